What follows belongs to an exercise in optimizing a design on an open flow for small area; a production flow would make more cautious choices.
RTL that was checked went through simulation tests only; none was proved equivalent to the original.
Order is by start time. A run may have started before the one above it ended, and the first run may already hold edits.
The series may have gaps, and a smaller design here may also do less where the tests do not look.
Function not checked in runs 1 to 5 and 22: the RTL went through the layout flow alone.
No activity file was given, so power comes from the tool's default toggle rates.

File: config.mk
export PLATFORM = sky130hd
export DESIGN_NAME = sp_noise_removal
export DESIGN_NICKNAME = sp_noise_removal
export VERILOG_FILES = /design/flow/design.v
export SDC_FILE = /design/flow/constraint.sdc
export NUM_CORES = 4
export LEC_CHECK = 0
export CAP_MARGIN = 20
export CORE_MARGIN = 2
export CORE_UTILIZATION = 40
export SLEW_MARGIN = 20
File: constraint.sdc
create_clock -name core_clock -period 6.0 [get_ports {clk}]
set_input_delay 1.2000 -clock core_clock [delete_from_list [all_inputs] [get_ports {clk}]]
set_output_delay 1.2000 -clock core_clock [all_outputs]
set_load 0.01 [all_outputs]
File: design.v
`default_nettype none
package sp_pixel_pkg;
    localparam int PIX_W   = 12;
    localparam int PIX_MAX = (1 << PIX_W) - 1;   
    localparam int WIN_N   = 5;
    localparam int WIN_MID = WIN_N / 2;   
    typedef logic [PIX_W-1:0] pixel_t;
    typedef union packed {
        logic [WIN_N*PIX_W-1:0] flat;
        pixel_t [0:WIN_N-1]     pix;
    } column_t;
    localparam int QUANT       = 68;
    localparam int QUANT_SHIFT = 4;
endpackage
`default_nettype wire
`default_nettype none
package sp_ctrl_pkg;
    typedef enum logic [1:0] {
        IDLE = 2'd0,   
        FILL = 2'd1,   
        RUN  = 2'd2    
    } win_state_t;
    localparam int CALC_LAT = 4;
    localparam int TOP_LAT = CALC_LAT + 1;
endpackage
`default_nettype wire
`timescale 1ns/1ps
`default_nettype none
module sp_noise_removal
#(
    parameter int SIGMA = 160
) (
    input  logic        clk,
    input  logic        rst_n,
    input  logic        en_i,
    input  logic [59:0] col_i,
    input  logic        border_pass_i,
    output logic [11:0] data_o,
    output logic        en_o
);
    localparam int THRESH = (SIGMA * 68) >> 4;   
    localparam logic [11:0] LO_LIM = 12'(THRESH);          
    localparam logic [11:0] HI_LIM = 12'(4095 - THRESH);   
    logic [11:0] r0, r1, r2, r3, r4;
    assign r0 = col_i[59:48];
    assign r1 = col_i[47:36];
    assign r2 = col_i[35:24];
    assign r3 = col_i[23:12];
    assign r4 = col_i[11:0];
    logic [11:0] p0_1, p0_2, p0_3, p0_4;
    logic [11:0] p1_1, p1_2, p1_3;
    logic [11:0] p2_1, p2_2, p2_3, p2_4;
    logic [11:0] p3_1, p3_2, p3_3;
    logic [11:0] p4_1, p4_2, p4_3, p4_4;
    always_ff @(posedge clk) begin
        p0_1 <= r0; p0_2 <= p0_1; p0_3 <= p0_2; p0_4 <= p0_3;
        p1_1 <= r1; p1_2 <= p1_1; p1_3 <= p1_2;
        p2_1 <= r2; p2_2 <= p2_1; p2_3 <= p2_2; p2_4 <= p2_3;
        p3_1 <= r3; p3_2 <= p3_1; p3_3 <= p3_2;
        p4_1 <= r4; p4_2 <= p4_1; p4_3 <= p4_2; p4_4 <= p4_3;
    end
    function automatic logic [11:0] absd(input logic [11:0] a, input logic [11:0] b);
        absd = (a > b) ? a - b : b - a;
    endfunction
    function automatic logic [11:0] avg(input logic [11:0] a, input logic [11:0] b);
        logic [12:0] s;
        s = {1'b0, a} + {1'b0, b} + 13'd1;
        avg = s[12:1];
    endfunction
    logic [12:0] g_h, g_v, g_d, g_z;
    assign g_h = {1'b0, absd(r2,   p2_4)} + {1'b0, absd(p2_1, p2_3)};
    assign g_v = {1'b0, absd(p0_2, p4_2)} + {1'b0, absd(p1_2, p3_2)};
    assign g_d = {1'b0, absd(r0,   p4_4)} + {1'b0, absd(p1_1, p3_3)};
    assign g_z = {1'b0, absd(p0_4, r4  )} + {1'b0, absd(p1_3, p3_1)};
    logic        sel_v, sel_z, sel_dz;
    logic [12:0] g_hv, g_dz;
    assign sel_v  = g_v < g_h;
    assign g_hv   = sel_v ? g_v : g_h;
    assign sel_z  = g_z < g_d;
    assign g_dz   = sel_z ? g_z : g_d;
    assign sel_dz = g_dz < g_hv;
    logic [11:0] oa, ob, ia, ib;
    always_comb begin
        case ({sel_dz, sel_dz ? sel_z : sel_v})
            2'b00:   begin oa = r2;   ob = p2_4; ia = p2_1; ib = p2_3; end
            2'b01:   begin oa = p0_2; ob = p4_2; ia = p1_2; ib = p3_2; end
            2'b10:   begin oa = r0;   ob = p4_4; ia = p1_1; ib = p3_3; end
            default: begin oa = p0_4; ob = r4;   ia = p1_3; ib = p3_1; end
        endcase
    end
    logic [11:0] intp;
    assign intp = avg(avg(oa, ob), avg(ia, ib));
    logic [11:0] intp_q;
    logic        border_q;
    always_ff @(posedge clk) begin
        intp_q   <= intp;
        border_q <= border_pass_i;
    end
    logic replace;
    assign replace = !border_q &&
                     (((p2_3 == 12'd0)    && (intp_q > LO_LIM)) ||
                      ((p2_3 == 12'hfff)  && (intp_q < HI_LIM)));
    always_ff @(posedge clk) begin
        data_o <= replace ? intp_q : p2_3;
    end
    logic [2:0] run_q;
    logic       full;
    logic       v1_q;
    assign full = run_q[2];
    always_ff @(posedge clk or negedge rst_n) begin
        if (!rst_n) begin
            run_q <= '0;
            v1_q  <= 1'b0;
            en_o  <= 1'b0;
        end else begin
            run_q <= !en_i ? 3'd0 : (full ? run_q : run_q + 3'd1);
            v1_q  <= en_i && full;
            en_o  <= v1_q;
        end
    end
endmodule
`default_nettype wire
File: run.sh
#!/bin/bash
# synth_recipe.tcl (not shown) runs the flow's synth.tcl, then flattens the netlist and writes it again
# the make line also repeats each setting of config.mk as NAME=value (left out here)
make -C /OpenROAD-flow-scripts/flow DESIGN_CONFIG=/design/flow/config.mk WORK_HOME=/design/flow/orfs CLKGATE_MAP_FILE= SYNTH_SCRIPT=/design/flow/synth_recipe.tcl finish
==> run summary, run 1 <==
Crit path buffers/inverters 7; CTS tree built; HP Start p2_2[4]; fillers 3969; maxcap violations 0; Yosys top cell area share 25.3%; mapped cell area 19000 µm²; Worst Path Max Fanout 7; top layer in use met4; number of H-tree levels 1; placed cell count 3707; Avg Inst Size Synth 8.27 µm²; utilization after layout 63.2%; I/O pin count 77; wire length of the first global-routing pass 106000 µm; CP most frequent cell a21o_1; Die Wd 222 µm; synth cell count leaders inv_1, ha_1, dfxtp_1; ANT nets after route 0; Seq cells post-synth 246; total grt overflow 0; CP top delay family compound AO/OA/AOI/OAI gates; root buffer cell clkbuf_16; RSZ-0062 raised after global routing true; slew margin rel. 61.7%; TritonRoute pass-1 iters 7; FF/Latch Area 4950 µm²; fin crit share 179%; pins over their slew limit 0; Design Area, Final 29500 µm²; DRC errors left 0; net count after synthesis 2691; Post-DP HPWL 56500 µm; flop2flop setup slack -4.68 ns; Clock transition at path regs 0.06 ns; Worst path slowest cell fa_2; main flop type after synthesis dfxtp_1; Final setup viols 12; Multi-input gate area 14100 µm²; vias in the first global route 20000; Critical Path Sink Type flop; Initial Utilization 40.7%; row count 79; Hold EP p2_3[4]; met3 WL 2900 µm; aggregate routed wire length 70200 µm; Unique masters post-synth 72; status finished with violations; clock latency at the later pin of the worst-skew pair 0.61 ns; Hold Violations, Final 0; CTS max path bufs 3; # port buffers 76; critical path class primary input to flop; Hold WS 0.320 ns; r2r worst-path depth 57; post-DR wirelength/cell 18.2 µm; hold depth 0; Iter 0 DRT Violations 1091; met2 WL post-DR 32800 µm; Synth area leaders dfxtp_1, ha_1, inv_1, a21oi_1, xnor2_1; share of cells above drive strength 1 37.0%; Worst-Margin Slew 0.570 ns; delay of the slowest critical-path stage 0.41 ns; detailed-route via count 19700; Violated Checks negative setup slack; CTS Buf Count 30; GRT Resource Usage Total 27.4%; Clock Skews 0.0453 ns; fin crit period 10.77 ns; core area 46800 µm²; synth-to-layout area growth 55.2%; Sink Count 246; antenna violations before repair 1; Synth area leader dfxtp_1; HP Class flop to flop; fin worst setup slack -4.77 ns; CP Data Required Time 6.48 ns; Die Height 222 µm; cell with the most instances after synthesis inv_1; Die Area 49400 µm²; fin cells 3856; fmax 0.0929 GHz; Async S/R FF share, synth 2.03%; Arrival @ worst endpoint 11.25 ns; RR Startpoint p1_1[0]; number of synthesized flops with an enable pin 0; Metal-1 WL 31000 µm; sequential-to-total area share from yosys stat 26.0%; cells after synthesis 2302; Syn. warnings 1; NumNets Final 3614; RR Endpoint intp_q[10]; Placement Cell Area 26500 µm²; largest net degree at the start of global routing 44; GPL Wtd Cong 0.985; Worst setup SP type primary input; vias per cell 5.11; number of diodes 0
## stage by stage
stage               worst slack (ns)  setup TNS (ns)
finish                         -4.77          -52.07
global route                   -5.34          -57.90
CTS                            -4.63          -49.90
detailed placement             -6.10          -66.01
global placement               -5.86          -63.81
floorplan                      -4.83          -50.19
## worst reg2reg max path: cells and delay by family (launching register included)
family / cells / cell delay (ns)
compound gates: 30 / 5.13
fa+ha+maj: 7 / 1.84
simple gates: 10 / 1.62
mux: 3 / 0.97
buf+inv: 6 / 0.54
flops: 1 / 0.33
xor+xnor: 1 / 0.11
## routing by layer
metal  track usage, %  vias up
li1                 -     9771
met1             34.9     9285
met2             47.1      483
met3             2.63      147
met4             12.0        0
met5                0        -
## cell type report
type / instances / share of cell area, %
Multi-Input combinational cell: 1679 / 47.7
Inverter: 318 / 4.10
Sequential cell: 246 / 16.8
Clock buffer: 40 / 2.80
Clock inverter: 16 / 0.771
Timing Repair Buffer: 950 / 25.3
Tap cell: 607 / 2.57
## placed cells by master, fill, tap and decap left out, types with 19 or more instances in the layout
master | synthesis | final
clkdlybuf4s50_1 | 0 | 62
o21ai_0 | 152 | 109
xnor2_1 | 98 | 83
buf_6 | 0 | 34
o21bai_1 | 26 | 25
nor2b_1 | 23 | 20
mux2_2 | 28 | 24
a21o_1 | 100 | 100
ha_4 | 0 | 31
o21a_1 | 19 | 19
mux2i_1 | 70 | 55
nor2_1 | 161 | 145
nand3_1 | 28 | 28
a21oi_2 | 2 | 34
buf_4 | 1 | 837
ha_1 | 302 | 268
clkbuf_16 | 0 | 30
a21oi_1 | 220 | 183
dfxtp_1 | 241 | 239
nand4_1 | 24 | 24
a211oi_1 | 37 | 32
xor2_1 | 30 | 26
o21ai_2 | 0 | 23
inv_1 | 318 | 304
nand2_1 | 132 | 125
o21ai_1 | 9 | 28
## what timing repair did
item                                   in CTS  in global routing
setup buffers                              86                 25
cloned                                      1                  0
setup endpoints to repair                  12                 12
endpoints found under the hold margin       0                  0
hold buffers                                0                  0
pin swaps                                 123                145
gates resized for setup                   166                157
## how the worst max path moves through the flow
stage,from,depth (start not counted),endpoint
final,col_i[48],58,intp_q[10]
after global routing,col_i[48],58,intp_q[10]
after CTS,col_i[48],58,intp_q[10]
after detailed placement,col_i[0],58,intp_q[10]
after global placement,col_i[0],59,intp_q[10]
after floorplan,col_i[24],63,intp_q[10]
## cell families (layout without fill, tap and decap cells)
| family | count (synthesis) | after routing | synth area share, % |
|---|---|---|---|
| XOR/XNOR | 128 | 128 | 5.89 |
| multiplexers | 98 | 98 | 5.34 |
| adder cells (fa/ha/maj) | 325 | 325 | 22.3 |
| flip-flops | 246 | 246 | 26.0 |
| buffers and inverters | 377 | 1324 | 7.53 |
| AO/OA/AOI/OAI | 678 | 678 | 22.2 |
| AND/OR/NAND/NOR | 450 | 450 | 10.8 |
Power of run 1 is left out: the tool's default activity adds up to more than one toggle a clock period on the data nets, which glitch-free logic cannot reach.
==> inputs of run 2 (changes only) <==
--- a/design.v
+++ b/design.v
@@ -72,36 +72,36 @@
     assign g_v = {1'b0, absd(p0_2, p4_2)} + {1'b0, absd(p1_2, p3_2)};
     assign g_d = {1'b0, absd(r0,   p4_4)} + {1'b0, absd(p1_1, p3_3)};
     assign g_z = {1'b0, absd(p0_4, r4  )} + {1'b0, absd(p1_3, p3_1)};
-    logic        sel_v, sel_z, sel_dz;
-    logic [12:0] g_hv, g_dz;
-    assign sel_v  = g_v < g_h;
-    assign g_hv   = sel_v ? g_v : g_h;
-    assign sel_z  = g_z < g_d;
-    assign g_dz   = sel_z ? g_z : g_d;
-    assign sel_dz = g_dz < g_hv;
-    logic [11:0] oa, ob, ia, ib;
-    always_comb begin
-        case ({sel_dz, sel_dz ? sel_z : sel_v})
-            2'b00:   begin oa = r2;   ob = p2_4; ia = p2_1; ib = p2_3; end
-            2'b01:   begin oa = p0_2; ob = p4_2; ia = p1_2; ib = p3_2; end
-            2'b10:   begin oa = r0;   ob = p4_4; ia = p1_1; ib = p3_3; end
-            default: begin oa = p0_4; ob = r4;   ia = p1_3; ib = p3_1; end
-        endcase
+    function automatic logic [11:0] intp4(input logic [11:0] oa, input logic [11:0] ob,
+                                          input logic [11:0] ia, input logic [11:0] ib);
+        intp4 = avg(avg(oa, ob), avg(ia, ib));
+    endfunction
+    logic [11:0] i_h, i_v, i_d, i_z;
+    assign i_h = intp4(r2,   p2_4, p2_1, p2_3);
+    assign i_v = intp4(p0_2, p4_2, p1_2, p3_2);
+    assign i_d = intp4(r0,   p4_4, p1_1, p3_3);
+    assign i_z = intp4(p0_4, r4,   p1_3, p3_1);
+    logic        sel_v, sel_z;
+    assign sel_v = g_v < g_h;
+    assign sel_z = g_z < g_d;
+    logic [12:0] g_hv_q, g_dz_q;
+    logic [11:0] i_hv_q, i_dz_q;
+    logic        border_q;
+    always_ff @(posedge clk) begin
+        g_hv_q   <= sel_v ? g_v : g_h;
+        i_hv_q   <= sel_v ? i_v : i_h;
+        g_dz_q   <= sel_z ? g_z : g_d;
+        i_dz_q   <= sel_z ? i_z : i_d;
+        border_q <= border_pass_i;
     end
     logic [11:0] intp;
-    assign intp = avg(avg(oa, ob), avg(ia, ib));
-    logic [11:0] intp_q;
-    logic        border_q;
-    always_ff @(posedge clk) begin
-        intp_q   <= intp;
-        border_q <= border_pass_i;
-    end
+    assign intp = (g_dz_q < g_hv_q) ? i_dz_q : i_hv_q;
     logic replace;
     assign replace = !border_q &&
-                     (((p2_3 == 12'd0)    && (intp_q > LO_LIM)) ||
-                      ((p2_3 == 12'hfff)  && (intp_q < HI_LIM)));
+                     (((p2_3 == 12'd0)   && (intp > LO_LIM)) ||
+                      ((p2_3 == 12'hfff) && (intp < HI_LIM)));
     always_ff @(posedge clk) begin
-        data_o <= replace ? intp_q : p2_3;
+        data_o <= replace ? intp : p2_3;
     end
     logic [2:0] run_q;
     logic       full;
==> run 2 against run 1 <==
Against the previous run: now clean on timing, DRC and antenna; flip-flop and latch count increased by 38; first-iteration DRC count increased by 15%; cell count increased by 1.5%; final area increased by 3.0%; wire length increased by 4.7%; global-route usage decreased by 3.3 points; worst setup slack improved by 4.9 ns; count of clock-buffer cells in the layout increased by 1; synthesized area increased by 21%; maximum frequency increased by 82%; critical path type unchanged; largest cell class unchanged; highest routed layer unchanged.
==> run summary, run 2 <==
aggregate routed wire length 73500 µm (+4.7%); wire length of the first global-routing pass 112000 µm (+5.2%); total grt overflow 0 (unchanged); share of cells above drive strength 1 24.1% (-13 points); detailed-route via count 20100 (+2.0%); Hold WS 0.324 ns (+0.00439 ns); Hold Violations, Final 0 (unchanged); Worst path slowest cell fa_2; switch share 40.0%; CTS hold repair buffers 0 (unchanged); fillers 5240 (+32%); fin crit share 98.5% (-81 points); Psw 5.67 mW; Die Height 244 µm (+9.9%); Sink Count 284 (+15%); cells after synthesis 2639 (+15%); post-DR wirelength/cell 18.8 µm (+3.1%); GRT Resource Usage Total 24.1% (-3.3 points); status complete, no violations; Lkg Pwr 14.7 nW; cell with the most instances after synthesis ha_1; RSZ-0062 raised after global routing true; synth-to-layout area growth 31.8%; Worst-Margin Slew 0.790 ns (+0.221 ns); vias per cell 5.13 (+0.45%); fin crit period 5.91 ns (-4.86 ns); NumNets Final 3628 (+0.39%); net count after synthesis 3144 (+17%); power density over cell area 466 nW/µm²; core area 57400 µm² (+23%); post-route total power 14.2 mW; Worst Path Max Fanout 5 (-2); Avg Inst Size Synth 8.75 µm² (+5.8%); row count 88 (+11%); critical path class primary input to flop; Arrival @ worst endpoint 6.35 ns (-4.90 ns); synth cell count leaders ha_1, inv_1, dfxtp_1; Die Wd 244 µm (+9.9%); most frequent cells in the layout buf_4, ha_1, inv_1; Clock Skews 0.0297 ns (-0.0156 ns); Peak VDD IR 422 µV; Clock Power Share 16.4%; clock latency at the later pin of the worst-skew pair 0.57 ns (-0.04 ns); sequential-to-total area share from yosys stat 24.7% (-1.3 points); mapped cell area 23100 µm² (+21%); maxcap violations 0 (unchanged); # port buffers 76 (unchanged); CTS Buf Count 35 (+17%); TritonRoute pass-1 iters 5 (-2); sequential share of power 17.6%; fmax 0.169 GHz (+82%); Critical Path Sink Type flop; Initial Utilization 40.3% (-0.47 points); number of H-tree levels 2 (+1); vias in the first global route 20600 (+3.0%); Final setup viols 0 (-12); main flop type after synthesis dfxtp_1; Clock transition at path regs 0.06 ns (about the same); I/O pin count 77 (unchanged); Synth area leader dfxtp_1; Worst setup SP type primary input; Iter 0 DRT Violations 1251 (+15%); Unique masters post-synth 76 (+5.6%); Async S/R FF share, synth 1.76% (-0.27 points); largest net degree at the start of global routing 17 (-61%); delay of the slowest critical-path stage 0.40 ns (about the same); largest registers g_dz_q: 13 flops, g_hv_q: 13 flops; CTS max path bufs 3 (unchanged); number of synthesized flops with an enable pin 0 (unchanged); HP Class flop to flop; commonest non-fill, non-tap cell in the layout buf_4; CTS tree built; DRC errors left 0 (unchanged); Synth area leaders dfxtp_1, ha_1, xnor2_1, inv_1, a21oi_1; CP Data Required Time 6.44 ns (-0.04 ns); slew margin rel. 47.3% (-14 points); CP most frequent cell a21o_1; Seq cells post-synth 284 (+15%); Yosys top cell area share 24.2% (-1.2 points); pins over their slew limit 0 (unchanged); part of the power in combinational logic 66.0%; Power Internal 8.51 mW; GPL Wtd Cong 0.962 (-2.3%); root buffer cell clkbuf_16; Die Area 59700 µm² (+21%); ANT nets after route 0 (unchanged); Post-DP HPWL 60600 µm (+7.2%); antenna violations before repair 1 (unchanged); Syn. warnings 1 (unchanged)
## run 2: stage by stage
step	util [%]	instances	worst slack (ns)	TNS (ns)	area, µm²
after CTS	51.5	3887	0.00525	0	29600
after global routing	53.1	3914	-0.160	-3.61	30400
after global placement	48.0	3789	-0.873	-38.02	27500
after detailed placement	48.0	3789	-1.07	-46.80	27500
final	53.1	3915	0.0924	0	30400
after floorplan	-	2639	-0.214	-2.56	23400
## run 2: kinds of logic (layout without fill, tap and decap cells)
group / Yosys count / count (layout) / synth area share, %
AO/OA/AOI/OAI: 720 / 720 / 19.8
XOR/XNOR: 232 / 232 / 8.80
adder cells (fa/ha/maj): 441 / 441 / 24.9
buffers and inverters: 424 / 934 / 7.29
flip-flops: 284 / 284 / 24.7
multiplexers: 125 / 125 / 5.65
other: 0 / 1 / 0
AND/OR/NAND/NOR: 413 / 413 / 8.79
## run 2: final cells by class
type                    count  area, µm²  share of cell area (%)
well taps                 765        957                    3.14
diodes                      1       2.50                 0.00822
clock buffers              41        938                    3.08
multi-input cells        1931      16800                    55.4
repair buffers            526       4310                    14.2
inverters                 345       1330                    4.35
clock inverters            22        339                    1.11
flip-flops and latches    284       5710                    18.8
## run 2: worst paths after layout
kind                                    to  slack (ns)  cells past startpoint       from
worst max-delay path            g_hv_q[12]        0.09                     29  col_i[24]
worst min-delay path               p4_2[4]        0.32                      0    p4_1[4]
worst max register to register   i_dz_q[0]        0.18                     27    p1_3[0]
worst min register to register     p4_2[4]        0.32                      0    p4_1[4]
max in group asynchronous         run_q[2]        4.94                      1      rst_n
min in group asynchronous             en_o        0.87                      1      rst_n
## run 2: metal layers
layer	global-route usage [%]	routed length (µm)	up-vias
met2	42.8	35700	427
met4	13.8	4450	0
met3	2.35	2440	157
li1	-	-	10000
met1	28.3	30800	9458
met5	0	0	-
## run 2: power by group through the flow
stage,Combinational [mW],Clock (mW),Sequential [mW]
floorplan,5.21,0,2.40
global route,10.2,2.45,2.52
CTS,8.41,2.39,2.49
global placement,7.52,0,2.53
finish,9.36,2.33,2.50
detailed placement,7.76,0,2.52
## run 2: what timing repair did
| item | 4_1_cts | 5_1_grt |
|---|---|---|
| setup buffers | 36 | 29 |
| gates resized for setup | 112 | 176 |
| pin swaps | 74 | 108 |
| endpoints found under the setup margin | 50 | 50 |
| gates cloned | 1 | 0 |
## run 2: worst max-delay path, delay by kind of cell
kind                     cells  cell delay [ns]
AND/OR/NAND/NOR              3             0.34
multiplexers                 1             0.22
AO/OA/AOI/OAI               14             2.48
XOR/XNOR                     2             0.37
buffers and inverters        5             0.65
adder cells (fa/ha/maj)      4             1.08
==> inputs of run 3 (changes only) <==
--- a/config.mk
+++ b/config.mk
@@ -5,6 +5,7 @@
 export SDC_FILE = /design/flow/constraint.sdc
 export NUM_CORES = 4
 export LEC_CHECK = 0
+export ABC_AREA = 1
 export CAP_MARGIN = 20
 export CORE_MARGIN = 2
 export CORE_UTILIZATION = 40
==> run 3 against run 2 <==
Against the previous run: first-iteration DRC count is 41% higher; critical path depth is 2 higher; clock skew is 0.012 ns lower; synthesized area is 6.2% higher; largest power group unchanged; critical endpoint is now i_dz_q[1]; highest routed layer unchanged; worst hold slack worse by 0.0058 ns; flip-flop and latch count stayed put; still clean on timing, DRC and antenna; worst setup slack better by 0.30 ns; via count is 12% higher; wire length is 5.1% higher; power is 17% lower.
==> run summary, run 3 <==
main combinational cell family by area after synthesis adder cells; Worst setup SP type primary input; Adder-Cell Fraction of Synth Area 23.5% (-1.5 points); NumNets Final 4199 (+16%); DRC errors left 0 (unchanged); commonest non-fill, non-tap cell in the layout inv_1; Peak VDD IR 433 µV (+2.6%); Clock transition at path regs 0.06 ns (about the same); synth cell count leaders inv_1, nand2_1, ha_1; placed cell count 4435 (+17%); post-DR wirelength/cell 17.1 µm (-8.7%); vias per cell 4.97 (-3.0%); Lkg Pwr 15.8 nW (+7.0%); post-route total power 11.8 mW (-17%); fin cells 4505 (+15%); Clock Skews 0.0177 ns (-0.0120 ns); Yosys top cell area share 22.8% (-1.4 points); Arrival @ worst endpoint 6.11 ns (-0.24 ns); RSZ-0062 raised after global routing true; Worst-Margin Slew 0.757 ns (-0.0339 ns); root buffer cell clkbuf_16; r2r worst-path depth 29 (+7.4%); sum of negative setup slack 0 ns (unchanged); net count after synthesis 3881 (+23%); power density over cell area 402 nW/µm² (-14%); detailed-route via count 22400 (+12%); number of H-tree levels 2 (unchanged); fmax 0.178 GHz (+5.3%); pins over their slew limit 0 (unchanged); clock latency at the later pin of the worst-skew pair 0.58 ns (about the same); delay of the slowest critical-path stage 0.51 ns (+0.11 ns); Critical Path Sink Type flop; instance count on the critical path 31 (+6.9%); largest net degree at the start of global routing 23 (+6); synth-to-layout area growth 20.0%; cells after synthesis 3376 (+28%); vias in the first global route 21500 (+4.7%); # port buffers 76 (unchanged); number of diodes 0 (-1); wire length of the first global-routing pass 120000 µm (+7.0%); HP Class flop to flop; CP top delay family compound AO/OA/AOI/OAI gates; GRT Resource Usage Total 24.2% (+0.047 points); largest registers g_dz_q: 13 flops, g_hv_q: 13 flops; antenna violations before repair 0 (-1); Syn. warnings 1 (unchanged); Unique masters post-synth 53 (-30%); Die Height 252 µm (+3.0%); row count 90 (+2.3%); Crit path buffers/inverters 8 (+3); CP most frequent cell a21oi_1; mux cell area share after synthesis 0.204% (-5.4 points); post-synthesis xor/xnor area fraction 8.32% (-0.48 points); Avg Inst Size Synth 7.26 µm² (-17%); Sink Count 284 (unchanged); number of synthesized flops with an enable pin 0 (unchanged); ANT nets after route 0 (unchanged); Synth area leaders dfxtp_1, ha_1, inv_1, nand2_1, xor2_1; Worst path slowest cell clkdlybuf4s50_1; Hold Violations, Final 0 (unchanged); Iter 0 DRT Violations 1760 (+41%); cell with the most instances after synthesis inv_1; Post-DP HPWL 64800 µm (+6.9%); Initial Utilization 40.6% (+0.31 points); hold depth 0 (unchanged); status complete, no violations; Final setup viols 0 (unchanged); fin crit share 93.5% (-5.0 points); Compound-Gate Fraction of Synth Area 17.4% (-2.4 points); Seq cells post-synth 284 (unchanged); Worst Path Max Fanout 11 (+6); share of cells above drive strength 1 10.9% (-13 points); critical path class primary input to flop; Synth area leader dfxtp_1; total grt overflow 0 (unchanged); I/O pin count 77 (unchanged); GPL Wtd Cong 0.989 (+2.8%); CP Data Required Time 6.50 ns (+0.06 ns); Die Area 63300 µm² (+6.1%); maxcap violations 0 (unchanged); CTS Buf Count 38 (+8.6%); Async S/R FF share, synth 1.76% (unchanged); TritonRoute pass-1 iters 6 (+1); main flop type after synthesis dfxtp_1; simple-gate share of the synthesized area 15.5% (+6.7 points); aggregate routed wire length 77200 µm (+5.1%); CTS tree built; Die Wd 252 µm (+3.0%); CTS max path bufs 3 (unchanged); slew margin rel. 49.1% (+1.8 points); sequential-to-total area share from yosys stat 23.3% (-1.4 points); fin crit period 5.61 ns (-0.297 ns); mapped cell area 24500 µm² (+6.2%); core area 60500 µm² (+5.4%); most frequent cells in the layout inv_1, nand2_1, ha_1
run 3: changes by cell type after synthesis, sizes merged, moves of 81 or more:
cell / change
inv: +319
o21ai: +146
xor2: +143
nand2: +466
nand3: +89
mux2i: -81
xnor2: -142
run 3: routing by layer:
metal  routed length, µm  vias up  GRT usage, %
li1                    -    11500             -
met1               35400    10100          32.3
met2               35200      666          40.5
met3                3900      128          2.66
met4                2670        0          8.16
met5                   0        -             0
run 3: worst register-to-register path: cells and delay by family, from the launching register on:
kind / cells / cell delay [ns]
AO/OA/AOI/OAI: 11 / 1.58
adder cells (fa/ha/maj): 4 / 1.23
buffers and inverters: 9 / 1.17
XOR/XNOR: 2 / 0.49
AND/OR/NAND/NOR: 2 / 0.42
flip-flops: 1 / 0.34
multiplexers: 1 / 0.26
run 3: power by group:
part | switching (mW) | internal (mW)
clock network | 0.964 | 1.42
registers | 0.201 | 2.23
logic | 4.16 | 2.86
total | 5.33 | 6.51
run 3: cell type report:
class	instances	area [µm²]
fill	6099	31000
multi-input combinational	2350	16000
sequential	284	5710
timing repair buffer	353	2880
inverter	667	2500
clock buffer	49	1070
tap	782	978
clock inverter	20	260
run 3: logic make-up (layout without fill, tap and decap cells):
| kind of cell | Yosys count | after routing |
|---|---|---|
| AOI/OAI and AO/OA | 763 | 763 |
| xor gates and xnor gates | 233 | 233 |
| adders and majority gates | 441 | 441 |
| buffers and inverters | 742 | 1089 |
| DFF | 284 | 284 |
| muxes | 5 | 5 |
| and+or+nand+nor | 908 | 908 |
run 3: repair_timing:
item                       4_1_cts  5_1_grt
setup endpoints to repair        0       50
hold buffers                     0        0
resized for setup                0       49
setup buffers                    0        1
run 3: final timing paths:
kind	slack [ns]	endpoint	startpoint
worst max-delay path	0.39	i_dz_q[1]	col_i[51]
worst max register to register	0.42	i_dz_q[1]	p1_3[0]
min in group asynchronous	0.86	run_q[2]	rst_n
max in group asynchronous	4.93	v1_q	rst_n
worst min-delay path	0.32	p2_3[4]	p2_2[4]
worst min register to register	0.32	p2_3[4]	p2_2[4]
run 3: stage by stage:
stage	area [µm²]	hold slack, ns	setup WS [ns]	utilization [%]
floorplan	24500	0.310	0.246	-
global placement	28000	0.310	-0.251	46.2
detailed placement	28000	0.312	-0.425	46.2
CTS	29300	0.320	0.139	48.5
global route	29400	0.329	-0.0285	48.7
finish	29400	0.319	0.390	48.7
==> inputs of run 4 (changes only) <==
--- a/config.mk
+++ b/config.mk
@@ -9,4 +9,5 @@
 export CAP_MARGIN = 20
 export CORE_MARGIN = 2
 export CORE_UTILIZATION = 40
+export GPL_TIMING_DRIVEN = 0
 export SLEW_MARGIN = 20
==> run 4 against run 3 <==
Against the previous run: still clean on timing, DRC and antenna; clock skew rose by 0.0044 ns; sequential power barely moved; synthesized area is the same; via count is 3.7% lower; power grew 0.63%; worst setup slack worse by 0.081 ns; flip-flop and latch count did not move; register-to-register slack about the same; synthesized cell count is the same; clock power shrank 2%; utilization down 2.3 points; critical endpoint is now i_dz_q[11]; largest power group unchanged; highest routed layer unchanged.
==> run summary, run 4 <==
Initial Utilization 40.6% (unchanged); share of cells above drive strength 1 7.24% (-3.7 points); NumNets Final 4001 (-4.7%); largest registers g_dz_q: 13 flops, g_hv_q: 13 flops; aggregate routed wire length 73100 µm (-5.3%); fmax 0.176 GHz (-1.4%); status complete, no violations; clock latency at the later pin of the worst-skew pair 0.56 ns (-0.02 ns); Die Height 252 µm (unchanged); root buffer cell clkbuf_16; number of synthesized flops with an enable pin 0 (unchanged); GRT Resource Usage Total 22.9% (-1.3 points); maxcap violations 0 (unchanged); fin crit share 94.9% (+1.3 points); flop2flop setup slack 0.41 ns (about the same); slew margin rel. 41.9% (-7.2 points); CP Data Required Time 6.43 ns (-0.07 ns); cells after synthesis 3376 (unchanged); Synth area leader dfxtp_1; Synth area leaders dfxtp_1, ha_1, inv_1, nand2_1, xor2_1; Lkg Pwr 14.9 nW (-5.3%); Post-DP HPWL 60900 µm (-6.0%); CP most frequent cell a21oi_1; core area 60500 µm² (unchanged); Crit path buffers/inverters 6 (-2); I/O pin count 77 (unchanged); Iter 0 DRT Violations 1360 (-23%); CTS hold repair buffers 0 (unchanged); Final setup viols 0 (unchanged); TritonRoute pass-1 iters 5 (-1); Placement Cell Area 26300 µm² (-6.1%); r2r worst-path depth 30 (+3.4%); Clock Skews 0.0221 ns (+0.00438 ns); Power Internal 6.36 mW (-2.3%); Async S/R FF share, synth 1.76% (unchanged); power density over cell area 424 nW/µm² (+5.6%); row count 90 (unchanged); Die Area 63300 µm² (unchanged); vias per cell 5.01 (+0.77%); GPL Wtd Cong 0.957 (-3.3%); Clock Power Share 19.7% (-0.4 points); Seq cells post-synth 284 (unchanged); vias in the first global route 20700 (-3.8%); Worst path slowest cell clkdlybuf4s50_1; fin crit period 5.69 ns (+0.0808 ns); fillers 6190 (+1.5%); commonest non-fill, non-tap cell in the layout inv_1; instance count on the critical path 30 (-3.2%); mapped cell area 24500 µm² (unchanged); utilization after layout 46.4% (-2.3 points); Critical Path Sink Type flop; switch share 46.6% (+1.6 points); Unique masters post-synth 53 (unchanged); Die Wd 252 µm (unchanged); sequential share of power 20.3% (-0.2 points); Worst-Margin Slew 0.869 ns (+0.113 ns); # port buffers 76 (unchanged); CTS tree built; hold depth 0 (unchanged); Sink Count 284 (unchanged); pins over their slew limit 0 (unchanged); detailed-route via count 21600 (-3.7%); Avg Inst Size Synth 7.26 µm² (unchanged); Hold Violations, Final 0 (unchanged); CP top delay family compound AO/OA/AOI/OAI gates; Syn. warnings 1 (unchanged); Worst Path Max Fanout 10 (-1); sequential-to-total area share from yosys stat 23.3% (unchanged); CTS Buf Count 36 (-5.3%); most frequent cells in the layout inv_1, nand2_1, ha_1; CTS max path bufs 3 (unchanged); total grt overflow 0 (unchanged); delay of the slowest critical-path stage 0.50 ns (about the same); net count after synthesis 3881 (unchanged); cell with the most instances after synthesis inv_1; Worst setup SP type primary input; largest net degree at the start of global routing 14 (-39%); Clock transition at path regs 0.06 ns (about the same); DRC errors left 0 (unchanged); synth cell count leaders inv_1, nand2_1, ha_1; Arrival @ worst endpoint 6.12 ns (about the same); number of H-tree levels 2 (unchanged); post-DR wirelength/cell 17.0 µm (-0.99%); FF/Latch Area 5710 µm² (unchanged); sum of negative setup slack 0 ns (unchanged); antenna violations before repair 0 (unchanged); Multi-input gate area 16300 µm² (+1.4%); main flop type after synthesis dfxtp_1; synth-to-layout area growth 14.4%; Psw 5.55 mW (+4.2%); ANT nets after route 0 (unchanged); Yosys top cell area share 22.8% (unchanged); wire length of the first global-routing pass 114000 µm (-4.9%); part of the power in combinational logic 60.0% (+0.7 points); critical path class primary input to flop; HP Class flop to flop; Peak VDD IR 380 µV (-12%); post-route total power 11.9 mW (+0.63%); Design Area, Final 28100 µm² (-4.7%)
-- run 4: logic make-up (layout without fill, tap and decap cells) --
logic type,Yosys count,in the layout,synth area share (%)
AOI/OAI and AO/OA,763,763,17.4
and+or+nand+nor,908,908,15.5
other,0,1,0
buffers and inverters,742,890,11.8
adders and majority gates,441,441,23.5
muxes,5,5,0.204
xor gates and xnor gates,233,233,8.32
DFF,284,284,23.3
-- run 4: repair_timing --
action                                  CTS  global route
resized for setup                        94           120
setup buffers                             7             7
endpoints found under the setup margin   50            50
pin swaps                                 7            16
-- run 4: layout make-up --
type | instances | area share (%)
multi-input combinational | 2350 | 58.0
sequential | 284 | 20.4
inverter | 667 | 8.97
clock buffer | 46 | 3.53
tap | 782 | 3.49
timing repair buffer | 90 | 3.14
buffer | 67 | 1.52
clock inverter | 20 | 1.04
antenna | 1 | 0.00892
-- run 4: final timing paths --
path	start	end
setup / recovery	col_i[59]	i_dz_q[11]
hold / removal	p0_3[11]	p0_4[11]
setup reg to reg	p4_2[1]	i_hv_q[1]
hold reg to reg	p0_3[11]	p0_4[11]
max in group asynchronous	rst_n	run_q[0]
min in group asynchronous	rst_n	en_o
-- run 4: per-layer routing --
| layer | vias up | GRT usage, % | wire (µm) | part of all wire (%) |
|---|---|---|---|---|
| met3 | 108 | 2.67 | 3380 | 4.6 |
| met1 | 9882 | 30.8 | 34500 | 47 |
| met2 | 493 | 37.7 | 32600 | 45 |
| met4 | 0 | 8.13 | 2590 | 3.5 |
| li1 | 11100 | - | - | - |
| met5 | - | 0 | 0 | 0 |
-- run 4: power groups by stage --
stage / Combinational (mW) / Clock [mW] / Sequential (mW)
after global placement: 6.26 / 0 / 2.45
after CTS: 6.71 / 2.41 / 2.42
after global routing: 7.98 / 2.48 / 2.44
final: 7.15 / 2.34 / 2.42
after detailed placement: 6.29 / 0 / 2.45
after floorplan: 4.53 / 0 / 2.35
-- run 4: per-stage QoR --
step	hold WS [ns]	instances	worst slack [ns]
floorplan	0.310	3376	0.246
global placement	0.310	4234	-1.88
detailed placement	0.312	4234	-1.87
CTS	0.323	4304	0.00884
global route	0.327	4306	-0.0354
finish	0.322	4307	0.309
==> inputs of run 5 (changes only) <==
--- a/design.v
+++ b/design.v
@@ -59,19 +59,42 @@
         p3_1 <= r3; p3_2 <= p3_1; p3_3 <= p3_2;
         p4_1 <= r4; p4_2 <= p4_1; p4_3 <= p4_2; p4_4 <= p4_3;
     end
-    function automatic logic [11:0] absd(input logic [11:0] a, input logic [11:0] b);
-        absd = (a > b) ? a - b : b - a;
+    function automatic logic [13:0] radd(input logic [12:0] a, input logic [12:0] b, input logic ci);
+        logic c;
+        c = ci;
+        for (int i = 0; i < 13; i++) begin
+            radd[i] = a[i] ^ b[i] ^ c;
+            c       = (a[i] & b[i]) | (c & (a[i] ^ b[i]));
+        end
+        radd[13] = c;
+    endfunction
+    function automatic logic [12:0] sdiff(input logic [11:0] a, input logic [11:0] b);
+        logic [13:0] e;
+        e = radd({1'b0, a}, {1'b0, ~b}, 1'b0);
+        sdiff = {e[12], e[11:0] ^ {12{~e[12]}}};
+    endfunction
+    function automatic logic [12:0] gsum(input logic [12:0] x, input logic [12:0] y);
+        logic [13:0] t;
+        logic [13:0] u;
+        t = radd({1'b0, x[11:0]}, {1'b0, y[11:0]}, x[12]);
+        u = radd(t[12:0], 13'd0, y[12]);
+        gsum = u[12:0];
     endfunction
     function automatic logic [11:0] avg(input logic [11:0] a, input logic [11:0] b);
-        logic [12:0] s;
-        s = {1'b0, a} + {1'b0, b} + 13'd1;
+        logic [13:0] s;
+        s = radd({1'b0, a}, {1'b0, b}, 1'b1);
         avg = s[12:1];
     endfunction
+    function automatic logic lt13(input logic [12:0] a, input logic [12:0] b);
+        logic [13:0] s;
+        s = radd(a, ~b, 1'b1);    
+        lt13 = ~s[13];
+    endfunction
     logic [12:0] g_h, g_v, g_d, g_z;
-    assign g_h = {1'b0, absd(r2,   p2_4)} + {1'b0, absd(p2_1, p2_3)};
-    assign g_v = {1'b0, absd(p0_2, p4_2)} + {1'b0, absd(p1_2, p3_2)};
-    assign g_d = {1'b0, absd(r0,   p4_4)} + {1'b0, absd(p1_1, p3_3)};
-    assign g_z = {1'b0, absd(p0_4, r4  )} + {1'b0, absd(p1_3, p3_1)};
+    assign g_h = gsum(sdiff(r2,   p2_4), sdiff(p2_1, p2_3));
+    assign g_v = gsum(sdiff(p0_2, p4_2), sdiff(p1_2, p3_2));
+    assign g_d = gsum(sdiff(r0,   p4_4), sdiff(p1_1, p3_3));
+    assign g_z = gsum(sdiff(p0_4, r4  ), sdiff(p1_3, p3_1));
     function automatic logic [11:0] intp4(input logic [11:0] oa, input logic [11:0] ob,
                                           input logic [11:0] ia, input logic [11:0] ib);
         intp4 = avg(avg(oa, ob), avg(ia, ib));
@@ -82,8 +105,8 @@
     assign i_d = intp4(r0,   p4_4, p1_1, p3_3);
     assign i_z = intp4(p0_4, r4,   p1_3, p3_1);
     logic        sel_v, sel_z;
-    assign sel_v = g_v < g_h;
-    assign sel_z = g_z < g_d;
+    assign sel_v = lt13(g_v, g_h);
+    assign sel_z = lt13(g_z, g_d);
     logic [12:0] g_hv_q, g_dz_q;
     logic [11:0] i_hv_q, i_dz_q;
     logic        border_q;
@@ -95,7 +118,7 @@
         border_q <= border_pass_i;
     end
     logic [11:0] intp;
-    assign intp = (g_dz_q < g_hv_q) ? i_dz_q : i_hv_q;
+    assign intp = lt13(g_dz_q, g_hv_q) ? i_dz_q : i_hv_q;
     logic replace;
     assign replace = !border_q &&
                      (((p2_3 == 12'd0)   && (intp > LO_LIM)) ||
--- a/config.mk
+++ b/config.mk
@@ -9,5 +9,4 @@
 export CAP_MARGIN = 20
 export CORE_MARGIN = 2
 export CORE_UTILIZATION = 40
-export GPL_TIMING_DRIVEN = 0
 export SLEW_MARGIN = 20
==> run 5 against run 4 <==
Against the previous run: the layout now fails its checks (negative setup slack); synthesized cell count shrank 55%; power is essentially flat; synthesized area shrank 33%; flip-flop and latch count is the same.
==> run summary, run 5 <==
antenna violations before repair 0 (unchanged); vias in the first global route 11700 (-43%); Async S/R FF share, synth 1.76% (unchanged); Post-DP HPWL 30500 µm (-50%); Initial Utilization 40.3% (-0.31 points); HP Class flop to flop; fin crit share 172% (+77 points); Synth area leaders dfxtp_1, fa_1, inv_1, ha_1, nand2_1; Arrival @ worst endpoint 10.79 ns (+4.67 ns); share of cells above drive strength 1 29.8% (+23 points); slew margin rel. 66.6% (+25 points); Avg Inst Size Synth 10.9 µm² (+49%); sequential-to-total area share from yosys stat 34.9% (+12 points); Die Area 42500 µm² (-33%); mapped cell area 16400 µm² (-33%); Place WS -5.13 ns (-3.26 ns); Synth area leader dfxtp_1; crit path from col_i[25]; Violated Checks negative setup slack; RR Endpoint i_hv_q[9]; GRT Resource Usage Total 19.2% (-3.7 points); GPL Wtd Cong 0.846 (-12%); most frequent cells in the layout inv_1, dfxtp_1, buf_4; TritonRoute pass-1 iters 5 (unchanged); flop2flop setup slack -4.31 ns (-4.72 ns); Multi-input gate area 10000 µm² (-38%); power density over cell area 548 nW/µm² (+29%); CTS Buf Count 35 (-2.8%); Placement Cell Area 19500 µm² (-26%); wire length of the first global-routing pass 61000 µm (-46%); delay of the slowest critical-path stage 0.48 ns (-0.02 ns); I/O pin count 77 (unchanged); Peak VDD IR 422 µV (+11%); Final setup viols 50 (+50); DRC errors left 0 (unchanged); Critical Path Sink Type flop; CTS hold repair buffers 0 (unchanged); Die Height 206 µm (-18%); number of synthesized flops with an enable pin 0 (unchanged); row count 74 (-18%); largest registers g_dz_q: 13 flops, g_hv_q: 13 flops; Seq cells post-synth 284 (unchanged); total grt overflow 0 (unchanged); cells after synthesis 1507 (-55%); Worst Path Max Fanout 7 (-3); CP most frequent cell fa_2; detailed-route via count 10300 (-52%); r2r worst-path depth 40 (+33%); number of H-tree levels 2 (unchanged); cell with the most instances after synthesis inv_1; main flop type after synthesis dfxtp_1; fin crit period 10.32 ns (+4.62 ns); Design Area, Final 21700 µm² (-23%); fmax 0.0969 GHz (-45%); aggregate routed wire length 37800 µm (-48%); utilization after layout 53.5% (+7.1 points); ANT nets after route 0 (unchanged); largest net degree at the start of global routing 17 (+3); Clock transition at path regs 0.06 ns (about the same); maxcap violations 0 (unchanged); synth cell count leaders inv_1, dfxtp_1, fa_1; Iter 0 DRT Violations 333 (-76%); RSZ-0062 raised after global routing true; Hold Violations, Final 0 (unchanged); commonest non-fill, non-tap cell in the layout inv_1; Hold WS 0.322 ns (-0.000263 ns); status finished with violations; CTS tree built; root buffer cell clkbuf_16; Yosys top cell area share 34.1% (+11 points); Die Wd 206 µm (-18%); pins over their slew limit 0 (unchanged); Clock Skews 0.0143 ns (-0.00776 ns); critical path class primary input to flop; Syn. warnings 1 (unchanged); core area 40600 µm² (-33%); net count after synthesis 1936 (-50%); worst setup path end g_hv_q[0]; Worst path slowest cell fa_1; Lkg Pwr 10.5 nW (-29%); Sink Count 284 (unchanged); NumNets Final 2249 (-44%); CP Data Required Time 6.47 ns (+0.04 ns); fillers 3488 (-44%); post-DR wirelength/cell 15.9 µm (-6.3%); Worst-Margin Slew 0.500 ns (-0.369 ns); vias per cell 4.32 (-14%); clock latency at the later pin of the worst-skew pair 0.54 ns (-0.02 ns); Worst setup SP type primary input; post-route total power 11.9 mW (about the same); RR Startpoint p3_2[0]; # port buffers 76 (unchanged); synth-to-layout area growth 32.9%; number of diodes 0 (-1); FF/Latch Area 5720 µm² (about the same); fin worst setup slack -4.32 ns (-4.62 ns); Unique masters post-synth 33 (-38%); CTS max path bufs 3 (unchanged)
## run 5: cell types whose count changed after synthesis, moves of 38 or more
cell,before,now
a21oi_1,332,4
ha_1,409,101
nand2_1,522,214
inv_1,660,376
o21ai_0,257,5
fa_1,32,264
nor2_1,171,9
xor2_1,197,50
buf_2,43,5
## run 5: logic make-up (layout without fill, tap and decap cells)
kind of cell	after synthesis	count (layout)	share of synthesized area (%)
compound gates	19	19	0.688
xor+xnor	104	104	5.81
fa+ha+maj	365	365	40.0
buf+inv	408	740	9.77
flops	284	284	34.9
mux	1	1	0.0612
simple gates	326	332	8.74
## run 5: where the power goes
group	leakage [nW]	total [mW]	switching [mW]	internal [mW]
sequential	2.42	2.34	0.118	2.22
clock	0.609	2.25	0.847	1.41
combinational	7.50	7.31	3.94	3.37
total	10.5	11.9	4.91	7.00
## run 5: critical path, delay by kind of cell
family                     cells  cell delay (ns)
AOI/OAI and AO/OA              2             0.10
and+or+nand+nor                5             0.36
adders and majority gates     24             8.15
buffers and inverters          6             0.98
## run 5: how the worst min path moves through the flow
stage	from	to	slack (ns)	cells after the start
final	p4_3[11]	p4_4[11]	0.32	0
after global routing	p4_3[7]	p4_4[7]	0.33	0
after CTS	p0_3[1]	p0_4[1]	0.32	0
after detailed placement	p0_1[10]	p0_2[10]	0.31	0
after global placement	p4_1[11]	p4_2[11]	0.31	0
after floorplan	p0_1[0]	p0_2[0]	0.31	0
## run 5: final cells by class
cell class                 instances  share of cell area, %
multi-input combinational        821                   46.1
sequential                       284                   26.3
timing repair buffer             299                   12.1
inverter                         379                   6.64
clock buffer                      43                   4.60
tap                              532                   3.06
clock inverter                    19                   1.13
## run 5: stage by stage
| step | TNS, ns | cells |
|---|---|---|
| after floorplan | -207.57 | 1507 |
| after global placement | -244.72 | 2285 |
| after detailed placement | -250.29 | 2285 |
| after CTS | -209.91 | 2374 |
| after global routing | -221.59 | 2377 |
| final | -208.14 | 2377 |
## run 5: metal layers
| metal | track usage [%] | wire length, µm | up-vias |
|---|---|---|---|
| li1 | - | - | 4999 |
| met1 | 23.5 | 15500 | 5041 |
| met2 | 33.9 | 19400 | 177 |
| met3 | 3.45 | 1730 | 59 |
| met4 | 6.86 | 1160 | 0 |
| met5 | 0 | 0 | - |
## run 5: repair_timing
action,CTS,global route
gates cloned,9,0
setup buffers,18,10
gates resized for setup,169,41
setup endpoints to repair,50,50
pin swaps,37,33
==> inputs of run 6 (changes only) <==
==> design.v (replaced) <==
`default_nettype none
package sp_pixel_pkg;
    localparam int PIX_W   = 12;
    localparam int PIX_MAX = (1 << PIX_W) - 1;   
    localparam int WIN_N   = 5;
    localparam int WIN_MID = WIN_N / 2;   
    typedef logic [PIX_W-1:0] pixel_t;
    typedef union packed {
        logic [WIN_N*PIX_W-1:0] flat;
        pixel_t [0:WIN_N-1]     pix;
    } column_t;
    localparam int QUANT       = 68;
    localparam int QUANT_SHIFT = 4;
endpackage
`default_nettype wire
`default_nettype none
package sp_ctrl_pkg;
    typedef enum logic [1:0] {
        IDLE = 2'd0,   
        FILL = 2'd1,   
        RUN  = 2'd2    
    } win_state_t;
    localparam int CALC_LAT = 4;
    localparam int TOP_LAT = CALC_LAT + 1;
endpackage
`default_nettype wire
`timescale 1ns/1ps
`default_nettype none
module sp_noise_removal
#(
    parameter int SIGMA = 160
) (
    input  logic        clk,
    input  logic        rst_n,
    input  logic        en_i,
    input  logic [59:0] col_i,
    input  logic        border_pass_i,
    output logic [11:0] data_o,
    output logic        en_o
);
    localparam int THRESH = (SIGMA * 68) >> 4;   
    localparam logic [11:0] LO_LIM = 12'(THRESH);          
    localparam logic [11:0] HI_LIM = 12'(4095 - THRESH);   
    logic [11:0] r0, r1, r2, r3, r4;
    assign r0 = col_i[59:48];
    assign r1 = col_i[47:36];
    assign r2 = col_i[35:24];
    assign r3 = col_i[23:12];
    assign r4 = col_i[11:0];
    logic [11:0] p0_1, p0_2, p0_3, p0_4, p0_5;
    logic [11:0] p1_1, p1_2, p1_3, p1_4;
    logic [11:0] p2_1, p2_2, p2_3, p2_4, p2_5;
    logic [11:0] p3_1, p3_2, p3_3, p3_4;
    logic [11:0] p4_1, p4_2, p4_3, p4_4, p4_5;
    always_ff @(posedge clk) begin
        p0_1 <= r0; p0_2 <= p0_1; p0_3 <= p0_2; p0_4 <= p0_3; p0_5 <= p0_4;
        p1_1 <= r1; p1_2 <= p1_1; p1_3 <= p1_2; p1_4 <= p1_3;
        p2_1 <= r2; p2_2 <= p2_1; p2_3 <= p2_2; p2_4 <= p2_3; p2_5 <= p2_4;
        p3_1 <= r3; p3_2 <= p3_1; p3_3 <= p3_2; p3_4 <= p3_3;
        p4_1 <= r4; p4_2 <= p4_1; p4_3 <= p4_2; p4_4 <= p4_3; p4_5 <= p4_4;
    end
    function automatic logic [12:0] sdiff(input logic [11:0] a, input logic [11:0] b);
        logic [12:0] e;
        e = {1'b0, a} + {1'b0, ~b};
        sdiff = {e[12], e[11:0] ^ {12{~e[12]}}};
    endfunction
    function automatic logic [12:0] gsum(input logic [12:0] x, input logic [12:0] y);
        gsum = {1'b0, x[11:0]} + {1'b0, y[11:0]} + {12'd0, x[12]} + {12'd0, y[12]};
    endfunction
    function automatic logic [11:0] avg(input logic [11:0] a, input logic [11:0] b);
        logic [12:0] s;
        s = {1'b0, a} + {1'b0, b} + 13'd1;
        avg = s[12:1];
    endfunction
    logic [12:0] g_h, g_v, g_d, g_z;
    assign g_h = gsum(sdiff(r2,   p2_4), sdiff(p2_1, p2_3));
    assign g_v = gsum(sdiff(p0_2, p4_2), sdiff(p1_2, p3_2));
    assign g_d = gsum(sdiff(r0,   p4_4), sdiff(p1_1, p3_3));
    assign g_z = gsum(sdiff(p0_4, r4  ), sdiff(p1_3, p3_1));
    logic lt_vh, lt_dh, lt_zh, lt_dv, lt_zv, lt_zd;
    assign lt_vh = g_v < g_h;
    assign lt_dh = g_d < g_h;
    assign lt_zh = g_z < g_h;
    assign lt_dv = g_d < g_v;
    assign lt_zv = g_z < g_v;
    assign lt_zd = g_z < g_d;
    logic [1:0] dir;   
    always_comb begin
        if (lt_zh && lt_zv && lt_zd)       dir = 2'd3;
        else if (lt_dh && lt_dv)           dir = 2'd2;
        else if (lt_vh)                    dir = 2'd1;
        else                               dir = 2'd0;
    end
    logic [1:0] dir_q;
    logic       border_q;
    always_ff @(posedge clk) begin
        dir_q    <= dir;
        border_q <= border_pass_i;
    end
    logic [11:0] oa, ob, ia, ib;
    always_comb begin
        case (dir_q)
            2'd0:    begin oa = p2_1; ob = p2_5; ia = p2_2; ib = p2_4; end
            2'd1:    begin oa = p0_3; ob = p4_3; ia = p1_3; ib = p3_3; end
            2'd2:    begin oa = p0_1; ob = p4_5; ia = p1_2; ib = p3_4; end
            default: begin oa = p0_5; ob = p4_1; ia = p1_4; ib = p3_2; end
        endcase
    end
    logic [11:0] intp;
    assign intp = avg(avg(oa, ob), avg(ia, ib));
    logic replace;
    assign replace = !border_q &&
                     (((p2_3 == 12'd0)   && (intp > LO_LIM)) ||
                      ((p2_3 == 12'hfff) && (intp < HI_LIM)));
    always_ff @(posedge clk) begin
        data_o <= replace ? intp : p2_3;
    end
    logic [2:0] run_q;
    logic       full;
    logic       v1_q;
    assign full = run_q[2];
    always_ff @(posedge clk or negedge rst_n) begin
        if (!rst_n) begin
            run_q <= '0;
            v1_q  <= 1'b0;
            en_o  <= 1'b0;
        end else begin
            run_q <= !en_i ? 3'd0 : (full ? run_q : run_q + 3'd1);
            v1_q  <= en_i && full;
            en_o  <= v1_q;
        end
    end
endmodule
`default_nettype wire
==> run 6 against run 5 <==
Against the previous run: global-route usage rose by 5.4 points; final area rose by 7.6%; maximum frequency rose by 77%; critical path depth fell by 8; cell count rose by 36%; synthesized cell count rose by 51%; the run now finishes clean; non-clock buffer count rose by 16; worst hold slack improved by 0.014 ns.
==> run summary, run 6 <==
detailed-route via count 16300 (+59%); wire length of the first global-routing pass 89600 µm (+47%); antenna violations before repair 0 (unchanged); synth-to-layout area growth 25.5%; TritonRoute pass-1 iters 5 (unchanged); total grt overflow 0 (unchanged); CP Data Required Time 6.49 ns (+0.02 ns); Die Wd 220 µm (+6.6%); pins over their slew limit 0 (unchanged); clock latency at the later pin of the worst-skew pair 0.57 ns (+0.03 ns); cell with the most instances after synthesis inv_1; core area 46300 µm² (+14%); ANT nets after route 0 (unchanged); Sink Count 296 (+4.2%); fin worst setup slack 0.188 ns (+4.50 ns); Seq cells post-synth 296 (+4.2%); net count after synthesis 2650 (+37%); cells after synthesis 2277 (+51%); largest net degree at the start of global routing 37 (+20); commonest non-fill, non-tap cell in the layout inv_1; Die Height 220 µm (+6.6%); fillers 4421 (+27%); Async S/R FF share, synth 1.69% (-0.071 points); GPL Wtd Cong 0.977 (+15%); post-synthesis xor/xnor area fraction 11.1% (+5.3 points); slew margin rel. 56.6% (-10 points); Iter 0 DRT Violations 1165 (+250%); DRC errors left 0 (unchanged); Multi-input gate area 11600 µm² (+16%); crit path from col_i[0]; Critical Path Sink Type flop; mux cell area share after synthesis 0% (-0.061 points); most frequent cells in the layout inv_1, nand2_1, dfxtp_1; synth cell count leaders inv_1, nand2_1, ha_1; CTS Buf Count 35 (unchanged); number of H-tree levels 2 (unchanged); sequential-to-total area share from yosys stat 31.9% (-3.0 points); Clock transition at path regs 0.06 ns (about the same); root buffer cell clkbuf_16; I/O pin count 77 (unchanged); status complete, no violations; Synth area leaders dfxtp_1, ha_1, xor2_1, inv_1, nand2_1; number of diodes 0 (unchanged); Unique masters post-synth 49 (+48%); delay of the slowest critical-path stage 0.41 ns (-0.07 ns); HP Class flop to flop; Post-DP HPWL 49500 µm (+62%); CTS tree built; Hold Violations, Final 0 (unchanged); mapped cell area 18600 µm² (+14%); fmax 0.172 GHz (+77%); RR Startpoint p3_3[0]; post-DR wirelength/cell 18.6 µm (+17%); Adder-Cell Fraction of Synth Area 21.4% (-19 points); number of synthesized flops with an enable pin 0 (unchanged); Syn. warnings 1 (unchanged); share of cells above drive strength 1 15.4% (-14 points); fin crit share 96.9% (-75 points); row count 79 (+6.8%); fin crit period 5.81 ns (-4.50 ns); main combinational cell family by area after synthesis adder cells; Worst Path Max Fanout 7 (unchanged); Worst-Margin Slew 0.645 ns (+0.144 ns); # port buffers 76 (unchanged); Arrival @ worst endpoint 6.30 ns (-4.49 ns); CTS max path bufs 3 (unchanged); vias per cell 5.05 (+17%); HP Start p0_3[2]; CP most frequent cell ha_1; CTS hold repair buffers 0 (unchanged); maxcap violations 0 (unchanged); critical path class primary input to flop; Final setup viols 0 (-100%); Design Area, Final 23400 µm² (+7.6%); Initial Utilization 40.3% (about the same); simple-gate share of the synthesized area 14.4% (+5.6 points); Yosys top cell area share 31.3% (-2.9 points); aggregate routed wire length 59900 µm (+59%); Placement Cell Area 21600 µm² (+11%); GRT Resource Usage Total 24.6% (+5.4 points); Synth area leader dfxtp_1; Place WS -0.765 ns (+4.37 ns); Die Area 48300 µm² (+14%); Compound-Gate Fraction of Synth Area 13.4% (+13 points); FF/Latch Area 5950 µm² (+4.1%); Worst setup SP type primary input; NumNets Final 2968 (+32%); main flop type after synthesis dfxtp_1; Worst path slowest cell fa_1; vias in the first global route 15900 (+36%); Avg Inst Size Synth 8.18 µm² (-25%); Clock Skews 0.0291 ns (+0.0148 ns)
[run 6: path summary, 6_finish.rpt]
path,end,slack [ns],depth (start not counted)
worst max-delay path,dir_q[0],0.19,29
worst min-delay path,p0_4[2],0.34,0
worst max register to register,dir_q[0],0.29,30
worst min register to register,p0_4[2],0.34,0
max in group asynchronous,run_q[0],4.95,1
min in group asynchronous,en_o,0.86,1
[run 6: area by class of cell]
type | instances | area share (%)
inverters | 334 | 5.36
clock buffers | 45 | 4.12
multi-input cells | 1613 | 49.6
repair buffers | 315 | 11.3
clock inverters | 19 | 0.936
flip-flops and latches | 296 | 25.4
well taps | 607 | 3.25
[run 6: kinds of logic after synthesis]
logic type | after synthesis
compound gates | 451
simple gates | 617
flops | 296
xor+xnor | 236
fa+ha+maj | 309
buf+inv | 368
[run 6: what timing repair did]
action / 4_1_cts / 5_1_grt
gates resized for setup: 13 / 72
pin swaps: 3 / 40
setup endpoints to repair: 2 / 2
setup buffers: 7 / 16
[run 6: stage by stage]
step | hold WS, ns | setup TNS (ns) | instances | utilization (%)
after CTS | 0.337 | 0 | 3213 | 49.5
after floorplan | 0.326 | 0 | 2277 | -
after global routing | 0.349 | -0.193 | 3229 | 50.6
final | 0.336 | 0 | 3229 | 50.6
after global placement | 0.331 | -1.12 | 3142 | 46.7
after detailed placement | 0.330 | -1.52 | 3142 | 46.7
[run 6: layer usage]
metal / routed length, µm / global-route usage, % / vias to the layer above
met5: 0 / 0 / -
met4: 1780 / 7.90 / 0
met3: 3340 / 2.82 / 68
met2: 26800 / 39.9 / 446
met1: 28000 / 33.9 / 7615
li1: - / - / 8188
[run 6: worst max-delay path, delay by kind of cell]
family	cells	cell delay (ns)
AO/OA/AOI/OAI	13	1.86
XOR/XNOR	2	0.25
adder cells (fa/ha/maj)	5	1.48
buffers and inverters	3	0.57
AND/OR/NAND/NOR	6	0.94
Power of run 6 is left out: the tool's default activity adds up to more than one toggle a clock period on the data nets, which glitch-free logic cannot reach.
==> inputs of run 7 (changes only) <==
--- a/config.mk
+++ b/config.mk
@@ -9,4 +9,5 @@
 export CAP_MARGIN = 20
 export CORE_MARGIN = 2
 export CORE_UTILIZATION = 40
+export GPL_TIMING_DRIVEN = 0
 export SLEW_MARGIN = 20
==> run 7 against run 6 <==
Against the previous run: still clean; register-to-register slack improved by 0.05 ns; critical path depth decreased by 3; via count down 2.8%; count of clock-buffer cells in the layout did not move; utilization down 1.9 points; final area down 3.7%; critical endpoint unchanged; largest cell class unchanged.
==> run summary, run 7 <==
status complete, no violations; Avg Inst Size Synth 8.18 µm² (unchanged); Clock transition at path regs 0.06 ns (about the same); synth-to-layout area growth 20.8%; maxcap violations 0 (unchanged); # port buffers 76 (unchanged); fin crit period 5.79 ns (-0.0200 ns); critical path class primary input to flop; Die Area 48300 µm² (unchanged); synth cell count leaders inv_1, nand2_1, ha_1; Seq cells post-synth 296 (unchanged); fin crit share 96.5% (-0.33 points); sequential-to-total area share from yosys stat 31.9% (unchanged); met3 track demand over resource 2.79% (-0.028 points); Yosys top cell area share 31.3% (unchanged); share of cells above drive strength 1 11.2% (-4.3 points); most frequent cells in the layout inv_1, nand2_1, dfxtp_1; CTS hold repair buffers 0 (unchanged); GRT Resource Usage Total 23.8% (-0.78 points); grt peak-use layer met2; Place WS -1.74 ns (-0.974 ns); detailed-route via count 15900 (-2.8%); Hold EP p2_3[0]; Worst Path Max Fanout 8 (+1); Unique masters post-synth 49 (unchanged); antenna violations before repair 3 (+3); Critical Path Sink Type flop; CP Data Required Time 6.41 ns (-0.08 ns); utilization after layout 48.7% (-1.9 points); Placement Cell Area 20200 µm² (-6.8%); number of synthesized flops with an enable pin 0 (unchanged); Clock Skews 0.0231 ns (-0.00598 ns); commonest non-fill, non-tap cell in the layout inv_1; CTS max path bufs 3 (unchanged); Post-DP HPWL 46900 µm (-5.2%); vias per cell 5.17 (+2.4%); Worst setup SP type primary input; HP Start p2_2[0]; global-route met1 utilization 32.1% (-1.8 points); Initial Utilization 40.3% (unchanged); Final setup viols 0 (unchanged); largest net degree at the start of global routing 14 (-62%); fillers 4464 (+0.97%); RR Endpoint dir_q[0]; fin worst setup slack 0.208 ns (+0.0200 ns); flop2flop setup slack 0.34 ns (+0.05 ns); Async S/R FF share, synth 1.69% (unchanged); Syn. warnings 1 (unchanged); Synth area leader dfxtp_1; Die Wd 220 µm (unchanged); clock latency at the later pin of the worst-skew pair 0.55 ns (-0.02 ns); slew margin rel. 45.9% (-11 points); Worst-Margin Slew 0.809 ns (+0.164 ns); main flop type after synthesis dfxtp_1; fmax 0.173 GHz (+0.35%); CTS tree built; Die Height 220 µm (unchanged); core area 46300 µm² (unchanged); TritonRoute pass-1 iters 7 (+2); GPL Wtd Cong 0.936 (-4.3%); mapped cell area 18600 µm² (unchanged); Hold Violations, Final 0 (unchanged); RR Startpoint p4_2[0]; vias in the first global route 15600 (-2.0%); DRC errors left 0 (unchanged); HP Class flop to flop; Arrival @ worst endpoint 6.20 ns (-0.10 ns); number of diodes 0 (unchanged); r2r worst-path depth 29 (-3.3%); root buffer cell clkbuf_16; wire length of the first global-routing pass 86300 µm (-3.7%); Design Area, Final 22500 µm² (-3.7%); NumNets Final 2807 (-5.4%); Synth area leaders dfxtp_1, ha_1, xor2_1, inv_1, nand2_1; net count after synthesis 2650 (unchanged); hold depth 0 (unchanged); cells after synthesis 2277 (unchanged); Sink Count 296 (unchanged); total grt overflow 0 (unchanged); Iter 0 DRT Violations 1113 (-4.5%); row count 79 (unchanged); cell with the most instances after synthesis inv_1; I/O pin count 77 (unchanged); met2 usage 38.7% (-1.1 points); number of H-tree levels 2 (unchanged); post-DR wirelength/cell 18.8 µm (+1.3%); CTS Buf Count 35 (unchanged); ANT nets after route 0 (unchanged); sum of negative setup slack 0 ns (unchanged); pins over their slew limit 0 (unchanged); aggregate routed wire length 57600 µm (-3.8%)
[run 7: cell counts after synthesis]
No cell type changed its count.
[run 7: layer usage]
metal / share of wire, % / routed length, µm / vias to the layer above
li1: - / - / 7872
met1: 46 / 26400 / 7458
met2: 45 / 25800 / 447
met3: 5.5 / 3170 / 87
met4: 3.9 / 2250 / 0
met5: 0 / 0 / -
[run 7: through the flow]
| step | hold WS, ns | cells |
|---|---|---|
| global route | 0.351 | 3067 |
| CTS | 0.341 | 3046 |
| finish | 0.343 | 3067 |
| global placement | 0.332 | 2960 |
| floorplan | 0.326 | 2277 |
| detailed placement | 0.336 | 2960 |
[run 7: critical path, stage by stage]
cell and delay (ns):
clkdlybuf4s50_1 0.44, ha_1 0.26, a21oi_1 0.20, o21ai_0 0.12, a21oi_2 0.17, o21ai_2 0.09
a21o_1 0.21, a21oi_4 0.20, buf_8 0.18, xor2_2 0.18, ha_4 0.23, ha_4 0.26
a21oi_2 0.15, o21bai_2 0.11, a21oi_2 0.18, buf_4 0.14, xor2_1 0.63, ha_1 0.37
inv_1 0.07, nor3_1 0.05, a211oi_1 0.15, o21ai_0 0.11, a21oi_1 0.15, nand2_1 0.10
o211ai_1 0.11, nand2_1 0.12
[run 7: layout make-up]
type	instances	area [µm²]	area share [%]
clock buffers	45	973	4.32
flip-flops and latches	296	5950	26.4
repair buffers	120	1110	4.95
well taps	607	759	3.37
plain buffers	34	221	0.984
clock inverters	18	219	0.972
multi-input cells	1613	12000	53.4
inverters	334	1250	5.57
[run 7: cell families (layout without fill, tap and decap cells)]
logic type	Yosys count	count (layout)	share of synthesized area [%]
simple gates	617	617	14.4
compound gates	451	451	13.4
flops	296	296	31.9
fa+ha+maj	309	309	21.4
xor+xnor	236	236	11.1
buf+inv	368	551	7.78
[run 7: how the worst max path moves through the flow]
stage               from       end  slack (ns)  cells after the start
4_1_cts        col_i[54]  dir_q[0]        0.01                     29
6_report       col_i[28]  dir_q[0]        0.21                     26
2_1_floorplan  col_i[24]  dir_q[0]        0.21                     27
3_3_place_gp   col_i[24]  dir_q[0]       -1.64                     30
5_1_grt        col_i[28]  dir_q[0]       -0.08                     30
3_5_place_dp   col_i[24]  dir_q[0]       -1.74                     30
[run 7: timing repair]
item	4_1_cts	5_1_grt
resized for setup	76	94
setup endpoints to repair	2	13
pin swaps	22	52
cloned	0	0
setup buffers	23	21
endpoints found under the hold margin	0	0
Power of run 7 is left out for the same reason.
==> inputs of run 8 (changes only) <==
--- a/design.v
+++ b/design.v
@@ -59,24 +59,50 @@
         p3_1 <= r3; p3_2 <= p3_1; p3_3 <= p3_2; p3_4 <= p3_3;
         p4_1 <= r4; p4_2 <= p4_1; p4_3 <= p4_2; p4_4 <= p4_3; p4_5 <= p4_4;
     end
-    function automatic logic [12:0] sdiff(input logic [11:0] a, input logic [11:0] b);
-        logic [12:0] e;
-        e = {1'b0, a} + {1'b0, ~b};
-        sdiff = {e[12], e[11:0] ^ {12{~e[12]}}};
+    function automatic logic [11:0] absd(input logic [11:0] a, input logic [11:0] b);
+        logic [11:0] p, g, pp, gg, c;
+        logic        gt;
+        p = ~(a ^ b);
+        g = a & ~b;
+        pp = p;
+        gg = g;
+        for (int l = 0; l < 4; l++) begin
+            for (int i = 0; i < 12; i++) begin
+                if ((i >> l) & 1) begin
+                    gg[i] = gg[i] | (pp[i] & gg[((i >> l) << l) - 1]);
+                    pp[i] = pp[i] & pp[((i >> l) << l) - 1];
+                end
+            end
+        end
+        gt = gg[11];
+        c[0] = gt;
+        for (int i = 1; i < 12; i++) c[i] = gg[i-1] | (pp[i-1] & gt);
+        absd = p ^ c ^ {12{~gt}};
     endfunction
-    function automatic logic [12:0] gsum(input logic [12:0] x, input logic [12:0] y);
-        gsum = {1'b0, x[11:0]} + {1'b0, y[11:0]} + {12'd0, x[12]} + {12'd0, y[12]};
+    function automatic logic [12:0] gsum(input logic [11:0] x, input logic [11:0] y);
+        gsum = {1'b0, x} + {1'b0, y};
     endfunction
-    function automatic logic [11:0] avg(input logic [11:0] a, input logic [11:0] b);
-        logic [12:0] s;
-        s = {1'b0, a} + {1'b0, b} + 13'd1;
-        avg = s[12:1];
+    function automatic logic [11:0] intp4(input logic [11:0] oa, input logic [11:0] ob,
+                                          input logic [11:0] ia, input logic [11:0] ib);
+        logic [10:0] x, y, z, w;
+        logic [11:0] s1, c1, s2, c2;
+        logic [12:0] t;
+        x = oa[11:1];
+        y = ob[11:1];
+        z = ia[11:1];
+        w = ib[11:1];
+        s1 = {1'b0, x ^ y ^ z};
+        c1 = {(x & y) | (x & z) | (y & z), 1'b0};
+        s2 = s1 ^ c1 ^ {1'b0, w};
+        c2 = {(s1[10:0] & c1[10:0]) | (s1[10:0] & w) | (c1[10:0] & w), 1'b0};
+        t = {1'b0, s2} + {1'b0, c2} + {12'd0, oa[0] | ob[0]} + {12'd0, ia[0] | ib[0]} + 13'd1;
+        intp4 = t[12:1];
     endfunction
     logic [12:0] g_h, g_v, g_d, g_z;
-    assign g_h = gsum(sdiff(r2,   p2_4), sdiff(p2_1, p2_3));
-    assign g_v = gsum(sdiff(p0_2, p4_2), sdiff(p1_2, p3_2));
-    assign g_d = gsum(sdiff(r0,   p4_4), sdiff(p1_1, p3_3));
-    assign g_z = gsum(sdiff(p0_4, r4  ), sdiff(p1_3, p3_1));
+    assign g_h = gsum(absd(r2,   p2_4), absd(p2_1, p2_3));
+    assign g_v = gsum(absd(p0_2, p4_2), absd(p1_2, p3_2));
+    assign g_d = gsum(absd(r0,   p4_4), absd(p1_1, p3_3));
+    assign g_z = gsum(absd(p0_4, r4  ), absd(p1_3, p3_1));
     logic lt_vh, lt_dh, lt_zh, lt_dv, lt_zv, lt_zd;
     assign lt_vh = g_v < g_h;
     assign lt_dh = g_d < g_h;
@@ -107,7 +133,7 @@
         endcase
     end
     logic [11:0] intp;
-    assign intp = avg(avg(oa, ob), avg(ia, ib));
+    assign intp = intp4(oa, ob, ia, ib);
     logic replace;
     assign replace = !border_q &&
                      (((p2_3 == 12'd0)   && (intp > LO_LIM)) ||
==> run 8 against run 7 <==
Against the previous run: synthesized cell count down 5.1%; critical path depth up 2; cell count fell by 5.7%; global-route usage is 0.62 points lower; critical path type unchanged; count of clock-buffer cells in the layout is 5 lower; worst hold slack better by 0.0031 ns; utilization shrank 1.2 points; first-iteration DRC count shrank 13%; largest cell class unchanged; clock skew shrank 0.013 ns; worst setup slack improved by 0.11 ns.
==> run summary, run 8 <==
FF/Latch Area 5950 µm² (about the same); number of H-tree levels 1 (-1); DRC errors left 0 (unchanged); Clock transition at path regs 0.06 ns (about the same); row count 76 (-3.8%); hold depth 0 (unchanged); CTS hold repair buffers 0 (unchanged); post-DR wirelength/cell 18.2 µm (-3.1%); net count after synthesis 2481 (-6.4%); I/O pin count 77 (unchanged); Die Height 213 µm (-2.9%); delay of the slowest critical-path stage 0.51 ns (-0.12 ns); Final setup viols 0 (unchanged); sequential-to-total area share from yosys stat 33.9% (+2.0 points); Post-DP HPWL 43700 µm (-6.8%); CTS max path bufs 3 (unchanged); Avg Inst Size Synth 8.12 µm² (-0.78%); aggregate routed wire length 52700 µm (-8.6%); antenna violations before repair 2 (-1); Yosys top cell area share 33.2% (+2.0 points); Synth area leaders dfxtp_1, ha_1, nand2_1, inv_1, xor2_1; flop2flop setup slack 0.68 ns (+0.34 ns); fin crit share 94.7% (-1.8 points); status complete, no violations; TritonRoute pass-1 iters 5 (-2); largest net degree at the start of global routing 16 (+2); synth-to-layout area growth 16.8%; vias in the first global route 14000 (-10%); Die Wd 213 µm (-2.9%); r2r worst-path depth 29 (unchanged); Hold EP p3_4[4]; # port buffers 76 (unchanged); Worst path slowest cell clkdlybuf4s50_1; number of synthesized flops with an enable pin 0 (unchanged); Unique masters post-synth 54 (+10%); Initial Utilization 40.6% (+0.34 points); Worst Path Max Fanout 10 (+2); NumNets Final 2604 (-7.2%); Seq cells post-synth 296 (unchanged); CP most frequent cell nand2_1; core area 43200 µm² (-6.7%); detailed-route via count 14400 (-9.0%); Worst setup SP type primary input; Clock Skews 0.0101 ns (-0.0131 ns); Sink Count 296 (unchanged); clock latency at the later pin of the worst-skew pair 0.57 ns (+0.02 ns); total grt overflow 0 (unchanged); Async S/R FF share, synth 1.69% (unchanged); vias per cell 4.99 (-3.5%); fillers 4242 (-5.0%); pins over their slew limit 0 (unchanged); Multi-input gate area 10400 µm² (-14%); slew margin rel. 36.5% (-9.4 points); sum of negative setup slack 0 ns (unchanged); Iter 0 DRT Violations 972 (-13%); cells after synthesis 2160 (-5.1%); number of diodes 0 (unchanged); CTS tree built; ANT nets after route 0 (unchanged); wire length of the first global-routing pass 79400 µm (-8.0%); Critical Path Sink Type flop; fmax 0.176 GHz (+1.9%); Die Area 45500 µm² (-5.8%); Syn. warnings 1 (unchanged); Hold Violations, Final 0 (unchanged); RR Startpoint dir_q[1]; share of cells above drive strength 1 6.68% (-4.5 points); CP Data Required Time 6.47 ns (+0.06 ns); synth cell count leaders nand2_1, inv_1, dfxtp_1; root buffer cell clkbuf_16; CTS Buf Count 30 (-14%); main flop type after synthesis dfxtp_1; most frequent cells in the layout nand2_1, inv_1, dfxtp_1; HP Start p3_3[4]; fin crit period 5.68 ns (-0.109 ns); Worst-Margin Slew 0.945 ns (+0.137 ns); Arrival @ worst endpoint 6.15 ns (-0.05 ns); RR Endpoint data_o[7]; GPL Wtd Cong 0.916 (-2.1%); maxcap violations 0 (unchanged); critical path class primary input to flop; mapped cell area 17500 µm² (-5.9%); HP Class flop to flop; Synth area leader dfxtp_1; cell with the most instances after synthesis nand2_1; GRT Resource Usage Total 23.2% (-0.62 points); commonest non-fill, non-tap cell in the layout nand2_1
[run 8: changes by cell type after synthesis, moves of 17 or more]
| cell | before | now |
|---|---|---|
| a21oi_1 | 214 | 151 |
| nor2_1 | 88 | 58 |
| nand2_1 | 322 | 387 |
| ha_1 | 294 | 231 |
| xnor2_1 | 77 | 44 |
| nand2_2 | 27 | 6 |
| xor2_1 | 158 | 141 |
| inv_1 | 332 | 358 |
[run 8: cell families after synthesis]
group                    share of synthesized area, %
AND/OR/NAND/NOR                                  15.9
XOR/XNOR                                         9.37
flip-flops                                       33.9
adder cells (fa/ha/maj)                          19.4
buffers and inverters                            8.78
AO/OA/AOI/OAI                                    12.5
[run 8: layer usage]
metal | vias to the layer above | wire length, µm | global-route usage [%]
met5 | - | 0 | 0
met4 | 0 | 1810 | 7.30
met3 | 85 | 2400 | 2.33
met2 | 365 | 23600 | 38.1
met1 | 6704 | 24900 | 32.1
li1 | 7281 | - | -
[run 8: worst max-delay path by stage]
stage / to / startpoint / cells after the start
2_1_floorplan: dir_q[0] / col_i[49] / 26
3_3_place_gp: dir_q[0] / col_i[49] / 27
3_5_place_dp: dir_q[0] / col_i[49] / 27
4_1_cts: dir_q[0] / col_i[49] / 27
5_1_grt: dir_q[0] / col_i[3] / 30
6_report: dir_q[0] / col_i[50] / 28
[run 8: worst max-delay path: cells and delay by family]
family / cells / cell delay (ns)
AO/OA/AOI/OAI: 10 / 1.62
adder cells (fa/ha/maj): 3 / 1.00
AND/OR/NAND/NOR: 10 / 0.94
buffers and inverters: 3 / 0.89
XOR/XNOR: 2 / 0.47
[run 8: through the flow]
step           instances  util, %  hold WS (ns)  setup slack [ns]  instance area [µm²]
2_1_floorplan       2160        -         0.326             0.668                17500
3_3_place_gp        2821     44.1         0.333            -0.798                19000
3_5_place_dp        2821     44.1         0.336            -0.877                19000
4_1_cts             2877     46.5         0.349           0.00974                20100
5_1_grt             2892     47.5         0.352           -0.0908                20500
6_report            2892     47.5         0.346             0.317                20500
[run 8: cell type report]
type	instances	area share [%]
multi-input combinational	1470	50.7
sequential	296	29.0
inverter	360	6.61
timing repair buffer	91	4.27
clock buffer	40	4.15
tap	585	3.57
buffer	34	0.965
clock inverter	16	0.733
[run 8: what timing repair did]
item / CTS / global route
resized for setup: 9 / 50
pin swaps: 0 / 22
endpoints found under the setup margin: 2 / 2
setup buffers: 0 / 15
Power of run 8 is left out for the same reason.
==> inputs of run 9 (changes only) <==
--- a/config.mk
+++ b/config.mk
@@ -9,5 +9,7 @@
 export CAP_MARGIN = 20
 export CORE_MARGIN = 2
 export CORE_UTILIZATION = 40
+export CTS_BUF_LIST = sky130_fd_sc_hd__clkbuf_4
+export CTS_CLUSTER_SIZE = 30
 export GPL_TIMING_DRIVEN = 0
 export SLEW_MARGIN = 20
==> run 9 against run 8 <==
Against the previous run: still clean; sequential share of layout area grew 0.34 points; via count is 2.3% higher; count of clock-buffer cells in the layout increased by 64; non-clock buffer count fell by 6; critical endpoint unchanged.
==> run summary, run 9 <==
Seq cells post-synth 296 (unchanged); fmax 0.175 GHz (-0.33%); Unique masters post-synth 54 (unchanged); largest net degree at the start of global routing 14 (-2); utilization after layout 46.9% (-0.55 points); aggregate routed wire length 53000 µm (+0.60%); Iter 0 DRT Violations 939 (-3.4%); Synth area leaders dfxtp_1, ha_1, nand2_1, inv_1, xor2_1; Die Height 213 µm (unchanged); Worst Path Max Fanout 10 (unchanged); Initial Utilization 40.6% (unchanged); I/O pin count 77 (unchanged); HP Class flop to flop; Final setup viols 0 (unchanged); Post-DP HPWL 43700 µm (unchanged); Avg Inst Size Synth 8.12 µm² (unchanged); Syn. warnings 1 (unchanged); TritonRoute pass-1 iters 6 (+1); Worst path slowest cell clkdlybuf4s50_1; Worst-Margin Slew 0.939 ns (-0.00612 ns); Die Area 45500 µm² (unchanged); commonest non-fill, non-tap cell in the layout nand2_1; total grt overflow 0 (unchanged); mapped cell area 17500 µm² (unchanged); synth cell count leaders nand2_1, inv_1, dfxtp_1; Sink Count 296 (unchanged); # port buffers 76 (unchanged); Clock transition at path regs 0.06 ns (about the same); core area 43200 µm² (unchanged); DRC errors left 0 (unchanged); Async S/R FF share, synth 1.69% (unchanged); GRT Resource Usage Total 23.5% (+0.28 points); fin worst setup slack 0.298 ns (-0.0189 ns); delay of the slowest critical-path stage 0.57 ns (+0.06 ns); Yosys top cell area share 33.2% (unchanged); post-DR wirelength/cell 17.9 µm (-1.7%); vias in the first global route 14400 (+2.9%); critical path class primary input to flop; Clock Skews 0.0570 ns (+0.0470 ns); CTS Buf Count 77 (+160%); r2r worst-path depth 29 (unchanged); vias per cell 4.99 (about the same); Die Wd 213 µm (unchanged); Hold WS 0.329 ns (-0.0171 ns); maxcap violations 0 (unchanged); cells after synthesis 2160 (unchanged); net count after synthesis 2481 (unchanged); pins over their slew limit 0 (unchanged); GPL Wtd Cong 0.916 (unchanged); slew margin rel. 37.2% (+0.65 points); clock latency at the later pin of the worst-skew pair 0.75 ns (+0.18 ns); CTS tree built; number of synthesized flops with an enable pin 0 (unchanged); wire length of the first global-routing pass 79900 µm (+0.59%); share of cells above drive strength 1 8.13% (+1.5 points); CP most frequent cell nand2_1; Arrival @ worst endpoint 6.36 ns (+0.21 ns); Worst setup SP type primary input; CP Data Required Time 6.66 ns (+0.19 ns); antenna violations before repair 3 (+1); fin cells 2959 (+2.3%); fin crit period 5.70 ns (+0.0189 ns); Place WS -0.877 ns (unchanged); Hold Violations, Final 0 (unchanged); cell with the most instances after synthesis nand2_1; placed cell count 2821 (unchanged); number of H-tree levels 3 (+2); row count 76 (unchanged); status complete, no violations; most frequent cells in the layout nand2_1, inv_1, dfxtp_1; synth-to-layout area growth 15.5%; ANT nets after route 0 (unchanged); root buffer cell clkbuf_4; fin crit share 95.0% (+0.31 points); detailed-route via count 14800 (+2.3%); hold depth 0 (unchanged); Synth area leader dfxtp_1; main flop type after synthesis dfxtp_1; NumNets Final 2645 (+1.6%); sequential-to-total area share from yosys stat 33.9% (unchanged); CTS max path bufs 3 (unchanged); Critical Path Sink Type flop
-- run 9: cell counts after synthesis --
No cell type changed its count.
-- run 9: worst paths after layout --
kind / endpoint / from / slack (ns)
worst min register to register: p3_4[11] / p3_3[11] / 0.33
max in group asynchronous: en_o / rst_n / 5.15
worst min-delay path: p3_4[11] / p3_3[11] / 0.33
worst max register to register: dir_q[0] / p2_3[4] / 0.59
worst max-delay path: dir_q[0] / col_i[49] / 0.30
min in group asynchronous: v1_q / rst_n / 0.67
-- run 9: final cells by class --
type	count	area (µm²)
Sequential cell	296	5950
Antenna cell	1	2.50
Inverter	360	1350
Clock inverter	24	171
Clock buffer	104	781
Multi-Input combinational cell	1470	10200
Buffer	34	194
Fill cell	4291	22900
Timing Repair Buffer	85	828
Tap cell	585	732
-- run 9: per-layer routing --
metal  up-vias  share of wire, %  global-route usage [%]
met2       404                45                    38.0
met4         0               3.3                    8.69
li1       7410                 -                       -
met3        78               4.8                    3.53
met1      6876                47                    31.7
met5         -                 0                       0
-- run 9: kinds of logic after synthesis --
kind of cell             after synthesis  synth area share [%]
XOR/XNOR                             186                  9.37
adder cells (fa/ha/maj)              257                  19.4
AO/OA/AOI/OAI                        385                  12.5
AND/OR/NAND/NOR                      642                  15.9
buffers and inverters                394                  8.78
flip-flops                           296                  33.9
-- run 9: what timing repair did --
item	in CTS	in global routing
resized for setup	2	32
setup buffers	0	9
setup endpoints to repair	2	2
hold buffers	0	0
pin swaps	0	10
-- run 9: stage by stage --
step,setup TNS (ns),area [µm²]
floorplan,0,17500
global placement,-1.59,19000
detailed placement,-1.75,19000
CTS,0,20000
global route,-0.0505,20300
finish,0,20300
-- run 9: critical path: cells and delay by family --
kind	cells	cell delay (ns)
xor gates and xnor gates	1	0.27
adders and majority gates	3	1.03
AOI/OAI and AO/OA	10	1.84
buffers and inverters	2	0.79
and+or+nand+nor	11	1.23
Power of run 9 is left out for the same reason.
==> inputs of run 10 (changes only) <==
--- a/design.v
+++ b/design.v
@@ -49,21 +49,24 @@
     assign r4 = col_i[11:0];
     logic [11:0] p0_1, p0_2, p0_3, p0_4, p0_5;
     logic [11:0] p1_1, p1_2, p1_3, p1_4;
-    logic [11:0] p2_1, p2_2, p2_3, p2_4, p2_5;
-    logic [11:0] p3_1, p3_2, p3_3, p3_4;
-    logic [11:0] p4_1, p4_2, p4_3, p4_4, p4_5;
+    logic [11:0] p2_1, p2_2, p2_3, n2_4, n2_5;
+    logic [11:0] n3_1, n3_2, n3_3, n3_4;
+    logic [11:0] n4_1, n4_2, n4_3, n4_4, n4_5;
+    logic [11:0] nr4, n2_3;
+    assign nr4  = ~r4;
+    assign n2_3 = ~p2_3;
     always_ff @(posedge clk) begin
-        p0_1 <= r0; p0_2 <= p0_1; p0_3 <= p0_2; p0_4 <= p0_3; p0_5 <= p0_4;
-        p1_1 <= r1; p1_2 <= p1_1; p1_3 <= p1_2; p1_4 <= p1_3;
-        p2_1 <= r2; p2_2 <= p2_1; p2_3 <= p2_2; p2_4 <= p2_3; p2_5 <= p2_4;
-        p3_1 <= r3; p3_2 <= p3_1; p3_3 <= p3_2; p3_4 <= p3_3;
-        p4_1 <= r4; p4_2 <= p4_1; p4_3 <= p4_2; p4_4 <= p4_3; p4_5 <= p4_4;
+        p0_1 <= r0;  p0_2 <= p0_1; p0_3 <= p0_2; p0_4 <= p0_3; p0_5 <= p0_4;
+        p1_1 <= r1;  p1_2 <= p1_1; p1_3 <= p1_2; p1_4 <= p1_3;
+        p2_1 <= r2;  p2_2 <= p2_1; p2_3 <= p2_2; n2_4 <= n2_3; n2_5 <= n2_4;
+        n3_1 <= ~r3; n3_2 <= n3_1; n3_3 <= n3_2; n3_4 <= n3_3;
+        n4_1 <= nr4; n4_2 <= n4_1; n4_3 <= n4_2; n4_4 <= n4_3; n4_5 <= n4_4;
     end
-    function automatic logic [11:0] absd(input logic [11:0] a, input logic [11:0] b);
+    function automatic logic [11:0] absd(input logic [11:0] a, input logic [11:0] nb);
         logic [11:0] p, g, pp, gg, c;
         logic        gt;
-        p = ~(a ^ b);
-        g = a & ~b;
+        p = a ^ nb;
+        g = a & nb;
         pp = p;
         gg = g;
         for (int l = 0; l < 4; l++) begin
@@ -99,10 +102,10 @@
         intp4 = t[12:1];
     endfunction
     logic [12:0] g_h, g_v, g_d, g_z;
-    assign g_h = gsum(absd(r2,   p2_4), absd(p2_1, p2_3));
-    assign g_v = gsum(absd(p0_2, p4_2), absd(p1_2, p3_2));
-    assign g_d = gsum(absd(r0,   p4_4), absd(p1_1, p3_3));
-    assign g_z = gsum(absd(p0_4, r4  ), absd(p1_3, p3_1));
+    assign g_h = gsum(absd(r2,   n2_4), absd(p2_1, n2_3));
+    assign g_v = gsum(absd(p0_2, n4_2), absd(p1_2, n3_2));
+    assign g_d = gsum(absd(r0,   n4_4), absd(p1_1, n3_3));
+    assign g_z = gsum(absd(p0_4, nr4 ), absd(p1_3, n3_1));
     logic lt_vh, lt_dh, lt_zh, lt_dv, lt_zv, lt_zd;
     assign lt_vh = g_v < g_h;
     assign lt_dh = g_d < g_h;
@@ -126,10 +129,10 @@
     logic [11:0] oa, ob, ia, ib;
     always_comb begin
         case (dir_q)
-            2'd0:    begin oa = p2_1; ob = p2_5; ia = p2_2; ib = p2_4; end
-            2'd1:    begin oa = p0_3; ob = p4_3; ia = p1_3; ib = p3_3; end
-            2'd2:    begin oa = p0_1; ob = p4_5; ia = p1_2; ib = p3_4; end
-            default: begin oa = p0_5; ob = p4_1; ia = p1_4; ib = p3_2; end
+            2'd0:    begin oa = p2_1; ob = ~n2_5; ia = p2_2; ib = ~n2_4; end
+            2'd1:    begin oa = p0_3; ob = ~n4_3; ia = p1_3; ib = ~n3_3; end
+            2'd2:    begin oa = p0_1; ob = ~n4_5; ia = p1_2; ib = ~n3_4; end
+            default: begin oa = p0_5; ob = ~n4_1; ia = p1_4; ib = ~n3_2; end
         endcase
     end
     logic [11:0] intp;
--- a/config.mk
+++ b/config.mk
@@ -9,7 +9,7 @@
 export CAP_MARGIN = 20
 export CORE_MARGIN = 2
 export CORE_UTILIZATION = 40
-export CTS_BUF_LIST = sky130_fd_sc_hd__clkbuf_4
-export CTS_CLUSTER_SIZE = 30
+export CTS_BUF_LIST = sky130_fd_sc_hd__clkbuf_2 sky130_fd_sc_hd__clkbuf_4
+export CTS_CLUSTER_SIZE = 20
 export GPL_TIMING_DRIVEN = 0
 export SLEW_MARGIN = 20
==> run 10 against run 9 <==
Against the previous run: final area down 0.56%; synthesized area is 0.91% lower; clock skew is 0.0067 ns lower; wire length fell by 1.6%; first-iteration DRC count fell by 14%; via count decreased by 0.14%; register-to-register slack worse by 0.15 ns; flip-flop and latch count stayed put; cell count fell by 1.3%; worst hold slack got worse by 0.015 ns; critical path type unchanged.
==> run summary, run 10 <==
cell with the most instances after synthesis nand2_1; commonest non-fill, non-tap cell in the layout nand2_1; HP Class flop to flop; Seq cells post-synth 296 (unchanged); simple-gate share of the synthesized area 17.2% (+1.2 points); number of synthesized flops with an enable pin 0 (unchanged); net count after synthesis 2434 (-1.9%); CTS Buf Count 76 (-1.3%); Yosys top cell area share 33.5% (+0.31 points); Critical Path Sink Type flop; fillers 4286 (-0.12%); Iter 0 DRT Violations 812 (-14%); CTS max path bufs 3 (unchanged); main combinational cell family by area after synthesis adder cells; maxcap violations 0 (unchanged); vias per cell 5.05 (+1.2%); Syn. warnings 1 (unchanged); core area 43000 µm² (-0.44%); root buffer cell clkbuf_4; met3 track demand over resource 3.56% (+0.030 points); Post-DP HPWL 43200 µm (-1.2%); pins over their slew limit 0 (unchanged); Clock Skews 0.0503 ns (-0.00673 ns); flop2flop setup slack 0.44 ns (-0.15 ns); mux cell area share after synthesis 0% (unchanged); row count 76 (unchanged); TritonRoute pass-1 iters 5 (-1); Clock transition at path regs 0.06 ns (about the same); Avg Inst Size Synth 8.22 µm² (+1.3%); Sink Count 296 (unchanged); synth-to-layout area growth 15.9%; I/O pin count 77 (unchanged); vias in the first global route 14300 (-1.1%); total grt overflow 0 (unchanged); fmax 0.176 GHz (+0.51%); status complete, no violations; Worst-Margin Slew 0.659 ns (-0.280 ns); CTS tree built; Die Wd 212 µm (-0.45%); Worst setup SP type primary input; Synth area leader dfxtp_1; fin crit share 94.5% (-0.49 points); delay of the slowest critical-path stage 0.45 ns (-0.12 ns); aggregate routed wire length 52100 µm (-1.6%); GRT Resource Usage Total 23.2% (-0.23 points); DRC errors left 0 (unchanged); # port buffers 76 (unchanged); Worst path slowest cell clkdlybuf4s50_1; synth cell count leaders nand2_1, dfxtp_1, inv_1; Async S/R FF share, synth 1.69% (unchanged); met2 usage 37.5% (-0.52 points); utilization after layout 46.9% (-0.054 points); main flop type after synthesis dfxtp_1; number of H-tree levels 3 (unchanged); Unique masters post-synth 54 (unchanged); detailed-route via count 14700 (-0.14%); share of cells above drive strength 1 8.99% (+0.86 points); post-synthesis xor/xnor area fraction 8.75% (-0.63 points); mapped cell area 17400 µm² (-0.91%); GPL Wtd Cong 0.910 (-0.64%); clock latency at the later pin of the worst-skew pair 0.81 ns (+0.06 ns); largest net degree at the start of global routing 13 (-1); antenna violations before repair 1 (-2); Initial Utilization 40.4% (-0.19 points); Synth area leaders dfxtp_1, ha_1, nand2_1, xor2_1, inv_1; grt peak-use layer met2; Multi-input gate area 10400 µm² (+1.4%); most frequent cells in the layout nand2_1, dfxtp_1, inv_1; CP most frequent cell nand2_1; global-route met1 utilization 30.4% (-1.3 points); Arrival @ worst endpoint 6.39 ns (+0.03 ns); cells after synthesis 2113 (-2.2%); Hold Violations, Final 0 (unchanged); fin crit period 5.67 ns (-0.0292 ns); Adder-Cell Fraction of Synth Area 19.6% (+0.18 points); Worst Path Max Fanout 5 (-5); NumNets Final 2599 (-1.7%); RSZ-0062 raised after global routing false; Die Area 45100 µm² (-0.89%); slew margin rel. 55.9% (+19 points); post-DR wirelength/cell 17.9 µm (-0.28%); FF/Latch Area 5950 µm² (unchanged); CP Data Required Time 6.72 ns (+0.06 ns); Final setup viols 0 (unchanged); wire length of the first global-routing pass 78100 µm (-2.2%); critical path class primary input to flop; Die Height 212 µm (-0.45%); Compound-Gate Fraction of Synth Area 12.9% (+0.40 points); ANT nets after route 0 (unchanged); sequential-to-total area share from yosys stat 34.2% (+0.31 points)
[run 10: cell types whose count changed in the layout (fill, tap and decap cells not counted), moves of 9 or more]
cell,previous run,this run
nand2_2,5,15
a21oi_1,146,124
clkbuf_4,104,94
inv_1,358,289
xor2_1,133,111
o22ai_1,6,22
nor2_1,58,96
clkinv_1,15,24
clkinv_2,1,11
o21ai_0,127,85
o21ai_1,3,16
o31ai_1,5,24
[run 10: cells by family after synthesis]
group                    Yosys count
AND/OR/NAND/NOR                  689
AO/OA/AOI/OAI                    374
buffers and inverters            325
flip-flops                       296
adder cells (fa/ha/maj)          257
XOR/XNOR                         172
[run 10: final cells by class]
cell class              count  area share, %
diodes                      1         0.0124
plain buffers              34          0.907
clock buffers              94           3.50
clock inverters            41           1.20
inverters                 291           5.42
multi-input cells        1492           51.6
flip-flops and latches    296           29.5
well taps                 585           3.63
repair buffers             87           4.20
[run 10: routing by layer]
metal  vias up  routed length (µm)
li1       7389                   -
met4         0                2300
met3        99                2900
met5         -                   0
met2       453               23500
met1      6807               23400
[run 10: final timing paths]
path                       startpoint         end  depth (start not counted)
setup reg to reg             dir_q[0]  data_o[10]                         23
setup / recovery             col_i[4]    dir_q[1]                         29
hold / removal                p0_2[5]     p0_3[5]                          0
hold reg to reg               p0_2[5]     p0_3[5]                          0
min in group asynchronous       rst_n    run_q[0]                          1
max in group asynchronous       rst_n        v1_q                          1
[run 10: repair_timing]
item                                    4_1_cts  5_1_grt
hold buffers                                  0        0
gates resized for setup                       3       40
setup buffers                                 0       11
endpoints found under the setup margin        2        2
pin swaps                                     0       10
[run 10: critical path, delay by kind of cell]
family          cells  cell delay, ns
fa+ha+maj           3            0.95
buf+inv             5            0.75
compound gates      5            1.06
simple gates       13            1.51
xor+xnor            3            0.91
[run 10: per-stage QoR]
stage	worst slack [ns]	hold WS [ns]	std cells	setup TNS [ns]	instance area, µm²
finish	0.327	0.314	2921	0	20100
global route	0.000883	0.323	2921	0	20100
CTS	0.00124	0.314	2909	0	19800
detailed placement	-0.910	0.337	2774	-1.81	18900
global placement	-0.801	0.334	2774	-1.59	18900
floorplan	0.669	0.331	2113	0	17400
Power of run 10 is left out for the same reason.
==> inputs of run 11 (changes only) <==
--- a/config.mk
+++ b/config.mk
@@ -9,7 +9,7 @@
 export CAP_MARGIN = 20
 export CORE_MARGIN = 2
 export CORE_UTILIZATION = 40
-export CTS_BUF_LIST = sky130_fd_sc_hd__clkbuf_2 sky130_fd_sc_hd__clkbuf_4
-export CTS_CLUSTER_SIZE = 20
+export CTS_BUF_LIST = sky130_fd_sc_hd__clkbuf_4
+export CTS_CLUSTER_SIZE = 30
 export GPL_TIMING_DRIVEN = 0
 export SLEW_MARGIN = 20
==> run 11 against run 10 <==
Against the previous run: still clean on timing, DRC and antenna; first-iteration DRC count unchanged; cell count unchanged; synthesized cell count is the same; synthesized area is the same; count of clock-buffer cells in the layout stayed put; via count is the same; non-clock buffer count stayed put; final area did not move; flip-flop and latch count unchanged; wire length unchanged; critical path depth unchanged; utilization is the same; critical endpoint unchanged.
==> run summary, run 11 <==
CTS max path bufs 3 (unchanged); Die Area 45100 µm² (unchanged); clock latency at the later pin of the worst-skew pair 0.81 ns (about the same); Seq cells post-synth 296 (unchanged); Synth area leader dfxtp_1; Worst-Margin Slew 0.659 ns (unchanged); Worst path slowest cell clkdlybuf4s50_1; Critical Path Sink Type flop; Hold Violations, Final 0 (unchanged); Async S/R FF share, synth 1.69% (unchanged); I/O pin count 77 (unchanged); main flop type after synthesis dfxtp_1; GRT Resource Usage Total 23.2% (unchanged); synth-to-layout area growth 15.9% (unchanged); number of synthesized flops with an enable pin 0 (unchanged); cells after synthesis 2113 (unchanged); pins over their slew limit 0 (unchanged); Yosys top cell area share 33.5% (unchanged); main combinational cell family by area after synthesis adder cells; mux cell area share after synthesis 0% (unchanged); Hold WS 0.314 ns (unchanged); Sink Count 296 (unchanged); Iter 0 DRT Violations 812 (unchanged); CP Data Required Time 6.72 ns (about the same); cell with the most instances after synthesis nand2_1; CTS Buf Count 76 (unchanged); DRC errors left 0 (unchanged); sequential-to-total area share from yosys stat 34.2% (unchanged); Crit path buffers/inverters 5 (unchanged); aggregate routed wire length 52100 µm (unchanged); synth cell count leaders nand2_1, dfxtp_1, inv_1; mapped cell area 17400 µm² (unchanged); fin worst setup slack 0.327 ns (unchanged); RSZ-0062 raised after global routing false; maxcap violations 0 (unchanged); Synth area leaders dfxtp_1, ha_1, nand2_1, xor2_1, inv_1; fmax 0.176 GHz (unchanged); Arrival @ worst endpoint 6.39 ns (about the same); Worst Path Max Fanout 5 (unchanged); Clock transition at path regs 0.06 ns (about the same); slew margin rel. 55.9% (unchanged); row count 76 (unchanged); vias in the first global route 14300 (unchanged); Place WS -0.910 ns (unchanged); delay of the slowest critical-path stage 0.45 ns (about the same); most frequent cells in the layout nand2_1, dfxtp_1, inv_1; Final setup viols 0 (unchanged); CTS tree built; Die Height 212 µm (unchanged); Syn. warnings 1 (unchanged); # port buffers 76 (unchanged); Compound-Gate Fraction of Synth Area 12.9% (unchanged); Die Wd 212 µm (unchanged); GPL Wtd Cong 0.910 (unchanged); CP top delay family simple AND/OR/NAND/NOR gates; fin crit share 94.5% (unchanged); total grt overflow 0 (unchanged); net count after synthesis 2434 (unchanged); CP most frequent cell nand2_1; status complete, no violations; antenna violations before repair 1 (unchanged); ANT nets after route 0 (unchanged); vias per cell 5.05 (unchanged); simple-gate share of the synthesized area 17.2% (unchanged); fin crit period 5.67 ns (unchanged); critical path class primary input to flop; detailed-route via count 14700 (unchanged); core area 43000 µm² (unchanged); Unique masters post-synth 54 (unchanged); HP Class flop to flop; share of cells above drive strength 1 8.99% (unchanged); TritonRoute pass-1 iters 5 (unchanged); sum of negative setup slack 0 ns (unchanged); largest net degree at the start of global routing 13 (unchanged); Avg Inst Size Synth 8.22 µm² (unchanged); commonest non-fill, non-tap cell in the layout nand2_1; Adder-Cell Fraction of Synth Area 19.6% (unchanged); post-synthesis xor/xnor area fraction 8.75% (unchanged); Post-DP HPWL 43200 µm (unchanged); Initial Utilization 40.4% (unchanged); Clock Skews 0.0503 ns (unchanged); Worst setup SP type primary input; number of H-tree levels 3 (unchanged); root buffer cell clkbuf_4; wire length of the first global-routing pass 78100 µm (unchanged); NumNets Final 2599 (unchanged); post-DR wirelength/cell 17.9 µm (unchanged)
==> run 11: metrics by stage <==
stage               instance area, µm²  utilization, %  instances
finish                           20100            46.9       2921
global route                     20100            46.9       2921
CTS                              19800            46.2       2909
detailed placement               18900            43.9       2774
floorplan                        17400               -       2113
global placement                 18900            43.9       2774
==> run 11: kinds of logic after synthesis <==
family,Yosys count
AND/OR/NAND/NOR,689
XOR/XNOR,172
buffers and inverters,325
flip-flops,296
AO/OA/AOI/OAI,374
adder cells (fa/ha/maj),257
==> run 11: cell type report <==
cell class / count / area, µm²
flip-flops and latches: 296 / 5950
clock inverters: 41 / 241
clock buffers: 94 / 706
repair buffers: 87 / 846
fillers: 4286 / 22800
inverters: 291 / 1090
plain buffers: 34 / 183
diodes: 1 / 2.50
multi-input cells: 1492 / 10400
well taps: 585 / 732
==> run 11: what timing repair did <==
action | CTS | global route
setup endpoints to repair | 2 | 2
setup buffers | 0 | 11
pin swaps | 0 | 10
resized for setup | 3 | 40
endpoints found under the hold margin | 0 | 0
hold buffers | 0 | 0
==> run 11: layer usage <==
metal,track usage [%],wire (µm)
met5,0,0
met4,11.1,2300
met3,3.56,2900
met2,37.5,23500
met1,30.4,23400
==> run 11: final timing paths <==
kind,cells past startpoint,startpoint,slack (ns),end
setup / recovery,29,col_i[4],0.33,dir_q[1]
hold / removal,0,p0_2[5],0.31,p0_3[5]
setup reg to reg,23,dir_q[0],0.44,data_o[10]
hold reg to reg,0,p0_2[5],0.31,p0_3[5]
max in group asynchronous,1,rst_n,5.17,v1_q
min in group asynchronous,1,rst_n,0.64,run_q[0]
==> run 11: worst reg2reg max path, stage by stage, from the launching register on <==
cell and delay [ns]:
dfxtp_1 0.57, inv_2 0.13, nand2_1 0.18, buf_1 0.49, o22ai_1 0.30, o31ai_1 0.26, inv_1 0.09, fa_1 0.53
fa_1 0.42, ha_1 0.29, ha_1 0.35, a21oi_1 0.29, nand2_1 0.17, nand2_1 0.09, nand2_1 0.06, xor2_1 0.24
inv_1 0.14, nor3_1 0.24, nand3_1 0.11, nand4_2 0.10, nand2_4 0.07, buf_4 0.17, nand3_1 0.09, nand2_1 0.07
Power of run 11 is left out for the same reason.
==> inputs of run 12 (changes only) <==
--- a/config.mk
+++ b/config.mk
@@ -8,7 +8,7 @@
 export ABC_AREA = 1
 export CAP_MARGIN = 20
 export CORE_MARGIN = 2
-export CORE_UTILIZATION = 40
+export CORE_UTILIZATION = 60
 export CTS_BUF_LIST = sky130_fd_sc_hd__clkbuf_4
 export CTS_CLUSTER_SIZE = 30
 export GPL_TIMING_DRIVEN = 0
==> run 12 against run 11 <==
Against the previous run: flip-flop and latch count did not move; critical path depth unchanged; die area fell by 33%; critical path type unchanged; highest routed layer unchanged; worst hold slack worse by 0.015 ns; cell count shrank 7.0%; synthesized area stayed put; worst setup slack worse by 0.019 ns; clock skew grew 0.045 ns; count of clock-buffer cells in the layout grew 14; still clean on timing, DRC and antenna.
==> run summary, run 12 <==
status complete, no violations; FF/Latch Area 5950 µm² (unchanged); Design Area, Final 19900 µm² (-1.1%); NumNets Final 2594 (-0.19%); number of H-tree levels 3 (unchanged); delay of the slowest critical-path stage 0.45 ns (about the same); HP Class flop to flop; Hold Violations, Final 0 (unchanged); clock latency at the later pin of the worst-skew pair 0.76 ns (-0.05 ns); cell with the most instances after synthesis nand2_1; I/O pin count 77 (unchanged); largest net degree at the start of global routing 11 (-2); vias per cell 5.47 (+8.3%); CTS max path bufs 3 (unchanged); RR Startpoint dir_q[0]; Initial Utilization 60.7% (+20 points); Synth area leaders dfxtp_1, ha_1, nand2_1, xor2_1, inv_1; Post-DP HPWL 41500 µm (-4.0%); Crit path buffers/inverters 5 (unchanged); crit path from col_i[4]; # port buffers 76 (unchanged); Die Area 30300 µm² (-33%); Placement Cell Area 18600 µm² (-1.3%); r2r worst-path depth 25 (+8.7%); number of synthesized flops with an enable pin 0 (unchanged); Worst setup SP type primary input; sum of negative setup slack 0 ns (unchanged); row count 62 (-18%); Synth area leader dfxtp_1; Clock transition at path regs 0.07 ns (about the same); maxcap violations 0 (unchanged); fillers 2382 (-44%); Seq cells post-synth 296 (unchanged); synth-to-layout area growth 14.6%; Worst-Margin Slew 0.674 ns (+0.0152 ns); root buffer cell clkbuf_4; detailed-route via count 14900 (+0.70%); total grt overflow 0 (unchanged); slew margin rel. 55.1% (-0.86 points); DRC errors left 0 (unchanged); Final setup viols 0 (unchanged); GRT Resource Usage Total 33.7% (+10 points); worst setup path end dir_q[1]; Multi-input gate area 10400 µm² (-0.23%); fmax 0.176 GHz (-0.34%); ANT nets after route 0 (unchanged); critical path class primary input to flop; CP Data Required Time 6.70 ns (-0.02 ns); Async S/R FF share, synth 1.69% (unchanged); Unique masters post-synth 54 (unchanged); GPL Wtd Cong 0.963 (+5.8%); Sink Count 296 (unchanged); pins over their slew limit 0 (unchanged); post-DR wirelength/cell 18.7 µm (+5.0%); fin crit period 5.69 ns (+0.0192 ns); HP Start n4_3[0]; Clock Skews 0.0951 ns (+0.0448 ns); CP top delay family simple AND/OR/NAND/NOR gates; fin crit share 94.9% (+0.32 points); Worst Path Max Fanout 5 (unchanged); CP most frequent cell nand2_1; Worst path slowest cell clkdlybuf4s50_1; Syn. warnings 1 (unchanged); core area 28600 µm² (-33%); cells after synthesis 2113 (unchanged); Avg Inst Size Synth 8.22 µm² (unchanged); most frequent cells in the layout nand2_1, dfxtp_1, inv_1; Arrival @ worst endpoint 6.39 ns (about the same); sequential-to-total area share from yosys stat 34.2% (unchanged); main flop type after synthesis dfxtp_1; CTS tree built; Die Wd 174 µm (-18%); wire length of the first global-routing pass 78500 µm (+0.40%); instance count on the critical path 29 (unchanged); TritonRoute pass-1 iters 6 (+1); Hold WS 0.299 ns (-0.0153 ns); commonest non-fill, non-tap cell in the layout nand2_1; share of cells above drive strength 1 9.18% (+0.18 points); Iter 0 DRT Violations 1139 (+40%); RR Endpoint data_o[1]; Die Height 174 µm (-18%); antenna violations before repair 1 (unchanged); net count after synthesis 2434 (unchanged); CTS Buf Count 76 (unchanged); mapped cell area 17400 µm² (unchanged); vias in the first global route 14600 (+2.7%); Yosys top cell area share 33.5% (unchanged); aggregate routed wire length 50900 µm (-2.3%); synth cell count leaders nand2_1, dfxtp_1, inv_1; flop2flop setup slack 0.41 ns (-0.03 ns); Critical Path Sink Type flop
==> run 12: cell counts after synthesis <==
No cell type changed its count.
==> run 12: per-layer routing <==
metal  track usage (%)  wire (µm)  up-vias
met4              16.2       2430        0
met2              55.0      23200      498
met1              43.5      22400     6849
met3              5.29       2960      121
li1                  -          -     7383
met5                 0          0        -
==> run 12: repair_timing <==
item / 4_1_cts / 5_1_grt
hold buffers: 0 / 0
setup buffers: 0 / 6
gates resized for setup: 0 / 42
setup endpoints to repair: 0 / 12
==> run 12: worst min path at each step <==
stage                    to  slack, ns  depth (start not counted)
CTS                 n4_4[0]       0.31                          0
detailed placement  p2_3[0]       0.34                          0
finish              n4_4[0]       0.30                          0
floorplan           n4_2[0]       0.33                          0
global placement       en_o       0.34                          0
global route        n4_4[0]       0.32                          0
==> run 12: layout make-up <==
type | instances | share of cell area (%)
Multi-Input combinational cell | 1492 | 52.0
Timing Repair Buffer | 82 | 4.05
Clock buffer | 108 | 4.07
Sequential cell | 296 | 29.9
Inverter | 291 | 5.49
Antenna cell | 1 | 0.0126
Clock inverter | 29 | 1.14
Tap cell | 384 | 2.41
Buffer | 34 | 0.911
==> run 12: stage by stage <==
stage	std cells	worst slack, ns	utilization, %
2_1_floorplan	2113	0.669	-
3_3_place_gp	2573	-0.683	65.0
3_5_place_dp	2573	-0.716	65.0
4_1_cts	2710	0.0594	68.7
5_1_grt	2717	-0.0365	69.6
6_report	2717	0.308	69.6
==> run 12: logic make-up after synthesis <==
logic type               share of synthesized area, %
AND/OR/NAND/NOR                                  17.2
AO/OA/AOI/OAI                                    12.9
buffers and inverters                            7.28
flip-flops                                       34.2
adder cells (fa/ha/maj)                          19.6
XOR/XNOR                                         8.75
Power of run 12 is left out for the same reason.
==> inputs of run 13 (changes only) <==
==> flow/run.sh (new file) <==
#!/bin/bash
# The standard layout, except that ports are buffered with buf_1 instead of
# the default port buffer. Synthesis and every other step are the standard flow's.
set -euo pipefail
bash standard.sh BUFFER_PORTS_ARGS="-buffer_cell sky130_fd_sc_hd__buf_1" finish > standard_flow.log 2>&1
==> standard.sh (new file) <==
#!/bin/bash
# synth_recipe.tcl (not shown) runs the flow's synth.tcl, then flattens the netlist and writes it again
# the make line also repeats each setting of config.mk as NAME=value (left out here)
make -C /OpenROAD-flow-scripts/flow DESIGN_CONFIG=/design/flow/config.mk WORK_HOME=/design/flow/orfs CLKGATE_MAP_FILE= SYNTH_SCRIPT=/design/flow/synth_recipe.tcl "${@:-finish}"
--- a/config.mk
+++ b/config.mk
@@ -8,7 +8,7 @@
 export ABC_AREA = 1
 export CAP_MARGIN = 20
 export CORE_MARGIN = 2
-export CORE_UTILIZATION = 60
+export CORE_UTILIZATION = 40
 export CTS_BUF_LIST = sky130_fd_sc_hd__clkbuf_4
 export CTS_CLUSTER_SIZE = 30
 export GPL_TIMING_DRIVEN = 0
removed: run.sh
==> run 13 against run 12 <==
Against the previous run: still clean on timing, DRC and antenna; clock skew shrank 0.043 ns; utilization shrank 24 points; worst setup slack gained 0.13 ns; maximum frequency grew 2.4%; non-clock buffer count shrank 6; sequential share of layout area grew 0.61 points; cell count grew 7.4%; via count shrank 1.3%.
==> run summary, run 13 <==
NumNets Final 2589 (-0.19%); commonest non-fill, non-tap cell in the layout nand2_1; synth-to-layout area growth 12.3%; post-DR wirelength/cell 17.8 µm (-5.1%); status complete, no violations; wire length of the first global-routing pass 79000 µm (+0.66%); Hold Violations, Final 0 (unchanged); largest net degree at the start of global routing 12 (+1); core area 43000 µm² (+50%); fin cells 2918 (+7.4%); Syn. warnings 1 (unchanged); share of cells above drive strength 1 7.89% (-1.3 points); root buffer cell clkbuf_4; Post-DP HPWL 43100 µm (+3.8%); DRC errors left 0 (unchanged); Yosys top cell area share 33.5% (unchanged); Initial Utilization 40.4% (-20 points); fin worst setup slack 0.443 ns (+0.134 ns); row count 76 (+23%); synth cell count leaders nand2_1, dfxtp_1, inv_1; slew margin rel. 58.3% (+3.2 points); Clock Skews 0.0524 ns (-0.0427 ns); Place WS -0.547 ns (+0.169 ns); Sink Count 296 (unchanged); Iter 0 DRT Violations 945 (-17%); vias per cell 5.02 (-8.1%); Hold WS 0.266 ns (-0.0330 ns); fin crit period 5.56 ns (-0.134 ns); total grt overflow 0 (unchanged); I/O pin count 77 (unchanged); # port buffers 76 (unchanged); Seq cells post-synth 296 (unchanged); cell with the most instances after synthesis nand2_1; Arrival @ worst endpoint 6.25 ns (-0.14 ns); aggregate routed wire length 51900 µm (+1.9%); GPL Wtd Cong 0.915 (-4.9%); antenna violations before repair 2 (+1); Unique masters post-synth 54 (unchanged); pins over their slew limit 0 (unchanged); maxcap violations 0 (unchanged); Final setup viols 0 (unchanged); HP Class primary input to asynchronous set/reset pin; GRT Resource Usage Total 23.4% (-10 points); critical path class primary input to flop; ANT nets after route 0 (unchanged); most frequent cells in the layout nand2_1, dfxtp_1, inv_1; detailed-route via count 14700 (-1.3%); Async S/R FF share, synth 1.69% (unchanged); main flop type after synthesis dfxtp_1; Synth area leaders dfxtp_1, ha_1, nand2_1, xor2_1, inv_1; net count after synthesis 2434 (unchanged); number of H-tree levels 3 (unchanged); Worst-Margin Slew 0.622 ns (-0.0526 ns); clock latency at the later pin of the worst-skew pair 0.79 ns (+0.03 ns); CTS max path bufs 3 (unchanged); TritonRoute pass-1 iters 5 (-1); cells after synthesis 2113 (unchanged); Synth area leader dfxtp_1; Die Area 45100 µm² (+49%); Worst Path Max Fanout 5 (unchanged); Die Wd 212 µm (+22%); Die Height 212 µm (+22%); RSZ-0062 raised after global routing false; number of synthesized flops with an enable pin 0 (unchanged); Avg Inst Size Synth 8.22 µm² (unchanged); CTS tree built; placed cell count 2774 (+7.8%); mapped cell area 17400 µm² (unchanged); fin crit share 92.6% (-2.2 points); CP Data Required Time 6.70 ns (about the same); CTS Buf Count 77 (+1.3%); fillers 4396 (+85%); Critical Path Sink Type flop; fmax 0.180 GHz (+2.4%); Worst setup SP type primary input; Post-CTS Setup Bufs 0 (unchanged); vias in the first global route 14400 (-1.5%); Clock transition at path regs 0.07 ns (about the same); sequential-to-total area share from yosys stat 34.2% (unchanged)
==> run 13: through the flow <==
stage | TNS [ns] | util, % | instance area, µm²
2_1_floorplan | 0 | - | 17400
3_3_place_gp | -0.964 | 42.8 | 18400
3_5_place_dp | -1.06 | 42.8 | 18400
4_1_cts | 0 | 45.3 | 19500
5_1_grt | 0 | 45.4 | 19500
6_report | 0 | 45.4 | 19500
==> run 13: path summary, 6_finish.rpt <==
check,startpoint,end,slack (ns),cells after the start
setup / recovery,col_i[4],dir_q[0],0.44,27
hold / removal,rst_n,en_o,0.27,1
setup reg to reg,n2_4[4],dir_q[0],0.50,28
hold reg to reg,p0_3[11],p0_4[11],0.32,0
max in group asynchronous,rst_n,v1_q,5.52,1
min in group core_clock,p0_3[11],p0_4[11],0.32,0
==> run 13: area by class of cell <==
| cell class | instances | area, µm² | area share (%) |
|---|---|---|---|
| Sequential cell | 296 | 5950 | 30.5 |
| Clock inverter | 32 | 270 | 1.38 |
| Tap cell | 585 | 732 | 3.75 |
| Timing Repair Buffer | 76 | 285 | 1.46 |
| Inverter | 291 | 1090 | 5.60 |
| Clock buffer | 110 | 826 | 4.23 |
| Buffer | 34 | 173 | 0.885 |
| Multi-Input combinational cell | 1492 | 10200 | 52.2 |
| Antenna cell | 2 | 5.00 | 0.0256 |
==> run 13: what timing repair did <==
action | CTS | global route
gates resized for setup | 0 | 5
endpoints found under the setup margin | 0 | 2
hold buffers | 0 | 0
hold endpoints to repair | 0 | 0
==> run 13: kinds of logic (layout without fill, tap and decap cells) <==
family	Yosys count	count (layout)	share of synthesized area (%)
xor gates and xnor gates	172	172	8.75
buffers and inverters	325	543	7.28
adders and majority gates	257	257	19.6
other	0	2	0
AOI/OAI and AO/OA	374	374	12.9
DFF	296	296	34.2
and+or+nand+nor	689	689	17.2
==> run 13: critical path, stage by stage <==
cell and delay (ns):
buf_1 0.07, inv_1 0.06, ha_1 0.30, inv_1 0.07, nor3_1 0.24, nand2_1 0.11, o21ai_1 0.19, nand4_1 0.10
nand2_1 0.16, inv_1 0.08, o21ai_1 0.29, a21oi_1 0.14, xnor2_1 0.51, ha_1 0.39, a21oi_1 0.15, o21ai_0 0.13
a21oi_1 0.23, o21a_1 0.19, xnor2_1 0.22, ha_1 0.31, nand2_1 0.10, nor2_1 0.05, a211oi_1 0.16, nand2_1 0.11
a2111oi_2 0.36, nand3_1 0.16, nand2_1 0.13
==> run 13: routing by layer <==
metal | vias to the layer above | wire length (µm) | share of wire (%) | global-route usage, %
met1 | 6752 | 23600 | 45 | 30.7
met5 | - | 0 | 0 | 0
li1 | 7382 | - | - | -
met2 | 425 | 23400 | 45 | 37.8
met4 | 0 | 2060 | 4.0 | 10.8
met3 | 99 | 2920 | 5.6 | 3.77
Power of run 13 is left out for the same reason.
==> inputs of run 14 (changes only) <==
==> flow/run.sh (replaced) <==
#!/bin/bash
# The standard layout, except that ports are buffered with buf_1 and the clock
# tree is built without dummy loads. Synthesis and every other step are the
# standard flow's.
set -euo pipefail
bash standard.sh BUFFER_PORTS_ARGS="-buffer_cell sky130_fd_sc_hd__buf_1" \
  CTS_ARGS="-sink_clustering_enable -repair_clock_nets -sink_clustering_size 30 -buf_list sky130_fd_sc_hd__clkbuf_8 -dont_use_dummy_load -sink_buffer_max_cap_derate 0.5" \
  finish > standard_flow.log 2>&1
==> run 14 against run 13 <==
Against the previous run: still clean on timing, DRC and antenna; wire length fell by 1.6%; worst setup slack got worse by 0.13 ns; critical path depth grew 3; cell count down 3.0%; global-route usage down 0.57 points; first-iteration DRC count is 3.1% lower; sequential share of layout area increased by 0.45 points; highest routed layer unchanged.
==> run summary, run 14 <==
status complete, no violations; HP Class flop to flop; commonest non-fill, non-tap cell in the layout nand2_1; fillers 4384 (-0.27%); core area 43000 µm² (unchanged); DRC errors left 0 (unchanged); total grt overflow 0 (unchanged); FF/Latch Area 5950 µm² (unchanged); Critical Path Sink Type flop; fmax 0.176 GHz (-2.3%); GRT Resource Usage Total 22.8% (-0.57 points); CTS tree built; post-DR wirelength/cell 18.0 µm (+1.4%); Syn. warnings 1 (unchanged); RR Startpoint dir_q[0]; I/O pin count 77 (unchanged); Design Area, Final 19200 µm² (-1.5%); fin crit period 5.69 ns (+0.129 ns); Sink Count 296 (unchanged); Clock Skews 0.0729 ns (+0.0205 ns); Synth area leader dfxtp_1; Die Height 212 µm (unchanged); ANT nets after route 0 (unchanged); share of cells above drive strength 1 5.57% (-2.3 points); vias per cell 5.09 (+1.2%); Yosys top cell area share 33.5% (unchanged); aggregate routed wire length 51100 µm (-1.6%); slew margin rel. 56.8% (-1.4 points); Multi-input gate area 10300 µm² (+0.87%); delay of the slowest critical-path stage 0.37 ns (-0.14 ns); GPL Wtd Cong 0.915 (unchanged); row count 76 (unchanged); Final setup viols 0 (unchanged); fin crit share 94.8% (+2.1 points); Worst setup SP type primary input; Unique masters post-synth 54 (unchanged); CTS max path bufs 3 (unchanged); vias in the first global route 14100 (-2.5%); synth cell count leaders nand2_1, dfxtp_1, inv_1; # port buffers 76 (unchanged); Initial Utilization 40.4% (unchanged); Worst path slowest cell ha_2; sequential-to-total area share from yosys stat 34.2% (unchanged); crit path from col_i[49]; Placement Cell Area 18400 µm² (unchanged); clock latency at the later pin of the worst-skew pair 0.60 ns (-0.19 ns); Iter 0 DRT Violations 916 (-3.1%); number of synthesized flops with an enable pin 0 (unchanged); Async S/R FF share, synth 1.69% (unchanged); number of H-tree levels 2 (-1); Die Area 45100 µm² (unchanged); Avg Inst Size Synth 8.22 µm² (unchanged); Post-DP HPWL 43100 µm (unchanged); main flop type after synthesis dfxtp_1; NumNets Final 2567 (-0.85%); CP most frequent cell nand3_1; net count after synthesis 2434 (unchanged); wire length of the first global-routing pass 77500 µm (-1.8%); mapped cell area 17400 µm² (unchanged); CP Data Required Time 6.45 ns (-0.25 ns); CTS Buf Count 49 (-36%); Seq cells post-synth 296 (unchanged); CTS hold repair buffers 0 (unchanged); antenna violations before repair 0 (-2); cells after synthesis 2113 (unchanged); Worst-Margin Slew 0.643 ns (+0.0210 ns); largest net degree at the start of global routing 14 (+2); most frequent cells in the layout nand2_1, dfxtp_1, inv_1; Die Wd 212 µm (unchanged); Clock transition at path regs 0.06 ns (about the same); Hold Violations, Final 0 (unchanged); Synth area leaders dfxtp_1, ha_1, nand2_1, xor2_1, inv_1; maxcap violations 0 (unchanged); cell with the most instances after synthesis nand2_1; synth-to-layout area growth 10.7%; TritonRoute pass-1 iters 7 (+2); root buffer cell clkbuf_8; critical path class primary input to flop; Worst Path Max Fanout 10 (+5); Arrival @ worst endpoint 6.13 ns (-0.12 ns); pins over their slew limit 0 (unchanged); detailed-route via count 14400 (-1.8%); HP Start p0_2[3]
-- run 14: cell counts after synthesis --
Identical to the previous run, type by type.
-- run 14: cell type report --
class / instances / share of cell area, %
clock buffer: 49 / 3.51
inverter: 291 / 5.68
multi-input combinational: 1492 / 53.4
timing repair buffer: 82 / 1.72
tap: 585 / 3.81
sequential: 296 / 30.9
antenna: 2 / 0.0260
buffer: 34 / 0.911
-- run 14: routing by layer --
metal  share of wire [%]  up-vias  track usage [%]
li1                    -     7255                -
met1                  46     6651             30.5
met2                  46      402             37.7
met3                 5.0       88             3.07
met4                 3.4        0             8.37
met5                   0        -                0
-- run 14: path summary, 6_finish.rpt --
| kind | cells after the start | end | slack [ns] |
|---|---|---|---|
| worst max-delay path | 30 | dir_q[0] | 0.31 |
| worst min-delay path | 0 | p0_3[3] | 0.32 |
| worst max register to register | 27 | data_o[9] | 0.51 |
| worst min register to register | 0 | p0_3[3] | 0.32 |
| max in group asynchronous | 1 | run_q[1] | 5.33 |
| min in group asynchronous | 1 | run_q[2] | 0.45 |
-- run 14: metrics by stage --
step                util, %  setup TNS, ns  hold slack (ns)  instances  setup WS (ns)
floorplan                 -              0            0.331       2113          0.669
global placement       42.8         -0.964            0.336       2774         -0.492
detailed placement     42.8          -1.06            0.340       2774         -0.547
CTS                    44.4              0            0.329       2823         0.0401
global route           44.7        -0.0386            0.333       2829        -0.0227
finish                 44.7              0            0.321       2831          0.314
-- run 14: cell families after synthesis --
family | Yosys count | synth area share [%]
fa+ha+maj | 257 | 19.6
compound gates | 374 | 12.9
simple gates | 689 | 17.2
xor+xnor | 172 | 8.75
flops | 296 | 34.2
buf+inv | 325 | 7.28
-- run 14: what timing repair did --
| action | CTS | global route |
|---|---|---|
| hold endpoints to repair | 0 | 0 |
| setup buffers | 0 | 6 |
| resized for setup | 0 | 20 |
| setup endpoints to repair | 0 | 2 |
-- run 14: worst max-delay path: cells and delay by family --
family                   cells  cell delay, ns
buffers and inverters        4            0.45
AND/OR/NAND/NOR             10            0.99
AO/OA/AOI/OAI               11            1.97
XOR/XNOR                     2            0.49
adder cells (fa/ha/maj)      3            1.00
Power of run 14 is left out for the same reason.
==> inputs of run 15 (changes only) <==
==> flow/run.sh (replaced) <==
#!/bin/bash
# The standard layout, except that ports are buffered with buf_1 and the clock
# tree is built without dummy loads. Synthesis and every other step are the
# standard flow's.
set -euo pipefail
bash standard.sh BUFFER_PORTS_ARGS="-buffer_cell sky130_fd_sc_hd__buf_1" \
  CTS_ARGS="-sink_clustering_enable -repair_clock_nets -sink_clustering_size 30 -buf_list sky130_fd_sc_hd__clkbuf_4 -dont_use_dummy_load -sink_buffer_max_cap_derate 0.6" \
  finish > standard_flow.log 2>&1
==> run 15 against run 14 <==
Against the previous run: still clean; critical path depth down 6; worst hold slack worse by 0.043 ns; via count up 0.73%; wire length up 0.81%; highest routed layer unchanged.
==> run summary, run 15 <==
Worst-Margin Slew 0.647 ns (+0.00396 ns); Worst Path Max Fanout 10 (unchanged); post-DR wirelength/cell 18.0 µm (about the same); Seq cells post-synth 296 (unchanged); antenna violations before repair 2 (+2); Placement Cell Area 18400 µm² (unchanged); Post-CTS Setup Bufs 0 (unchanged); mapped cell area 17400 µm² (unchanged); worst-path cell chain buf_1 > inv_1 > ha_1 > inv_1 > nor3_1 > nand2_1 > o21ai_1 > nand4_1 > nand2_1 > buf_2 > xor2_1 > xor2_1 > ha_1 > a21oi_1 > nor2_1 > a211oi_1 > nand3_1 > a21oi_1 > o21bai_1 > ha_1 > a211o_1 > a2111oi_1 > nand3_1 > nand2_1; clock latency at the later pin of the worst-skew pair 0.77 ns (+0.17 ns); Synth area leader dfxtp_1; I/O pin count 77 (unchanged); Die Height 212 µm (unchanged); root buffer cell clkbuf_4; RSZ-0062 raised after global routing false; vias per cell 5.08 (about the same); synth-to-layout area growth 9.40%; Design Area, Final 19000 µm² (-1.2%); Arrival @ worst endpoint 6.35 ns (+0.22 ns); Worst path slowest cell xor2_1; critical path class primary input to flop; Worst setup SP type primary input; main flop type after synthesis dfxtp_1; fin cells 2853 (+0.78%); status complete, no violations; crit path from col_i[4]; net count after synthesis 2434 (unchanged); CTS max path bufs 3 (unchanged); Sink Count 296 (unchanged); wire length of the first global-routing pass 78400 µm (+1.1%); Clock Skews 0.0599 ns (-0.0130 ns); ANT nets after route 0 (unchanged); DRC errors left 0 (unchanged); HP Class primary input to asynchronous set/reset pin; RR Startpoint dir_q[0]; sequential-to-total area share from yosys stat 34.2% (unchanged); cell with the most instances after synthesis nand2_1; CP Data Required Time 6.69 ns (+0.24 ns); Clock transition at path regs 0.06 ns (about the same); Initial Utilization 40.4% (unchanged); r2r worst-path depth 26 (-3.7%); Crit path buffers/inverters 4 (unchanged); CTS Buf Count 77 (+57%); Avg Inst Size Synth 8.22 µm² (unchanged); total grt overflow 0 (unchanged); slew margin rel. 56.6% (-0.27 points); share of cells above drive strength 1 6.05% (+0.48 points); sum of negative setup slack 0 ns (unchanged); delay of the slowest critical-path stage 0.49 ns (+0.12 ns); core area 43000 µm² (unchanged); Hold Violations, Final 0 (unchanged); Final setup viols 0 (unchanged); aggregate routed wire length 51500 µm (+0.81%); cells after synthesis 2113 (unchanged); Post-DP HPWL 43100 µm (unchanged); most frequent cells in the layout nand2_1, dfxtp_1, inv_1; TritonRoute pass-1 iters 5 (-2); flop2flop setup slack 0.47 ns (-0.04 ns); placed cell count 2774 (unchanged); worst setup path end dir_q[0]; NumNets Final 2589 (+0.86%); CTS hold repair buffers 0 (unchanged); row count 76 (unchanged); Hold WS 0.277 ns (-0.0432 ns); number of H-tree levels 3 (+1); Critical Path Sink Type flop; fmax 0.177 GHz (+0.46%); maxcap violations 0 (unchanged); CP top delay family compound AO/OA/AOI/OAI gates; fin crit period 5.66 ns (-0.0258 ns); number of synthesized flops with an enable pin 0 (unchanged); Yosys top cell area share 33.5% (unchanged); vias in the first global route 14300 (+1.5%); # port buffers 76 (unchanged); instance count on the critical path 24 (-20%); Unique masters post-synth 54 (unchanged); synth cell count leaders nand2_1, dfxtp_1, inv_1; detailed-route via count 14500 (+0.73%); largest net degree at the start of global routing 12 (-2); commonest non-fill, non-tap cell in the layout nand2_1; Iter 0 DRT Violations 781 (-15%); Async S/R FF share, synth 1.69% (unchanged); fin crit share 94.3% (-0.43 points); pins over their slew limit 0 (unchanged); Die Wd 212 µm (unchanged); CTS tree built; Die Area 45100 µm² (unchanged); GRT Resource Usage Total 23.3% (+0.43 points); Syn. warnings 1 (unchanged); RR Endpoint data_o[2]; Synth area leaders dfxtp_1, ha_1, nand2_1, xor2_1, inv_1; GPL Wtd Cong 0.915 (unchanged)
-- run 15: cell counts after synthesis --
No cell type changed its count.
-- run 15: worst min-delay path by stage --
stage | startpoint | slack [ns] | endpoint | depth (start not counted)
5_1_grt | rst_n | 0.25 | en_o | 1
4_1_cts | rst_n | 0.20 | en_o | 1
6_report | rst_n | 0.28 | en_o | 1
2_1_floorplan | n4_1[0] | 0.33 | n4_2[0] | 0
3_5_place_dp | n4_3[10] | 0.34 | n4_4[10] | 0
3_3_place_gp | v1_q | 0.34 | en_o | 0
-- run 15: kinds of logic (layout without fill, tap and decap cells) --
kind of cell	count (synthesis)	in the layout	synth area share (%)
DFF	296	296	34.2
buffers and inverters	325	478	7.28
xor gates and xnor gates	172	172	8.75
AOI/OAI and AO/OA	374	374	12.9
adders and majority gates	257	257	19.6
other	0	2	0
and+or+nand+nor	689	689	17.2
-- run 15: final cells by class --
| cell class | count | area [µm²] |
|---|---|---|
| multi-input cells | 1492 | 10200 |
| inverters | 291 | 1090 |
| diodes | 2 | 5.00 |
| flip-flops and latches | 296 | 5950 |
| fillers | 4424 | 24000 |
| clock buffers | 77 | 578 |
| repair buffers | 76 | 285 |
| well taps | 585 | 732 |
| plain buffers | 34 | 174 |
-- run 15: worst reg2reg max path, cell delays in order (launching register included) --
cell      delay [ns]
dfxtp_1         0.40
inv_2           0.14
nor2_4          0.07
inv_1           0.17
clkbuf_1        0.50
o22ai_1         0.30
o31ai_1         0.26
inv_1           0.09
fa_1            0.53
fa_1            0.42
ha_1            0.29
ha_1            0.35
a21oi_1         0.32
nand2_1         0.18
nand2_1         0.10
nand2_1         0.06
xor2_1          0.17
inv_1           0.13
nand3_1         0.10
nor2_1          0.17
nand3_1         0.10
nand3_1         0.09
nand3_2         0.09
nand2_4         0.10
buf_4           0.16
nand3_1         0.10
nand2_1         0.10
-- run 15: metal layers --
layer	wire length, µm	up-vias	track usage, %
met5	0	-	0
met2	23200	387	37.6
li1	-	7321	-
met4	2000	0	10.2
met3	2740	88	3.75
met1	23500	6705	30.6
-- run 15: timing repair --
item,4_1_cts,5_1_grt
hold endpoints to repair,0,0
resized for setup,0,7
setup endpoints to repair,0,5
-- run 15: per-stage QoR --
step	util [%]	worst slack [ns]
6_report	44.2	0.339
5_1_grt	44.2	0.00210
4_1_cts	44.1	0.261
3_5_place_dp	42.8	-0.547
3_3_place_gp	42.8	-0.492
2_1_floorplan	-	0.669
Power of run 15 is left out for the same reason.
==> inputs of run 16 (changes only) <==
==> flow/run.sh (replaced) <==
#!/bin/bash
# The standard layout, except that ports are buffered with buf_1 and the clock
# tree is built without dummy loads. Synthesis and every other step are the
# standard flow's.
set -euo pipefail
bash standard.sh BUFFER_PORTS_ARGS="-buffer_cell sky130_fd_sc_hd__buf_1" \
  CTS_ARGS="-sink_clustering_enable -repair_clock_nets -sink_clustering_size 30 -buf_list {sky130_fd_sc_hd__clkbuf_2 sky130_fd_sc_hd__clkbuf_4} -root_buf sky130_fd_sc_hd__clkbuf_4 -tree_buf sky130_fd_sc_hd__clkbuf_4 -sink_clustering_buffer sky130_fd_sc_hd__clkbuf_2 -dont_use_dummy_load" \
  finish > standard_flow.log 2>&1
==> run 16 against run 15 <==
Against the previous run: synthesized cell count unchanged; critical path depth increased by 5; wire length decreased by 0.31%; via count decreased by 0.12%.
==> run summary, run 16 <==
Syn. warnings 1 (unchanged); Hold Violations, Final 0 (unchanged); number of H-tree levels 3 (unchanged); row count 76 (unchanged); vias per cell 5.08 (about the same); Die Area 45100 µm² (unchanged); Place WS -0.547 ns (unchanged); root buffer cell clkbuf_4; Critical Path Sink Type flop; Multi-input gate area 10200 µm² (+0.12%); net count after synthesis 2434 (unchanged); post_cts resized 0 (unchanged); cells after synthesis 2113 (unchanged); most frequent cells in the layout nand2_1, dfxtp_1, inv_1; Final setup viols 0 (unchanged); share of cells above drive strength 1 6.05% (+0.0080 points); largest net degree at the start of global routing 12 (unchanged); RSZ-0062 raised after global routing false; Sink Count 296 (unchanged); CTS Buf Count 75 (-2.6%); number of synthesized flops with an enable pin 0 (unchanged); Clock Skews 0.0903 ns (+0.0304 ns); fin crit share 92.8% (-1.6 points); Unique masters post-synth 54 (unchanged); Hold WS 0.308 ns (+0.0305 ns); GPL Wtd Cong 0.915 (unchanged); ANT nets after route 0 (unchanged); Synth area leaders dfxtp_1, ha_1, nand2_1, xor2_1, inv_1; critical path class primary input to flop; fin worst setup slack 0.435 ns (+0.0953 ns); CP most frequent cell nand2_1; fin crit period 5.57 ns (-0.0953 ns); main flop type after synthesis dfxtp_1; Post-DP HPWL 43100 µm (unchanged); wire length of the first global-routing pass 78500 µm (+0.14%); CP Data Required Time 6.63 ns (-0.06 ns); mapped cell area 17400 µm² (unchanged); vias in the first global route 14300 (-0.15%); cell with the most instances after synthesis nand2_1; aggregate routed wire length 51300 µm (-0.31%); flop2flop setup slack 0.50 ns (+0.03 ns); Worst path slowest cell xnor2_1; Yosys top cell area share 33.5% (unchanged); utilization after layout 43.8% (-0.40 points); NumNets Final 2586 (-0.12%); Avg Inst Size Synth 8.22 µm² (unchanged); detailed-route via count 14500 (-0.12%); synth-to-layout area growth 8.40%; pins over their slew limit 0 (unchanged); TritonRoute pass-1 iters 5 (unchanged); I/O pin count 77 (unchanged); CTS tree built; fillers 4433 (+0.20%); Arrival @ worst endpoint 6.19 ns (-0.16 ns); HP Class primary input to asynchronous set/reset pin; FF/Latch Area 5950 µm² (unchanged); Async S/R FF share, synth 1.69% (unchanged); fmax 0.180 GHz (+1.7%); DRC errors left 0 (unchanged); post-DR wirelength/cell 18.0 µm (-0.17%); commonest non-fill, non-tap cell in the layout nand2_1; synth cell count leaders nand2_1, dfxtp_1, inv_1; CTS max path bufs 3 (unchanged); # port buffers 76 (unchanged); Worst setup SP type primary input; Initial Utilization 40.4% (unchanged); CTS hold repair buffers 0 (unchanged); Die Wd 212 µm (unchanged); Seq cells post-synth 296 (unchanged); Die Height 212 µm (unchanged); slew margin rel. 54.7% (-1.9 points); total grt overflow 0 (unchanged); Worst Path Max Fanout 5 (-5); Iter 0 DRT Violations 853 (+9.2%); sequential-to-total area share from yosys stat 34.2% (unchanged); Clock transition at path regs 0.09 ns (+0.03 ns); status complete, no violations; clock latency at the later pin of the worst-skew pair 0.78 ns (about the same); GRT Resource Usage Total 23.3% (about the same); Synth area leader dfxtp_1; delay of the slowest critical-path stage 0.56 ns (+0.07 ns); Post-CTS Setup Bufs 0 (unchanged); Worst-Margin Slew 0.674 ns (+0.0276 ns); antenna violations before repair 1 (-1); maxcap violations 0 (unchanged); core area 43000 µm² (unchanged)
run 16: cell counts after synthesis:
Identical to the previous run, type by type.
run 16: worst paths after layout:
check | from | endpoint | cells past startpoint
max | col_i[28] | dir_q[0] | 29
min | rst_n | en_o | 1
max reg2reg | dir_q[0] | data_o[3] | 26
min reg2reg | n3_1[1] | n3_2[1] | 0
max in group asynchronous | rst_n | v1_q | 1
min in group core_clock | n3_1[1] | n3_2[1] | 0
run 16: logic make-up (layout without fill, tap and decap cells):
logic type / Yosys count / count (layout) / share of synthesized area [%]
adders and majority gates: 257 / 257 / 19.6
DFF: 296 / 296 / 34.2
other: 0 / 1 / 0
and+or+nand+nor: 689 / 689 / 17.2
buffers and inverters: 325 / 475 / 7.28
xor gates and xnor gates: 172 / 172 / 8.75
AOI/OAI and AO/OA: 374 / 374 / 12.9
run 16: layout make-up:
type                    count  share of cell area [%]
multi-input cells        1492                    54.2
flip-flops and latches    296                    31.6
inverters                 291                    5.80
well taps                 585                    3.89
clock buffers              75                    2.11
repair buffers             76                    1.51
plain buffers              33                   0.903
diodes                      1                  0.0133
run 16: through the flow:
step / cell area, µm² / instances / setup TNS, ns
2_1_floorplan: 17400 / 2113 / 0
3_3_place_gp: 18400 / 2774 / -0.964
3_5_place_dp: 18400 / 2774 / -1.06
4_1_cts: 18800 / 2849 / 0
5_1_grt: 18800 / 2849 / 0
6_report: 18800 / 2849 / 0
run 16: critical path: cells and delay by family:
family          cells  cell delay [ns]
fa+ha+maj           3             1.00
xor+xnor            3             0.95
compound gates      9             1.63
simple gates       11             1.18
buf+inv             3             0.23
run 16: routing by layer:
metal,GRT usage (%),wire (µm),vias up
met1,30.8,23400,6663
met2,37.5,23000,415
met3,3.88,2770,100
met5,0,0,-
met4,9.89,2160,0
li1,-,-,7305
Power of run 16 is left out for the same reason.
==> inputs of run 17 (changes only) <==
==> flow/run.sh (replaced) <==
#!/bin/bash
# The standard layout, except that ports are buffered with buf_1 and the clock
# tree is built without dummy loads. Synthesis and every other step are the
# standard flow's.
set -euo pipefail
bash standard.sh BUFFER_PORTS_ARGS="-buffer_cell sky130_fd_sc_hd__buf_1" \
  CTS_ARGS="-sink_clustering_enable -repair_clock_nets -sink_clustering_size 30 -buf_list sky130_fd_sc_hd__clkbuf_4 -dont_use_dummy_load" \
  finish > standard_flow.log 2>&1
==> run 17 against run 16 <==
Against the previous run: flip-flop and latch count unchanged; via count increased by 0.12%; global-route usage about the same; maximum frequency decreased by 1.7%; critical endpoint unchanged; non-clock buffer count increased by 1; synthesized cell count unchanged.
==> run summary, run 17 <==
Post-CTS Setup Bufs 0 (unchanged); CTS Buf Count 77 (+2.7%); pins over their slew limit 0 (unchanged); Die Area 45100 µm² (unchanged); TritonRoute pass-1 iters 5 (unchanged); largest net degree at the start of global routing 12 (unchanged); Yosys top cell area share 33.5% (unchanged); main flop type after synthesis dfxtp_1; utilization after layout 44.2% (+0.40 points); Clock Skews 0.0599 ns (-0.0304 ns); mapped cell area 17400 µm² (unchanged); Critical Path Sink Type flop; antenna violations before repair 2 (+1); Synth area leader dfxtp_1; CTS max path bufs 3 (unchanged); most frequent cells in the layout nand2_1, dfxtp_1, inv_1; Hold Violations, Final 0 (unchanged); Worst Path Max Fanout 10 (+5); Async S/R FF share, synth 1.69% (unchanged); ANT nets after route 0 (unchanged); Worst-Margin Slew 0.647 ns (-0.0276 ns); Post-DP HPWL 43100 µm (unchanged); Avg Inst Size Synth 8.22 µm² (unchanged); Die Wd 212 µm (unchanged); NumNets Final 2589 (+0.12%); row count 76 (unchanged); Syn. warnings 1 (unchanged); aggregate routed wire length 51500 µm (+0.32%); Die Height 212 µm (unchanged); Clock transition at path regs 0.06 ns (-0.03 ns); CP Data Required Time 6.69 ns (+0.06 ns); Final setup viols 0 (unchanged); number of synthesized flops with an enable pin 0 (unchanged); I/O pin count 77 (unchanged); cell with the most instances after synthesis nand2_1; Worst path slowest cell xor2_1; CP top delay family compound AO/OA/AOI/OAI gates; net count after synthesis 2434 (unchanged); CTS tree built; cells after synthesis 2113 (unchanged); delay of the slowest critical-path stage 0.49 ns (-0.07 ns); slew margin rel. 56.6% (+1.9 points); vias per cell 5.08 (about the same); vias in the first global route 14300 (+0.15%); root buffer cell clkbuf_4; total grt overflow 0 (unchanged); number of H-tree levels 3 (unchanged); HP Class primary input to asynchronous set/reset pin; Iter 0 DRT Violations 781 (-8.4%); clock latency at the later pin of the worst-skew pair 0.77 ns (about the same); # port buffers 76 (unchanged); Arrival @ worst endpoint 6.35 ns (+0.16 ns); fin crit share 94.3% (+1.6 points); wire length of the first global-routing pass 78400 µm (-0.14%); core area 43000 µm² (unchanged); sequential-to-total area share from yosys stat 34.2% (unchanged); critical path class primary input to flop; post-DR wirelength/cell 18.0 µm (+0.18%); Initial Utilization 40.4% (unchanged); commonest non-fill, non-tap cell in the layout nand2_1; worst-path cell chain buf_1 > inv_1 > ha_1 > inv_1 > nor3_1 > nand2_1 > o21ai_1 > nand4_1 > nand2_1 > buf_2 > xor2_1 > xor2_1 > ha_1 > a21oi_1 > nor2_1 > a211oi_1 > nand3_1 > a21oi_1 > o21bai_1 > ha_1 > a211o_1 > a2111oi_1 > nand3_1 > nand2_1; maxcap violations 0 (unchanged); status complete, no violations; fmax 0.177 GHz (-1.7%); synth-to-layout area growth 9.40%; GPL Wtd Cong 0.915 (unchanged); RSZ-0062 raised after global routing false; Synth area leaders dfxtp_1, ha_1, nand2_1, xor2_1, inv_1; Sink Count 296 (unchanged); GRT Resource Usage Total 23.3% (about the same); Worst setup SP type primary input; synth cell count leaders nand2_1, dfxtp_1, inv_1; Seq cells post-synth 296 (unchanged); share of cells above drive strength 1 6.05% (-0.0080 points); DRC errors left 0 (unchanged); Crit path buffers/inverters 4 (+1); Unique masters post-synth 54 (unchanged); detailed-route via count 14500 (+0.12%); fin crit period 5.66 ns (+0.0953 ns)
==> run 17: cell types whose count changed in the layout (fill, tap and decap cells not counted), sizes merged <==
cell    change
clkbuf      +3
diode       +1
==> run 17: kinds of logic (layout without fill, tap and decap cells) <==
| kind of cell | count (synthesis) | count (layout) | share of synthesized area (%) |
|---|---|---|---|
| xor+xnor | 172 | 172 | 8.75 |
| simple gates | 689 | 689 | 17.2 |
| compound gates | 374 | 374 | 12.9 |
| buf+inv | 325 | 478 | 7.28 |
| other cells | 0 | 2 | 0 |
| flops | 296 | 296 | 34.2 |
| fa+ha+maj | 257 | 257 | 19.6 |
==> run 17: timing repair <==
item,in CTS,in global routing
gates resized for setup,0,7
hold buffers,0,0
endpoints found under the hold margin,0,0
endpoints found under the setup margin,0,5
==> run 17: final timing paths <==
check | cells after the start | end | slack, ns | start
worst min register to register | 0 | p0_4[11] | 0.32 | p0_3[11]
worst max register to register | 26 | data_o[2] | 0.47 | dir_q[0]
min in group core_clock | 0 | p0_4[11] | 0.32 | p0_3[11]
max in group asynchronous | 1 | v1_q | 5.50 | rst_n
worst min-delay path | 1 | en_o | 0.28 | rst_n
worst max-delay path | 24 | dir_q[0] | 0.34 | col_i[4]
==> run 17: worst register-to-register path, cell delays in order, from the launching register on <==
cell      delay (ns)
dfxtp_1         0.40
inv_2           0.14
nor2_4          0.07
inv_1           0.17
clkbuf_1        0.50
o22ai_1         0.30
o31ai_1         0.26
inv_1           0.09
fa_1            0.53
fa_1            0.42
ha_1            0.29
ha_1            0.35
a21oi_1         0.32
nand2_1         0.18
nand2_1         0.10
nand2_1         0.06
xor2_1          0.17
inv_1           0.13
nand3_1         0.10
nor2_1          0.17
nand3_1         0.10
nand3_1         0.09
nand3_2         0.09
nand2_4         0.10
buf_4           0.16
nand3_1         0.10
nand2_1         0.10
==> run 17: cell type report <==
type / instances / area, µm²
fill: 4424 / 24000
multi-input combinational: 1492 / 10200
sequential: 296 / 5950
inverter: 291 / 1090
tap: 585 / 732
clock buffer: 77 / 578
timing repair buffer: 76 / 285
buffer: 34 / 174
antenna: 2 / 5.00
==> run 17: through the flow <==
step	setup WS [ns]	cell area, µm²	hold slack [ns]	setup TNS (ns)	instances
2_1_floorplan	0.669	17400	0.331	0	2113
3_3_place_gp	-0.492	18400	0.336	-0.964	2774
3_5_place_dp	-0.547	18400	0.340	-1.06	2774
4_1_cts	0.261	19000	0.203	0	2851
5_1_grt	0.00210	19000	0.252	0	2853
6_report	0.339	19000	0.277	0	2853
==> run 17: routing by layer <==
layer  vias up  GRT usage (%)  share of wire [%]
met5         -              0                  0
met4         0           10.2                3.9
met3        88           3.75                5.3
met2       387           37.6                 45
met1      6705           30.6                 46
li1       7321              -                  -
Power of run 17 is left out for the same reason.
==> inputs of run 18 (changes only) <==
--- a/design.v
+++ b/design.v
@@ -95,10 +95,10 @@
         z = ia[11:1];
         w = ib[11:1];
         s1 = {1'b0, x ^ y ^ z};
-        c1 = {(x & y) | (x & z) | (y & z), 1'b0};
+        c1 = {(x & y) | (x & z) | (y & z), oa[0] | ob[0]};
         s2 = s1 ^ c1 ^ {1'b0, w};
-        c2 = {(s1[10:0] & c1[10:0]) | (s1[10:0] & w) | (c1[10:0] & w), 1'b0};
-        t = {1'b0, s2} + {1'b0, c2} + {12'd0, oa[0] | ob[0]} + {12'd0, ia[0] | ib[0]} + 13'd1;
+        c2 = {(s1[10:0] & c1[10:0]) | (s1[10:0] & w) | (c1[10:0] & w), ia[0] | ib[0]};
+        t = {1'b0, s2} + {1'b0, c2} + 13'd1;
         intp4 = t[12:1];
     endfunction
     logic [12:0] g_h, g_v, g_d, g_z;
==> run 18 against run 17 <==
Against the previous run: still clean on timing, DRC and antenna; global-route usage down 0.18 points; final area down 0.83%; die area down 1.0%; sequential share of layout area up 0.26 points; critical path depth up 4; first-iteration DRC count up 24%.
==> run summary, run 18 <==
status complete, no violations; Worst-Margin Slew 0.759 ns (+0.113 ns); detailed-route via count 14400 (-0.67%); Synth area leader dfxtp_1; Sink Count 296 (unchanged); largest net degree at the start of global routing 13 (+1); Critical Path Sink Type flop; Yosys top cell area share 33.9% (+0.35 points); Die Area 44700 µm² (-1.0%); NumNets Final 2572 (-0.66%); CTS Buf Count 77 (unchanged); Async S/R FF share, synth 1.69% (unchanged); met3 track demand over resource 3.75% (about the same); fillers 4224 (-4.5%); root buffer cell clkbuf_4; sum of negative setup slack 0 ns (unchanged); total grt overflow 0 (unchanged); core area 42200 µm² (-1.8%); fmax 0.175 GHz (-0.75%); ANT nets after route 0 (unchanged); Avg Inst Size Synth 8.17 µm² (-0.70%); Final setup viols 0 (unchanged); GPL Wtd Cong 0.954 (+4.3%); clock latency at the later pin of the worst-skew pair 0.80 ns (+0.03 ns); pins over their slew limit 0 (unchanged); Clock transition at path regs 0.07 ns (about the same); Seq cells post-synth 296 (unchanged); share of cells above drive strength 1 6.81% (+0.77 points); TritonRoute pass-1 iters 7 (+2); cell with the most instances after synthesis nand2_1; I/O pin count 77 (unchanged); HP Class primary input to asynchronous set/reset pin; global-route met1 utilization 31.1% (+0.42 points); net count after synthesis 2415 (-0.78%); wire length of the first global-routing pass 77100 µm (-1.7%); grt peak-use layer met2; GRT Resource Usage Total 23.1% (-0.18 points); met2 usage 36.9% (-0.74 points); Multi-input gate area 9920 µm² (-2.7%); Worst Path Max Fanout 10 (unchanged); DRC errors left 0 (unchanged); Worst setup SP type primary input; fin crit share 95.1% (+0.71 points); synth cell count leaders nand2_1, inv_1, dfxtp_1; Iter 0 DRT Violations 971 (+24%); vias in the first global route 14000 (-2.3%); number of synthesized flops with an enable pin 0 (unchanged); aggregate routed wire length 50800 µm (-1.3%); mapped cell area 17200 µm² (-1.0%); Arrival @ worst endpoint 6.34 ns (about the same); FF/Latch Area 5950 µm² (unchanged); post-DR wirelength/cell 18.1 µm (+0.50%); most frequent cells in the layout nand2_1, inv_1, dfxtp_1; critical path class primary input to flop; slew margin rel. 49.2% (-7.4 points); cells after synthesis 2106 (-0.33%); main flop type after synthesis dfxtp_1; synth-to-layout area growth 9.62%; maxcap violations 0 (unchanged); fin crit period 5.70 ns (+0.0427 ns); CTS tree built; Syn. warnings 1 (unchanged); Synth area leaders dfxtp_1, ha_1, nand2_1, inv_1, xor2_1; Clock Skews 0.114 ns (+0.0545 ns); CTS hold repair buffers 0 (unchanged); commonest non-fill, non-tap cell in the layout nand2_1; Hold Violations, Final 0 (unchanged); CP Data Required Time 6.63 ns (-0.06 ns); number of H-tree levels 3 (unchanged); vias per cell 5.14 (+1.1%); Initial Utilization 40.7% (+0.30 points); Die Height 211 µm (-0.51%); sequential-to-total area share from yosys stat 34.6% (+0.36 points); Die Wd 211 µm (-0.51%); Post-DP HPWL 42200 µm (-2.1%); Unique masters post-synth 52 (-3.7%); CTS max path bufs 3 (unchanged); antenna violations before repair 2 (unchanged); row count 75 (-1.3%); # port buffers 76 (unchanged)
-- run 18: cell count changes after synthesis, moves of 10 or more --
cell     previous run  this run
nand3_1           109        95
nand2_1           394       377
o21ai_1            14         4
xor2_1            126       139
inv_1             289       330
ha_1              231       218
-- run 18: cell families after synthesis --
logic type	count (synthesis)	share of synthesized area, %
adder cells (fa/ha/maj)	245	19.0
buffers and inverters	364	8.21
XOR/XNOR	181	9.22
AND/OR/NAND/NOR	657	16.7
flip-flops	296	34.6
AO/OA/AOI/OAI	363	12.3
-- run 18: area by class of cell --
type | instances | share of cell area (%)
antenna | 3 | 0.0398
buffer | 29 | 0.849
clock buffer | 77 | 3.07
inverter | 334 | 6.65
multi-input combinational | 1446 | 52.6
sequential | 296 | 31.6
tap | 539 | 3.58
timing repair buffer | 79 | 1.63
-- run 18: critical path, cell delays in order --
cell and delay (ns):
buf_1 0.06, inv_1 0.06, ha_1 0.31, inv_1 0.08, nor3_1 0.36, a21oi_1 0.16, inv_1 0.08, nand2_1 0.06
nand2_1 0.06, nand4_1 0.09, nand2_1 0.23, clkbuf_4 0.30, xor2_1 0.20, xor2_1 0.27, ha_1 0.31, a21oi_1 0.19
o21ai_0 0.09, a21oi_1 0.25, o21ai_1 0.17, a21boi_0 0.32, inv_1 0.09, a21oi_1 0.14, o21bai_1 0.15, ha_1 0.33
a211o_1 0.31, a2111oi_2 0.22, nand3_1 0.16, nand2_1 0.09
-- run 18: per-stage QoR --
step	utilization [%]	area [µm²]	worst slack, ns	cells	hold WS (ns)
6_report	44.6	18900	0.297	2803	0.287
4_1_cts	44.4	18700	0.173	2798	0.214
2_1_floorplan	-	17200	0.588	2106	0.326
5_1_grt	44.6	18900	-0.0655	2802	0.260
3_3_place_gp	43.0	18200	-0.523	2721	0.333
3_5_place_dp	43.0	18200	-0.568	2721	0.338
-- run 18: metal layers --
metal  wire [µm]  up-vias
met2       22400      402
met4        1960        0
li1            -     7216
met3        2780       98
met5           0        -
met1       23700     6688
-- run 18: path summary, 6_finish.rpt --
check	from	to	slack, ns	cells after the start
max	col_i[4]	dir_q[1]	0.30	28
min	rst_n	run_q[1]	0.29	1
max reg2reg	p2_3[1]	dir_q[1]	0.45	29
min reg2reg	p0_2[10]	p0_3[10]	0.29	0
max in group asynchronous	rst_n	en_o	5.49	1
min in group core_clock	p0_2[10]	p0_3[10]	0.29	0
-- run 18: timing repair --
| item | in CTS | in global routing |
|---|---|---|
| endpoints found under the setup margin | 0 | 12 |
| resized for setup | 0 | 20 |
| setup buffers | 0 | 3 |
Power of run 18 is left out for the same reason.
==> inputs of run 19 (changes only) <==
--- a/config.mk
+++ b/config.mk
@@ -8,7 +8,7 @@
 export ABC_AREA = 1
 export CAP_MARGIN = 20
 export CORE_MARGIN = 2
-export CORE_UTILIZATION = 40
+export CORE_UTILIZATION = 65
 export CTS_BUF_LIST = sky130_fd_sc_hd__clkbuf_4
 export CTS_CLUSTER_SIZE = 30
 export GPL_TIMING_DRIVEN = 0
==> run 19 against run 18 <==
Against the previous run: die area shrank 38%; synthesized cell count is the same; global-route usage grew 12 points; maximum frequency shrank 0.67%; non-clock buffer count grew 3; critical path depth grew 3; critical path type unchanged; largest cell class unchanged.
==> run summary, run 19 <==
total grt overflow 0 (unchanged); # port buffers 76 (unchanged); number of synthesized flops with an enable pin 0 (unchanged); synth-to-layout area growth 8.24%; main combinational cell family by area after synthesis adder cells; detailed-route via count 14500 (+0.85%); CTS Buf Count 75 (-2.6%); sequential-to-total area share from yosys stat 34.6% (unchanged); Initial Utilization 66.2% (+25 points); Synth area leaders dfxtp_1, ha_1, nand2_1, inv_1, xor2_1; Worst Path Max Fanout 10 (unchanged); maxcap violations 0 (unchanged); Die Height 167 µm (-21%); Iter 0 DRT Violations 1077 (+11%); Final setup viols 0 (unchanged); CTS tree built; antenna violations before repair 3 (+1); vias in the first global route 14300 (+2.1%); fmax 0.174 GHz (-0.67%); Post-DP HPWL 40100 µm (-5.0%); Compound-Gate Fraction of Synth Area 12.3% (unchanged); clock latency at the later pin of the worst-skew pair 0.69 ns (-0.11 ns); ANT nets after route 0 (unchanged); Arrival @ worst endpoint 6.28 ns (-0.06 ns); Worst-Margin Slew 0.982 ns (+0.223 ns); GPL Wtd Cong 0.965 (+1.1%); CP most frequent cell nand2_1; Critical Path Sink Type flop; NumNets Final 2573 (+0.039%); post-synthesis xor/xnor area fraction 9.22% (unchanged); DRC errors left 0 (unchanged); post-DR wirelength/cell 18.7 µm (+3.3%); Worst setup SP type primary input; root buffer cell clkbuf_4; wire length of the first global-routing pass 74700 µm (-3.1%); Clock Skews 0.0877 ns (-0.0267 ns); main flop type after synthesis dfxtp_1; I/O pin count 77 (unchanged); r2r worst-path depth 28 (-3.4%); hold depth 0; row count 59 (-21%); mux cell area share after synthesis 0% (unchanged); worst setup path end dir_q[0]; cell with the most instances after synthesis nand2_1; critical path class primary input to flop; TritonRoute pass-1 iters 5 (-2); flop2flop setup slack 0.47 ns (+0.02 ns); Place WS -0.544 ns (+0.0237 ns); Sink Count 296 (unchanged); status complete, no violations; share of cells above drive strength 1 6.94% (+0.13 points); Synth area leader dfxtp_1; pins over their slew limit 0 (unchanged); fin crit period 5.74 ns (+0.0387 ns); fin worst setup slack 0.258 ns (-0.0387 ns); aggregate routed wire length 48700 µm (-4.2%); most frequent cells in the layout nand2_1, inv_1, dfxtp_1; slew margin rel. 34.1% (-15 points); utilization after layout 71.6% (+27 points); CTS max path bufs 3 (unchanged); Syn. warnings 1 (unchanged); GRT Resource Usage Total 34.9% (+12 points); Clock transition at path regs 0.07 ns (about the same); Hold Violations, Final 0 (unchanged); largest net degree at the start of global routing 11 (-2); fillers 2128 (-50%); Avg Inst Size Synth 8.17 µm² (unchanged); Worst path slowest cell ha_2; RR Startpoint n3_3[1]; fin crit share 95.7% (+0.65 points); simple-gate share of the synthesized area 16.7% (unchanged); Die Wd 167 µm (-21%); Async S/R FF share, synth 1.69% (unchanged); number of H-tree levels 3 (unchanged); Seq cells post-synth 296 (unchanged); mapped cell area 17200 µm² (unchanged); HP Class flop to flop; synth cell count leaders nand2_1, inv_1, dfxtp_1; core area 26000 µm² (-38%); Yosys top cell area share 33.9% (unchanged); vias per cell 5.59 (+8.7%); crit path from col_i[49]; CP Data Required Time 6.54 ns (-0.09 ns); Die Area 27800 µm² (-38%); Adder-Cell Fraction of Synth Area 19.0% (unchanged); Unique masters post-synth 52 (unchanged); cells after synthesis 2106 (unchanged); RR Endpoint dir_q[0]; net count after synthesis 2415 (unchanged); delay of the slowest critical-path stage 0.38 ns (+0.02 ns); commonest non-fill, non-tap cell in the layout nand2_1
## run 19: cells by family (layout without fill, tap and decap cells)
family,count (synthesis),count (layout)
compound gates,363,363
buf+inv,364,520
other cells,0,3
xor+xnor,181,181
flops,296,296
simple gates,657,657
fa+ha+maj,245,245
## run 19: critical path: cells and delay by family
| family | cells | cell delay, ns |
|---|---|---|
| adder cells (fa/ha/maj) | 3 | 0.99 |
| AO/OA/AOI/OAI | 10 | 1.86 |
| AND/OR/NAND/NOR | 12 | 1.28 |
| XOR/XNOR | 2 | 0.51 |
| buffers and inverters | 4 | 0.42 |
## run 19: layout make-up
type	instances	area [µm²]	share of cell area (%)
buffer	30	164	0.880
antenna	3	7.51	0.0403
timing repair buffer	81	323	1.73
tap	335	419	2.25
clock buffer	75	563	3.02
multi-input combinational	1446	9940	53.4
sequential	296	5950	32.0
inverter	334	1250	6.73
## run 19: timing repair
item                                    CTS  global route
gates resized for setup                   0            26
hold buffers                              0             0
setup buffers                             0             5
endpoints found under the setup margin    0             2
## run 19: worst min-delay path by stage
stage	start	end	slack (ns)
finish	n4_3[2]	n4_4[2]	0.30
global route	n4_3[2]	n4_4[2]	0.30
CTS	n4_3[2]	n4_4[2]	0.29
detailed placement	v1_q	en_o	0.34
global placement	v1_q	en_o	0.33
floorplan	p0_1[0]	p0_2[0]	0.33
## run 19: through the flow
step	instance area (µm²)	hold slack [ns]	std cells	TNS, ns
floorplan	17200	0.326	2106	0
global placement	17900	0.333	2517	-1.10
detailed placement	17900	0.336	2517	-1.08
CTS	18500	0.293	2592	0
global route	18600	0.295	2598	-0.0354
finish	18600	0.295	2600	0
## run 19: per-layer routing
metal	track usage, %	wire length [µm]	vias up
li1	-	-	7214
met2	56.3	21700	594
met4	20.4	2990	0
met1	44.1	20500	6569
met3	6.15	3460	150
met5	0	0	-
Power of run 19 is left out for the same reason.
==> inputs of run 20 (changes only) <==
==> flow/run.sh (replaced) <==
#!/bin/bash
# The standard layout, except that ports are buffered with buf_1 and the clock
# tree is built without dummy loads. Synthesis and every other step are the
# standard flow's.
set -euo pipefail
bash standard.sh BUFFER_PORTS_ARGS="-buffer_cell sky130_fd_sc_hd__buf_1" \
  CTS_ARGS="-sink_clustering_enable -repair_clock_nets -sink_clustering_size 30 -sink_clustering_max_diameter 120 -buf_list sky130_fd_sc_hd__clkbuf_16 -dont_use_dummy_load" \
  finish > standard_flow.log 2>&1
--- a/config.mk
+++ b/config.mk
@@ -8,7 +8,7 @@
 export ABC_AREA = 1
 export CAP_MARGIN = 20
 export CORE_MARGIN = 2
-export CORE_UTILIZATION = 65
+export CORE_UTILIZATION = 40
 export CTS_BUF_LIST = sky130_fd_sc_hd__clkbuf_4
 export CTS_CLUSTER_SIZE = 30
 export GPL_TIMING_DRIVEN = 0
==> run 20 against run 19 <==
Against the previous run: still clean; first-iteration DRC count fell by 1.2%; count of clock-buffer cells in the layout is 61 lower; non-clock buffer count increased by 1; worst hold slack better by 0.040 ns; critical path type unchanged.
==> run summary, run 20 <==
Worst path slowest cell xor2_1; GPL Wtd Cong 0.954 (-1.1%); Arrival @ worst endpoint 6.11 ns (-0.17 ns); post-DR wirelength/cell 18.3 µm (-2.4%); Async S/R FF share, synth 1.69% (unchanged); clock latency at the later pin of the worst-skew pair 0.51 ns (-0.18 ns); most frequent cells in the layout nand2_1, inv_1, dfxtp_1; number of H-tree levels 1 (-2); Unique masters post-synth 52 (unchanged); HP Class flop to flop; vias per cell 5.11 (-8.6%); sequential-to-total area share from yosys stat 34.6% (unchanged); row count 75 (+27%); Clock transition at path regs 0.11 ns (+0.04 ns); Clock Skews 0.0554 ns (-0.0323 ns); HP Start p0_2[4]; Seq cells post-synth 296 (unchanged); RR Endpoint dir_q[1]; Final setup viols 0 (unchanged); fin crit share 95.0% (-0.65 points); fin cells 2741 (+5.4%); cell with the most instances after synthesis nand2_1; Iter 0 DRT Violations 1064 (-1.2%); mapped cell area 17200 µm² (unchanged); root buffer cell clkbuf_16; Syn. warnings 1 (unchanged); vias in the first global route 13400 (-5.7%); Yosys top cell area share 33.9% (unchanged); Design Area, Final 18700 µm² (+0.69%); placed cell count 2721 (+8.1%); r2r worst-path depth 31 (+11%); largest net degree at the start of global routing 31 (+20); CTS hold repair buffers 0 (unchanged); hold depth 0 (unchanged); TritonRoute pass-1 iters 5 (unchanged); I/O pin count 77 (unchanged); RR Startpoint p2_3[1]; DRC errors left 0 (unchanged); CP Data Required Time 6.40 ns (-0.14 ns); Sink Count 296 (unchanged); Worst setup SP type primary input; CTS max path bufs 3 (unchanged); aggregate routed wire length 50100 µm (+2.9%); pins over their slew limit 0 (unchanged); Die Height 211 µm (+27%); Hold EP p0_3[4]; flop2flop setup slack 0.55 ns (+0.08 ns); cells after synthesis 2106 (unchanged); delay of the slowest critical-path stage 0.40 ns (+0.02 ns); commonest non-fill, non-tap cell in the layout nand2_1; Post-DP HPWL 42200 µm (+5.3%); antenna violations before repair 0 (-3); fin crit period 5.70 ns (-0.0392 ns); share of cells above drive strength 1 5.00% (-1.9 points); number of synthesized flops with an enable pin 0 (unchanged); Synth area leaders dfxtp_1, ha_1, nand2_1, inv_1, xor2_1; CTS Buf Count 14 (-81%); # port buffers 76 (unchanged); Critical Path Sink Type flop; detailed-route via count 14000 (-3.6%); Synth area leader dfxtp_1; Die Area 44700 µm² (+61%); net count after synthesis 2415 (unchanged); ANT nets after route 0 (unchanged); synth cell count leaders nand2_1, inv_1, dfxtp_1; CP most frequent cell nand2_1; fmax 0.175 GHz (+0.69%); status complete, no violations; critical path class primary input to flop; number of diodes 0 (-3); main flop type after synthesis dfxtp_1; Worst Path Max Fanout 6 (-4); wire length of the first global-routing pass 75700 µm (+1.4%); Die Wd 211 µm (+27%); sum of negative setup slack 0 ns (unchanged); slew margin rel. 49.4% (+15 points); CTS tree built; Initial Utilization 40.7% (-25 points); utilization after layout 44.4% (-27 points); maxcap violations 0 (unchanged); Hold Violations, Final 0 (unchanged); NumNets Final 2513 (-2.3%); Worst-Margin Slew 0.756 ns (-0.226 ns); core area 42200 µm² (+63%); Avg Inst Size Synth 8.17 µm² (unchanged); total grt overflow 0 (unchanged); GRT Resource Usage Total 22.4% (-12 points); Placement Cell Area 18200 µm² (+1.4%); synth-to-layout area growth 8.99%
## run 20: what timing repair did
action,CTS,global route
pin swaps,2,5
gates resized for setup,2,40
setup buffers,1,6
setup endpoints to repair,2,12
## run 20: layer usage
| metal | global-route usage [%] | vias up | wire length [µm] |
|---|---|---|---|
| met5 | 0 | - | 0 |
| met4 | 7.67 | 0 | 1950 |
| met3 | 1.47 | 77 | 2480 |
| met2 | 36.4 | 364 | 22100 |
| met1 | 31.6 | 6495 | 23500 |
| li1 | - | 7068 | - |
## run 20: per-stage QoR
stage / setup slack, ns / hold slack, ns
finish: 0.297 / 0.336
floorplan: 0.588 / 0.326
CTS: 0.00349 / 0.334
global placement: -0.523 / 0.333
detailed placement: -0.568 / 0.338
global route: -0.109 / 0.337
## run 20: worst max-delay path: cells and delay by family
kind	cells	cell delay [ns]
AO/OA/AOI/OAI	7	1.35
XOR/XNOR	2	0.72
adder cells (fa/ha/maj)	3	0.97
buffers and inverters	5	0.36
AND/OR/NAND/NOR	13	1.48
## run 20: worst max path at each step
stage	from	endpoint	slack, ns	cells after the start
2_1_floorplan	col_i[49]	dir_q[0]	0.59	30
3_3_place_gp	col_i[4]	dir_q[0]	-0.52	28
3_5_place_dp	col_i[4]	dir_q[0]	-0.57	28
4_1_cts	col_i[49]	dir_q[0]	0.003	31
5_1_grt	col_i[4]	dir_q[1]	-0.11	28
6_report	col_i[4]	dir_q[1]	0.30	30
## run 20: cell type report
| class | count | area [µm²] |
|---|---|---|
| buffer | 29 | 163 |
| multi-input combinational | 1446 | 10000 |
| sequential | 296 | 5950 |
| timing repair buffer | 83 | 338 |
| inverter | 334 | 1250 |
| tap | 539 | 674 |
| fill | 4207 | 23500 |
| clock buffer | 14 | 350 |
## run 20: cells by family (layout without fill, tap and decap cells)
logic type	count (synthesis)	count (layout)	synth area share [%]
and+or+nand+nor	657	657	16.7
buffers and inverters	364	460	8.21
AOI/OAI and AO/OA	363	363	12.3
DFF	296	296	34.6
adders and majority gates	245	245	19.0
xor gates and xnor gates	181	181	9.22
Power of run 20 is left out for the same reason.
==> inputs of run 21 (changes only) <==
==> flow/run.sh (replaced) <==
#!/bin/bash
# The standard layout, except that ports are buffered with buf_1 and the clock
# tree is built without dummy loads. Synthesis and every other step are the
# standard flow's.
set -euo pipefail
bash standard.sh BUFFER_PORTS_ARGS="-buffer_cell sky130_fd_sc_hd__buf_1" \
  CTS_ARGS="-sink_clustering_enable -repair_clock_nets -sink_clustering_size 12 -sink_clustering_max_diameter 80 -buf_list sky130_fd_sc_hd__clkbuf_8 -dont_use_dummy_load" \
  finish > standard_flow.log 2>&1
==> run 21 against run 20 <==
Against the previous run: worst hold slack lost 0.072 ns; first-iteration DRC count fell by 5.8%; still clean; count of clock-buffer cells in the layout up 15; worst setup slack better by 0.010 ns; via count grew 0.49%; cell count up 0.44%; utilization down 0.15 points; global-route usage up 0.25 points.
==> run summary, run 21 <==
Worst-Margin Slew 1.07 ns (+0.316 ns); Iter 0 DRT Violations 1002 (-5.8%); Syn. warnings 1 (unchanged); Clock transition at path regs 0.09 ns (-0.02 ns); main flop type after synthesis dfxtp_1; wire length of the first global-routing pass 76400 µm (+0.87%); CTS max path bufs 3 (unchanged); antenna violations before repair 0 (unchanged); Die Height 211 µm (unchanged); maxcap violations 0 (unchanged); CTS tree built; pins over their slew limit 0 (unchanged); Worst Path Max Fanout 10 (+4); total grt overflow 0 (unchanged); cells after synthesis 2106 (unchanged); HP Class flop to flop; CTS Buf Count 29 (+15); clock latency at the later pin of the worst-skew pair 0.63 ns (+0.12 ns); mapped cell area 17200 µm² (unchanged); Place WS -0.568 ns (unchanged); utilization after layout 44.2% (-0.15 points); post-DR wirelength/cell 18.3 µm (+0.32%); core area 42200 µm² (unchanged); Initial Utilization 40.7% (unchanged); number of H-tree levels 1 (unchanged); Placement Cell Area 18200 µm² (unchanged); DRC errors left 0 (unchanged); Post-DP HPWL 42200 µm (unchanged); Die Area 44700 µm² (unchanged); largest net degree at the start of global routing 16 (-48%); status complete, no violations; Synth area leader dfxtp_1; Yosys top cell area share 33.9% (unchanged); commonest non-fill, non-tap cell in the layout nand2_1; CP top delay family compound AO/OA/AOI/OAI gates; I/O pin count 77 (unchanged); slew margin rel. 28.0% (-21 points); Arrival @ worst endpoint 6.23 ns (+0.12 ns); Avg Inst Size Synth 8.17 µm² (unchanged); Crit path buffers/inverters 6 (+1); sequential-to-total area share from yosys stat 34.6% (unchanged); Worst setup SP type primary input; GRT Resource Usage Total 22.7% (+0.25 points); synth-to-layout area growth 8.61%; Sink Count 296 (unchanged); net count after synthesis 2415 (unchanged); GPL Wtd Cong 0.954 (unchanged); fin crit share 94.9% (-0.17 points); Synth area leaders dfxtp_1, ha_1, nand2_1, inv_1, xor2_1; Async S/R FF share, synth 1.69% (unchanged); synth cell count leaders nand2_1, inv_1, dfxtp_1; cell with the most instances after synthesis nand2_1; root buffer cell clkbuf_8; share of cells above drive strength 1 4.88% (-0.12 points); fin crit period 5.69 ns (-0.0101 ns); crit path from col_i[4]; Worst path slowest cell nor3_1; NumNets Final 2525 (+0.48%); Final setup viols 0 (unchanged); r2r worst-path depth 29 (-6.5%); fmax 0.176 GHz (+0.18%); number of diodes 0 (unchanged); aggregate routed wire length 50500 µm (+0.75%); worst setup path end dir_q[1]; row count 75 (unchanged); most frequent cells in the layout nand2_1, inv_1, dfxtp_1; Design Area, Final 18700 µm² (-0.35%); critical path class primary input to flop; fin worst setup slack 0.307 ns (+0.0101 ns); # port buffers 76 (unchanged); RR Endpoint dir_q[1]; Seq cells post-synth 296 (unchanged); sum of negative setup slack 0 ns (unchanged); flop2flop setup slack 0.50 ns (-0.05 ns); RR Startpoint p2_3[1]; vias in the first global route 13600 (+1.5%); Clock Skews 0.0961 ns (+0.0407 ns); delay of the slowest critical-path stage 0.34 ns (-0.06 ns); instance count on the critical path 28 (-6.7%); number of synthesized flops with an enable pin 0 (unchanged); Hold Violations, Final 0 (unchanged); CP Data Required Time 6.54 ns (+0.14 ns); TritonRoute pass-1 iters 5 (unchanged); vias per cell 5.11 (about the same); Critical Path Sink Type flop; detailed-route via count 14100 (+0.49%); ANT nets after route 0 (unchanged); Unique masters post-synth 52 (unchanged); Die Wd 211 µm (unchanged)
==> run 21: cell counts after synthesis <==
No cell type changed its count.
==> run 21: area by class of cell <==
| class | instances | area (µm²) |
|---|---|---|
| Multi-Input combinational cell | 1446 | 9930 |
| Inverter | 334 | 1250 |
| Tap cell | 539 | 674 |
| Fill cell | 4216 | 23500 |
| Sequential cell | 296 | 5950 |
| Clock buffer | 29 | 399 |
| Buffer | 30 | 165 |
| Timing Repair Buffer | 79 | 308 |
==> run 21: timing repair <==
action                     4_1_cts  5_1_grt
setup buffers                    0        3
resized for setup                0       25
hold buffers                     0        0
setup endpoints to repair        0       12
==> run 21: kinds of logic after synthesis <==
family | count (synthesis) | synth area share [%]
compound gates | 363 | 12.3
fa+ha+maj | 245 | 19.0
flops | 296 | 34.6
simple gates | 657 | 16.7
xor+xnor | 181 | 9.22
buf+inv | 364 | 8.21
==> run 21: how the worst min path moves through the flow <==
| stage | depth (start not counted) | from | to | slack (ns) |
|---|---|---|---|---|
| after floorplan | 0 | p0_1[0] | p0_2[0] | 0.33 |
| after global placement | 0 | v1_q | en_o | 0.33 |
| after detailed placement | 0 | p0_3[11] | p0_4[11] | 0.34 |
| after CTS | 0 | p0_1[2] | p0_2[2] | 0.28 |
| after global routing | 0 | p0_1[2] | p0_2[2] | 0.29 |
| final | 0 | p0_1[2] | p0_2[2] | 0.26 |
==> run 21: layer usage <==
metal  GRT usage (%)  part of all wire [%]  up-vias  wire (µm)
li1                -                     -     7094          -
met1            31.5                    46     6513      23300
met2            36.6                    44      379      22200
met3            2.21                   5.7       87       2900
met4            8.31                   4.0        0       2030
met5               0                     0        -          0
==> run 21: through the flow <==
stage               cells  hold WS [ns]
floorplan            2106         0.326
global placement     2721         0.333
detailed placement   2721         0.338
CTS                  2750         0.280
global route         2753         0.291
finish               2753         0.264
Power of run 21 is left out for the same reason.
==> inputs of run 22 (changes only) <==
--- a/design.v
+++ b/design.v
@@ -82,8 +82,28 @@
         for (int i = 1; i < 12; i++) c[i] = gg[i-1] | (pp[i-1] & gt);
         absd = p ^ c ^ {12{~gt}};
     endfunction
-    function automatic logic [12:0] gsum(input logic [11:0] x, input logic [11:0] y);
-        gsum = {1'b0, x} + {1'b0, y};
+    function automatic logic [6:0] radd6(input logic [5:0] a, input logic [5:0] b, input logic ci);
+        logic c;
+        c = ci;
+        for (int i = 0; i < 6; i++) begin
+            radd6[i] = a[i] ^ b[i] ^ c;
+            c        = (a[i] & b[i]) | (c & (a[i] ^ b[i]));
+        end
+        radd6[6] = c;
+    endfunction
+    function automatic logic [12:0] sdiff(input logic [11:0] a, input logic [11:0] nb);
+        logic [6:0] lo, hi0, hi1;
+        logic [11:0] e;
+        logic        gt;
+        lo  = radd6(a[5:0],  nb[5:0],  1'b0);
+        hi0 = radd6(a[11:6], nb[11:6], 1'b0);
+        hi1 = radd6(a[11:6], nb[11:6], 1'b1);
+        e   = {lo[6] ? hi1[5:0] : hi0[5:0], lo[5:0]};
+        gt  = lo[6] ? hi1[6] : hi0[6];
+        sdiff = {gt, e ^ {12{~gt}}};
+    endfunction
+    function automatic logic [12:0] gsum(input logic [11:0] x, input logic [12:0] yi);
+        gsum = {1'b0, x} + {1'b0, yi[11:0]} + {12'd0, yi[12]};
     endfunction
     function automatic logic [11:0] intp4(input logic [11:0] oa, input logic [11:0] ob,
                                           input logic [11:0] ia, input logic [11:0] ib);
@@ -102,10 +122,10 @@
         intp4 = t[12:1];
     endfunction
     logic [12:0] g_h, g_v, g_d, g_z;
-    assign g_h = gsum(absd(r2,   n2_4), absd(p2_1, n2_3));
-    assign g_v = gsum(absd(p0_2, n4_2), absd(p1_2, n3_2));
-    assign g_d = gsum(absd(r0,   n4_4), absd(p1_1, n3_3));
-    assign g_z = gsum(absd(p0_4, nr4 ), absd(p1_3, n3_1));
+    assign g_h = gsum(absd(r2,   n2_4), sdiff(p2_1, n2_3));
+    assign g_v = gsum(absd(p0_2, n4_2), sdiff(p1_2, n3_2));
+    assign g_d = gsum(absd(r0,   n4_4), sdiff(p1_1, n3_3));
+    assign g_z = gsum(absd(p0_4, nr4 ), sdiff(p1_3, n3_1));
     logic lt_vh, lt_dh, lt_zh, lt_dv, lt_zv, lt_zd;
     assign lt_vh = g_v < g_h;
     assign lt_dh = g_d < g_h;
==> run 22 against run 21 <==
Against the previous run: worst hold slack improved by 0.071 ns; synthesized cell count fell by 7.2%; the layout now fails its checks (negative setup slack); die area fell by 2.5%; via count shrank 5.0%.
==> run summary, run 22 <==
number of H-tree levels 1 (unchanged); Sink Count 296 (unchanged); status finished with violations; simple-gate share of the synthesized area 14.8% (-1.9 points); Die Wd 209 µm (-1.3%); Post-DP HPWL 40600 µm (-3.7%); Worst setup SP type flop; Die Area 43500 µm² (-2.5%); mux cell area share after synthesis 0% (unchanged); pins over their slew limit 0 (unchanged); antenna violations before repair 1 (+1); # port buffers 76 (unchanged); delay of the slowest critical-path stage 0.39 ns (+0.05 ns); net count after synthesis 2264 (-6.3%); aggregate routed wire length 50500 µm (+0.15%); synth cell count leaders nand2_1, inv_1, dfxtp_1; Async S/R FF share, synth 1.69% (unchanged); row count 74 (-1.3%); fmax 0.139 GHz (-21%); Avg Inst Size Synth 8.57 µm² (+5.0%); CTS tree built; total grt overflow 0 (unchanged); Hold Violations, Final 0 (unchanged); Final setup viols 2 (+2); Yosys top cell area share 34.8% (+0.89 points); cell with the most instances after synthesis nand2_1; CTS max path bufs 3 (unchanged); Adder-Cell Fraction of Synth Area 21.3% (+2.3 points); Seq cells post-synth 296 (unchanged); CTS Buf Count 29 (unchanged); commonest non-fill, non-tap cell in the layout inv_1; sequential-to-total area share from yosys stat 35.5% (+0.91 points); CP Data Required Time 6.56 ns (+0.02 ns); Worst Path Max Fanout 6 (-4); mapped cell area 16800 µm² (-2.6%); synth-to-layout area growth 17.1%; detailed-route via count 13400 (-5.0%); core area 41100 µm² (-2.6%); maxcap violations 0 (unchanged); Initial Utilization 40.8% (about the same); GRT Resource Usage Total 22.9% (+0.25 points); Worst path slowest cell a2111oi_4; fin crit period 7.17 ns (+1.48 ns); Critical Path Sink Type flop; Syn. warnings 1 (unchanged); Synth area leaders dfxtp_1, ha_1, fa_1, nand2_1, inv_1; Violated Checks negative setup slack; TritonRoute pass-1 iters 6 (+1); RSZ-0062 raised after global routing true; most frequent cells in the layout inv_1, nand2_1, dfxtp_1; root buffer cell clkbuf_8; RR Startpoint n3_3[0]; number of diodes 0 (unchanged); CP top delay family adder cells; Compound-Gate Fraction of Synth Area 11.1% (-1.2 points); flop2flop setup slack -1.17 ns (-1.67 ns); slew margin rel. 46.2% (+18 points); cells after synthesis 1955 (-7.2%); HP Class flop to flop; NumNets Final 2429 (-3.8%); post-DR wirelength/cell 19.1 µm (+4.0%); Hold EP n4_5[6]; main flop type after synthesis dfxtp_1; wire length of the first global-routing pass 76400 µm (about the same); Crit path buffers/inverters 9 (+3); largest net degree at the start of global routing 14 (-2); DRC errors left 0 (unchanged); Die Height 209 µm (-1.3%); Arrival @ worst endpoint 7.73 ns (+1.50 ns); clock latency at the later pin of the worst-skew pair 0.62 ns (about the same); RR Endpoint dir_q[0]; I/O pin count 77 (unchanged); Unique masters post-synth 60 (+15%); hold depth 0 (unchanged); vias in the first global route 13400 (-2.1%); Clock transition at path regs 0.08 ns (about the same); Worst-Margin Slew 0.807 ns (-0.266 ns); post-synthesis xor/xnor area fraction 8.54% (-0.68 points); main combinational cell family by area after synthesis adder cells; fin worst setup slack -1.17 ns (-1.48 ns); number of synthesized flops with an enable pin 0 (unchanged); Hold WS 0.335 ns (+0.0713 ns); r2r worst-path depth 37 (+28%); Place WS -2.05 ns (-1.48 ns); fin crit share 120% (+25 points); critical path class flop to flop; CP most frequent cell fa_2; share of cells above drive strength 1 16.3% (+11 points); HP Start n4_4[6]; vias per cell 5.04 (-1.4%); Clock Skews 0.0308 ns (-0.0653 ns); Iter 0 DRT Violations 926 (-7.6%); Synth area leader dfxtp_1; ANT nets after route 0 (unchanged); GPL Wtd Cong 0.957 (+0.25%)
[run 22: cells by family after synthesis]
logic type	after synthesis
adders and majority gates	245
AOI/OAI and AO/OA	314
and+or+nand+nor	563
DFF	296
xor gates and xnor gates	157
buffers and inverters	380
[run 22: worst register-to-register path, delay by kind of cell, from the launching register on]
| kind | cells | cell delay [ns] |
|---|---|---|
| and+or+nand+nor | 9 | 0.93 |
| buffers and inverters | 9 | 0.75 |
| AOI/OAI and AO/OA | 4 | 0.78 |
| adders and majority gates | 13 | 3.91 |
| xor gates and xnor gates | 2 | 0.38 |
| DFF | 1 | 0.37 |
[run 22: how the worst max path moves through the flow]
stage                     startpoint  endpoint  slack (ns)  cells after the start
after CTS                    n3_3[0]  dir_q[0]       -1.16                     41
after floorplan              p2_3[0]  dir_q[0]       -0.71                     35
after global routing         p2_3[0]  dir_q[0]       -1.50                     36
final                        n3_3[0]  dir_q[0]       -1.17                     37
after global placement       p2_3[0]  dir_q[0]       -1.93                     35
after detailed placement     p2_3[0]  dir_q[0]       -2.05                     35
[run 22: area by class of cell]
type / instances / area, µm²
fillers: 3958 / 21500
plain buffers: 33 / 243
clock buffers: 29 / 399
multi-input cells: 1279 / 10300
well taps: 532 / 666
flip-flops and latches: 296 / 5970
inverters: 346 / 1310
repair buffers: 135 / 744
[run 22: repair_timing]
| action | CTS | global route |
|---|---|---|
| pin swaps | 41 | 53 |
| resized for setup | 114 | 98 |
| endpoints found under the setup margin | 2 | 14 |
| setup buffers | 35 | 24 |
| hold buffers | 0 | 0 |
[run 22: metal layers]
layer,up-vias,track usage (%),part of all wire (%)
met2,349,38.2,46
met3,88,2.96,5.1
li1,6585,-,-
met5,-,0,0
met4,0,7.71,3.8
met1,6341,30.8,45
[run 22: per-stage QoR]
step | utilization (%) | area, µm² | setup TNS [ns] | cells
after floorplan | - | 16900 | -1.40 | 1955
after global placement | 43.4 | 17800 | -3.77 | 2563
after detailed placement | 43.4 | 17800 | -3.98 | 2563
after CTS | 46.2 | 19000 | -2.31 | 2627
after global routing | 47.7 | 19600 | -3.00 | 2650
final | 47.7 | 19600 | -2.34 | 2650
Power of run 22 is left out for the same reason.
==> inputs of run 23 (changes only) <==
--- a/design.v
+++ b/design.v
@@ -82,25 +82,25 @@
         for (int i = 1; i < 12; i++) c[i] = gg[i-1] | (pp[i-1] & gt);
         absd = p ^ c ^ {12{~gt}};
     endfunction
-    function automatic logic [6:0] radd6(input logic [5:0] a, input logic [5:0] b, input logic ci);
-        logic c;
-        c = ci;
-        for (int i = 0; i < 6; i++) begin
-            radd6[i] = a[i] ^ b[i] ^ c;
-            c        = (a[i] & b[i]) | (c & (a[i] ^ b[i]));
+    function automatic logic [12:0] sdiff(input logic [11:0] a, input logic [11:0] nb);
+        logic [11:0] p, g, pp, gg, c;
+        logic        gt;
+        p = a ^ nb;
+        g = a & nb;
+        pp = p;
+        gg = g;
+        for (int l = 0; l < 4; l++) begin
+            for (int i = 0; i < 12; i++) begin
+                if ((i >> l) & 1) begin
+                    gg[i] = gg[i] | (pp[i] & gg[((i >> l) << l) - 1]);
+                    pp[i] = pp[i] & pp[((i >> l) << l) - 1];
+                end
+            end
         end
-        radd6[6] = c;
-    endfunction
-    function automatic logic [12:0] sdiff(input logic [11:0] a, input logic [11:0] nb);
-        logic [6:0] lo, hi0, hi1;
-        logic [11:0] e;
-        logic        gt;
-        lo  = radd6(a[5:0],  nb[5:0],  1'b0);
-        hi0 = radd6(a[11:6], nb[11:6], 1'b0);
-        hi1 = radd6(a[11:6], nb[11:6], 1'b1);
-        e   = {lo[6] ? hi1[5:0] : hi0[5:0], lo[5:0]};
-        gt  = lo[6] ? hi1[6] : hi0[6];
-        sdiff = {gt, e ^ {12{~gt}}};
+        gt = gg[11];
+        c[0] = 1'b0;
+        for (int i = 1; i < 12; i++) c[i] = gg[i-1];
+        sdiff = {gt, p ^ c ^ {12{~gt}}};
     endfunction
     function automatic logic [12:0] gsum(input logic [11:0] x, input logic [12:0] yi);
         gsum = {1'b0, x} + {1'b0, yi[11:0]} + {12'd0, yi[12]};
==> run 23 against run 22 <==
Against the previous run: the run now finishes clean; die area rose by 1.1%; via count rose by 3.0%; sequential share of layout area is 1.7 points higher; flip-flop and latch count stayed put; cell count increased by 0.98%; critical path type unchanged; critical endpoint unchanged; largest cell class unchanged.
==> run summary, run 23 <==
status complete, no violations; Yosys top cell area share 34.4% (-0.37 points); row count 75 (+1.4%); HP Start p0_3[2]; vias in the first global route 13300 (-0.39%); Iter 0 DRT Violations 953 (+2.9%); critical path class flop to flop; synth-to-layout area growth 9.28%; met2 WL post-DR 23700 µm (+1.7%); number of diodes 0 (unchanged); flop2flop setup slack 0.29 ns (+1.46 ns); fmax 0.175 GHz (+26%); Async S/R FF share, synth 1.69% (unchanged); pins over their slew limit 0 (unchanged); clock latency at the later pin of the worst-skew pair 0.67 ns (+0.05 ns); Die Wd 210 µm (+0.53%); Seq cells post-synth 296 (unchanged); cells after synthesis 2025 (+3.6%); CTS max path bufs 3 (unchanged); slew margin rel. 44.9% (-1.3 points); Clock transition at path regs 0.08 ns (about the same); CP most frequent cell nand2_1; GRT Resource Usage Total 23.6% (+0.66 points); Die Height 210 µm (+0.53%); hold depth 0 (unchanged); Syn. warnings 1 (unchanged); r2r worst-path depth 34 (-8.1%); NumNets Final 2456 (+1.1%); Unique masters post-synth 48 (-20%); top layer in use met4; Initial Utilization 40.5% (-0.29 points); main flop type after synthesis dfxtp_1; antenna violations before repair 1 (unchanged); Arrival @ worst endpoint 6.23 ns (-1.50 ns); Hold Violations, Final 0 (unchanged); CTS hold repair buffers 0 (unchanged); RSZ-0062 raised after global routing true; fin crit period 5.71 ns (-1.46 ns); I/O pin count 77 (unchanged); Worst-Margin Slew 0.806 ns (-0.00115 ns); utilization after layout 44.2% (-3.5 points); Post-DP HPWL 43700 µm (+7.5%); Worst Path Max Fanout 10 (+4); core area 41900 µm² (+1.8%); RR Startpoint p0_2[1]; aggregate routed wire length 52200 µm (+3.2%); maxcap violations 0 (unchanged); sequential-to-total area share from yosys stat 35.1% (-0.38 points); mapped cell area 16900 µm² (+1.1%); share of cells above drive strength 1 3.98% (-12 points); post-DR wirelength/cell 19.5 µm (+2.2%); total grt overflow 0 (unchanged); synth cell count leaders nand2_1, dfxtp_1, inv_1; HP Class flop to flop; Synth area leader dfxtp_1; Synth area leaders dfxtp_1, ha_1, nand2_1, xor2_1, inv_1; RR Endpoint dir_q[0]; most frequent cells in the layout nand2_1, dfxtp_1, inv_1; net count after synthesis 2342 (+3.4%); Die Area 44000 µm² (+1.1%); CTS tree built; commonest non-fill, non-tap cell in the layout nand2_1; Clock Skews 0.0742 ns (+0.0434 ns); Worst setup SP type flop; cell with the most instances after synthesis nand2_1; TritonRoute pass-1 iters 5 (-1); Sink Count 296 (unchanged); Critical Path Sink Type flop; delay of the slowest critical-path stage 0.48 ns (+0.09 ns); vias per cell 5.14 (+2.0%); met3 WL 3120 µm (+21%); fin crit share 95.1% (-24 points); number of synthesized flops with an enable pin 0 (unchanged); Worst path slowest cell fa_1; Metal-1 WL 23700 µm (+4.5%); number of H-tree levels 1 (unchanged); GPL Wtd Cong 0.932 (-2.6%); ANT nets after route 0 (unchanged); Final setup viols 0 (-2); Avg Inst Size Synth 8.37 µm² (-2.4%); Hold EP p0_4[2]; largest net degree at the start of global routing 17 (+3); root buffer cell clkbuf_8; CTS Buf Count 31 (+6.9%); CP Data Required Time 6.52 ns (-0.04 ns); wire length of the first global-routing pass 77600 µm (+1.7%); DRC errors left 0 (unchanged); # port buffers 76 (unchanged); detailed-route via count 13800 (+3.0%)
[run 23: changes by cell type after synthesis, moves of 16 or more]
cell / change
inv_1: -50
xor2_1: +37
nor2_1: +34
ha_1: +32
nand3_1: +31
a21oi_1: +27
nand2_1: +26
fa_1: -24
o21ai_1: -16
[run 23: worst max-delay path by stage]
stage | depth (start not counted) | startpoint | slack [ns] | to
after floorplan | 31 | col_i[49] | 0.84 | dir_q[0]
after global placement | 35 | col_i[1] | -0.52 | dir_q[0]
after detailed placement | 35 | col_i[1] | -0.53 | dir_q[0]
after CTS | 25 | p1_1[0] | 0.07 | dir_q[0]
after global routing | 36 | col_i[53] | -0.04 | dir_q[0]
final | 34 | p0_2[1] | 0.29 | dir_q[0]
[run 23: cell type report]
| class | count | area (µm²) |
|---|---|---|
| fillers | 4193 | 23300 |
| flip-flops and latches | 296 | 5950 |
| inverters | 288 | 1080 |
| multi-input cells | 1411 | 9910 |
| clock buffers | 31 | 427 |
| plain buffers | 29 | 140 |
| well taps | 539 | 674 |
| repair buffers | 82 | 330 |
[run 23: layer usage]
layer | global-route usage, % | vias to the layer above
li1 | - | 6833
met1 | 31.9 | 6484
met2 | 39.0 | 371
met3 | 3.29 | 80
met4 | 7.43 | 0
met5 | 0 | -
[run 23: kinds of logic (layout without fill, tap and decap cells)]
kind of cell / after synthesis / after routing / synth area share (%)
AO/OA/AOI/OAI: 337 / 337 / 11.6
flip-flops: 296 / 296 / 35.1
AND/OR/NAND/NOR: 626 / 626 / 15.5
adder cells (fa/ha/maj): 253 / 253 / 20.6
XOR/XNOR: 195 / 195 / 10.1
buffers and inverters: 318 / 430 / 7.18
[run 23: worst max-delay path: cells and delay by family (launching register included)]
kind | cells | cell delay [ns]
and+or+nand+nor | 13 | 1.18
DFF | 1 | 0.33
buffers and inverters | 4 | 0.57
AOI/OAI and AO/OA | 12 | 1.77
adders and majority gates | 3 | 1.12
xor gates and xnor gates | 2 | 0.62
[run 23: per-stage QoR]
step / hold slack (ns) / setup WS (ns) / setup TNS [ns] / cells / instance area (µm²)
2_1_floorplan: 0.326 / 0.844 / 0 / 2025 / 16900
3_3_place_gp: 0.334 / -0.519 / -1.04 / 2640 / 17900
3_5_place_dp: 0.334 / -0.528 / -1.04 / 2640 / 17900
4_1_cts: 0.330 / 0.0714 / 0 / 2671 / 18300
5_1_grt: 0.332 / -0.0382 / -0.0564 / 2676 / 18500
6_report: 0.309 / 0.292 / 0 / 2676 / 18500
[run 23: timing repair]
item / 4_1_cts / 5_1_grt
setup endpoints to repair: 0 / 12
gates resized for setup: 0 / 33
setup buffers: 0 / 6
Power of run 23 is left out for the same reason.
==> inputs of run 24 (changes only) <==
==> flow/run.sh (replaced) <==
#!/bin/bash
# The standard layout, except that ports are buffered with buf_1 and the clock
# tree is built without dummy loads. Synthesis and every other step are the
# standard flow's.
set -euo pipefail
bash standard.sh BUFFER_PORTS_ARGS="-buffer_cell sky130_fd_sc_hd__buf_1" \
  CTS_ARGS="-sink_clustering_enable -repair_clock_nets -sink_clustering_size 16 -sink_clustering_max_diameter 90 -buf_list sky130_fd_sc_hd__clkbuf_8 -dont_use_dummy_load" \
  finish > standard_flow.log 2>&1
==> run 24 against run 23 <==
Against the previous run: still clean on timing, DRC and antenna; flip-flop and latch count unchanged; worst hold slack improved by 0.019 ns; critical endpoint unchanged; synthesized area did not move; via count down 0.56%; clock skew grew 0.023 ns; critical path depth unchanged; register-to-register slack worse by 0.03 ns.
==> run summary, run 24 <==
maxcap violations 0 (unchanged); GRT Resource Usage Total 23.5% (-0.060 points); Critical Path Sink Type flop; Async S/R FF share, synth 1.69% (unchanged); Arrival @ worst endpoint 6.21 ns (-0.02 ns); CTS tree built; Synth area leaders dfxtp_1, ha_1, nand2_1, xor2_1, inv_1; Avg Inst Size Synth 8.37 µm² (unchanged); critical path class flop to flop; vias in the first global route 13300 (-0.29%); antenna violations before repair 1 (unchanged); CTS hold repair buffers 0 (unchanged); delay of the slowest critical-path stage 0.48 ns (about the same); net count after synthesis 2342 (unchanged); wire length of the first global-routing pass 77500 µm (-0.21%); ANT nets after route 0 (unchanged); Iter 0 DRT Violations 905 (-5.0%); post-DR wirelength/cell 19.5 µm (about the same); CP most frequent cell nand2_1; cells after synthesis 2025 (unchanged); Clock Skews 0.0977 ns (+0.0235 ns); CP Data Required Time 6.48 ns (-0.04 ns); fillers 4207 (+0.33%); HP Class flop to flop; root buffer cell clkbuf_8; Clock transition at path regs 0.10 ns (+0.02 ns); vias per cell 5.13 (-0.26%); fin crit share 95.6% (+0.44 points); placed cell count 2640 (unchanged); fin crit period 5.73 ns (+0.0262 ns); GPL Wtd Cong 0.932 (unchanged); CTS max path bufs 3 (unchanged); Hold Violations, Final 0 (unchanged); CP top delay family compound AO/OA/AOI/OAI gates; Die Height 210 µm (unchanged); synth cell count leaders nand2_1, dfxtp_1, inv_1; Initial Utilization 40.5% (unchanged); Synth area leader dfxtp_1; TritonRoute pass-1 iters 5 (unchanged); number of H-tree levels 1 (unchanged); Syn. warnings 1 (unchanged); global-route met1 utilization 32.4% (+0.48 points); fmax 0.174 GHz (-0.46%); sequential-to-total area share from yosys stat 35.1% (unchanged); # port buffers 76 (unchanged); NumNets Final 2448 (-0.33%); number of synthesized flops with an enable pin 0 (unchanged); fin cells 2668 (-0.30%); total grt overflow 0 (unchanged); detailed-route via count 13700 (-0.56%); most frequent cells in the layout nand2_1, dfxtp_1, inv_1; Worst setup SP type flop; Crit path buffers/inverters 4 (unchanged); mapped cell area 16900 µm² (unchanged); I/O pin count 77 (unchanged); pins over their slew limit 0 (unchanged); Die Wd 210 µm (unchanged); Seq cells post-synth 296 (unchanged); cell with the most instances after synthesis nand2_1; aggregate routed wire length 52000 µm (-0.35%); Worst-Margin Slew 0.811 ns (+0.00491 ns); Sink Count 296 (unchanged); main flop type after synthesis dfxtp_1; row count 75 (unchanged); CTS Buf Count 24 (-23%); grt peak-use layer met2; Die Area 44000 µm² (unchanged); status complete, no violations; DRC errors left 0 (unchanged); Worst path slowest cell fa_1; slew margin rel. 44.6% (-0.34 points); met3 track demand over resource 2.68% (-0.61 points); Worst Path Max Fanout 10 (unchanged); core area 41900 µm² (unchanged); share of cells above drive strength 1 3.76% (-0.22 points); Hold WS 0.328 ns (+0.0185 ns); Yosys top cell area share 34.4% (unchanged); commonest non-fill, non-tap cell in the layout nand2_1; number of diodes 0 (unchanged); clock latency at the later pin of the worst-skew pair 0.62 ns (-0.05 ns); Post-DP HPWL 43700 µm (unchanged); met2 usage 38.8% (-0.18 points); synth-to-layout area growth 8.72%; RSZ-0062 raised after global routing true; Final setup viols 0 (unchanged); largest net degree at the start of global routing 17 (unchanged); Unique masters post-synth 48 (unchanged)
[run 24: changes by cell type in the layout (fill, tap and decap cells not counted), sizes merged]
cell,delta
buf,-1
clkbuf,-7
[run 24: repair_timing]
action | CTS | global route
hold endpoints to repair | 0 | 0
gates resized for setup | 0 | 37
endpoints found under the setup margin | 0 | 12
setup buffers | 0 | 5
[run 24: path summary, 6_finish.rpt]
path | from | cells past startpoint | slack (ns) | end
max reg2reg | p0_2[1] | 34 | 0.27 | dir_q[0]
min | n3_2[10] | 0 | 0.33 | n3_3[10]
min in group asynchronous | rst_n | 1 | 0.51 | v1_q
min reg2reg | n3_2[10] | 0 | 0.33 | n3_3[10]
max in group asynchronous | rst_n | 1 | 5.28 | run_q[0]
max | p0_2[1] | 34 | 0.27 | dir_q[0]
[run 24: cell families after synthesis]
kind of cell               share of synthesized area, %
AOI/OAI and AO/OA                                  11.6
adders and majority gates                          20.6
xor gates and xnor gates                           10.1
buffers and inverters                              7.18
DFF                                                35.1
and+or+nand+nor                                    15.5
[run 24: cell type report]
class                           instances  area [µm²]  share of cell area, %
Buffer                                 29         141                  0.768
Sequential cell                       296        5950                   32.3
Tap cell                              539         674                   3.66
Multi-Input combinational cell       1411        9920                   53.8
Timing Repair Buffer                   81         323                   1.75
Inverter                              288        1080                   5.87
Clock buffer                           24         330                   1.79
[run 24: stage by stage]
stage	util (%)	setup TNS (ns)	worst slack, ns	area (µm²)
CTS	43.6	0	0.0257	18200
global route	44.0	-0.0588	-0.0391	18400
floorplan	-	0	0.844	16900
global placement	42.8	-1.04	-0.519	17900
finish	44.0	0	0.266	18400
detailed placement	42.8	-1.04	-0.528	17900
[run 24: worst register-to-register path: cells and delay by family, from the launching register on]
kind | cells | cell delay [ns]
adders and majority gates | 3 | 1.12
AOI/OAI and AO/OA | 12 | 1.76
buffers and inverters | 4 | 0.57
DFF | 1 | 0.33
and+or+nand+nor | 13 | 1.20
xor gates and xnor gates | 2 | 0.61
[run 24: metal layers]
metal / share of wire (%) / wire length, µm
met5: 0 / 0
met4: 2.9 / 1520
met3: 5.4 / 2800
met2: 45 / 23600
met1: 46 / 24100
Power of run 24 is left out for the same reason.
==> inputs of run 25 (changes only) <==
--- a/config.mk
+++ b/config.mk
@@ -11,5 +11,5 @@
 export CORE_UTILIZATION = 40
 export CTS_BUF_LIST = sky130_fd_sc_hd__clkbuf_4
 export CTS_CLUSTER_SIZE = 30
-export GPL_TIMING_DRIVEN = 0
+export GPL_TIMING_DRIVEN = 1
 export SLEW_MARGIN = 20
==> run 25 against run 24 <==
Against the previous run: first-iteration DRC count is 0.33% higher; critical endpoint unchanged; via count is 0.23% higher; final area is 0.18% higher; still clean; count of clock-buffer cells in the layout is 1 lower.
==> run summary, run 25 <==
slew margin rel. 43.8% (-0.74 points); sum of negative setup slack 0 ns (unchanged); Iter 0 DRT Violations 908 (+0.33%); Syn. warnings 1 (unchanged); Crit path buffers/inverters 2 (-2); Post-DP HPWL 43000 µm (-1.4%); Clock Skews 0.0229 ns (-0.0748 ns); ANT nets after route 0 (unchanged); CTS tree built; CP top delay family simple AND/OR/NAND/NOR gates; HP Class flop to flop; r2r worst-path depth 29 (-15%); post-DR wirelength/cell 19.1 µm (-1.7%); pins over their slew limit 0 (unchanged); post_cts resized 0 (unchanged); TritonRoute pass-1 iters 5 (unchanged); GPL Wtd Cong 0.953 (+2.2%); Avg Inst Size Synth 8.37 µm² (unchanged); vias in the first global route 13400 (+1.3%); CP Data Required Time 6.56 ns (+0.08 ns); hold depth 0 (unchanged); Final setup viols 0 (unchanged); Synth area leader dfxtp_1; Sink Count 296 (unchanged); aggregate routed wire length 51300 µm (-1.4%); Place WS -0.0687 ns (+0.460 ns); CP most frequent cell nand2_1; Arrival @ worst endpoint 6.13 ns (-0.08 ns); Initial Utilization 40.5% (unchanged); Worst path slowest cell dfxtp_1; sequential-to-total area share from yosys stat 35.1% (unchanged); mapped cell area 16900 µm² (unchanged); root buffer cell clkbuf_8; synth cell count leaders nand2_1, dfxtp_1, inv_1; delay of the slowest critical-path stage 0.45 ns (-0.03 ns); Unique masters post-synth 48 (unchanged); instance count on the critical path 29 (-15%); synth-to-layout area growth 8.91%; Worst setup SP type flop; Die Wd 210 µm (unchanged); main flop type after synthesis dfxtp_1; Worst Path Max Fanout 8 (-2); number of diodes 0 (unchanged); DRC errors left 0 (unchanged); detailed-route via count 13700 (+0.23%); most frequent cells in the layout nand2_1, dfxtp_1, inv_1; critical path class flop to flop; fin worst setup slack 0.430 ns (+0.163 ns); row count 75 (unchanged); Critical Path Sink Type flop; Clock transition at path regs 0.10 ns (about the same); number of synthesized flops with an enable pin 0 (unchanged); total grt overflow 0 (unchanged); Async S/R FF share, synth 1.69% (unchanged); maxcap violations 0 (unchanged); # port buffers 76 (unchanged); core area 41900 µm² (unchanged); cells after synthesis 2025 (unchanged); Post-CTS Setup Bufs 0 (unchanged); I/O pin count 77 (unchanged); largest net degree at the start of global routing 26 (+9); status complete, no violations; Placement Cell Area 18100 µm² (+1.3%); CTS max path bufs 3 (unchanged); Hold Violations, Final 0 (unchanged); fin crit period 5.57 ns (-0.163 ns); vias per cell 5.12 (-0.14%); Worst-Margin Slew 0.822 ns (+0.0108 ns); fin crit share 92.8% (-2.7 points); Design Area, Final 18400 µm² (+0.18%); clock latency at the later pin of the worst-skew pair 0.61 ns (about the same); share of cells above drive strength 1 4.07% (+0.31 points); Die Height 210 µm (unchanged); wire length of the first global-routing pass 77300 µm (-0.26%); Yosys top cell area share 34.4% (unchanged); commonest non-fill, non-tap cell in the layout nand2_1; number of H-tree levels 1 (unchanged); GRT Resource Usage Total 23.3% (-0.22 points); utilization after layout 44.1% (+0.078 points); fmax 0.180 GHz (+2.9%); antenna violations before repair 4 (+3); net count after synthesis 2342 (unchanged); Synth area leaders dfxtp_1, ha_1, nand2_1, xor2_1, inv_1; CTS hold repair buffers 0 (unchanged); cell with the most instances after synthesis nand2_1; CTS Buf Count 23 (-4.2%); Die Area 44000 µm² (unchanged); NumNets Final 2458 (+0.41%); Seq cells post-synth 296 (unchanged); RSZ-0062 raised after global routing false
==> run 25: worst reg2reg max path: cells and delay by family, from the launching register on <==
kind,cells,cell delay [ns]
buffers and inverters,2,0.14
AO/OA/AOI/OAI,9,1.61
AND/OR/NAND/NOR,13,1.63
flip-flops,1,0.45
adder cells (fa/ha/maj),4,1.31
XOR/XNOR,1,0.37
==> run 25: kinds of logic after synthesis <==
| kind of cell | after synthesis | synth area share (%) |
|---|---|---|
| AO/OA/AOI/OAI | 337 | 11.6 |
| XOR/XNOR | 195 | 10.1 |
| adder cells (fa/ha/maj) | 253 | 20.6 |
| buffers and inverters | 318 | 7.18 |
| flip-flops | 296 | 35.1 |
| AND/OR/NAND/NOR | 626 | 15.5 |
==> run 25: per-stage QoR <==
stage                     instances  hold WS [ns]
after floorplan                2025         0.326
final                          2678         0.344
after global routing           2678         0.356
after CTS                      2678         0.326
after global placement         2655         0.336
after detailed placement       2655         0.336
==> run 25: worst paths after layout <==
path | start | end | slack [ns]
setup / recovery | p1_1[0] | dir_q[0] | 0.43
hold / removal | v1_q | en_o | 0.34
setup reg to reg | p1_1[0] | dir_q[0] | 0.43
hold reg to reg | v1_q | en_o | 0.34
max in group asynchronous | rst_n | en_o | 5.29
min in group asynchronous | rst_n | run_q[0] | 0.49
==> run 25: cell type report <==
class / count / area, µm²
Fill cell: 4178 / 23400
Tap cell: 539 / 674
Clock buffer: 23 / 317
Inverter: 288 / 1080
Timing Repair Buffer: 121 / 648
Multi-Input combinational cell: 1411 / 9780
Sequential cell: 296 / 5950
==> run 25: per-layer routing <==
layer | routed length, µm | global-route usage [%]
met5 | 36 | 0
met4 | 1710 | 7.90
met3 | 3820 | 5.15
met2 | 22700 | 37.6
met1 | 23000 | 30.8
Power of run 25 is left out for the same reason.
==> inputs of run 26 (changes only) <==
--- a/config.mk
+++ b/config.mk
@@ -5,11 +5,11 @@
 export SDC_FILE = /design/flow/constraint.sdc
 export NUM_CORES = 4
 export LEC_CHECK = 0
-export ABC_AREA = 1
+export ABC_AREA = 0
 export CAP_MARGIN = 20
 export CORE_MARGIN = 2
 export CORE_UTILIZATION = 40
 export CTS_BUF_LIST = sky130_fd_sc_hd__clkbuf_4
 export CTS_CLUSTER_SIZE = 30
-export GPL_TIMING_DRIVEN = 1
+export GPL_TIMING_DRIVEN = 0
 export SLEW_MARGIN = 20
==> run 26 against run 25 <==
Against the previous run: now fails the layout checks on negative setup slack; worst hold slack got worse by 0.038 ns; sequential share of layout area decreased by 2.2 points; critical path depth decreased by 1; count of clock-buffer cells in the layout increased by 1; critical path type is now primary input to flop.
==> run summary, run 26 <==
RSZ-0062 raised after global routing true; Worst setup SP type primary input; vias per cell 5.49 (+7.2%); Seq cells post-synth 296 (unchanged); Final setup viols 2 (+2); Die Height 211 µm (+0.73%); # port buffers 76 (unchanged); post-synthesis xor/xnor area fraction 9.05% (-1.0 points); sum of negative setup slack -0.246 ns (-0.246 ns); Syn. warnings 1 (unchanged); CP Data Required Time 6.48 ns (-0.08 ns); vias in the first global route 13200 (-1.8%); NumNets Final 2149 (-13%); Synth area leader dfxtp_1; Arrival @ worst endpoint 6.61 ns (+0.48 ns); number of H-tree levels 1 (unchanged); Violated Checks negative setup slack; Adder-Cell Fraction of Synth Area 20.5% (-0.13 points); I/O pin count 77 (unchanged); synth cell count leaders dfxtp_1, ha_1, inv_1; ANT nets after route 0 (unchanged); fin crit period 6.13 ns (+0.558 ns); Avg Inst Size Synth 10.3 µm² (+23%); main flop type after synthesis dfxtp_1; fin worst setup slack -0.128 ns (-0.558 ns); Worst Path Max Fanout 6 (-2); commonest non-fill, non-tap cell in the layout dfxtp_1; status finished with violations; Worst path slowest cell fa_2; Placement Cell Area 18300 µm² (+0.69%); Design Area, Final 19800 µm² (+7.2%); CTS tree built; RR Endpoint dir_q[0]; pins over their slew limit 0 (unchanged); hold depth 0 (unchanged); Place WS -1.75 ns (-1.68 ns); Synth area leaders dfxtp_1, ha_1, xnor2_1, mux4_2, fa_1; synth-to-layout area growth 15.0%; root buffer cell clkbuf_8; net count after synthesis 1993 (-15%); slew margin rel. 33.8% (-10 points); Initial Utilization 40.7% (+0.24 points); flop2flop setup slack -0.02 ns (-0.45 ns); delay of the slowest critical-path stage 0.40 ns (-0.05 ns); Die Wd 211 µm (+0.73%); Yosys top cell area share 33.9% (-0.50 points); critical path class primary input to flop; share of cells above drive strength 1 15.5% (+11 points); detailed-route via count 13000 (-5.1%); largest net degree at the start of global routing 17 (-35%); fmax 0.163 GHz (-9.1%); cells after synthesis 1676 (-17%); simple-gate share of the synthesized area 8.41% (-7.1 points); Critical Path Sink Type flop; aggregate routed wire length 51300 µm (about the same); DRC errors left 0 (unchanged); Compound-Gate Fraction of Synth Area 15.1% (+3.6 points); CTS max path bufs 3 (unchanged); RR Startpoint n3_2[0]; r2r worst-path depth 27 (-6.9%); mapped cell area 17200 µm² (+1.5%); antenna violations before repair 1 (-3); Unique masters post-synth 77 (+60%); HP Start p1_1[11]; CTS Buf Count 24 (+4.3%); GRT Resource Usage Total 22.9% (-0.40 points); Post-DP HPWL 42300 µm (-1.8%); post-DR wirelength/cell 21.6 µm (+13%); Sink Count 296 (unchanged); cell with the most instances after synthesis dfxtp_1; Worst-Margin Slew 0.986 ns (+0.165 ns); Iter 0 DRT Violations 892 (-1.8%); Clock transition at path regs 0.10 ns (about the same); Clock Skews 0.0679 ns (+0.0450 ns); TritonRoute pass-1 iters 5 (unchanged); Die Area 44700 µm² (+1.5%); wire length of the first global-routing pass 76100 µm (-1.5%); Hold EP p1_2[11]; Async S/R FF share, synth 1.69% (unchanged); number of synthesized flops with an enable pin 0 (unchanged); fin crit share 102% (+9.3 points); CTS hold repair buffers 0 (unchanged); clock latency at the later pin of the worst-skew pair 0.60 ns (about the same); maxcap violations 0 (unchanged); core area 42200 µm² (+0.90%); Hold Violations, Final 0 (unchanged); sequential-to-total area share from yosys stat 34.6% (-0.51 points); CP most frequent cell a21oi_2; row count 75 (unchanged); GPL Wtd Cong 0.947 (-0.63%); most frequent cells in the layout dfxtp_1, ha_1, inv_1; main combinational cell family by area after synthesis adder cells; HP Class flop to flop; total grt overflow 0 (unchanged); mux cell area share after synthesis 7.85% (+7.8 points)
run 26: changes by cell type after synthesis, sizes merged, moves of 35 or more:
cell	before	now
mux4	0	46
xor2	124	56
xnor2	71	119
a21oi	145	100
inv	287	176
nand2	368	57
nor2	105	70
nand3	99	25
run 26: metrics by stage:
step | instances | hold slack [ns] | utilization (%)
2_1_floorplan | 1676 | 0.326 | -
3_3_place_gp | 2291 | 0.330 | 43.2
3_5_place_dp | 2291 | 0.338 | 43.2
4_1_cts | 2352 | 0.309 | 46.0
5_1_grt | 2369 | 0.308 | 46.8
6_report | 2370 | 0.306 | 46.8
run 26: per-layer routing:
layer / up-vias / GRT usage [%] / share of wire (%)
met5: - / 0 / 0.025
met3: 85 / 3.53 / 6.0
li1: 6248 / - / -
met2: 332 / 38.5 / 46
met1: 6352 / 30.0 / 44
met4: 2 / 8.01 / 3.9
run 26: worst max-delay path by stage:
stage                          from       end  slack, ns  cells past startpoint
after CTS                 col_i[29]  dir_q[1]      -0.05                     27
after global placement     col_i[1]  dir_q[1]      -1.55                     28
final                     col_i[25]  dir_q[0]      -0.13                     28
after floorplan           col_i[29]  dir_q[0]      0.003                     25
after global routing      col_i[25]  dir_q[1]      -0.32                     28
after detailed placement   col_i[1]  dir_q[1]      -1.75                     28
run 26: worst max-delay path, delay by kind of cell:
family / cells / cell delay [ns]
buffers and inverters: 6 / 0.95
muxes: 1 / 0.18
and+or+nand+nor: 1 / 0.08
xor gates and xnor gates: 1 / 0.20
AOI/OAI and AO/OA: 16 / 3.11
adders and majority gates: 3 / 0.88
run 26: layout make-up:
class / count / area [µm²]
multi-input combinational: 1180 / 11300
timing repair buffer: 132 / 743
buffer: 22 / 159
tap: 539 / 674
antenna: 1 / 2.50
sequential: 296 / 5950
inverter: 176 / 661
clock buffer: 24 / 330
fill: 3984 / 22500
run 26: kinds of logic after synthesis:
logic type,after synthesis
muxes,76
AOI/OAI and AO/OA,384
xor gates and xnor gates,176
DFF,296
adders and majority gates,256
buffers and inverters,200
and+or+nand+nor,288
run 26: timing repair:
item                                    CTS  global route
setup buffers                            39            19
resized for setup                       110            50
pin swaps                                50            46
gates cloned                              0             0
endpoints found under the setup margin   14            10
Power of run 26 is left out for the same reason.

-- port drivers added, routing unchanged --
Ports are ideal in the flow. The routed layouts listed here were re-timed in OpenROAD.
Step 1, drivers: a clkbuf_16 drives clk and a buf_2 each remaining input, both assumed.
Step 2 adds t to the input delays and takes it off the output delays; t is the mean of the earliest and latest rising clock arrival at the registers after step 1. Input paths then give back, and output paths get back, about the clock's delay inside the block.
a / b / c = no drivers / after step 1 / after step 2; a / b = the first two.
run	shift t [ns]	setup slack, ns	worst register clock-pin slew, ns	pins driven straight from the clock port
run 1	0.646	-4.770 / -4.745 / -5.391	0.07 / 0.07	1
run 2	0.619	0.092 / 0.106 / -0.513	0.07 / 0.07	1
run 3	0.629	0.390 / 0.416 / -0.213	0.07 / 0.07	1
run 4	0.607	0.309 / 0.348 / -0.259	0.07 / 0.07	1
run 5	0.587	-4.316 / -4.313 / -4.868	0.06 / 0.06	1
run 6	0.605	0.188 / 0.220 / -0.384	0.06 / 0.06	1
run 7	0.591	0.208 / 0.234 / -0.357	0.07 / 0.07	1
run 8	0.619	0.317 / 0.349 / -0.270	0.07 / 0.07	1
run 9	0.776	0.298 / 0.330 / -0.446	0.08 / 0.08	1
run 10	0.833	0.327 / 0.352 / -0.480	0.09 / 0.09	1
run 11	0.833	0.327 / 0.352 / -0.480	0.09 / 0.09	1
run 12	0.766	0.308 / 0.328 / -0.439	0.08 / 0.08	1
run 13	0.815	0.443 / 0.471 / -0.344	0.07 / 0.07	1
run 14	0.611	0.314 / 0.342 / -0.269	0.07 / 0.07	1
run 15	0.785	0.339 / 0.368 / -0.417	0.08 / 0.08	1
run 16	0.773	0.435 / 0.462 / -0.311	0.12 / 0.12	1
run 17	0.785	0.339 / 0.368 / -0.417	0.08 / 0.08	1
run 18	0.782	0.297 / 0.324 / -0.458	0.07 / 0.07	1
run 19	0.690	0.258 / 0.273 / -0.417	0.07 / 0.07	1
run 20	0.538	0.297 / 0.329 / -0.209	0.12 / 0.12	1
run 21	0.635	0.307 / 0.332 / -0.303	0.09 / 0.09	1
run 22	0.651	-1.172 / -1.172 / -1.172	0.09 / 0.09	1
run 23	0.674	0.292 / 0.292 / -0.319	0.09 / 0.09	1
run 24	0.619	0.266 / 0.266 / -0.314	0.11 / 0.11	1
run 25	0.634	0.430 / 0.430 / -0.126	0.11 / 0.11	1
run 26	0.623	-0.128 / -0.112 / -0.735	0.11 / 0.11	1
Met with ideal ports but missed after step 2: setup timing in 22 of these runs.
